This is an optimization exercise on Yosys and OpenROAD, whose aim is small area, a short achievable clock period and few clock cycles per item, not a production implementation. At most, simulation tests tie the RTL to the original design; equivalence was not proved. The runs stand in the order in which they began. Some may have run side by side, so a run need not build on the results above it, and the first need not be the original design. Not every run is shown, and edits may drop behaviour that the tests do not exercise. The RTL of runs 1 to 3, 16 and 17 was laid out without a check of its function. Power figures rest on the tool's default switching activity, not on a simulated workload.

===== flow/design.v =====
module fpu_pipe_unit #(
    parameter int EXP_W = 8,
    parameter int MAN_W = 23,
    parameter int TAG_W = 4
) (
    input  logic                 clk,
    input  logic                 rst_n,
    input  logic                 in_valid,
    output logic                 in_ready,
    input  logic [1:0]           in_op,
    input  logic [EXP_W+MAN_W:0] in_a,
    input  logic [EXP_W+MAN_W:0] in_b,
    input  logic [TAG_W-1:0]     in_tag,
    output logic                 out_valid,
    input  logic                 out_ready,
    output logic [EXP_W+MAN_W:0] out_y,
    output logic [TAG_W-1:0]     out_tag,
    output logic [3:0]           out_flags,
    output logic [3:0]           sticky,
    input  logic                 sticky_clr
);
    localparam int FW  = 1 + EXP_W + MAN_W;
    localparam int SW  = MAN_W + 4;           
    localparam int PW  = 2 * MAN_W + 2;
    localparam int EW  = EXP_W + 2;
    localparam int LZW = $clog2(SW);
    localparam logic signed [EW-1:0] BIAS = EW'((1 << (EXP_W - 1)) - 1);
    localparam logic signed [EW-1:0] EMAX = EW'((1 << EXP_W) - 1);
    localparam logic signed [EW-1:0] EMIN = EW'(1);
    localparam logic [1:0] OP_SUB = 2'b01;
    localparam logic [1:0] OP_MUL = 2'b10;
    logic out_v_q, stall;
    assign stall     = out_v_q && !out_ready;
    assign in_ready  = !stall;
    assign out_valid = out_v_q;
    logic             sa, sb, sbe, is_mul, is_sub;
    logic [EXP_W-1:0] ea, eb;
    logic [MAN_W-1:0] ma, mb;
    logic             za, zb, ia, ib, na, nb;
    assign is_mul = (in_op == OP_MUL);
    assign is_sub = (in_op == OP_SUB);
    assign sa  = in_a[FW-1];
    assign sb  = in_b[FW-1];
    assign ea  = in_a[FW-2:MAN_W];
    assign eb  = in_b[FW-2:MAN_W];
    assign ma  = in_a[MAN_W-1:0];
    assign mb  = in_b[MAN_W-1:0];
    assign sbe = sb ^ is_sub;
    assign za = (ea == '0);
    assign zb = (eb == '0);
    assign ia = (&ea) && (ma == '0);
    assign ib = (&eb) && (mb == '0);
    assign na = (&ea) && (ma != '0);
    assign nb = (&eb) && (mb != '0);
    logic sp_nan, sp_nv, sp_inf, sp_zero, sp_sgn;
    always_comb begin
        sp_nan  = 1'b0;
        sp_nv   = 1'b0;
        sp_inf  = 1'b0;
        sp_zero = 1'b0;
        sp_sgn  = 1'b0;
        if (na || nb) begin
            sp_nan = 1'b1;
        end else if (is_mul) begin
            sp_sgn = sa ^ sb;
            if ((ia && zb) || (za && ib)) begin
                sp_nan = 1'b1;
                sp_nv  = 1'b1;
            end else if (ia || ib) begin
                sp_inf = 1'b1;
            end else if (za || zb) begin
                sp_zero = 1'b1;
            end
        end else begin
            if (ia && ib && (sa != sbe)) begin
                sp_nan = 1'b1;
                sp_nv  = 1'b1;
            end else if (ia) begin
                sp_inf = 1'b1;
                sp_sgn = sa;
            end else if (ib) begin
                sp_inf = 1'b1;
                sp_sgn = sbe;
            end
        end
    end
    logic             a_ge;
    logic [MAN_W:0]   siga, sigb, sig_big, sig_sml;
    logic [EXP_W-1:0] e_big, e_diff;
    logic [SW-1:0]    ext_big, ext_sml, lost_mask, sml_al;
    logic             sml_lost;
    logic [SW:0]      sum;
    assign siga    = za ? '0 : {1'b1, ma};
    assign sigb    = zb ? '0 : {1'b1, mb};
    assign a_ge    = (in_a[FW-2:0] >= in_b[FW-2:0]);
    assign e_big   = a_ge ? ea : eb;
    assign e_diff  = a_ge ? (ea - eb) : (eb - ea);
    assign sig_big = a_ge ? siga : sigb;
    assign sig_sml = a_ge ? sigb : siga;
    assign ext_big = {sig_big, 3'b000};
    assign ext_sml = {sig_sml, 3'b000};
    assign lost_mask = ~({SW{1'b1}} << e_diff);
    assign sml_lost  = |(ext_sml & lost_mask);
    assign sml_al    = (ext_sml >> e_diff) | {{(SW-1){1'b0}}, sml_lost};
    assign sum = (sa ^ sbe) ? ({1'b0, ext_big} - {1'b0, sml_al})
                            : ({1'b0, ext_big} + {1'b0, sml_al});
    logic [PW-1:0]        prod;
    logic signed [EW-1:0] m_exp;
    assign prod  = PW'({1'b1, ma}) * PW'({1'b1, mb});
    assign m_exp = $signed({2'b00, ea}) + $signed({2'b00, eb}) - BIAS;
    logic                 r_spec, r_nan, r_nv, r_inf, r_sgn;
    logic [TAG_W-1:0]     r_tag;
    logic [EW-1:0]        r_exp;
    logic [SW:0]          r_sum;     
    always_ff @(posedge clk) begin
        if (!stall) begin
            r_tag  <= in_tag;
            r_spec <= sp_nan | sp_inf | sp_zero;
            r_nan  <= sp_nan;
            r_nv   <= sp_nv;
            r_inf  <= sp_inf;
            if (sp_nan | sp_inf | sp_zero)
                r_sgn <= sp_sgn;
            else if (is_mul)
                r_sgn <= sa ^ sb;
            else
                r_sgn <= a_ge ? sa : sbe;
            if (is_mul) begin
                r_exp <= m_exp;
                r_sum <= {prod[PW-1:PW-SW], |prod[PW-SW-1:0]};
            end else begin
                r_exp <= {2'b00, e_big};
                r_sum <= sum;
            end
        end
    end
    always_ff @(posedge clk or negedge rst_n) begin
        if (!rst_n) out_v_q <= 1'b0;
        else        out_v_q <= stall | in_valid;
    end
    logic [LZW-1:0]       lz;
    logic [SW-1:0]        nm;
    logic signed [EW-1:0] e_n, e_r;
    logic                 g_bit, rs_bit, up, inx;
    logic [MAN_W:0]       frc;
    always_comb begin
        lz = '0;
        for (int i = 0; i < SW; i++)
            if (r_sum[i]) lz = LZW'(SW - 1 - i);
    end
    always_comb begin
        if (r_sum[SW]) begin
            nm  = {r_sum[SW:2], r_sum[1] | r_sum[0]};
            e_n = $signed(r_exp) + EMIN;
        end else begin
            nm  = r_sum[SW-1:0] << lz;
            e_n = $signed(r_exp) - $signed(EW'(lz));
        end
    end
    assign g_bit  = nm[2];
    assign rs_bit = nm[1] | nm[0];
    assign up     = g_bit && (rs_bit || nm[3]);
    assign inx    = g_bit || rs_bit;
    assign frc    = {1'b0, nm[SW-2:3]} + {{MAN_W{1'b0}}, up};
    assign e_r    = e_n + $signed({{(EW-1){1'b0}}, frc[MAN_W]});
    logic [FW-1:0] y;
    logic [3:0]    flg;
    always_comb begin
        y   = '0;
        flg = '0;
        if (r_spec) begin
            y   = r_nan ? '1 : {r_sgn, r_inf ? {EXP_W{1'b1}} : {EXP_W{1'b0}}, {MAN_W{1'b0}}};
            flg = {r_nv, 3'b000};
        end else if (!nm[SW-1]) begin
            y   = '0;
        end else if (e_r >= EMAX) begin
            y   = {r_sgn, {EXP_W{1'b1}}, {MAN_W{1'b0}}};
            flg = 4'b0101;
        end else if (e_r < EMIN) begin
            y   = {r_sgn, {(FW-1){1'b0}}};
            flg = 4'b0011;
        end else begin
            y   = {r_sgn, e_r[EXP_W-1:0], frc[MAN_W-1:0]};
            flg = {3'b000, inx};
        end
    end
    assign out_y     = y;
    assign out_tag   = r_tag;
    assign out_flags = flg;
    logic [3:0] sticky_q;
    always_ff @(posedge clk or negedge rst_n) begin
        if (!rst_n)                    sticky_q <= '0;
        else if (sticky_clr)           sticky_q <= '0;
        else if (out_v_q && out_ready) sticky_q <= sticky_q | flg;
    end
    assign sticky = sticky_q;
endmodule

===== flow/run.sh =====
#!/bin/bash
# synth_recipe.tcl (not shown) runs the flow's synth.tcl, then flattens the netlist and writes it again
# the make line also repeats each setting of config.mk as NAME=value (left out here)
make -C /OpenROAD-flow-scripts/flow DESIGN_CONFIG=/design/flow/config.mk WORK_HOME=/design/flow/orfs CLKGATE_MAP_FILE= SYNTH_SCRIPT=/design/flow/synth_recipe.tcl finish

===== flow/config.mk =====
export PLATFORM = sky130hd
export DESIGN_NAME = fpu_pipe_unit
export DESIGN_NICKNAME = fpu_pipe_unit
export VERILOG_FILES = /design/flow/design.v
export SDC_FILE = /design/flow/constraint.sdc
export NUM_CORES = 4
export LEC_CHECK = 0
export CAP_MARGIN = 20
export CORE_MARGIN = 2
export CORE_UTILIZATION = 40
export SLEW_MARGIN = 20

===== flow/constraint.sdc =====
create_clock -name core_clock -period 14.0 [get_ports {clk}]
set_input_delay 2.8000 -clock core_clock [delete_from_list [all_inputs] [get_ports {clk}]]
set_output_delay 2.8000 -clock core_clock [all_outputs]
set_load 0.01 [all_outputs]

==> reports/metrics.yaml, run 1 <==
status: "finished clean"
fin_cells: 5006
netlist_area_um2: 31990
grt_max_degree: 55
drive_gt1_share_pct: 4.804
ctsResizeCount: 0
r2r_end: "sticky_q[0]"
hold_violations: 0
ys_seq_elements: 52
gp_congestion: 0.9834
whs_ns: 0.5009
clock_latency_ns: 0.31
crit_arrival_ns: 11.59
avgRoutedWirePerCell_um: 21.49
worst_path_dominant_cell_family: "adder cells"
initial_core_util_pct: 40.43
first_iter_violations: 2610
routed.top_layer: "met5"
avgSynthCellArea_um2: 7.982
synth_nets: 4881
critPathLaunchType: "input pin"
grt_pass1_vias: 29010
dpl_cell_area_um2: 34020
nets: 4827
reg2reg_from: "r_sum[0]"
holdPathStages: 2
fillers: 8051
worst-path-buf-inv: 5
hp-start: "sticky_q[0]"
wl_met2_um: 47250
dp.cells: 4997
cts_buffer_depth: 2
io_pins: 121
vias: 28460
cpMaxStageDelayCell: "clkdlybuf4s50_1"
synth_top_cell_area_share_pct: 30.48
hpwl_um: 82170
rsz0062_at_grt: "no"
viasPerCell: 5.686
max_freq_mhz: 86.84
synth_edf_count: 47
yosys_warnings: 1
gr-total-overflow: 0
clock_sinks: 52
seq_area_frac_synth_pct: 4.803
setup_viol: 0
ys.flop_type: "edfxtp_1"
required_ns: 14.07
r2r_setup_slack_ns: 6.80
die_x_um: 286.8
htreeDepth: 2
post_cts_buffers: 0
yosys.area.top_type: "fa_1"
reg2reg_depth: 26
endpoint_kind: "register"
port_buffers: 120
areaGrowthSynthToFinish_pct: 6.845
drc: 0
drv_slew: 0
synth.area.top_cells: "fa_1 30%, ha_1 12%, inv_1 7.7%"
setup-tns-final_ns: 0
multi_input_area_um2: 26870
grt_usage_pct: 26.30
seqCellArea_um2: 1536
dieArea_um2: 82250
cts_root_buf: "clkbuf_16"
crit_top_cell: "fa_1"
syn_inst: 4008
ant_nets: 0
drtPass1Iterations: 7
drt_wl_total_um: 107600
synth.distinct_cells: 110
async_reset_ff_share_pct: 9.615
antenna_found_initial: 1
tritoncts: "done"
crit_type: "input pin to register"
layout_common_cells: "655 x inv_1, 520 x nand2_1, 487 x fa_1"
finClkSkew_ns: 0.006466
detail_route.wirelength.met1_um: 46790
post-route-cell-area_um2: 34180
hold_class: "register to register"
fin_crit_ns: 11.52
worst-path-max-fanout: 15
worst_pin_slew_ns: 1.135
final_common_cell: "inv_1"
wl_met3_um: 9710
core_um2: 79130
worst_path_largest_cell_delay_ns: 1.22
fin_crit_sh_pct: 82.25
relSlewSlack_pct: 24.07
die_height_um: 286.8
postCtsHoldBufs: 0
rows: 103
clkTransAtPathRegs_ns: 0.08
cts_buffers: 5
grt_pass1_wl_um: 169300
holdPathEnd: "sticky_q[0]"
drv_cap: 0
==> worst register-to-register path, stage by stage (launching register included) <==
cell,delay (ns)
edfxtp_1,0.55
nor3b_1,0.21
o31ai_1,0.24
a211oi_1,0.15
o31a_1,0.27
o31ai_2,0.26
and3_1,0.37
nor2_1,0.08
buf_4,0.25
inv_2,0.33
mux2i_1,0.35
mux2i_1,0.25
a221oi_2,0.40
nand4_1,0.27
nor3_1,0.40
nand3_1,0.12
nor4_1,0.52
ha_1,0.29
ha_1,0.23
nand2_1,0.07
nor3_1,0.25
xnor2_1,0.16
o41ai_1,0.58
nor2_1,0.08
a31oi_1,0.27
a31oi_1,0.12
nor2_1,0.09
==> cells in the mapped netlist (all sizes together), types with 8 or more instances <==
cell     count
inv        658
nand2      524
fa         487
ha         311
nor2       262
clkbuf     209
and2       205
o21ai      159
a21oi      154
mux2i       95
nand3       83
nor3        68
xnor2       63
buf         55
a31oi       54
edfxtp      47
a21o        39
xor2        39
o211ai      31
o31ai       31
a211oi      29
nand4       29
nor4        28
o21a        26
and3        24
nor2b       23
o21bai      23
mux2        17
o22ai       17
or3         17
nand2b      15
or2         13
a211o       10
mux4        10
a2111oi      9
a221oi       8
o31a         8
o41ai        8
==> sequential cells by signal (all words and copies together) (netlist names) <==
register and cells:
r_sum 28, r_exp 10, r_tag 4, sticky_q 4, out_v_q 1, r_inf 1
r_nan 1, r_nv 1, r_sgn 1, r_spec 1
==> final cells by class <==
type | instances | area share (%)
Multi-Input combinational cell | 3030 | 78.63
Sequential cell | 52 | 4.495
Clock inverter | 3 | 0.08419
Clock buffer | 5 | 0.3661
Tap cell | 1050 | 3.844
Timing Repair Buffer | 203 | 5.308
Inverter | 662 | 7.270
Antenna cell | 1 | 0.007321
==> layer usage <==
metal	GRT usage [%]	up-vias
li1	-	12910
met1	36.47	13880
met2	41.95	1412
met3	4.333	255
met4	8.229	2
met5	0	-
==> per-stage QoR <==
step           utilization, %  setup slack (ns)
5_1_grt                 43.19             1.892
3_5_place_dp            43.00             2.287
3_3_place_gp            43.00             2.419
2_1_floorplan               -             3.698
6_report                43.20             2.485
4_1_cts                 43.19             2.500
==> cell families (layout without fill, tap and decap cells) <==
family,count (synthesis),in the layout,share of synthesized area [%]
xor gates and xnor gates,102,102,2.793
buffers and inverters,926,873,11.30
DFF,52,52,4.803
and+or+nand+nor,1312,1312,19.41
AOI/OAI and AO/OA,696,696,14.78
adders and majority gates,798,798,42.64
other,0,1,0
muxes,122,122,4.275
==> worst max path at each step <==
| stage | startpoint | slack, ns | cells after the start | to |
|---|---|---|---|---|
| 6_report | in_a[3] | 2.48 | 30 | r_sum[27] |
| 5_1_grt | r_sum[0] | 1.89 | 28 | out_y[12] |
| 4_1_cts | r_sum[0] | 2.50 | 28 | out_y[12] |
| 3_5_place_dp | in_b[6] | 2.29 | 30 | r_sum[27] |
| 3_3_place_gp | in_a[3] | 2.42 | 30 | r_sum[27] |
| 2_1_floorplan | in_a[16] | 3.70 | 30 | r_sum[27] |
Power of run 1 is not shown: default switching activity piles up to over one toggle a cycle in this logic, so the estimate is an artifact.
==> run 2: changes to the inputs <==
--- a/flow/design.v
+++ b/flow/design.v
@@ -107,5 +107,35 @@
     logic [PW-1:0]        prod;
     logic signed [EW-1:0] m_exp;
-    assign prod  = PW'({1'b1, ma}) * PW'({1'b1, mb});
+    logic [MAN_W:0]   bx;
+    logic [MAN_W+2:0] by;
+    logic [PW-1:0]    pp [14];
+    logic [PW-1:0]    pp_k;
+    assign bx = {1'b1, ma};
+    assign by = {2'b00, 1'b1, mb};
+    always_comb begin
+        pp_k = '0;
+        for (int i = 0; i < 12; i++) begin
+            logic y2, y1, y0, one, two;
+            logic [MAN_W+1:0] row;
+            y2  = by[2*i+1];
+            y1  = by[2*i];
+            y0  = (i == 0) ? 1'b0 : by[2*i-1];
+            one = y1 ^ y0;
+            two = (y2 & ~y1 & ~y0) | (~y2 & y1 & y0);
+            for (int j = 0; j <= MAN_W + 1; j++) begin
+                logic xj, xjm;
+                xj  = (j <= MAN_W) ? bx[j] : 1'b0;
+                xjm = (j > 0) ? bx[j-1] : 1'b0;
+                row[j] = ((one & xj) | (two & xjm)) ^ y2;
+            end
+            pp[i] = PW'({~y2, row}) << (2*i);
+            pp_k[2*i] = y2;
+            pp_k = pp_k - (PW'(1) << (MAN_W + 2 + 2*i));
+        end
+        pp[12] = PW'(bx) << (2*12);
+        pp[13] = '0;
+    end
+    assign prod = pp[0] + pp[1] + pp[2] + pp[3] + pp[4] + pp[5] + pp[6] + pp[7]
+                + pp[8] + pp[9] + pp[10] + pp[11] + pp[12] + pp_k;
     assign m_exp = $signed({2'b00, ea}) + $signed({2'b00, eb}) - BIAS;
     logic                 r_spec, r_nan, r_nv, r_inf, r_sgn;
--- a/flow/config.mk
+++ b/flow/config.mk
@@ -6,4 +6,5 @@
 export NUM_CORES = 4
 export LEC_CHECK = 0
+export ABC_AREA = 1
 export CAP_MARGIN = 20
 export CORE_MARGIN = 2
==> run 2 against run 1 <==
  * Sequential cell count stayed put
  * Design area decreased by 15%
  * First-iteration DRC count up 21%
  * Non-clock buffer count fell by 19
  * Register-to-register slack improved by 0.09 ns
  * Via count decreased by 2.5%
  * Final cell count is 5.2% lower
  * Core utilization up 0.13 points
==> reports/metrics.yaml, run 2 <==
hpwl_um: 80450
holdPathStages: 2
n_antenna_cell: 0
ant_nets: 0
netlist_area_um2: 27010
htreeDepth: 2
drt_wl_total_um: 102800
areaGrowthSynthToFinish_pct: 7.513
gp_congestion: 0.9822
drv_cap: 0
hold_violations: 0
synth_most_common_cell: "nand2_1"
ctsResizeCount: 0
grt_pass1_vias: 26620
drv_slew: 0
postCtsHoldBufs: 0
drive_gt1_share_pct: 4.158
reg2reg_depth: 36
tritoncts: "done"
grt_pass1_wl_um: 157200
cts_buffers: 5
required_ns: 14.09
first_iter_violations: 3161
final_common_cell: "nand2_1"
yosys_warnings: 2
post_cts_buffers: 0
antenna_found_initial: 4
dieArea_um2: 69630
synth_common_cells: "635 x nand2_1, 532 x inv_1, 333 x nand3_1"
worst_pin_slew_ns: 0.9679
die_x_um: 263.9
reg_top3: "r_sum x28, r_exp x10"
rsz0062_at_grt: "no"
synth_top_cell_area_share_pct: 18.97
status: "finished clean"
fin_crit_ns: 11.80
worst_path_largest_cell_delay_ns: 0.75
grt_max_degree: 51
avgRoutedWirePerCell_um: 21.66
nets: 4499
avgSynthCellArea_um2: 6.937
synth_nets: 4522
seq_area_frac_synth_pct: 5.688
drtPass1Iterations: 6
cpMaxStageDelayCell: "clkdlybuf4s50_1"
syn_inst: 3894
vias: 27740
critPathLaunchType: "input pin"
fin_crit_sh_pct: 84.26
setup_viol: 0
crit_top_cell: "nand2_1"
top_register: "r_sum"
synth.distinct_cells: 63
ys_seq_elements: 52
die_height_um: 263.9
clock_sinks: 52
layout_common_cells: "634 x nand2_1, 532 x inv_1, 333 x nand3_1"
synth_edf_count: 47
io_pins: 121
hold_class: "register to register"
async_reset_ff_share_pct: 9.615
cts_buffer_depth: 2
drc: 0
clock_latency_ns: 0.33
yosys.area.top_type: "fa_1"
ys.flop_type: "edfxtp_1"
endpoint_kind: "register"
relSlewSlack_pct: 34.88
rows: 95
synth.area.top_cells: "fa_1 19%, ha_1 14%, xor2_1 10%"
initial_core_util_pct: 40.29
gr-total-overflow: 0
crit_type: "input pin to register"
clkTransAtPathRegs_ns: 0.08
crit_arrival_ns: 11.88
finClkSkew_ns: 0.007449
max_freq_mhz: 84.78
setup-tns-final_ns: 0
core_um2: 67040
grt_usage_pct: 28.88
worst-path-max-fanout: 26
cts_root_buf: "clkbuf_16"
largest_register_ffs: 28
port_buffers: 120
viasPerCell: 5.847
-- run 2: through the flow --
step	area, µm²	util, %	std cells	setup WS [ns]	hold WS, ns
final	29040	43.32	4745	2.204	0.5180
after global routing	29040	43.32	4745	1.636	0.5678
after CTS	29040	43.32	4745	2.327	0.5174
after detailed placement	28890	43.09	4737	1.993	0.4999
after global placement	28880	43.09	4737	2.106	0.4917
after floorplan	27010	-	3894	4.032	0.5276
-- run 2: worst max-delay path, delay by kind of cell --
family	cells	cell delay, ns
XOR/XNOR	1	0.20
buffers and inverters	5	1.72
AND/OR/NAND/NOR	8	1.30
adder cells (fa/ha/maj)	7	2.95
AO/OA/AOI/OAI	14	2.91
-- run 2: worst paths after layout --
check                            startpoint           to  slack [ns]
min in group asynchronous             rst_n  sticky_q[2]        2.68
worst min-delay path            sticky_q[3]  sticky_q[3]        0.52
worst max register to register     r_sum[0]  sticky_q[0]        6.89
worst min register to register  sticky_q[3]  sticky_q[3]        0.52
worst max-delay path                in_b[7]    r_sum[25]        2.20
max in group asynchronous             rst_n  sticky_q[0]       11.12
-- run 2: area by class of cell --
type                            instances  area [µm²]
Multi-Input combinational cell       3048       22400
Clock inverter                          3       27.53
Inverter                              580        2180
Tap cell                              873        1092
Clock buffer                            5       125.1
Fill cell                            7035       38000
Sequential cell                        52        1536
Timing Repair Buffer                  184        1682
-- run 2: logic make-up after synthesis --
group / Yosys count / share of synthesized area (%)
xor gates and xnor gates: 323 / 10.47
and+or+nand+nor: 1358 / 22.02
DFF: 52 / 5.688
muxes: 1 / 0.03706
AOI/OAI and AO/OA: 813 / 17.62
adders and majority gates: 553 / 32.73
buffers and inverters: 794 / 11.43
-- run 2: per-layer routing --
| metal | up-vias | GRT usage (%) | share of wire, % |
|---|---|---|---|
| li1 | 12940 | - | - |
| met1 | 13190 | 40.41 | 43 |
| met2 | 1379 | 44.66 | 43 |
| met3 | 234 | 4.801 | 9.7 |
| met4 | 6 | 10.64 | 4.0 |
| met5 | - | 0 | 0.041 |
Power of run 2 is left out for the same reason.
==> run 3: changes to the inputs <==
--- a/flow/design.v
+++ b/flow/design.v
@@ -109,33 +109,1640 @@
     logic [MAN_W:0]   bx;
     logic [MAN_W+2:0] by;
-    logic [PW-1:0]    pp [14];
-    logic [PW-1:0]    pp_k;
     assign bx = {1'b1, ma};
     assign by = {2'b00, 1'b1, mb};
-    always_comb begin
-        pp_k = '0;
-        for (int i = 0; i < 12; i++) begin
-            logic y2, y1, y0, one, two;
-            logic [MAN_W+1:0] row;
-            y2  = by[2*i+1];
-            y1  = by[2*i];
-            y0  = (i == 0) ? 1'b0 : by[2*i-1];
-            one = y1 ^ y0;
-            two = (y2 & ~y1 & ~y0) | (~y2 & y1 & y0);
-            for (int j = 0; j <= MAN_W + 1; j++) begin
-                logic xj, xjm;
-                xj  = (j <= MAN_W) ? bx[j] : 1'b0;
-                xjm = (j > 0) ? bx[j-1] : 1'b0;
-                row[j] = ((one & xj) | (two & xjm)) ^ y2;
-            end
-            pp[i] = PW'({~y2, row}) << (2*i);
-            pp_k[2*i] = y2;
-            pp_k = pp_k - (PW'(1) << (MAN_W + 2 + 2*i));
-        end
-        pp[12] = PW'(bx) << (2*12);
-        pp[13] = '0;
-    end
-    assign prod = pp[0] + pp[1] + pp[2] + pp[3] + pp[4] + pp[5] + pp[6] + pp[7]
-                + pp[8] + pp[9] + pp[10] + pp[11] + pp[12] + pp_k;
+    logic [11:0] bd_one;
+    logic [11:0] bd_two;
+    logic [11:0] bd_neg;
+    assign bd_one[0] = by[0] ^ 1'b0;
+    assign bd_two[0] = (by[1] & ~by[0] & ~1'b0) | (~by[1] & by[0] & 1'b0);
+    assign bd_neg[0] = by[1];
+    assign bd_one[1] = by[2] ^ by[1];
+    assign bd_two[1] = (by[3] & ~by[2] & ~by[1]) | (~by[3] & by[2] & by[1]);
+    assign bd_neg[1] = by[3];
+    assign bd_one[2] = by[4] ^ by[3];
+    assign bd_two[2] = (by[5] & ~by[4] & ~by[3]) | (~by[5] & by[4] & by[3]);
+    assign bd_neg[2] = by[5];
+    assign bd_one[3] = by[6] ^ by[5];
+    assign bd_two[3] = (by[7] & ~by[6] & ~by[5]) | (~by[7] & by[6] & by[5]);
+    assign bd_neg[3] = by[7];
+    assign bd_one[4] = by[8] ^ by[7];
+    assign bd_two[4] = (by[9] & ~by[8] & ~by[7]) | (~by[9] & by[8] & by[7]);
+    assign bd_neg[4] = by[9];
+    assign bd_one[5] = by[10] ^ by[9];
+    assign bd_two[5] = (by[11] & ~by[10] & ~by[9]) | (~by[11] & by[10] & by[9]);
+    assign bd_neg[5] = by[11];
+    assign bd_one[6] = by[12] ^ by[11];
+    assign bd_two[6] = (by[13] & ~by[12] & ~by[11]) | (~by[13] & by[12] & by[11]);
+    assign bd_neg[6] = by[13];
+    assign bd_one[7] = by[14] ^ by[13];
+    assign bd_two[7] = (by[15] & ~by[14] & ~by[13]) | (~by[15] & by[14] & by[13]);
+    assign bd_neg[7] = by[15];
+    assign bd_one[8] = by[16] ^ by[15];
+    assign bd_two[8] = (by[17] & ~by[16] & ~by[15]) | (~by[17] & by[16] & by[15]);
+    assign bd_neg[8] = by[17];
+    assign bd_one[9] = by[18] ^ by[17];
+    assign bd_two[9] = (by[19] & ~by[18] & ~by[17]) | (~by[19] & by[18] & by[17]);
+    assign bd_neg[9] = by[19];
+    assign bd_one[10] = by[20] ^ by[19];
+    assign bd_two[10] = (by[21] & ~by[20] & ~by[19]) | (~by[21] & by[20] & by[19]);
+    assign bd_neg[10] = by[21];
+    assign bd_one[11] = by[22] ^ by[21];
+    assign bd_two[11] = (by[23] & ~by[22] & ~by[21]) | (~by[23] & by[22] & by[21]);
+    assign bd_neg[11] = by[23];
+    logic [24:0] bp0;
+    assign bp0[0] = ((bd_one[0] & bx[0])) ^ bd_neg[0];
+    assign bp0[1] = ((bd_one[0] & bx[1]) | (bd_two[0] & bx[0])) ^ bd_neg[0];
+    assign bp0[2] = ((bd_one[0] & bx[2]) | (bd_two[0] & bx[1])) ^ bd_neg[0];
+    assign bp0[3] = ((bd_one[0] & bx[3]) | (bd_two[0] & bx[2])) ^ bd_neg[0];
+    assign bp0[4] = ((bd_one[0] & bx[4]) | (bd_two[0] & bx[3])) ^ bd_neg[0];
+    assign bp0[5] = ((bd_one[0] & bx[5]) | (bd_two[0] & bx[4])) ^ bd_neg[0];
+    assign bp0[6] = ((bd_one[0] & bx[6]) | (bd_two[0] & bx[5])) ^ bd_neg[0];
+    assign bp0[7] = ((bd_one[0] & bx[7]) | (bd_two[0] & bx[6])) ^ bd_neg[0];
+    assign bp0[8] = ((bd_one[0] & bx[8]) | (bd_two[0] & bx[7])) ^ bd_neg[0];
+    assign bp0[9] = ((bd_one[0] & bx[9]) | (bd_two[0] & bx[8])) ^ bd_neg[0];
+    assign bp0[10] = ((bd_one[0] & bx[10]) | (bd_two[0] & bx[9])) ^ bd_neg[0];
+    assign bp0[11] = ((bd_one[0] & bx[11]) | (bd_two[0] & bx[10])) ^ bd_neg[0];
+    assign bp0[12] = ((bd_one[0] & bx[12]) | (bd_two[0] & bx[11])) ^ bd_neg[0];
+    assign bp0[13] = ((bd_one[0] & bx[13]) | (bd_two[0] & bx[12])) ^ bd_neg[0];
+    assign bp0[14] = ((bd_one[0] & bx[14]) | (bd_two[0] & bx[13])) ^ bd_neg[0];
+    assign bp0[15] = ((bd_one[0] & bx[15]) | (bd_two[0] & bx[14])) ^ bd_neg[0];
+    assign bp0[16] = ((bd_one[0] & bx[16]) | (bd_two[0] & bx[15])) ^ bd_neg[0];
+    assign bp0[17] = ((bd_one[0] & bx[17]) | (bd_two[0] & bx[16])) ^ bd_neg[0];
+    assign bp0[18] = ((bd_one[0] & bx[18]) | (bd_two[0] & bx[17])) ^ bd_neg[0];
+    assign bp0[19] = ((bd_one[0] & bx[19]) | (bd_two[0] & bx[18])) ^ bd_neg[0];
+    assign bp0[20] = ((bd_one[0] & bx[20]) | (bd_two[0] & bx[19])) ^ bd_neg[0];
+    assign bp0[21] = ((bd_one[0] & bx[21]) | (bd_two[0] & bx[20])) ^ bd_neg[0];
+    assign bp0[22] = ((bd_one[0] & bx[22]) | (bd_two[0] & bx[21])) ^ bd_neg[0];
+    assign bp0[23] = ((bd_one[0] & bx[23]) | (bd_two[0] & bx[22])) ^ bd_neg[0];
+    assign bp0[24] = ((bd_two[0] & bx[23])) ^ bd_neg[0];
+    logic [24:0] bp1;
+    assign bp1[0] = ((bd_one[1] & bx[0])) ^ bd_neg[1];
+    assign bp1[1] = ((bd_one[1] & bx[1]) | (bd_two[1] & bx[0])) ^ bd_neg[1];
+    assign bp1[2] = ((bd_one[1] & bx[2]) | (bd_two[1] & bx[1])) ^ bd_neg[1];
+    assign bp1[3] = ((bd_one[1] & bx[3]) | (bd_two[1] & bx[2])) ^ bd_neg[1];
+    assign bp1[4] = ((bd_one[1] & bx[4]) | (bd_two[1] & bx[3])) ^ bd_neg[1];
+    assign bp1[5] = ((bd_one[1] & bx[5]) | (bd_two[1] & bx[4])) ^ bd_neg[1];
+    assign bp1[6] = ((bd_one[1] & bx[6]) | (bd_two[1] & bx[5])) ^ bd_neg[1];
+    assign bp1[7] = ((bd_one[1] & bx[7]) | (bd_two[1] & bx[6])) ^ bd_neg[1];
+    assign bp1[8] = ((bd_one[1] & bx[8]) | (bd_two[1] & bx[7])) ^ bd_neg[1];
+    assign bp1[9] = ((bd_one[1] & bx[9]) | (bd_two[1] & bx[8])) ^ bd_neg[1];
+    assign bp1[10] = ((bd_one[1] & bx[10]) | (bd_two[1] & bx[9])) ^ bd_neg[1];
+    assign bp1[11] = ((bd_one[1] & bx[11]) | (bd_two[1] & bx[10])) ^ bd_neg[1];
+    assign bp1[12] = ((bd_one[1] & bx[12]) | (bd_two[1] & bx[11])) ^ bd_neg[1];
+    assign bp1[13] = ((bd_one[1] & bx[13]) | (bd_two[1] & bx[12])) ^ bd_neg[1];
+    assign bp1[14] = ((bd_one[1] & bx[14]) | (bd_two[1] & bx[13])) ^ bd_neg[1];
+    assign bp1[15] = ((bd_one[1] & bx[15]) | (bd_two[1] & bx[14])) ^ bd_neg[1];
+    assign bp1[16] = ((bd_one[1] & bx[16]) | (bd_two[1] & bx[15])) ^ bd_neg[1];
+    assign bp1[17] = ((bd_one[1] & bx[17]) | (bd_two[1] & bx[16])) ^ bd_neg[1];
+    assign bp1[18] = ((bd_one[1] & bx[18]) | (bd_two[1] & bx[17])) ^ bd_neg[1];
+    assign bp1[19] = ((bd_one[1] & bx[19]) | (bd_two[1] & bx[18])) ^ bd_neg[1];
+    assign bp1[20] = ((bd_one[1] & bx[20]) | (bd_two[1] & bx[19])) ^ bd_neg[1];
+    assign bp1[21] = ((bd_one[1] & bx[21]) | (bd_two[1] & bx[20])) ^ bd_neg[1];
+    assign bp1[22] = ((bd_one[1] & bx[22]) | (bd_two[1] & bx[21])) ^ bd_neg[1];
+    assign bp1[23] = ((bd_one[1] & bx[23]) | (bd_two[1] & bx[22])) ^ bd_neg[1];
+    assign bp1[24] = ((bd_two[1] & bx[23])) ^ bd_neg[1];
+    logic [24:0] bp2;
+    assign bp2[0] = ((bd_one[2] & bx[0])) ^ bd_neg[2];
+    assign bp2[1] = ((bd_one[2] & bx[1]) | (bd_two[2] & bx[0])) ^ bd_neg[2];
+    assign bp2[2] = ((bd_one[2] & bx[2]) | (bd_two[2] & bx[1])) ^ bd_neg[2];
+    assign bp2[3] = ((bd_one[2] & bx[3]) | (bd_two[2] & bx[2])) ^ bd_neg[2];
+    assign bp2[4] = ((bd_one[2] & bx[4]) | (bd_two[2] & bx[3])) ^ bd_neg[2];
+    assign bp2[5] = ((bd_one[2] & bx[5]) | (bd_two[2] & bx[4])) ^ bd_neg[2];
+    assign bp2[6] = ((bd_one[2] & bx[6]) | (bd_two[2] & bx[5])) ^ bd_neg[2];
+    assign bp2[7] = ((bd_one[2] & bx[7]) | (bd_two[2] & bx[6])) ^ bd_neg[2];
+    assign bp2[8] = ((bd_one[2] & bx[8]) | (bd_two[2] & bx[7])) ^ bd_neg[2];
+    assign bp2[9] = ((bd_one[2] & bx[9]) | (bd_two[2] & bx[8])) ^ bd_neg[2];
+    assign bp2[10] = ((bd_one[2] & bx[10]) | (bd_two[2] & bx[9])) ^ bd_neg[2];
+    assign bp2[11] = ((bd_one[2] & bx[11]) | (bd_two[2] & bx[10])) ^ bd_neg[2];
+    assign bp2[12] = ((bd_one[2] & bx[12]) | (bd_two[2] & bx[11])) ^ bd_neg[2];
+    assign bp2[13] = ((bd_one[2] & bx[13]) | (bd_two[2] & bx[12])) ^ bd_neg[2];
+    assign bp2[14] = ((bd_one[2] & bx[14]) | (bd_two[2] & bx[13])) ^ bd_neg[2];
+    assign bp2[15] = ((bd_one[2] & bx[15]) | (bd_two[2] & bx[14])) ^ bd_neg[2];
+    assign bp2[16] = ((bd_one[2] & bx[16]) | (bd_two[2] & bx[15])) ^ bd_neg[2];
+    assign bp2[17] = ((bd_one[2] & bx[17]) | (bd_two[2] & bx[16])) ^ bd_neg[2];
+    assign bp2[18] = ((bd_one[2] & bx[18]) | (bd_two[2] & bx[17])) ^ bd_neg[2];
+    assign bp2[19] = ((bd_one[2] & bx[19]) | (bd_two[2] & bx[18])) ^ bd_neg[2];
+    assign bp2[20] = ((bd_one[2] & bx[20]) | (bd_two[2] & bx[19])) ^ bd_neg[2];
+    assign bp2[21] = ((bd_one[2] & bx[21]) | (bd_two[2] & bx[20])) ^ bd_neg[2];
+    assign bp2[22] = ((bd_one[2] & bx[22]) | (bd_two[2] & bx[21])) ^ bd_neg[2];
+    assign bp2[23] = ((bd_one[2] & bx[23]) | (bd_two[2] & bx[22])) ^ bd_neg[2];
+    assign bp2[24] = ((bd_two[2] & bx[23])) ^ bd_neg[2];
+    logic [24:0] bp3;
+    assign bp3[0] = ((bd_one[3] & bx[0])) ^ bd_neg[3];
+    assign bp3[1] = ((bd_one[3] & bx[1]) | (bd_two[3] & bx[0])) ^ bd_neg[3];
+    assign bp3[2] = ((bd_one[3] & bx[2]) | (bd_two[3] & bx[1])) ^ bd_neg[3];
+    assign bp3[3] = ((bd_one[3] & bx[3]) | (bd_two[3] & bx[2])) ^ bd_neg[3];
+    assign bp3[4] = ((bd_one[3] & bx[4]) | (bd_two[3] & bx[3])) ^ bd_neg[3];
+    assign bp3[5] = ((bd_one[3] & bx[5]) | (bd_two[3] & bx[4])) ^ bd_neg[3];
+    assign bp3[6] = ((bd_one[3] & bx[6]) | (bd_two[3] & bx[5])) ^ bd_neg[3];
+    assign bp3[7] = ((bd_one[3] & bx[7]) | (bd_two[3] & bx[6])) ^ bd_neg[3];
+    assign bp3[8] = ((bd_one[3] & bx[8]) | (bd_two[3] & bx[7])) ^ bd_neg[3];
+    assign bp3[9] = ((bd_one[3] & bx[9]) | (bd_two[3] & bx[8])) ^ bd_neg[3];
+    assign bp3[10] = ((bd_one[3] & bx[10]) | (bd_two[3] & bx[9])) ^ bd_neg[3];
+    assign bp3[11] = ((bd_one[3] & bx[11]) | (bd_two[3] & bx[10])) ^ bd_neg[3];
+    assign bp3[12] = ((bd_one[3] & bx[12]) | (bd_two[3] & bx[11])) ^ bd_neg[3];
+    assign bp3[13] = ((bd_one[3] & bx[13]) | (bd_two[3] & bx[12])) ^ bd_neg[3];
+    assign bp3[14] = ((bd_one[3] & bx[14]) | (bd_two[3] & bx[13])) ^ bd_neg[3];
+    assign bp3[15] = ((bd_one[3] & bx[15]) | (bd_two[3] & bx[14])) ^ bd_neg[3];
+    assign bp3[16] = ((bd_one[3] & bx[16]) | (bd_two[3] & bx[15])) ^ bd_neg[3];
+    assign bp3[17] = ((bd_one[3] & bx[17]) | (bd_two[3] & bx[16])) ^ bd_neg[3];
+    assign bp3[18] = ((bd_one[3] & bx[18]) | (bd_two[3] & bx[17])) ^ bd_neg[3];
+    assign bp3[19] = ((bd_one[3] & bx[19]) | (bd_two[3] & bx[18])) ^ bd_neg[3];
+    assign bp3[20] = ((bd_one[3] & bx[20]) | (bd_two[3] & bx[19])) ^ bd_neg[3];
+    assign bp3[21] = ((bd_one[3] & bx[21]) | (bd_two[3] & bx[20])) ^ bd_neg[3];
+    assign bp3[22] = ((bd_one[3] & bx[22]) | (bd_two[3] & bx[21])) ^ bd_neg[3];
+    assign bp3[23] = ((bd_one[3] & bx[23]) | (bd_two[3] & bx[22])) ^ bd_neg[3];
+    assign bp3[24] = ((bd_two[3] & bx[23])) ^ bd_neg[3];
+    logic [24:0] bp4;
+    assign bp4[0] = ((bd_one[4] & bx[0])) ^ bd_neg[4];
+    assign bp4[1] = ((bd_one[4] & bx[1]) | (bd_two[4] & bx[0])) ^ bd_neg[4];
+    assign bp4[2] = ((bd_one[4] & bx[2]) | (bd_two[4] & bx[1])) ^ bd_neg[4];
+    assign bp4[3] = ((bd_one[4] & bx[3]) | (bd_two[4] & bx[2])) ^ bd_neg[4];
+    assign bp4[4] = ((bd_one[4] & bx[4]) | (bd_two[4] & bx[3])) ^ bd_neg[4];
+    assign bp4[5] = ((bd_one[4] & bx[5]) | (bd_two[4] & bx[4])) ^ bd_neg[4];
+    assign bp4[6] = ((bd_one[4] & bx[6]) | (bd_two[4] & bx[5])) ^ bd_neg[4];
+    assign bp4[7] = ((bd_one[4] & bx[7]) | (bd_two[4] & bx[6])) ^ bd_neg[4];
+    assign bp4[8] = ((bd_one[4] & bx[8]) | (bd_two[4] & bx[7])) ^ bd_neg[4];
+    assign bp4[9] = ((bd_one[4] & bx[9]) | (bd_two[4] & bx[8])) ^ bd_neg[4];
+    assign bp4[10] = ((bd_one[4] & bx[10]) | (bd_two[4] & bx[9])) ^ bd_neg[4];
+    assign bp4[11] = ((bd_one[4] & bx[11]) | (bd_two[4] & bx[10])) ^ bd_neg[4];
+    assign bp4[12] = ((bd_one[4] & bx[12]) | (bd_two[4] & bx[11])) ^ bd_neg[4];
+    assign bp4[13] = ((bd_one[4] & bx[13]) | (bd_two[4] & bx[12])) ^ bd_neg[4];
+    assign bp4[14] = ((bd_one[4] & bx[14]) | (bd_two[4] & bx[13])) ^ bd_neg[4];
+    assign bp4[15] = ((bd_one[4] & bx[15]) | (bd_two[4] & bx[14])) ^ bd_neg[4];
+    assign bp4[16] = ((bd_one[4] & bx[16]) | (bd_two[4] & bx[15])) ^ bd_neg[4];
+    assign bp4[17] = ((bd_one[4] & bx[17]) | (bd_two[4] & bx[16])) ^ bd_neg[4];
+    assign bp4[18] = ((bd_one[4] & bx[18]) | (bd_two[4] & bx[17])) ^ bd_neg[4];
+    assign bp4[19] = ((bd_one[4] & bx[19]) | (bd_two[4] & bx[18])) ^ bd_neg[4];
+    assign bp4[20] = ((bd_one[4] & bx[20]) | (bd_two[4] & bx[19])) ^ bd_neg[4];
+    assign bp4[21] = ((bd_one[4] & bx[21]) | (bd_two[4] & bx[20])) ^ bd_neg[4];
+    assign bp4[22] = ((bd_one[4] & bx[22]) | (bd_two[4] & bx[21])) ^ bd_neg[4];
+    assign bp4[23] = ((bd_one[4] & bx[23]) | (bd_two[4] & bx[22])) ^ bd_neg[4];
+    assign bp4[24] = ((bd_two[4] & bx[23])) ^ bd_neg[4];
+    logic [24:0] bp5;
+    assign bp5[0] = ((bd_one[5] & bx[0])) ^ bd_neg[5];
+    assign bp5[1] = ((bd_one[5] & bx[1]) | (bd_two[5] & bx[0])) ^ bd_neg[5];
+    assign bp5[2] = ((bd_one[5] & bx[2]) | (bd_two[5] & bx[1])) ^ bd_neg[5];
+    assign bp5[3] = ((bd_one[5] & bx[3]) | (bd_two[5] & bx[2])) ^ bd_neg[5];
+    assign bp5[4] = ((bd_one[5] & bx[4]) | (bd_two[5] & bx[3])) ^ bd_neg[5];
+    assign bp5[5] = ((bd_one[5] & bx[5]) | (bd_two[5] & bx[4])) ^ bd_neg[5];
+    assign bp5[6] = ((bd_one[5] & bx[6]) | (bd_two[5] & bx[5])) ^ bd_neg[5];
+    assign bp5[7] = ((bd_one[5] & bx[7]) | (bd_two[5] & bx[6])) ^ bd_neg[5];
+    assign bp5[8] = ((bd_one[5] & bx[8]) | (bd_two[5] & bx[7])) ^ bd_neg[5];
+    assign bp5[9] = ((bd_one[5] & bx[9]) | (bd_two[5] & bx[8])) ^ bd_neg[5];
+    assign bp5[10] = ((bd_one[5] & bx[10]) | (bd_two[5] & bx[9])) ^ bd_neg[5];
+    assign bp5[11] = ((bd_one[5] & bx[11]) | (bd_two[5] & bx[10])) ^ bd_neg[5];
+    assign bp5[12] = ((bd_one[5] & bx[12]) | (bd_two[5] & bx[11])) ^ bd_neg[5];
+    assign bp5[13] = ((bd_one[5] & bx[13]) | (bd_two[5] & bx[12])) ^ bd_neg[5];
+    assign bp5[14] = ((bd_one[5] & bx[14]) | (bd_two[5] & bx[13])) ^ bd_neg[5];
+    assign bp5[15] = ((bd_one[5] & bx[15]) | (bd_two[5] & bx[14])) ^ bd_neg[5];
+    assign bp5[16] = ((bd_one[5] & bx[16]) | (bd_two[5] & bx[15])) ^ bd_neg[5];
+    assign bp5[17] = ((bd_one[5] & bx[17]) | (bd_two[5] & bx[16])) ^ bd_neg[5];
+    assign bp5[18] = ((bd_one[5] & bx[18]) | (bd_two[5] & bx[17])) ^ bd_neg[5];
+    assign bp5[19] = ((bd_one[5] & bx[19]) | (bd_two[5] & bx[18])) ^ bd_neg[5];
+    assign bp5[20] = ((bd_one[5] & bx[20]) | (bd_two[5] & bx[19])) ^ bd_neg[5];
+    assign bp5[21] = ((bd_one[5] & bx[21]) | (bd_two[5] & bx[20])) ^ bd_neg[5];
+    assign bp5[22] = ((bd_one[5] & bx[22]) | (bd_two[5] & bx[21])) ^ bd_neg[5];
+    assign bp5[23] = ((bd_one[5] & bx[23]) | (bd_two[5] & bx[22])) ^ bd_neg[5];
+    assign bp5[24] = ((bd_two[5] & bx[23])) ^ bd_neg[5];
+    logic [24:0] bp6;
+    assign bp6[0] = ((bd_one[6] & bx[0])) ^ bd_neg[6];
+    assign bp6[1] = ((bd_one[6] & bx[1]) | (bd_two[6] & bx[0])) ^ bd_neg[6];
+    assign bp6[2] = ((bd_one[6] & bx[2]) | (bd_two[6] & bx[1])) ^ bd_neg[6];
+    assign bp6[3] = ((bd_one[6] & bx[3]) | (bd_two[6] & bx[2])) ^ bd_neg[6];
+    assign bp6[4] = ((bd_one[6] & bx[4]) | (bd_two[6] & bx[3])) ^ bd_neg[6];
+    assign bp6[5] = ((bd_one[6] & bx[5]) | (bd_two[6] & bx[4])) ^ bd_neg[6];
+    assign bp6[6] = ((bd_one[6] & bx[6]) | (bd_two[6] & bx[5])) ^ bd_neg[6];
+    assign bp6[7] = ((bd_one[6] & bx[7]) | (bd_two[6] & bx[6])) ^ bd_neg[6];
+    assign bp6[8] = ((bd_one[6] & bx[8]) | (bd_two[6] & bx[7])) ^ bd_neg[6];
+    assign bp6[9] = ((bd_one[6] & bx[9]) | (bd_two[6] & bx[8])) ^ bd_neg[6];
+    assign bp6[10] = ((bd_one[6] & bx[10]) | (bd_two[6] & bx[9])) ^ bd_neg[6];
+    assign bp6[11] = ((bd_one[6] & bx[11]) | (bd_two[6] & bx[10])) ^ bd_neg[6];
+    assign bp6[12] = ((bd_one[6] & bx[12]) | (bd_two[6] & bx[11])) ^ bd_neg[6];
+    assign bp6[13] = ((bd_one[6] & bx[13]) | (bd_two[6] & bx[12])) ^ bd_neg[6];
+    assign bp6[14] = ((bd_one[6] & bx[14]) | (bd_two[6] & bx[13])) ^ bd_neg[6];
+    assign bp6[15] = ((bd_one[6] & bx[15]) | (bd_two[6] & bx[14])) ^ bd_neg[6];
+    assign bp6[16] = ((bd_one[6] & bx[16]) | (bd_two[6] & bx[15])) ^ bd_neg[6];
+    assign bp6[17] = ((bd_one[6] & bx[17]) | (bd_two[6] & bx[16])) ^ bd_neg[6];
+    assign bp6[18] = ((bd_one[6] & bx[18]) | (bd_two[6] & bx[17])) ^ bd_neg[6];
+    assign bp6[19] = ((bd_one[6] & bx[19]) | (bd_two[6] & bx[18])) ^ bd_neg[6];
+    assign bp6[20] = ((bd_one[6] & bx[20]) | (bd_two[6] & bx[19])) ^ bd_neg[6];
+    assign bp6[21] = ((bd_one[6] & bx[21]) | (bd_two[6] & bx[20])) ^ bd_neg[6];
+    assign bp6[22] = ((bd_one[6] & bx[22]) | (bd_two[6] & bx[21])) ^ bd_neg[6];
+    assign bp6[23] = ((bd_one[6] & bx[23]) | (bd_two[6] & bx[22])) ^ bd_neg[6];
+    assign bp6[24] = ((bd_two[6] & bx[23])) ^ bd_neg[6];
+    logic [24:0] bp7;
+    assign bp7[0] = ((bd_one[7] & bx[0])) ^ bd_neg[7];
+    assign bp7[1] = ((bd_one[7] & bx[1]) | (bd_two[7] & bx[0])) ^ bd_neg[7];
+    assign bp7[2] = ((bd_one[7] & bx[2]) | (bd_two[7] & bx[1])) ^ bd_neg[7];
+    assign bp7[3] = ((bd_one[7] & bx[3]) | (bd_two[7] & bx[2])) ^ bd_neg[7];
+    assign bp7[4] = ((bd_one[7] & bx[4]) | (bd_two[7] & bx[3])) ^ bd_neg[7];
+    assign bp7[5] = ((bd_one[7] & bx[5]) | (bd_two[7] & bx[4])) ^ bd_neg[7];
+    assign bp7[6] = ((bd_one[7] & bx[6]) | (bd_two[7] & bx[5])) ^ bd_neg[7];
+    assign bp7[7] = ((bd_one[7] & bx[7]) | (bd_two[7] & bx[6])) ^ bd_neg[7];
+    assign bp7[8] = ((bd_one[7] & bx[8]) | (bd_two[7] & bx[7])) ^ bd_neg[7];
+    assign bp7[9] = ((bd_one[7] & bx[9]) | (bd_two[7] & bx[8])) ^ bd_neg[7];
+    assign bp7[10] = ((bd_one[7] & bx[10]) | (bd_two[7] & bx[9])) ^ bd_neg[7];
+    assign bp7[11] = ((bd_one[7] & bx[11]) | (bd_two[7] & bx[10])) ^ bd_neg[7];
+    assign bp7[12] = ((bd_one[7] & bx[12]) | (bd_two[7] & bx[11])) ^ bd_neg[7];
+    assign bp7[13] = ((bd_one[7] & bx[13]) | (bd_two[7] & bx[12])) ^ bd_neg[7];
+    assign bp7[14] = ((bd_one[7] & bx[14]) | (bd_two[7] & bx[13])) ^ bd_neg[7];
+    assign bp7[15] = ((bd_one[7] & bx[15]) | (bd_two[7] & bx[14])) ^ bd_neg[7];
+    assign bp7[16] = ((bd_one[7] & bx[16]) | (bd_two[7] & bx[15])) ^ bd_neg[7];
+    assign bp7[17] = ((bd_one[7] & bx[17]) | (bd_two[7] & bx[16])) ^ bd_neg[7];
+    assign bp7[18] = ((bd_one[7] & bx[18]) | (bd_two[7] & bx[17])) ^ bd_neg[7];
+    assign bp7[19] = ((bd_one[7] & bx[19]) | (bd_two[7] & bx[18])) ^ bd_neg[7];
+    assign bp7[20] = ((bd_one[7] & bx[20]) | (bd_two[7] & bx[19])) ^ bd_neg[7];
+    assign bp7[21] = ((bd_one[7] & bx[21]) | (bd_two[7] & bx[20])) ^ bd_neg[7];
+    assign bp7[22] = ((bd_one[7] & bx[22]) | (bd_two[7] & bx[21])) ^ bd_neg[7];
+    assign bp7[23] = ((bd_one[7] & bx[23]) | (bd_two[7] & bx[22])) ^ bd_neg[7];
+    assign bp7[24] = ((bd_two[7] & bx[23])) ^ bd_neg[7];
+    logic [24:0] bp8;
+    assign bp8[0] = ((bd_one[8] & bx[0])) ^ bd_neg[8];
+    assign bp8[1] = ((bd_one[8] & bx[1]) | (bd_two[8] & bx[0])) ^ bd_neg[8];
+    assign bp8[2] = ((bd_one[8] & bx[2]) | (bd_two[8] & bx[1])) ^ bd_neg[8];
+    assign bp8[3] = ((bd_one[8] & bx[3]) | (bd_two[8] & bx[2])) ^ bd_neg[8];
+    assign bp8[4] = ((bd_one[8] & bx[4]) | (bd_two[8] & bx[3])) ^ bd_neg[8];
+    assign bp8[5] = ((bd_one[8] & bx[5]) | (bd_two[8] & bx[4])) ^ bd_neg[8];
+    assign bp8[6] = ((bd_one[8] & bx[6]) | (bd_two[8] & bx[5])) ^ bd_neg[8];
+    assign bp8[7] = ((bd_one[8] & bx[7]) | (bd_two[8] & bx[6])) ^ bd_neg[8];
+    assign bp8[8] = ((bd_one[8] & bx[8]) | (bd_two[8] & bx[7])) ^ bd_neg[8];
+    assign bp8[9] = ((bd_one[8] & bx[9]) | (bd_two[8] & bx[8])) ^ bd_neg[8];
+    assign bp8[10] = ((bd_one[8] & bx[10]) | (bd_two[8] & bx[9])) ^ bd_neg[8];
+    assign bp8[11] = ((bd_one[8] & bx[11]) | (bd_two[8] & bx[10])) ^ bd_neg[8];
+    assign bp8[12] = ((bd_one[8] & bx[12]) | (bd_two[8] & bx[11])) ^ bd_neg[8];
+    assign bp8[13] = ((bd_one[8] & bx[13]) | (bd_two[8] & bx[12])) ^ bd_neg[8];
+    assign bp8[14] = ((bd_one[8] & bx[14]) | (bd_two[8] & bx[13])) ^ bd_neg[8];
+    assign bp8[15] = ((bd_one[8] & bx[15]) | (bd_two[8] & bx[14])) ^ bd_neg[8];
+    assign bp8[16] = ((bd_one[8] & bx[16]) | (bd_two[8] & bx[15])) ^ bd_neg[8];
+    assign bp8[17] = ((bd_one[8] & bx[17]) | (bd_two[8] & bx[16])) ^ bd_neg[8];
+    assign bp8[18] = ((bd_one[8] & bx[18]) | (bd_two[8] & bx[17])) ^ bd_neg[8];
+    assign bp8[19] = ((bd_one[8] & bx[19]) | (bd_two[8] & bx[18])) ^ bd_neg[8];
+    assign bp8[20] = ((bd_one[8] & bx[20]) | (bd_two[8] & bx[19])) ^ bd_neg[8];
+    assign bp8[21] = ((bd_one[8] & bx[21]) | (bd_two[8] & bx[20])) ^ bd_neg[8];
+    assign bp8[22] = ((bd_one[8] & bx[22]) | (bd_two[8] & bx[21])) ^ bd_neg[8];
+    assign bp8[23] = ((bd_one[8] & bx[23]) | (bd_two[8] & bx[22])) ^ bd_neg[8];
+    assign bp8[24] = ((bd_two[8] & bx[23])) ^ bd_neg[8];
+    logic [24:0] bp9;
+    assign bp9[0] = ((bd_one[9] & bx[0])) ^ bd_neg[9];
+    assign bp9[1] = ((bd_one[9] & bx[1]) | (bd_two[9] & bx[0])) ^ bd_neg[9];
+    assign bp9[2] = ((bd_one[9] & bx[2]) | (bd_two[9] & bx[1])) ^ bd_neg[9];
+    assign bp9[3] = ((bd_one[9] & bx[3]) | (bd_two[9] & bx[2])) ^ bd_neg[9];
+    assign bp9[4] = ((bd_one[9] & bx[4]) | (bd_two[9] & bx[3])) ^ bd_neg[9];
+    assign bp9[5] = ((bd_one[9] & bx[5]) | (bd_two[9] & bx[4])) ^ bd_neg[9];
+    assign bp9[6] = ((bd_one[9] & bx[6]) | (bd_two[9] & bx[5])) ^ bd_neg[9];
+    assign bp9[7] = ((bd_one[9] & bx[7]) | (bd_two[9] & bx[6])) ^ bd_neg[9];
+    assign bp9[8] = ((bd_one[9] & bx[8]) | (bd_two[9] & bx[7])) ^ bd_neg[9];
+    assign bp9[9] = ((bd_one[9] & bx[9]) | (bd_two[9] & bx[8])) ^ bd_neg[9];
+    assign bp9[10] = ((bd_one[9] & bx[10]) | (bd_two[9] & bx[9])) ^ bd_neg[9];
+    assign bp9[11] = ((bd_one[9] & bx[11]) | (bd_two[9] & bx[10])) ^ bd_neg[9];
+    assign bp9[12] = ((bd_one[9] & bx[12]) | (bd_two[9] & bx[11])) ^ bd_neg[9];
+    assign bp9[13] = ((bd_one[9] & bx[13]) | (bd_two[9] & bx[12])) ^ bd_neg[9];
+    assign bp9[14] = ((bd_one[9] & bx[14]) | (bd_two[9] & bx[13])) ^ bd_neg[9];
+    assign bp9[15] = ((bd_one[9] & bx[15]) | (bd_two[9] & bx[14])) ^ bd_neg[9];
+    assign bp9[16] = ((bd_one[9] & bx[16]) | (bd_two[9] & bx[15])) ^ bd_neg[9];
+    assign bp9[17] = ((bd_one[9] & bx[17]) | (bd_two[9] & bx[16])) ^ bd_neg[9];
+    assign bp9[18] = ((bd_one[9] & bx[18]) | (bd_two[9] & bx[17])) ^ bd_neg[9];
+    assign bp9[19] = ((bd_one[9] & bx[19]) | (bd_two[9] & bx[18])) ^ bd_neg[9];
+    assign bp9[20] = ((bd_one[9] & bx[20]) | (bd_two[9] & bx[19])) ^ bd_neg[9];
+    assign bp9[21] = ((bd_one[9] & bx[21]) | (bd_two[9] & bx[20])) ^ bd_neg[9];
+    assign bp9[22] = ((bd_one[9] & bx[22]) | (bd_two[9] & bx[21])) ^ bd_neg[9];
+    assign bp9[23] = ((bd_one[9] & bx[23]) | (bd_two[9] & bx[22])) ^ bd_neg[9];
+    assign bp9[24] = ((bd_two[9] & bx[23])) ^ bd_neg[9];
+    logic [24:0] bp10;
+    assign bp10[0] = ((bd_one[10] & bx[0])) ^ bd_neg[10];
+    assign bp10[1] = ((bd_one[10] & bx[1]) | (bd_two[10] & bx[0])) ^ bd_neg[10];
+    assign bp10[2] = ((bd_one[10] & bx[2]) | (bd_two[10] & bx[1])) ^ bd_neg[10];
+    assign bp10[3] = ((bd_one[10] & bx[3]) | (bd_two[10] & bx[2])) ^ bd_neg[10];
+    assign bp10[4] = ((bd_one[10] & bx[4]) | (bd_two[10] & bx[3])) ^ bd_neg[10];
+    assign bp10[5] = ((bd_one[10] & bx[5]) | (bd_two[10] & bx[4])) ^ bd_neg[10];
+    assign bp10[6] = ((bd_one[10] & bx[6]) | (bd_two[10] & bx[5])) ^ bd_neg[10];
+    assign bp10[7] = ((bd_one[10] & bx[7]) | (bd_two[10] & bx[6])) ^ bd_neg[10];
+    assign bp10[8] = ((bd_one[10] & bx[8]) | (bd_two[10] & bx[7])) ^ bd_neg[10];
+    assign bp10[9] = ((bd_one[10] & bx[9]) | (bd_two[10] & bx[8])) ^ bd_neg[10];
+    assign bp10[10] = ((bd_one[10] & bx[10]) | (bd_two[10] & bx[9])) ^ bd_neg[10];
+    assign bp10[11] = ((bd_one[10] & bx[11]) | (bd_two[10] & bx[10])) ^ bd_neg[10];
+    assign bp10[12] = ((bd_one[10] & bx[12]) | (bd_two[10] & bx[11])) ^ bd_neg[10];
+    assign bp10[13] = ((bd_one[10] & bx[13]) | (bd_two[10] & bx[12])) ^ bd_neg[10];
+    assign bp10[14] = ((bd_one[10] & bx[14]) | (bd_two[10] & bx[13])) ^ bd_neg[10];
+    assign bp10[15] = ((bd_one[10] & bx[15]) | (bd_two[10] & bx[14])) ^ bd_neg[10];
+    assign bp10[16] = ((bd_one[10] & bx[16]) | (bd_two[10] & bx[15])) ^ bd_neg[10];
+    assign bp10[17] = ((bd_one[10] & bx[17]) | (bd_two[10] & bx[16])) ^ bd_neg[10];
+    assign bp10[18] = ((bd_one[10] & bx[18]) | (bd_two[10] & bx[17])) ^ bd_neg[10];
+    assign bp10[19] = ((bd_one[10] & bx[19]) | (bd_two[10] & bx[18])) ^ bd_neg[10];
+    assign bp10[20] = ((bd_one[10] & bx[20]) | (bd_two[10] & bx[19])) ^ bd_neg[10];
+    assign bp10[21] = ((bd_one[10] & bx[21]) | (bd_two[10] & bx[20])) ^ bd_neg[10];
+    assign bp10[22] = ((bd_one[10] & bx[22]) | (bd_two[10] & bx[21])) ^ bd_neg[10];
+    assign bp10[23] = ((bd_one[10] & bx[23]) | (bd_two[10] & bx[22])) ^ bd_neg[10];
+    assign bp10[24] = ((bd_two[10] & bx[23])) ^ bd_neg[10];
+    logic [24:0] bp11;
+    assign bp11[0] = ((bd_one[11] & bx[0])) ^ bd_neg[11];
+    assign bp11[1] = ((bd_one[11] & bx[1]) | (bd_two[11] & bx[0])) ^ bd_neg[11];
+    assign bp11[2] = ((bd_one[11] & bx[2]) | (bd_two[11] & bx[1])) ^ bd_neg[11];
+    assign bp11[3] = ((bd_one[11] & bx[3]) | (bd_two[11] & bx[2])) ^ bd_neg[11];
+    assign bp11[4] = ((bd_one[11] & bx[4]) | (bd_two[11] & bx[3])) ^ bd_neg[11];
+    assign bp11[5] = ((bd_one[11] & bx[5]) | (bd_two[11] & bx[4])) ^ bd_neg[11];
+    assign bp11[6] = ((bd_one[11] & bx[6]) | (bd_two[11] & bx[5])) ^ bd_neg[11];
+    assign bp11[7] = ((bd_one[11] & bx[7]) | (bd_two[11] & bx[6])) ^ bd_neg[11];
+    assign bp11[8] = ((bd_one[11] & bx[8]) | (bd_two[11] & bx[7])) ^ bd_neg[11];
+    assign bp11[9] = ((bd_one[11] & bx[9]) | (bd_two[11] & bx[8])) ^ bd_neg[11];
+    assign bp11[10] = ((bd_one[11] & bx[10]) | (bd_two[11] & bx[9])) ^ bd_neg[11];
+    assign bp11[11] = ((bd_one[11] & bx[11]) | (bd_two[11] & bx[10])) ^ bd_neg[11];
+    assign bp11[12] = ((bd_one[11] & bx[12]) | (bd_two[11] & bx[11])) ^ bd_neg[11];
+    assign bp11[13] = ((bd_one[11] & bx[13]) | (bd_two[11] & bx[12])) ^ bd_neg[11];
+    assign bp11[14] = ((bd_one[11] & bx[14]) | (bd_two[11] & bx[13])) ^ bd_neg[11];
+    assign bp11[15] = ((bd_one[11] & bx[15]) | (bd_two[11] & bx[14])) ^ bd_neg[11];
+    assign bp11[16] = ((bd_one[11] & bx[16]) | (bd_two[11] & bx[15])) ^ bd_neg[11];
+    assign bp11[17] = ((bd_one[11] & bx[17]) | (bd_two[11] & bx[16])) ^ bd_neg[11];
+    assign bp11[18] = ((bd_one[11] & bx[18]) | (bd_two[11] & bx[17])) ^ bd_neg[11];
+    assign bp11[19] = ((bd_one[11] & bx[19]) | (bd_two[11] & bx[18])) ^ bd_neg[11];
+    assign bp11[20] = ((bd_one[11] & bx[20]) | (bd_two[11] & bx[19])) ^ bd_neg[11];
+    assign bp11[21] = ((bd_one[11] & bx[21]) | (bd_two[11] & bx[20])) ^ bd_neg[11];
+    assign bp11[22] = ((bd_one[11] & bx[22]) | (bd_two[11] & bx[21])) ^ bd_neg[11];
+    assign bp11[23] = ((bd_one[11] & bx[23]) | (bd_two[11] & bx[22])) ^ bd_neg[11];
+    assign bp11[24] = ((bd_two[11] & bx[23])) ^ bd_neg[11];
+    logic hs1;
+    logic hc2;
+    assign hs1 = bp0[16] ^ bp1[14];
+    assign hc2 = bp0[16] & bp1[14];
+    logic hs3;
+    logic hc4;
+    assign hs3 = bp0[17] ^ bp1[15];
+    assign hc4 = bp0[17] & bp1[15];
+    logic fs5;
+    logic fc6;
+    assign fs5 = bp0[18] ^ bp1[16] ^ bp2[14];
+    assign fc6 = (bp0[18] & bp1[16]) | (bp2[14] & (bp0[18] ^ bp1[16]));
+    logic hs7;
+    logic hc8;
+    assign hs7 = bp3[12] ^ bp4[10];
+    assign hc8 = bp3[12] & bp4[10];
+    logic fs9;
+    logic fc10;
+    assign fs9 = bp0[19] ^ bp1[17] ^ bp2[15];
+    assign fc10 = (bp0[19] & bp1[17]) | (bp2[15] & (bp0[19] ^ bp1[17]));
+    logic hs11;
+    logic hc12;
+    assign hs11 = bp3[13] ^ bp4[11];
+    assign hc12 = bp3[13] & bp4[11];
+    logic fs13;
+    logic fc14;
+    assign fs13 = bp0[20] ^ bp1[18] ^ bp2[16];
+    assign fc14 = (bp0[20] & bp1[18]) | (bp2[16] & (bp0[20] ^ bp1[18]));
+    logic fs15;
+    logic fc16;
+    assign fs15 = bp3[14] ^ bp4[12] ^ bp5[10];
+    assign fc16 = (bp3[14] & bp4[12]) | (bp5[10] & (bp3[14] ^ bp4[12]));
+    logic hs17;
+    logic hc18;
+    assign hs17 = bp6[8] ^ bp7[6];
+    assign hc18 = bp6[8] & bp7[6];
+    logic fs19;
+    logic fc20;
+    assign fs19 = bp0[21] ^ bp1[19] ^ bp2[17];
+    assign fc20 = (bp0[21] & bp1[19]) | (bp2[17] & (bp0[21] ^ bp1[19]));
+    logic fs21;
+    logic fc22;
+    assign fs21 = bp3[15] ^ bp4[13] ^ bp5[11];
+    assign fc22 = (bp3[15] & bp4[13]) | (bp5[11] & (bp3[15] ^ bp4[13]));
+    logic hs23;
+    logic hc24;
+    assign hs23 = bp6[9] ^ bp7[7];
+    assign hc24 = bp6[9] & bp7[7];
+    logic fs25;
+    logic fc26;
+    assign fs25 = bp0[22] ^ bp1[20] ^ bp2[18];
+    assign fc26 = (bp0[22] & bp1[20]) | (bp2[18] & (bp0[22] ^ bp1[20]));
+    logic fs27;
+    logic fc28;
+    assign fs27 = bp3[16] ^ bp4[14] ^ bp5[12];
+    assign fc28 = (bp3[16] & bp4[14]) | (bp5[12] & (bp3[16] ^ bp4[14]));
+    logic fs29;
+    logic fc30;
+    assign fs29 = bp6[10] ^ bp7[8] ^ bp8[6];
+    assign fc30 = (bp6[10] & bp7[8]) | (bp8[6] & (bp6[10] ^ bp7[8]));
+    logic hs31;
+    logic hc32;
+    assign hs31 = bp9[4] ^ bp10[2];
+    assign hc32 = bp9[4] & bp10[2];
+    logic fs33;
+    logic fc34;
+    assign fs33 = bp0[23] ^ bp1[21] ^ bp2[19];
+    assign fc34 = (bp0[23] & bp1[21]) | (bp2[19] & (bp0[23] ^ bp1[21]));
+    logic fs35;
+    logic fc36;
+    assign fs35 = bp3[17] ^ bp4[15] ^ bp5[13];
+    assign fc36 = (bp3[17] & bp4[15]) | (bp5[13] & (bp3[17] ^ bp4[15]));
+    logic fs37;
+    logic fc38;
+    assign fs37 = bp6[11] ^ bp7[9] ^ bp8[7];
+    assign fc38 = (bp6[11] & bp7[9]) | (bp8[7] & (bp6[11] ^ bp7[9]));
+    logic hs39;
+    logic hc40;
+    assign hs39 = bp9[5] ^ bp10[3];
+    assign hc40 = bp9[5] & bp10[3];
+    logic fs41;
+    logic fc42;
+    assign fs41 = bp0[24] ^ bp1[22] ^ bp2[20];
+    assign fc42 = (bp0[24] & bp1[22]) | (bp2[20] & (bp0[24] ^ bp1[22]));
+    logic fs43;
+    logic fc44;
+    assign fs43 = bp3[18] ^ bp4[16] ^ bp5[14];
+    assign fc44 = (bp3[18] & bp4[16]) | (bp5[14] & (bp3[18] ^ bp4[16]));
+    logic fs45;
+    logic fc46;
+    assign fs45 = bp6[12] ^ bp7[10] ^ bp8[8];
+    assign fc46 = (bp6[12] & bp7[10]) | (bp8[8] & (bp6[12] ^ bp7[10]));
+    logic fs47;
+    logic fc48;
+    assign fs47 = bp9[6] ^ bp10[4] ^ bp11[2];
+    assign fc48 = (bp9[6] & bp10[4]) | (bp11[2] & (bp9[6] ^ bp10[4]));
+    logic fs49;
+    logic fc50;
+    assign fs49 = bp1[23] ^ bp2[21] ^ bp3[19];
+    assign fc50 = (bp1[23] & bp2[21]) | (bp3[19] & (bp1[23] ^ bp2[21]));
+    logic fs51;
+    logic fc52;
+    assign fs51 = bp4[17] ^ bp5[15] ^ bp6[13];
+    assign fc52 = (bp4[17] & bp5[15]) | (bp6[13] & (bp4[17] ^ bp5[15]));
+    logic fs53;
+    logic fc54;
+    assign fs53 = bp7[11] ^ bp8[9] ^ bp9[7];
+    assign fc54 = (bp7[11] & bp8[9]) | (bp9[7] & (bp7[11] ^ bp8[9]));
+    logic fs55;
+    logic fc56;
+    assign fs55 = bp10[5] ^ bp11[3] ^ bx[1];
+    assign fc56 = (bp10[5] & bp11[3]) | (bx[1] & (bp10[5] ^ bp11[3]));
+    logic fs57;
+    logic fc58;
+    assign fs57 = bp1[24] ^ bp2[22] ^ bp3[20];
+    assign fc58 = (bp1[24] & bp2[22]) | (bp3[20] & (bp1[24] ^ bp2[22]));
+    logic fs59;
+    logic fc60;
+    assign fs59 = bp4[18] ^ bp5[16] ^ bp6[14];
+    assign fc60 = (bp4[18] & bp5[16]) | (bp6[14] & (bp4[18] ^ bp5[16]));
+    logic fs61;
+    logic fc62;
+    assign fs61 = bp7[12] ^ bp8[10] ^ bp9[8];
+    assign fc62 = (bp7[12] & bp8[10]) | (bp9[8] & (bp7[12] ^ bp8[10]));
+    logic fs63;
+    logic fc64;
+    assign fs63 = bp10[6] ^ bp11[4] ^ bx[2];
+    assign fc64 = (bp10[6] & bp11[4]) | (bx[2] & (bp10[6] ^ bp11[4]));
+    logic fs65;
+    logic fc66;
+    assign fs65 = ~bd_neg[1] ^ bp2[23] ^ bp3[21];
+    assign fc66 = (~bd_neg[1] & bp2[23]) | (bp3[21] & (~bd_neg[1] ^ bp2[23]));
+    logic fs67;
+    logic fc68;
+    assign fs67 = bp4[19] ^ bp5[17] ^ bp6[15];
+    assign fc68 = (bp4[19] & bp5[17]) | (bp6[15] & (bp4[19] ^ bp5[17]));
+    logic fs69;
+    logic fc70;
+    assign fs69 = bp7[13] ^ bp8[11] ^ bp9[9];
+    assign fc70 = (bp7[13] & bp8[11]) | (bp9[9] & (bp7[13] ^ bp8[11]));
+    logic fs71;
+    logic fc72;
+    assign fs71 = bp10[7] ^ bp11[5] ^ bx[3];
+    assign fc72 = (bp10[7] & bp11[5]) | (bx[3] & (bp10[7] ^ bp11[5]));
+    logic fs73;
+    logic fc74;
+    assign fs73 = bp2[24] ^ bp3[22] ^ bp4[20];
+    assign fc74 = (bp2[24] & bp3[22]) | (bp4[20] & (bp2[24] ^ bp3[22]));
+    logic fs75;
+    logic fc76;
+    assign fs75 = bp5[18] ^ bp6[16] ^ bp7[14];
+    assign fc76 = (bp5[18] & bp6[16]) | (bp7[14] & (bp5[18] ^ bp6[16]));
+    logic fs77;
+    logic fc78;
+    assign fs77 = bp8[12] ^ bp9[10] ^ bp10[8];
+    assign fc78 = (bp8[12] & bp9[10]) | (bp10[8] & (bp8[12] ^ bp9[10]));
+    logic hs79;
+    logic hc80;
+    assign hs79 = bp11[6] ^ bx[4];
+    assign hc80 = bp11[6] & bx[4];
+    logic fs81;
+    logic fc82;
+    assign fs81 = ~bd_neg[2] ^ bp3[23] ^ bp4[21];
+    assign fc82 = (~bd_neg[2] & bp3[23]) | (bp4[21] & (~bd_neg[2] ^ bp3[23]));
+    logic fs83;
+    logic fc84;
+    assign fs83 = bp5[19] ^ bp6[17] ^ bp7[15];
+    assign fc84 = (bp5[19] & bp6[17]) | (bp7[15] & (bp5[19] ^ bp6[17]));
+    logic fs85;
+    logic fc86;
+    assign fs85 = bp8[13] ^ bp9[11] ^ bp10[9];
+    assign fc86 = (bp8[13] & bp9[11]) | (bp10[9] & (bp8[13] ^ bp9[11]));
+    logic fs87;
+    logic fc88;
+    assign fs87 = bp3[24] ^ bp4[22] ^ bp5[20];
+    assign fc88 = (bp3[24] & bp4[22]) | (bp5[20] & (bp3[24] ^ bp4[22]));
+    logic fs89;
+    logic fc90;
+    assign fs89 = bp6[18] ^ bp7[16] ^ bp8[14];
+    assign fc90 = (bp6[18] & bp7[16]) | (bp8[14] & (bp6[18] ^ bp7[16]));
+    logic hs91;
+    logic hc92;
+    assign hs91 = bp9[12] ^ bp10[10];
+    assign hc92 = bp9[12] & bp10[10];
+    logic fs93;
+    logic fc94;
+    assign fs93 = ~bd_neg[3] ^ bp4[23] ^ bp5[21];
+    assign fc94 = (~bd_neg[3] & bp4[23]) | (bp5[21] & (~bd_neg[3] ^ bp4[23]));
+    logic fs95;
+    logic fc96;
+    assign fs95 = bp6[19] ^ bp7[17] ^ bp8[15];
+    assign fc96 = (bp6[19] & bp7[17]) | (bp8[15] & (bp6[19] ^ bp7[17]));
+    logic fs97;
+    logic fc98;
+    assign fs97 = bp4[24] ^ bp5[22] ^ bp6[20];
+    assign fc98 = (bp4[24] & bp5[22]) | (bp6[20] & (bp4[24] ^ bp5[22]));
+    logic hs99;
+    logic hc100;
+    assign hs99 = bp7[18] ^ bp8[16];
+    assign hc100 = bp7[18] & bp8[16];
+    logic fs101;
+    logic fc102;
+    assign fs101 = ~bd_neg[4] ^ bp5[23] ^ bp6[21];
+    assign fc102 = (~bd_neg[4] & bp5[23]) | (bp6[21] & (~bd_neg[4] ^ bp5[23]));
+    logic hs103;
+    logic hc104;
+    assign hs103 = bp5[24] ^ bp6[22];
+    assign hc104 = bp5[24] & bp6[22];
+    logic hs105;
+    logic hc106;
+    assign hs105 = bp0[10] ^ bp1[8];
+    assign hc106 = bp0[10] & bp1[8];
+    logic hs107;
+    logic hc108;
+    assign hs107 = bp0[11] ^ bp1[9];
+    assign hc108 = bp0[11] & bp1[9];
+    logic fs109;
+    logic fc110;
+    assign fs109 = bp0[12] ^ bp1[10] ^ bp2[8];
+    assign fc110 = (bp0[12] & bp1[10]) | (bp2[8] & (bp0[12] ^ bp1[10]));
+    logic hs111;
+    logic hc112;
+    assign hs111 = bp3[6] ^ bp4[4];
+    assign hc112 = bp3[6] & bp4[4];
+    logic fs113;
+    logic fc114;
+    assign fs113 = bp0[13] ^ bp1[11] ^ bp2[9];
+    assign fc114 = (bp0[13] & bp1[11]) | (bp2[9] & (bp0[13] ^ bp1[11]));
+    logic hs115;
+    logic hc116;
+    assign hs115 = bp3[7] ^ bp4[5];
+    assign hc116 = bp3[7] & bp4[5];
+    logic fs117;
+    logic fc118;
+    assign fs117 = bp0[14] ^ bp1[12] ^ bp2[10];
+    assign fc118 = (bp0[14] & bp1[12]) | (bp2[10] & (bp0[14] ^ bp1[12]));
+    logic fs119;
+    logic fc120;
+    assign fs119 = bp3[8] ^ bp4[6] ^ bp5[4];
+    assign fc120 = (bp3[8] & bp4[6]) | (bp5[4] & (bp3[8] ^ bp4[6]));
+    logic hs121;
+    logic hc122;
+    assign hs121 = bp6[2] ^ bp7[0];
+    assign hc122 = bp6[2] & bp7[0];
+    logic fs123;
+    logic fc124;
+    assign fs123 = bp0[15] ^ bp1[13] ^ bp2[11];
+    assign fc124 = (bp0[15] & bp1[13]) | (bp2[11] & (bp0[15] ^ bp1[13]));
+    logic fs125;
+    logic fc126;
+    assign fs125 = bp3[9] ^ bp4[7] ^ bp5[5];
+    assign fc126 = (bp3[9] & bp4[7]) | (bp5[5] & (bp3[9] ^ bp4[7]));
+    logic hs127;
+    logic hc128;
+    assign hs127 = bp6[3] ^ bp7[1];
+    assign hc128 = bp6[3] & bp7[1];
+    logic fs129;
+    logic fc130;
+    assign fs129 = bp2[12] ^ bp3[10] ^ bp4[8];
+    assign fc130 = (bp2[12] & bp3[10]) | (bp4[8] & (bp2[12] ^ bp3[10]));
+    logic fs131;
+    logic fc132;
+    assign fs131 = bp5[6] ^ bp6[4] ^ bp7[2];
+    assign fc132 = (bp5[6] & bp6[4]) | (bp7[2] & (bp5[6] ^ bp6[4]));
+    logic fs133;
+    logic fc134;
+    assign fs133 = bp8[0] ^ bd_neg[8] ^ hs1;
+    assign fc134 = (bp8[0] & bd_neg[8]) | (hs1 & (bp8[0] ^ bd_neg[8]));
+    logic fs135;
+    logic fc136;
+    assign fs135 = bp2[13] ^ bp3[11] ^ bp4[9];
+    assign fc136 = (bp2[13] & bp3[11]) | (bp4[9] & (bp2[13] ^ bp3[11]));
+    logic fs137;
+    logic fc138;
+    assign fs137 = bp5[7] ^ bp6[5] ^ bp7[3];
+    assign fc138 = (bp5[7] & bp6[5]) | (bp7[3] & (bp5[7] ^ bp6[5]));
+    logic fs139;
+    logic fc140;
+    assign fs139 = bp8[1] ^ hc2 ^ hs3;
+    assign fc140 = (bp8[1] & hc2) | (hs3 & (bp8[1] ^ hc2));
+    logic fs141;
+    logic fc142;
+    assign fs141 = bp5[8] ^ bp6[6] ^ bp7[4];
+    assign fc142 = (bp5[8] & bp6[6]) | (bp7[4] & (bp5[8] ^ bp6[6]));
+    logic fs143;
+    logic fc144;
+    assign fs143 = bp8[2] ^ bp9[0] ^ bd_neg[9];
+    assign fc144 = (bp8[2] & bp9[0]) | (bd_neg[9] & (bp8[2] ^ bp9[0]));
+    logic fs145;
+    logic fc146;
+    assign fs145 = hc4 ^ fs5 ^ hs7;
+    assign fc146 = (hc4 & fs5) | (hs7 & (hc4 ^ fs5));
+    logic fs147;
+    logic fc148;
+    assign fs147 = bp5[9] ^ bp6[7] ^ bp7[5];
+    assign fc148 = (bp5[9] & bp6[7]) | (bp7[5] & (bp5[9] ^ bp6[7]));
+    logic fs149;
+    logic fc150;
+    assign fs149 = bp8[3] ^ bp9[1] ^ fc6;
+    assign fc150 = (bp8[3] & bp9[1]) | (fc6 & (bp8[3] ^ bp9[1]));
+    logic fs151;
+    logic fc152;
+    assign fs151 = hc8 ^ fs9 ^ hs11;
+    assign fc152 = (hc8 & fs9) | (hs11 & (hc8 ^ fs9));
+    logic fs153;
+    logic fc154;
+    assign fs153 = bp8[4] ^ bp9[2] ^ bp10[0];
+    assign fc154 = (bp8[4] & bp9[2]) | (bp10[0] & (bp8[4] ^ bp9[2]));
+    logic fs155;
+    logic fc156;
+    assign fs155 = bd_neg[10] ^ fc10 ^ hc12;
+    assign fc156 = (bd_neg[10] & fc10) | (hc12 & (bd_neg[10] ^ fc10));
+    logic fs157;
+    logic fc158;
+    assign fs157 = fs13 ^ fs15 ^ hs17;
+    assign fc158 = (fs13 & fs15) | (hs17 & (fs13 ^ fs15));
+    logic fs159;
+    logic fc160;
+    assign fs159 = bp8[5] ^ bp9[3] ^ bp10[1];
+    assign fc160 = (bp8[5] & bp9[3]) | (bp10[1] & (bp8[5] ^ bp9[3]));
+    logic fs161;
+    logic fc162;
+    assign fs161 = fc14 ^ fc16 ^ hc18;
+    assign fc162 = (fc14 & fc16) | (hc18 & (fc14 ^ fc16));
+    logic fs163;
+    logic fc164;
+    assign fs163 = fs19 ^ fs21 ^ hs23;
+    assign fc164 = (fs19 & fs21) | (hs23 & (fs19 ^ fs21));
+    logic fs165;
+    logic fc166;
+    assign fs165 = bp11[0] ^ bd_neg[11] ^ fc20;
+    assign fc166 = (bp11[0] & bd_neg[11]) | (fc20 & (bp11[0] ^ bd_neg[11]));
+    logic fs167;
+    logic fc168;
+    assign fs167 = fc22 ^ hc24 ^ fs25;
+    assign fc168 = (fc22 & hc24) | (fs25 & (fc22 ^ hc24));
+    logic fs169;
+    logic fc170;
+    assign fs169 = fs27 ^ fs29 ^ hs31;
+    assign fc170 = (fs27 & fs29) | (hs31 & (fs27 ^ fs29));
+    logic fs171;
+    logic fc172;
+    assign fs171 = bp11[1] ^ fc26 ^ fc28;
+    assign fc172 = (bp11[1] & fc26) | (fc28 & (bp11[1] ^ fc26));
+    logic fs173;
+    logic fc174;
+    assign fs173 = fc30 ^ hc32 ^ fs33;
+    assign fc174 = (fc30 & hc32) | (fs33 & (fc30 ^ hc32));
+    logic fs175;
+    logic fc176;
+    assign fs175 = fs35 ^ fs37 ^ hs39;
+    assign fc176 = (fs35 & fs37) | (hs39 & (fs35 ^ fs37));
+    logic fs177;
+    logic fc178;
+    assign fs177 = bx[0] ^ fc34 ^ fc36;
+    assign fc178 = (bx[0] & fc34) | (fc36 & (bx[0] ^ fc34));
+    logic fs179;
+    logic fc180;
+    assign fs179 = fc38 ^ hc40 ^ fs41;
+    assign fc180 = (fc38 & hc40) | (fs41 & (fc38 ^ hc40));
+    logic fs181;
+    logic fc182;
+    assign fs181 = fs43 ^ fs45 ^ fs47;
+    assign fc182 = (fs43 & fs45) | (fs47 & (fs43 ^ fs45));
+    logic fs183;
+    logic fc184;
+    assign fs183 = bd_neg[0] ^ fc42 ^ fc44;
+    assign fc184 = (bd_neg[0] & fc42) | (fc44 & (bd_neg[0] ^ fc42));
+    logic fs185;
+    logic fc186;
+    assign fs185 = fc46 ^ fc48 ^ fs49;
+    assign fc186 = (fc46 & fc48) | (fs49 & (fc46 ^ fc48));
+    logic fs187;
+    logic fc188;
+    assign fs187 = fs51 ^ fs53 ^ fs55;
+    assign fc188 = (fs51 & fs53) | (fs55 & (fs51 ^ fs53));
+    logic fs189;
+    logic fc190;
+    assign fs189 = bd_neg[0] ^ fc50 ^ fc52;
+    assign fc190 = (bd_neg[0] & fc50) | (fc52 & (bd_neg[0] ^ fc50));
+    logic fs191;
+    logic fc192;
+    assign fs191 = fc54 ^ fc56 ^ fs57;
+    assign fc192 = (fc54 & fc56) | (fs57 & (fc54 ^ fc56));
+    logic fs193;
+    logic fc194;
+    assign fs193 = fs59 ^ fs61 ^ fs63;
+    assign fc194 = (fs59 & fs61) | (fs63 & (fs59 ^ fs61));
+    logic fs195;
+    logic fc196;
+    assign fs195 = ~bd_neg[0] ^ fc58 ^ fc60;
+    assign fc196 = (~bd_neg[0] & fc58) | (fc60 & (~bd_neg[0] ^ fc58));
+    logic fs197;
+    logic fc198;
+    assign fs197 = fc62 ^ fc64 ^ fs65;
+    assign fc198 = (fc62 & fc64) | (fs65 & (fc62 ^ fc64));
+    logic fs199;
+    logic fc200;
+    assign fs199 = fs67 ^ fs69 ^ fs71;
+    assign fc200 = (fs67 & fs69) | (fs71 & (fs67 ^ fs69));
+    logic fs201;
+    logic fc202;
+    assign fs201 = 1'b1 ^ fc66 ^ fc68;
+    assign fc202 = (1'b1 & fc66) | (fc68 & (1'b1 ^ fc66));
+    logic fs203;
+    logic fc204;
+    assign fs203 = fc70 ^ fc72 ^ fs73;
+    assign fc204 = (fc70 & fc72) | (fs73 & (fc70 ^ fc72));
+    logic fs205;
+    logic fc206;
+    assign fs205 = fs75 ^ fs77 ^ hs79;
+    assign fc206 = (fs75 & fs77) | (hs79 & (fs75 ^ fs77));
+    logic fs207;
+    logic fc208;
+    assign fs207 = bp11[7] ^ bx[5] ^ fc74;
+    assign fc208 = (bp11[7] & bx[5]) | (fc74 & (bp11[7] ^ bx[5]));
+    logic fs209;
+    logic fc210;
+    assign fs209 = fc76 ^ fc78 ^ hc80;
+    assign fc210 = (fc76 & fc78) | (hc80 & (fc76 ^ fc78));
+    logic fs211;
+    logic fc212;
+    assign fs211 = fs81 ^ fs83 ^ fs85;
+    assign fc212 = (fs81 & fs83) | (fs85 & (fs81 ^ fs83));
+    logic fs213;
+    logic fc214;
+    assign fs213 = bp11[8] ^ bx[6] ^ 1'b1;
+    assign fc214 = (bp11[8] & bx[6]) | (1'b1 & (bp11[8] ^ bx[6]));
+    logic fs215;
+    logic fc216;
+    assign fs215 = fc82 ^ fc84 ^ fc86;
+    assign fc216 = (fc82 & fc84) | (fc86 & (fc82 ^ fc84));
+    logic fs217;
+    logic fc218;
+    assign fs217 = fs87 ^ fs89 ^ hs91;
+    assign fc218 = (fs87 & fs89) | (hs91 & (fs87 ^ fs89));
+    logic fs219;
+    logic fc220;
+    assign fs219 = bp9[13] ^ bp10[11] ^ bp11[9];
+    assign fc220 = (bp9[13] & bp10[11]) | (bp11[9] & (bp9[13] ^ bp10[11]));
+    logic fs221;
+    logic fc222;
+    assign fs221 = bx[7] ^ fc88 ^ fc90;
+    assign fc222 = (bx[7] & fc88) | (fc90 & (bx[7] ^ fc88));
+    logic fs223;
+    logic fc224;
+    assign fs223 = hc92 ^ fs93 ^ fs95;
+    assign fc224 = (hc92 & fs93) | (fs95 & (hc92 ^ fs93));
+    logic fs225;
+    logic fc226;
+    assign fs225 = bp9[14] ^ bp10[12] ^ bp11[10];
+    assign fc226 = (bp9[14] & bp10[12]) | (bp11[10] & (bp9[14] ^ bp10[12]));
+    logic fs227;
+    logic fc228;
+    assign fs227 = bx[8] ^ 1'b1 ^ fc94;
+    assign fc228 = (bx[8] & 1'b1) | (fc94 & (bx[8] ^ 1'b1));
+    logic fs229;
+    logic fc230;
+    assign fs229 = fc96 ^ fs97 ^ hs99;
+    assign fc230 = (fc96 & fs97) | (hs99 & (fc96 ^ fs97));
+    logic fs231;
+    logic fc232;
+    assign fs231 = bp7[19] ^ bp8[17] ^ bp9[15];
+    assign fc232 = (bp7[19] & bp8[17]) | (bp9[15] & (bp7[19] ^ bp8[17]));
+    logic fs233;
+    logic fc234;
+    assign fs233 = bp10[13] ^ bp11[11] ^ bx[9];
+    assign fc234 = (bp10[13] & bp11[11]) | (bx[9] & (bp10[13] ^ bp11[11]));
+    logic fs235;
+    logic fc236;
+    assign fs235 = fc98 ^ hc100 ^ fs101;
+    assign fc236 = (fc98 & hc100) | (fs101 & (fc98 ^ hc100));
+    logic fs237;
+    logic fc238;
+    assign fs237 = bp7[20] ^ bp8[18] ^ bp9[16];
+    assign fc238 = (bp7[20] & bp8[18]) | (bp9[16] & (bp7[20] ^ bp8[18]));
+    logic fs239;
+    logic fc240;
+    assign fs239 = bp10[14] ^ bp11[12] ^ bx[10];
+    assign fc240 = (bp10[14] & bp11[12]) | (bx[10] & (bp10[14] ^ bp11[12]));
+    logic fs241;
+    logic fc242;
+    assign fs241 = 1'b1 ^ fc102 ^ hs103;
+    assign fc242 = (1'b1 & fc102) | (hs103 & (1'b1 ^ fc102));
+    logic fs243;
+    logic fc244;
+    assign fs243 = ~bd_neg[5] ^ bp6[23] ^ bp7[21];
+    assign fc244 = (~bd_neg[5] & bp6[23]) | (bp7[21] & (~bd_neg[5] ^ bp6[23]));
+    logic fs245;
+    logic fc246;
+    assign fs245 = bp8[19] ^ bp9[17] ^ bp10[15];
+    assign fc246 = (bp8[19] & bp9[17]) | (bp10[15] & (bp8[19] ^ bp9[17]));
+    logic fs247;
+    logic fc248;
+    assign fs247 = bp11[13] ^ bx[11] ^ hc104;
+    assign fc248 = (bp11[13] & bx[11]) | (hc104 & (bp11[13] ^ bx[11]));
+    logic fs249;
+    logic fc250;
+    assign fs249 = bp6[24] ^ bp7[22] ^ bp8[20];
+    assign fc250 = (bp6[24] & bp7[22]) | (bp8[20] & (bp6[24] ^ bp7[22]));
+    logic fs251;
+    logic fc252;
+    assign fs251 = bp9[18] ^ bp10[16] ^ bp11[14];
+    assign fc252 = (bp9[18] & bp10[16]) | (bp11[14] & (bp9[18] ^ bp10[16]));
+    logic hs253;
+    logic hc254;
+    assign hs253 = bx[12] ^ 1'b1;
+    assign hc254 = bx[12] & 1'b1;
+    logic fs255;
+    logic fc256;
+    assign fs255 = ~bd_neg[6] ^ bp7[23] ^ bp8[21];
+    assign fc256 = (~bd_neg[6] & bp7[23]) | (bp8[21] & (~bd_neg[6] ^ bp7[23]));
+    logic fs257;
+    logic fc258;
+    assign fs257 = bp9[19] ^ bp10[17] ^ bp11[15];
+    assign fc258 = (bp9[19] & bp10[17]) | (bp11[15] & (bp9[19] ^ bp10[17]));
+    logic fs259;
+    logic fc260;
+    assign fs259 = bp7[24] ^ bp8[22] ^ bp9[20];
+    assign fc260 = (bp7[24] & bp8[22]) | (bp9[20] & (bp7[24] ^ bp8[22]));
+    logic hs261;
+    logic hc262;
+    assign hs261 = bp10[18] ^ bp11[16];
+    assign hc262 = bp10[18] & bp11[16];
+    logic fs263;
+    logic fc264;
+    assign fs263 = ~bd_neg[7] ^ bp8[23] ^ bp9[21];
+    assign fc264 = (~bd_neg[7] & bp8[23]) | (bp9[21] & (~bd_neg[7] ^ bp8[23]));
+    logic hs265;
+    logic hc266;
+    assign hs265 = bp8[24] ^ bp9[22];
+    assign hc266 = bp8[24] & bp9[22];
+    logic hs267;
+    logic hc268;
+    assign hs267 = bp0[6] ^ bp1[4];
+    assign hc268 = bp0[6] & bp1[4];
+    logic hs269;
+    logic hc270;
+    assign hs269 = bp0[7] ^ bp1[5];
+    assign hc270 = bp0[7] & bp1[5];
+    logic fs271;
+    logic fc272;
+    assign fs271 = bp0[8] ^ bp1[6] ^ bp2[4];
+    assign fc272 = (bp0[8] & bp1[6]) | (bp2[4] & (bp0[8] ^ bp1[6]));
+    logic hs273;
+    logic hc274;
+    assign hs273 = bp3[2] ^ bp4[0];
+    assign hc274 = bp3[2] & bp4[0];
+    logic fs275;
+    logic fc276;
+    assign fs275 = bp0[9] ^ bp1[7] ^ bp2[5];
+    assign fc276 = (bp0[9] & bp1[7]) | (bp2[5] & (bp0[9] ^ bp1[7]));
+    logic hs277;
+    logic hc278;
+    assign hs277 = bp3[3] ^ bp4[1];
+    assign hc278 = bp3[3] & bp4[1];
+    logic fs279;
+    logic fc280;
+    assign fs279 = bp2[6] ^ bp3[4] ^ bp4[2];
+    assign fc280 = (bp2[6] & bp3[4]) | (bp4[2] & (bp2[6] ^ bp3[4]));
+    logic fs281;
+    logic fc282;
+    assign fs281 = bp5[0] ^ bd_neg[5] ^ hs105;
+    assign fc282 = (bp5[0] & bd_neg[5]) | (hs105 & (bp5[0] ^ bd_neg[5]));
+    logic fs283;
+    logic fc284;
+    assign fs283 = bp2[7] ^ bp3[5] ^ bp4[3];
+    assign fc284 = (bp2[7] & bp3[5]) | (bp4[3] & (bp2[7] ^ bp3[5]));
+    logic fs285;
+    logic fc286;
+    assign fs285 = bp5[1] ^ hc106 ^ hs107;
+    assign fc286 = (bp5[1] & hc106) | (hs107 & (bp5[1] ^ hc106));
+    logic fs287;
+    logic fc288;
+    assign fs287 = bp5[2] ^ bp6[0] ^ bd_neg[6];
+    assign fc288 = (bp5[2] & bp6[0]) | (bd_neg[6] & (bp5[2] ^ bp6[0]));
+    logic fs289;
+    logic fc290;
+    assign fs289 = hc108 ^ fs109 ^ hs111;
+    assign fc290 = (hc108 & fs109) | (hs111 & (hc108 ^ fs109));
+    logic fs291;
+    logic fc292;
+    assign fs291 = bp5[3] ^ bp6[1] ^ fc110;
+    assign fc292 = (bp5[3] & bp6[1]) | (fc110 & (bp5[3] ^ bp6[1]));
+    logic fs293;
+    logic fc294;
+    assign fs293 = hc112 ^ fs113 ^ hs115;
+    assign fc294 = (hc112 & fs113) | (hs115 & (hc112 ^ fs113));
+    logic fs295;
+    logic fc296;
+    assign fs295 = bd_neg[7] ^ fc114 ^ hc116;
+    assign fc296 = (bd_neg[7] & fc114) | (hc116 & (bd_neg[7] ^ fc114));
+    logic fs297;
+    logic fc298;
+    assign fs297 = fs117 ^ fs119 ^ hs121;
+    assign fc298 = (fs117 & fs119) | (hs121 & (fs117 ^ fs119));
+    logic fs299;
+    logic fc300;
+    assign fs299 = fc118 ^ fc120 ^ hc122;
+    assign fc300 = (fc118 & fc120) | (hc122 & (fc118 ^ fc120));
+    logic fs301;
+    logic fc302;
+    assign fs301 = fs123 ^ fs125 ^ hs127;
+    assign fc302 = (fs123 & fs125) | (hs127 & (fs123 ^ fs125));
+    logic fs303;
+    logic fc304;
+    assign fs303 = fc124 ^ fc126 ^ hc128;
+    assign fc304 = (fc124 & fc126) | (hc128 & (fc124 ^ fc126));
+    logic fs305;
+    logic fc306;
+    assign fs305 = fs129 ^ fs131 ^ fs133;
+    assign fc306 = (fs129 & fs131) | (fs133 & (fs129 ^ fs131));
+    logic fs307;
+    logic fc308;
+    assign fs307 = fc130 ^ fc132 ^ fc134;
+    assign fc308 = (fc130 & fc132) | (fc134 & (fc130 ^ fc132));
+    logic fs309;
+    logic fc310;
+    assign fs309 = fs135 ^ fs137 ^ fs139;
+    assign fc310 = (fs135 & fs137) | (fs139 & (fs135 ^ fs137));
+    logic fs311;
+    logic fc312;
+    assign fs311 = fc136 ^ fc138 ^ fc140;
+    assign fc312 = (fc136 & fc138) | (fc140 & (fc136 ^ fc138));
+    logic fs313;
+    logic fc314;
+    assign fs313 = fs141 ^ fs143 ^ fs145;
+    assign fc314 = (fs141 & fs143) | (fs145 & (fs141 ^ fs143));
+    logic fs315;
+    logic fc316;
+    assign fs315 = fc142 ^ fc144 ^ fc146;
+    assign fc316 = (fc142 & fc144) | (fc146 & (fc142 ^ fc144));
+    logic fs317;
+    logic fc318;
+    assign fs317 = fs147 ^ fs149 ^ fs151;
+    assign fc318 = (fs147 & fs149) | (fs151 & (fs147 ^ fs149));
+    logic fs319;
+    logic fc320;
+    assign fs319 = fc148 ^ fc150 ^ fc152;
+    assign fc320 = (fc148 & fc150) | (fc152 & (fc148 ^ fc150));
+    logic fs321;
+    logic fc322;
+    assign fs321 = fs153 ^ fs155 ^ fs157;
+    assign fc322 = (fs153 & fs155) | (fs157 & (fs153 ^ fs155));
+    logic fs323;
+    logic fc324;
+    assign fs323 = fc154 ^ fc156 ^ fc158;
+    assign fc324 = (fc154 & fc156) | (fc158 & (fc154 ^ fc156));
+    logic fs325;
+    logic fc326;
+    assign fs325 = fs159 ^ fs161 ^ fs163;
+    assign fc326 = (fs159 & fs161) | (fs163 & (fs159 ^ fs161));
+    logic fs327;
+    logic fc328;
+    assign fs327 = fc160 ^ fc162 ^ fc164;
+    assign fc328 = (fc160 & fc162) | (fc164 & (fc160 ^ fc162));
+    logic fs329;
+    logic fc330;
+    assign fs329 = fs165 ^ fs167 ^ fs169;
+    assign fc330 = (fs165 & fs167) | (fs169 & (fs165 ^ fs167));
+    logic fs331;
+    logic fc332;
+    assign fs331 = fc166 ^ fc168 ^ fc170;
+    assign fc332 = (fc166 & fc168) | (fc170 & (fc166 ^ fc168));
+    logic fs333;
+    logic fc334;
+    assign fs333 = fs171 ^ fs173 ^ fs175;
+    assign fc334 = (fs171 & fs173) | (fs175 & (fs171 ^ fs173));
+    logic fs335;
+    logic fc336;
+    assign fs335 = fc172 ^ fc174 ^ fc176;
+    assign fc336 = (fc172 & fc174) | (fc176 & (fc172 ^ fc174));
+    logic fs337;
+    logic fc338;
+    assign fs337 = fs177 ^ fs179 ^ fs181;
+    assign fc338 = (fs177 & fs179) | (fs181 & (fs177 ^ fs179));
+    logic fs339;
+    logic fc340;
+    assign fs339 = fc178 ^ fc180 ^ fc182;
+    assign fc340 = (fc178 & fc180) | (fc182 & (fc178 ^ fc180));
+    logic fs341;
+    logic fc342;
+    assign fs341 = fs183 ^ fs185 ^ fs187;
+    assign fc342 = (fs183 & fs185) | (fs187 & (fs183 ^ fs185));
+    logic fs343;
+    logic fc344;
+    assign fs343 = fc184 ^ fc186 ^ fc188;
+    assign fc344 = (fc184 & fc186) | (fc188 & (fc184 ^ fc186));
+    logic fs345;
+    logic fc346;
+    assign fs345 = fs189 ^ fs191 ^ fs193;
+    assign fc346 = (fs189 & fs191) | (fs193 & (fs189 ^ fs191));
+    logic fs347;
+    logic fc348;
+    assign fs347 = fc190 ^ fc192 ^ fc194;
+    assign fc348 = (fc190 & fc192) | (fc194 & (fc190 ^ fc192));
+    logic fs349;
+    logic fc350;
+    assign fs349 = fs195 ^ fs197 ^ fs199;
+    assign fc350 = (fs195 & fs197) | (fs199 & (fs195 ^ fs197));
+    logic fs351;
+    logic fc352;
+    assign fs351 = fc196 ^ fc198 ^ fc200;
+    assign fc352 = (fc196 & fc198) | (fc200 & (fc196 ^ fc198));
+    logic fs353;
+    logic fc354;
+    assign fs353 = fs201 ^ fs203 ^ fs205;
+    assign fc354 = (fs201 & fs203) | (fs205 & (fs201 ^ fs203));
+    logic fs355;
+    logic fc356;
+    assign fs355 = fc202 ^ fc204 ^ fc206;
+    assign fc356 = (fc202 & fc204) | (fc206 & (fc202 ^ fc204));
+    logic fs357;
+    logic fc358;
+    assign fs357 = fs207 ^ fs209 ^ fs211;
+    assign fc358 = (fs207 & fs209) | (fs211 & (fs207 ^ fs209));
+    logic fs359;
+    logic fc360;
+    assign fs359 = fc208 ^ fc210 ^ fc212;
+    assign fc360 = (fc208 & fc210) | (fc212 & (fc208 ^ fc210));
+    logic fs361;
+    logic fc362;
+    assign fs361 = fs213 ^ fs215 ^ fs217;
+    assign fc362 = (fs213 & fs215) | (fs217 & (fs213 ^ fs215));
+    logic fs363;
+    logic fc364;
+    assign fs363 = fc214 ^ fc216 ^ fc218;
+    assign fc364 = (fc214 & fc216) | (fc218 & (fc214 ^ fc216));
+    logic fs365;
+    logic fc366;
+    assign fs365 = fs219 ^ fs221 ^ fs223;
+    assign fc366 = (fs219 & fs221) | (fs223 & (fs219 ^ fs221));
+    logic fs367;
+    logic fc368;
+    assign fs367 = fc220 ^ fc222 ^ fc224;
+    assign fc368 = (fc220 & fc222) | (fc224 & (fc220 ^ fc222));
+    logic fs369;
+    logic fc370;
+    assign fs369 = fs225 ^ fs227 ^ fs229;
+    assign fc370 = (fs225 & fs227) | (fs229 & (fs225 ^ fs227));
+    logic fs371;
+    logic fc372;
+    assign fs371 = fc226 ^ fc228 ^ fc230;
+    assign fc372 = (fc226 & fc228) | (fc230 & (fc226 ^ fc228));
+    logic fs373;
+    logic fc374;
+    assign fs373 = fs231 ^ fs233 ^ fs235;
+    assign fc374 = (fs231 & fs233) | (fs235 & (fs231 ^ fs233));
+    logic fs375;
+    logic fc376;
+    assign fs375 = fc232 ^ fc234 ^ fc236;
+    assign fc376 = (fc232 & fc234) | (fc236 & (fc232 ^ fc234));
+    logic fs377;
+    logic fc378;
+    assign fs377 = fs237 ^ fs239 ^ fs241;
+    assign fc378 = (fs237 & fs239) | (fs241 & (fs237 ^ fs239));
+    logic fs379;
+    logic fc380;
+    assign fs379 = fc238 ^ fc240 ^ fc242;
+    assign fc380 = (fc238 & fc240) | (fc242 & (fc238 ^ fc240));
+    logic fs381;
+    logic fc382;
+    assign fs381 = fs243 ^ fs245 ^ fs247;
+    assign fc382 = (fs243 & fs245) | (fs247 & (fs243 ^ fs245));
+    logic fs383;
+    logic fc384;
+    assign fs383 = fc244 ^ fc246 ^ fc248;
+    assign fc384 = (fc244 & fc246) | (fc248 & (fc244 ^ fc246));
+    logic fs385;
+    logic fc386;
+    assign fs385 = fs249 ^ fs251 ^ hs253;
+    assign fc386 = (fs249 & fs251) | (hs253 & (fs249 ^ fs251));
+    logic fs387;
+    logic fc388;
+    assign fs387 = bx[13] ^ fc250 ^ fc252;
+    assign fc388 = (bx[13] & fc250) | (fc252 & (bx[13] ^ fc250));
+    logic fs389;
+    logic fc390;
+    assign fs389 = hc254 ^ fs255 ^ fs257;
+    assign fc390 = (hc254 & fs255) | (fs257 & (hc254 ^ fs255));
+    logic fs391;
+    logic fc392;
+    assign fs391 = bx[14] ^ 1'b1 ^ fc256;
+    assign fc392 = (bx[14] & 1'b1) | (fc256 & (bx[14] ^ 1'b1));
+    logic fs393;
+    logic fc394;
+    assign fs393 = fc258 ^ fs259 ^ hs261;
+    assign fc394 = (fc258 & fs259) | (hs261 & (fc258 ^ fs259));
+    logic fs395;
+    logic fc396;
+    assign fs395 = bp10[19] ^ bp11[17] ^ bx[15];
+    assign fc396 = (bp10[19] & bp11[17]) | (bx[15] & (bp10[19] ^ bp11[17]));
+    logic fs397;
+    logic fc398;
+    assign fs397 = fc260 ^ hc262 ^ fs263;
+    assign fc398 = (fc260 & hc262) | (fs263 & (fc260 ^ hc262));
+    logic fs399;
+    logic fc400;
+    assign fs399 = bp10[20] ^ bp11[18] ^ bx[16];
+    assign fc400 = (bp10[20] & bp11[18]) | (bx[16] & (bp10[20] ^ bp11[18]));
+    logic fs401;
+    logic fc402;
+    assign fs401 = 1'b1 ^ fc264 ^ hs265;
+    assign fc402 = (1'b1 & fc264) | (hs265 & (1'b1 ^ fc264));
+    logic fs403;
+    logic fc404;
+    assign fs403 = ~bd_neg[8] ^ bp9[23] ^ bp10[21];
+    assign fc404 = (~bd_neg[8] & bp9[23]) | (bp10[21] & (~bd_neg[8] ^ bp9[23]));
+    logic fs405;
+    logic fc406;
+    assign fs405 = bp11[19] ^ bx[17] ^ hc266;
+    assign fc406 = (bp11[19] & bx[17]) | (hc266 & (bp11[19] ^ bx[17]));
+    logic fs407;
+    logic fc408;
+    assign fs407 = bp9[24] ^ bp10[22] ^ bp11[20];
+    assign fc408 = (bp9[24] & bp10[22]) | (bp11[20] & (bp9[24] ^ bp10[22]));
+    logic hs409;
+    logic hc410;
+    assign hs409 = bx[18] ^ 1'b1;
+    assign hc410 = bx[18] & 1'b1;
+    logic fs411;
+    logic fc412;
+    assign fs411 = ~bd_neg[9] ^ bp10[23] ^ bp11[21];
+    assign fc412 = (~bd_neg[9] & bp10[23]) | (bp11[21] & (~bd_neg[9] ^ bp10[23]));
+    logic hs413;
+    logic hc414;
+    assign hs413 = bp10[24] ^ bp11[22];
+    assign hc414 = bp10[24] & bp11[22];
+    logic hs415;
+    logic hc416;
+    assign hs415 = bp0[4] ^ bp1[2];
+    assign hc416 = bp0[4] & bp1[2];
+    logic hs417;
+    logic hc418;
+    assign hs417 = bp0[5] ^ bp1[3];
+    assign hc418 = bp0[5] & bp1[3];
+    logic fs419;
+    logic fc420;
+    assign fs419 = bp2[2] ^ bp3[0] ^ bd_neg[3];
+    assign fc420 = (bp2[2] & bp3[0]) | (bd_neg[3] & (bp2[2] ^ bp3[0]));
+    logic fs421;
+    logic fc422;
+    assign fs421 = bp2[3] ^ bp3[1] ^ hc268;
+    assign fc422 = (bp2[3] & bp3[1]) | (hc268 & (bp2[3] ^ bp3[1]));
+    logic fs423;
+    logic fc424;
+    assign fs423 = bd_neg[4] ^ hc270 ^ fs271;
+    assign fc424 = (bd_neg[4] & hc270) | (fs271 & (bd_neg[4] ^ hc270));
+    logic fs425;
+    logic fc426;
+    assign fs425 = fc272 ^ hc274 ^ fs275;
+    assign fc426 = (fc272 & hc274) | (fs275 & (fc272 ^ hc274));
+    logic fs427;
+    logic fc428;
+    assign fs427 = fc276 ^ hc278 ^ fs279;
+    assign fc428 = (fc276 & hc278) | (fs279 & (fc276 ^ hc278));
+    logic fs429;
+    logic fc430;
+    assign fs429 = fc280 ^ fc282 ^ fs283;
+    assign fc430 = (fc280 & fc282) | (fs283 & (fc280 ^ fc282));
+    logic fs431;
+    logic fc432;
+    assign fs431 = fc284 ^ fc286 ^ fs287;
+    assign fc432 = (fc284 & fc286) | (fs287 & (fc284 ^ fc286));
+    logic fs433;
+    logic fc434;
+    assign fs433 = fc288 ^ fc290 ^ fs291;
+    assign fc434 = (fc288 & fc290) | (fs291 & (fc288 ^ fc290));
+    logic fs435;
+    logic fc436;
+    assign fs435 = fc292 ^ fc294 ^ fs295;
+    assign fc436 = (fc292 & fc294) | (fs295 & (fc292 ^ fc294));
+    logic fs437;
+    logic fc438;
+    assign fs437 = fc296 ^ fc298 ^ fs299;
+    assign fc438 = (fc296 & fc298) | (fs299 & (fc296 ^ fc298));
+    logic fs439;
+    logic fc440;
+    assign fs439 = fc300 ^ fc302 ^ fs303;
+    assign fc440 = (fc300 & fc302) | (fs303 & (fc300 ^ fc302));
+    logic fs441;
+    logic fc442;
+    assign fs441 = fc304 ^ fc306 ^ fs307;
+    assign fc442 = (fc304 & fc306) | (fs307 & (fc304 ^ fc306));
+    logic fs443;
+    logic fc444;
+    assign fs443 = fc308 ^ fc310 ^ fs311;
+    assign fc444 = (fc308 & fc310) | (fs311 & (fc308 ^ fc310));
+    logic fs445;
+    logic fc446;
+    assign fs445 = fc312 ^ fc314 ^ fs315;
+    assign fc446 = (fc312 & fc314) | (fs315 & (fc312 ^ fc314));
+    logic fs447;
+    logic fc448;
+    assign fs447 = fc316 ^ fc318 ^ fs319;
+    assign fc448 = (fc316 & fc318) | (fs319 & (fc316 ^ fc318));
+    logic fs449;
+    logic fc450;
+    assign fs449 = fc320 ^ fc322 ^ fs323;
+    assign fc450 = (fc320 & fc322) | (fs323 & (fc320 ^ fc322));
+    logic fs451;
+    logic fc452;
+    assign fs451 = fc324 ^ fc326 ^ fs327;
+    assign fc452 = (fc324 & fc326) | (fs327 & (fc324 ^ fc326));
+    logic fs453;
+    logic fc454;
+    assign fs453 = fc328 ^ fc330 ^ fs331;
+    assign fc454 = (fc328 & fc330) | (fs331 & (fc328 ^ fc330));
+    logic fs455;
+    logic fc456;
+    assign fs455 = fc332 ^ fc334 ^ fs335;
+    assign fc456 = (fc332 & fc334) | (fs335 & (fc332 ^ fc334));
+    logic fs457;
+    logic fc458;
+    assign fs457 = fc336 ^ fc338 ^ fs339;
+    assign fc458 = (fc336 & fc338) | (fs339 & (fc336 ^ fc338));
+    logic fs459;
+    logic fc460;
+    assign fs459 = fc340 ^ fc342 ^ fs343;
+    assign fc460 = (fc340 & fc342) | (fs343 & (fc340 ^ fc342));
+    logic fs461;
+    logic fc462;
+    assign fs461 = fc344 ^ fc346 ^ fs347;
+    assign fc462 = (fc344 & fc346) | (fs347 & (fc344 ^ fc346));
+    logic fs463;
+    logic fc464;
+    assign fs463 = fc348 ^ fc350 ^ fs351;
+    assign fc464 = (fc348 & fc350) | (fs351 & (fc348 ^ fc350));
+    logic fs465;
+    logic fc466;
+    assign fs465 = fc352 ^ fc354 ^ fs355;
+    assign fc466 = (fc352 & fc354) | (fs355 & (fc352 ^ fc354));
+    logic fs467;
+    logic fc468;
+    assign fs467 = fc356 ^ fc358 ^ fs359;
+    assign fc468 = (fc356 & fc358) | (fs359 & (fc356 ^ fc358));
+    logic fs469;
+    logic fc470;
+    assign fs469 = fc360 ^ fc362 ^ fs363;
+    assign fc470 = (fc360 & fc362) | (fs363 & (fc360 ^ fc362));
+    logic fs471;
+    logic fc472;
+    assign fs471 = fc364 ^ fc366 ^ fs367;
+    assign fc472 = (fc364 & fc366) | (fs367 & (fc364 ^ fc366));
+    logic fs473;
+    logic fc474;
+    assign fs473 = fc368 ^ fc370 ^ fs371;
+    assign fc474 = (fc368 & fc370) | (fs371 & (fc368 ^ fc370));
+    logic fs475;
+    logic fc476;
+    assign fs475 = fc372 ^ fc374 ^ fs375;
+    assign fc476 = (fc372 & fc374) | (fs375 & (fc372 ^ fc374));
+    logic fs477;
+    logic fc478;
+    assign fs477 = fc376 ^ fc378 ^ fs379;
+    assign fc478 = (fc376 & fc378) | (fs379 & (fc376 ^ fc378));
+    logic fs479;
+    logic fc480;
+    assign fs479 = fc380 ^ fc382 ^ fs383;
+    assign fc480 = (fc380 & fc382) | (fs383 & (fc380 ^ fc382));
+    logic fs481;
+    logic fc482;
+    assign fs481 = fc384 ^ fc386 ^ fs387;
+    assign fc482 = (fc384 & fc386) | (fs387 & (fc384 ^ fc386));
+    logic fs483;
+    logic fc484;
+    assign fs483 = fc388 ^ fc390 ^ fs391;
+    assign fc484 = (fc388 & fc390) | (fs391 & (fc388 ^ fc390));
+    logic fs485;
+    logic fc486;
+    assign fs485 = fc392 ^ fc394 ^ fs395;
+    assign fc486 = (fc392 & fc394) | (fs395 & (fc392 ^ fc394));
+    logic fs487;
+    logic fc488;
+    assign fs487 = fc396 ^ fc398 ^ fs399;
+    assign fc488 = (fc396 & fc398) | (fs399 & (fc396 ^ fc398));
+    logic fs489;
+    logic fc490;
+    assign fs489 = fc400 ^ fc402 ^ fs403;
+    assign fc490 = (fc400 & fc402) | (fs403 & (fc400 ^ fc402));
+    logic fs491;
+    logic fc492;
+    assign fs491 = fc404 ^ fc406 ^ fs407;
+    assign fc492 = (fc404 & fc406) | (fs407 & (fc404 ^ fc406));
+    logic fs493;
+    logic fc494;
+    assign fs493 = bx[19] ^ fc408 ^ hc410;
+    assign fc494 = (bx[19] & fc408) | (hc410 & (bx[19] ^ fc408));
+    logic fs495;
+    logic fc496;
+    assign fs495 = bx[20] ^ 1'b1 ^ fc412;
+    assign fc496 = (bx[20] & 1'b1) | (fc412 & (bx[20] ^ 1'b1));
+    logic fs497;
+    logic fc498;
+    assign fs497 = ~bd_neg[10] ^ bp11[23] ^ bx[21];
+    assign fc498 = (~bd_neg[10] & bp11[23]) | (bx[21] & (~bd_neg[10] ^ bp11[23]));
+    logic hs499;
+    logic hc500;
+    assign hs499 = bp11[24] ^ bx[22];
+    assign hc500 = bp11[24] & bx[22];
+    logic hs501;
+    logic hc502;
+    assign hs501 = bp0[2] ^ bp1[0];
+    assign hc502 = bp0[2] & bp1[0];
+    logic hs503;
+    logic hc504;
+    assign hs503 = bp0[3] ^ bp1[1];
+    assign hc504 = bp0[3] & bp1[1];
+    logic fs505;
+    logic fc506;
+    assign fs505 = bp2[0] ^ bd_neg[2] ^ hs415;
+    assign fc506 = (bp2[0] & bd_neg[2]) | (hs415 & (bp2[0] ^ bd_neg[2]));
+    logic fs507;
+    logic fc508;
+    assign fs507 = bp2[1] ^ hc416 ^ hs417;
+    assign fc508 = (bp2[1] & hc416) | (hs417 & (bp2[1] ^ hc416));
+    logic fs509;
+    logic fc510;
+    assign fs509 = hs267 ^ hc418 ^ fs419;
+    assign fc510 = (hs267 & hc418) | (fs419 & (hs267 ^ hc418));
+    logic fs511;
+    logic fc512;
+    assign fs511 = hs269 ^ fc420 ^ fs421;
+    assign fc512 = (hs269 & fc420) | (fs421 & (hs269 ^ fc420));
+    logic fs513;
+    logic fc514;
+    assign fs513 = hs273 ^ fc422 ^ fs423;
+    assign fc514 = (hs273 & fc422) | (fs423 & (hs273 ^ fc422));
+    logic fs515;
+    logic fc516;
+    assign fs515 = hs277 ^ fc424 ^ fs425;
+    assign fc516 = (hs277 & fc424) | (fs425 & (hs277 ^ fc424));
+    logic fs517;
+    logic fc518;
+    assign fs517 = fs281 ^ fc426 ^ fs427;
+    assign fc518 = (fs281 & fc426) | (fs427 & (fs281 ^ fc426));
+    logic fs519;
+    logic fc520;
+    assign fs519 = fs285 ^ fc428 ^ fs429;
+    assign fc520 = (fs285 & fc428) | (fs429 & (fs285 ^ fc428));
+    logic fs521;
+    logic fc522;
+    assign fs521 = fs289 ^ fc430 ^ fs431;
+    assign fc522 = (fs289 & fc430) | (fs431 & (fs289 ^ fc430));
+    logic fs523;
+    logic fc524;
+    assign fs523 = fs293 ^ fc432 ^ fs433;
+    assign fc524 = (fs293 & fc432) | (fs433 & (fs293 ^ fc432));
+    logic fs525;
+    logic fc526;
+    assign fs525 = fs297 ^ fc434 ^ fs435;
+    assign fc526 = (fs297 & fc434) | (fs435 & (fs297 ^ fc434));
+    logic fs527;
+    logic fc528;
+    assign fs527 = fs301 ^ fc436 ^ fs437;
+    assign fc528 = (fs301 & fc436) | (fs437 & (fs301 ^ fc436));
+    logic fs529;
+    logic fc530;
+    assign fs529 = fs305 ^ fc438 ^ fs439;
+    assign fc530 = (fs305 & fc438) | (fs439 & (fs305 ^ fc438));
+    logic fs531;
+    logic fc532;
+    assign fs531 = fs309 ^ fc440 ^ fs441;
+    assign fc532 = (fs309 & fc440) | (fs441 & (fs309 ^ fc440));
+    logic fs533;
+    logic fc534;
+    assign fs533 = fs313 ^ fc442 ^ fs443;
+    assign fc534 = (fs313 & fc442) | (fs443 & (fs313 ^ fc442));
+    logic fs535;
+    logic fc536;
+    assign fs535 = fs317 ^ fc444 ^ fs445;
+    assign fc536 = (fs317 & fc444) | (fs445 & (fs317 ^ fc444));
+    logic fs537;
+    logic fc538;
+    assign fs537 = fs321 ^ fc446 ^ fs447;
+    assign fc538 = (fs321 & fc446) | (fs447 & (fs321 ^ fc446));
+    logic fs539;
+    logic fc540;
+    assign fs539 = fs325 ^ fc448 ^ fs449;
+    assign fc540 = (fs325 & fc448) | (fs449 & (fs325 ^ fc448));
+    logic fs541;
+    logic fc542;
+    assign fs541 = fs329 ^ fc450 ^ fs451;
+    assign fc542 = (fs329 & fc450) | (fs451 & (fs329 ^ fc450));
+    logic fs543;
+    logic fc544;
+    assign fs543 = fs333 ^ fc452 ^ fs453;
+    assign fc544 = (fs333 & fc452) | (fs453 & (fs333 ^ fc452));
+    logic fs545;
+    logic fc546;
+    assign fs545 = fs337 ^ fc454 ^ fs455;
+    assign fc546 = (fs337 & fc454) | (fs455 & (fs337 ^ fc454));
+    logic fs547;
+    logic fc548;
+    assign fs547 = fs341 ^ fc456 ^ fs457;
+    assign fc548 = (fs341 & fc456) | (fs457 & (fs341 ^ fc456));
+    logic fs549;
+    logic fc550;
+    assign fs549 = fs345 ^ fc458 ^ fs459;
+    assign fc550 = (fs345 & fc458) | (fs459 & (fs345 ^ fc458));
+    logic fs551;
+    logic fc552;
+    assign fs551 = fs349 ^ fc460 ^ fs461;
+    assign fc552 = (fs349 & fc460) | (fs461 & (fs349 ^ fc460));
+    logic fs553;
+    logic fc554;
+    assign fs553 = fs353 ^ fc462 ^ fs463;
+    assign fc554 = (fs353 & fc462) | (fs463 & (fs353 ^ fc462));
+    logic fs555;
+    logic fc556;
+    assign fs555 = fs357 ^ fc464 ^ fs465;
+    assign fc556 = (fs357 & fc464) | (fs465 & (fs357 ^ fc464));
+    logic fs557;
+    logic fc558;
+    assign fs557 = fs361 ^ fc466 ^ fs467;
+    assign fc558 = (fs361 & fc466) | (fs467 & (fs361 ^ fc466));
+    logic fs559;
+    logic fc560;
+    assign fs559 = fs365 ^ fc468 ^ fs469;
+    assign fc560 = (fs365 & fc468) | (fs469 & (fs365 ^ fc468));
+    logic fs561;
+    logic fc562;
+    assign fs561 = fs369 ^ fc470 ^ fs471;
+    assign fc562 = (fs369 & fc470) | (fs471 & (fs369 ^ fc470));
+    logic fs563;
+    logic fc564;
+    assign fs563 = fs373 ^ fc472 ^ fs473;
+    assign fc564 = (fs373 & fc472) | (fs473 & (fs373 ^ fc472));
+    logic fs565;
+    logic fc566;
+    assign fs565 = fs377 ^ fc474 ^ fs475;
+    assign fc566 = (fs377 & fc474) | (fs475 & (fs377 ^ fc474));
+    logic fs567;
+    logic fc568;
+    assign fs567 = fs381 ^ fc476 ^ fs477;
+    assign fc568 = (fs381 & fc476) | (fs477 & (fs381 ^ fc476));
+    logic fs569;
+    logic fc570;
+    assign fs569 = fs385 ^ fc478 ^ fs479;
+    assign fc570 = (fs385 & fc478) | (fs479 & (fs385 ^ fc478));
+    logic fs571;
+    logic fc572;
+    assign fs571 = fs389 ^ fc480 ^ fs481;
+    assign fc572 = (fs389 & fc480) | (fs481 & (fs389 ^ fc480));
+    logic fs573;
+    logic fc574;
+    assign fs573 = fs393 ^ fc482 ^ fs483;
+    assign fc574 = (fs393 & fc482) | (fs483 & (fs393 ^ fc482));
+    logic fs575;
+    logic fc576;
+    assign fs575 = fs397 ^ fc484 ^ fs485;
+    assign fc576 = (fs397 & fc484) | (fs485 & (fs397 ^ fc484));
+    logic fs577;
+    logic fc578;
+    assign fs577 = fs401 ^ fc486 ^ fs487;
+    assign fc578 = (fs401 & fc486) | (fs487 & (fs401 ^ fc486));
+    logic fs579;
+    logic fc580;
+    assign fs579 = fs405 ^ fc488 ^ fs489;
+    assign fc580 = (fs405 & fc488) | (fs489 & (fs405 ^ fc488));
+    logic fs581;
+    logic fc582;
+    assign fs581 = hs409 ^ fc490 ^ fs491;
+    assign fc582 = (hs409 & fc490) | (fs491 & (hs409 ^ fc490));
+    logic fs583;
+    logic fc584;
+    assign fs583 = fs411 ^ fc492 ^ fs493;
+    assign fc584 = (fs411 & fc492) | (fs493 & (fs411 ^ fc492));
+    logic fs585;
+    logic fc586;
+    assign fs585 = hs413 ^ fc494 ^ fs495;
+    assign fc586 = (hs413 & fc494) | (fs495 & (hs413 ^ fc494));
+    logic fs587;
+    logic fc588;
+    assign fs587 = hc414 ^ fc496 ^ fs497;
+    assign fc588 = (hc414 & fc496) | (fs497 & (hc414 ^ fc496));
+    logic fs589;
+    logic fc590;
+    assign fs589 = 1'b1 ^ fc498 ^ hs499;
+    assign fc590 = (1'b1 & fc498) | (hs499 & (1'b1 ^ fc498));
+    logic fs591;
+    logic fc592;
+    assign fs591 = ~bd_neg[11] ^ 1'b1 ^ hc500;
+    assign fc592 = (~bd_neg[11] & 1'b1) | (hc500 & (~bd_neg[11] ^ 1'b1));
+    logic [47:0] mt_a;
+    logic [47:0] mt_b;
+    assign mt_a[0] = bp0[0];
+    assign mt_b[0] = bd_neg[0];
+    assign mt_a[1] = bp0[1];
+    assign mt_b[1] = 1'b0;
+    assign mt_a[2] = bd_neg[1];
+    assign mt_b[2] = hs501;
+    assign mt_a[3] = hc502;
+    assign mt_b[3] = hs503;
+    assign mt_a[4] = hc504;
+    assign mt_b[4] = fs505;
+    assign mt_a[5] = fc506;
+    assign mt_b[5] = fs507;
+    assign mt_a[6] = fc508;
+    assign mt_b[6] = fs509;
+    assign mt_a[7] = fc510;
+    assign mt_b[7] = fs511;
+    assign mt_a[8] = fc512;
+    assign mt_b[8] = fs513;
+    assign mt_a[9] = fc514;
+    assign mt_b[9] = fs515;
+    assign mt_a[10] = fc516;
+    assign mt_b[10] = fs517;
+    assign mt_a[11] = fc518;
+    assign mt_b[11] = fs519;
+    assign mt_a[12] = fc520;
+    assign mt_b[12] = fs521;
+    assign mt_a[13] = fc522;
+    assign mt_b[13] = fs523;
+    assign mt_a[14] = fc524;
+    assign mt_b[14] = fs525;
+    assign mt_a[15] = fc526;
+    assign mt_b[15] = fs527;
+    assign mt_a[16] = fc528;
+    assign mt_b[16] = fs529;
+    assign mt_a[17] = fc530;
+    assign mt_b[17] = fs531;
+    assign mt_a[18] = fc532;
+    assign mt_b[18] = fs533;
+    assign mt_a[19] = fc534;
+    assign mt_b[19] = fs535;
+    assign mt_a[20] = fc536;
+    assign mt_b[20] = fs537;
+    assign mt_a[21] = fc538;
+    assign mt_b[21] = fs539;
+    assign mt_a[22] = fc540;
+    assign mt_b[22] = fs541;
+    assign mt_a[23] = fc542;
+    assign mt_b[23] = fs543;
+    assign mt_a[24] = fc544;
+    assign mt_b[24] = fs545;
+    assign mt_a[25] = fc546;
+    assign mt_b[25] = fs547;
+    assign mt_a[26] = fc548;
+    assign mt_b[26] = fs549;
+    assign mt_a[27] = fc550;
+    assign mt_b[27] = fs551;
+    assign mt_a[28] = fc552;
+    assign mt_b[28] = fs553;
+    assign mt_a[29] = fc554;
+    assign mt_b[29] = fs555;
+    assign mt_a[30] = fc556;
+    assign mt_b[30] = fs557;
+    assign mt_a[31] = fc558;
+    assign mt_b[31] = fs559;
+    assign mt_a[32] = fc560;
+    assign mt_b[32] = fs561;
+    assign mt_a[33] = fc562;
+    assign mt_b[33] = fs563;
+    assign mt_a[34] = fc564;
+    assign mt_b[34] = fs565;
+    assign mt_a[35] = fc566;
+    assign mt_b[35] = fs567;
+    assign mt_a[36] = fc568;
+    assign mt_b[36] = fs569;
+    assign mt_a[37] = fc570;
+    assign mt_b[37] = fs571;
+    assign mt_a[38] = fc572;
+    assign mt_b[38] = fs573;
+    assign mt_a[39] = fc574;
+    assign mt_b[39] = fs575;
+    assign mt_a[40] = fc576;
+    assign mt_b[40] = fs577;
+    assign mt_a[41] = fc578;
+    assign mt_b[41] = fs579;
+    assign mt_a[42] = fc580;
+    assign mt_b[42] = fs581;
+    assign mt_a[43] = fc582;
+    assign mt_b[43] = fs583;
+    assign mt_a[44] = fc584;
+    assign mt_b[44] = fs585;
+    assign mt_a[45] = fc586;
+    assign mt_b[45] = fs587;
+    assign mt_a[46] = fc588;
+    assign mt_b[46] = fs589;
+    assign mt_a[47] = fc590;
+    assign mt_b[47] = fs591;
+    assign prod = mt_a + mt_b;
     assign m_exp = $signed({2'b00, ea}) + $signed({2'b00, eb}) - BIAS;
     logic                 r_spec, r_nan, r_nv, r_inf, r_sgn;
--- a/flow/config.mk
+++ b/flow/config.mk
@@ -10,3 +10,4 @@
 export CORE_MARGIN = 2
 export CORE_UTILIZATION = 40
+export SETUP_SLACK_MARGIN = 3
 export SLEW_MARGIN = 20
==> run 3 against run 2 <==
  * Count of clock-buffer cells in the layout is 1 higher
  * Clock skew shrank 0.0019 ns
  * Maximum frequency up 14%
  * Core utilization is 0.33 points higher
  * Largest cell class unchanged
==> reports/metrics.yaml, run 3 <==
status: "finished clean"
grt_max_degree: 72
port_buffers: 120
endpoint_kind: "register"
drive_gt1_share_pct: 4.669
hold_violations: 0
whs_ns: 0.5098
final_common_cell: "nand2_1"
async_reset_ff_share_pct: 9.615
setup_viol: 0
grt_pass1_wl_um: 161600
fin_cells: 4826
clock_latency_ns: 0.31
drc: 0
dieArea_um2: 69040
drv_slew: 0
required_ns: 14.17
io_pins: 121
drv_cap: 0
largest_register_ffs: 28
setup-tns-final_ns: 0
layout_common_cells: "709 x nand2_1, 590 x inv_1, 340 x nand3_1"
synth.distinct_cells: 76
finClkSkew_ns: 0.005532
met3_usage_pct: 4.591
postCtsHoldBufs: 0
avgRoutedWirePerCell_um: 22.02
ant_nets: 0
worst_pin_slew_ns: 1.088
syn_inst: 3987
cpMaxStageDelayCell: "nand2_1"
top_register: "r_sum"
rsz0062_at_grt: "yes"
gp_congestion: 1.006
drt_wl_total_um: 106300
crit_type: "input pin to register"
core_um2: 65980
htreeDepth: 2
worst-path-buf-inv: 3
netlist_area_um2: 26780
cts_buffers: 5
synth_nets: 4520
initial_core_util_pct: 40.59
yosys.area.top_type: "fa_1"
fin_crit_ns: 10.38
vias: 28140
crit_arrival_ns: 10.55
cts_root_buf: "clkbuf_16"
worst-path-max-fanout: 26
clkTransAtPathRegs_ns: 0.08
nets: 4494
worst_path_dominant_cell_family: "adder cells"
synth_top_cell_area_share_pct: 18.91
synth_most_common_cell: "nand2_1"
max_freq_mhz: 96.37
worst_path_largest_cell_delay_ns: 0.70
cts_buffer_depth: 2
grt_usage_pct: 29.87
ys_seq_elements: 52
avgSynthCellArea_um2: 6.717
relSlewSlack_pct: 27.27
hold_class: "register to register"
crit_top_cell: "nand2_1"
grt_pass1_vias: 26620
reg_top3: "r_sum x28, r_exp x10"
seq_area_frac_synth_pct: 5.737
drtPass1Iterations: 6
die_height_um: 262.8
critPathLaunchType: "input pin"
n_antenna_cell: 0
rows: 94
clock_sinks: 52
tritoncts: "done"
met1_usage_pct: 41.52
gr-total-overflow: 0
ys.flop_type: "edfxtp_1"
fin_crit_sh_pct: 74.12
first_iter_violations: 3291
areaGrowthSynthToFinish_pct: 7.540
gr-usage-met2_pct: 46.66
hpwl_um: 83000
yosys_warnings: 1
top_usage_layer: "met2"
fillers: 6991
synth_edf_count: 47
synth_common_cells: "710 x nand2_1, 592 x inv_1, 340 x nand3_1"
antenna_found_initial: 0
die_x_um: 262.8
viasPerCell: 5.832
synth.area.top_cells: "fa_1 19%, xor2_1 10%, nand2_1 10%"
dp.cells: 4808
post-route-cell-area_um2: 28800
dpl_cell_area_um2: 28460
-- run 3: changes by cell type after synthesis, sizes merged, moves of 8 or more --
cell / previous run / this run
a31oi: 14 / 34
buf: 67 / 99
clkbuf: 147 / 122
ha: 297 / 205
inv: 555 / 607
nand2: 655 / 733
nand3: 336 / 351
nor2: 252 / 277
o22ai: 312 / 283
o31ai: 11 / 21
xnor2: 14 / 22
-- run 3: logic make-up (layout without fill, tap and decap cells) --
kind of cell	count (synthesis)	after routing	share of synthesized area (%)
simple gates	1475	1477	24.23
buf+inv	854	827	12.70
fa+ha+maj	458	458	28.49
mux	5	5	0.1869
flops	52	52	5.737
xor+xnor	331	331	10.85
compound gates	812	812	17.80
-- run 3: cell type report --
| cell class | instances | area (µm²) | share of cell area, % |
|---|---|---|---|
| Clock inverter | 2 | 38.79 | 0.1347 |
| Sequential cell | 52 | 1536 | 5.335 |
| Timing Repair inverter | 1 | 5.005 | 0.01738 |
| Clock buffer | 6 | 128.9 | 0.4475 |
| Multi-Input combinational cell | 3083 | 21910 | 76.08 |
| Tap cell | 864 | 1081 | 3.753 |
| Inverter | 631 | 2394 | 8.311 |
| Timing Repair Buffer | 187 | 1705 | 5.921 |
-- run 3: path summary, 6_finish.rpt --
check	from	slack, ns	cells past startpoint	to
min reg2reg	sticky_q[3]	0.51	2	sticky_q[3]
max reg2reg	r_sum[1]	7.19	41	sticky_q[0]
min in group asynchronous	rst_n	2.70	1	sticky_q[1]
min	sticky_q[3]	0.51	2	sticky_q[3]
max in group asynchronous	rst_n	11.10	1	sticky_q[3]
max	in_b[0]	3.62	27	r_sum[27]
-- run 3: stage by stage --
stage                     util [%]  setup slack, ns
after floorplan                  -            5.566
after global placement       43.14            2.450
after detailed placement     43.14            2.328
after CTS                    43.42            3.147
after global routing         43.65            2.970
final                        43.65            3.623
-- run 3: worst reg2reg max path, delay by kind of cell (launching register included) --
| family | cells | cell delay, ns |
|---|---|---|
| compound gates | 4 | 0.80 |
| xor+xnor | 2 | 0.40 |
| fa+ha+maj | 1 | 0.23 |
| buf+inv | 4 | 1.12 |
| flops | 1 | 0.48 |
| simple gates | 30 | 3.69 |
-- run 3: metal layers --
metal / up-vias / routed length (µm)
met5: - / 0
met4: 0 / 4324
met3: 223 / 10080
met2: 1550 / 46300
met1: 13270 / 45570
li1: 13100 / -
-- run 3: repair_timing --
action / CTS / global route
setup endpoints to repair: 7 / 46
endpoints found under the hold margin: 0 / 0
cloned: 1 / 2
pin swaps: 1 / 2
setup buffers: 0 / 7
gates resized for setup: 3 / 28
Power of run 3 is left out for the same reason.
==> run 4: changes to the inputs <==
--- a/flow/design.v
+++ b/flow/design.v
@@ -24,5 +24,4 @@
     localparam int PW  = 2 * MAN_W + 2;
     localparam int EW  = EXP_W + 2;
-    localparam int LZW = $clog2(SW);
     localparam logic signed [EW-1:0] BIAS = EW'((1 << (EXP_W - 1)) - 1);
     localparam logic signed [EW-1:0] EMAX = EW'((1 << EXP_W) - 1);
@@ -1776,29 +1775,75 @@
         else        out_v_q <= stall | in_valid;
     end
-    logic [LZW-1:0]       lz;
-    logic [SW-1:0]        nm;
-    logic signed [EW-1:0] e_n, e_r;
-    logic                 g_bit, rs_bit, up, inx;
-    logic [MAN_W:0]       frc;
+    logic [SW:0]          R;
+    logic                 rnd_path;
+    logic [MAN_W-1:0]     rm, frc_r;
+    logic                 r_lsb, r_g, r_s, up, inx, cy;
+    logic signed [EW-1:0] e_r;
+    assign R        = r_sum;
+    assign rnd_path = R[SW] | R[SW-1] | R[SW-2];
     always_comb begin
-        lz = '0;
-        for (int i = 0; i < SW; i++)
-            if (r_sum[i]) lz = LZW'(SW - 1 - i);
+        if (R[SW]) begin
+            rm = R[SW-1:4];  r_lsb = R[4]; r_g = R[3]; r_s = |R[2:0];
+        end else if (R[SW-1]) begin
+            rm = R[SW-2:3];  r_lsb = R[3]; r_g = R[2]; r_s = |R[1:0];
+        end else begin
+            rm = R[SW-3:2];  r_lsb = R[2]; r_g = R[1]; r_s = R[0];
+        end
     end
+    logic [MAN_W-1:0]     rm_inc;
+    logic signed [EW-1:0] ex_lo, ex_hi;
+    logic                 ovf_lo, ovf_hi, unf_lo, unf_hi, ovf, unf;
+    assign up     = r_g && (r_s || r_lsb);
+    assign inx    = r_g || r_s;
+    assign rm_inc = rm + 1'b1;
+    assign cy     = up && (&rm);
+    assign frc_r  = up ? rm_inc : rm;
     always_comb begin
-        if (r_sum[SW]) begin
-            nm  = {r_sum[SW:2], r_sum[1] | r_sum[0]};
-            e_n = $signed(r_exp) + EMIN;
-        end else begin
-            nm  = r_sum[SW-1:0] << lz;
-            e_n = $signed(r_exp) - $signed(EW'(lz));
+        if (R[SW])        begin ex_lo = $signed(r_exp) + EW'(1); ex_hi = $signed(r_exp) + EW'(2); end
+        else if (R[SW-1]) begin ex_lo = $signed(r_exp);          ex_hi = $signed(r_exp) + EW'(1); end
+        else              begin ex_lo = $signed(r_exp) - EW'(1); ex_hi = $signed(r_exp);          end
+    end
+    assign ovf_lo = (ex_lo >= EMAX);
+    assign ovf_hi = (ex_hi >= EMAX);
+    assign unf_lo = (ex_lo < EMIN);
+    assign unf_hi = (ex_hi < EMIN);
+    assign e_r    = cy ? ex_hi : ex_lo;
+    assign ovf    = cy ? ovf_hi : ovf_lo;
+    assign unf    = cy ? unf_hi : unf_lo;
+    localparam int LW = 32;
+    logic [LW-1:0]        lzin;
+    logic [4:0]           lzk;
+    logic [SW-3:0]        T;
+    logic signed [EW-1:0] e_s;
+    assign lzin = {R[SW-3:0], {(LW-SW+2){1'b1}}};
+    logic [LW-1:0]   lv0;
+    logic [LW/2-1:0] lv1; logic [LW/2-1:0][0:0] lc1;
+    logic [LW/4-1:0] lv2; logic [LW/4-1:0][1:0] lc2;
+    logic [LW/8-1:0] lv3; logic [LW/8-1:0][2:0] lc3;
+    logic [LW/16-1:0] lv4; logic [LW/16-1:0][3:0] lc4;
+    always_comb begin
+        lv0 = lzin;
+        for (int i = 0; i < LW/2; i++) begin
+            lv1[i] = lv0[2*i+1] | lv0[2*i];
+            lc1[i] = ~lv0[2*i+1];
         end
+        for (int i = 0; i < LW/4; i++) begin
+            lv2[i] = lv1[2*i+1] | lv1[2*i];
+            lc2[i] = lv1[2*i+1] ? {1'b0, lc1[2*i+1]} : {1'b1, lc1[2*i]};
+        end
+        for (int i = 0; i < LW/8; i++) begin
+            lv3[i] = lv2[2*i+1] | lv2[2*i];
+            lc3[i] = lv2[2*i+1] ? {1'b0, lc2[2*i+1]} : {1'b1, lc2[2*i]};
+        end
+        for (int i = 0; i < LW/16; i++) begin
+            lv4[i] = lv3[2*i+1] | lv3[2*i];
+            lc4[i] = lv3[2*i+1] ? {1'b0, lc3[2*i+1]} : {1'b1, lc3[2*i]};
+        end
+        lzk    = lv4[1] ? {1'b0, lc4[1]} : {1'b1, lc4[0]};
     end
-    assign g_bit  = nm[2];
-    assign rs_bit = nm[1] | nm[0];
-    assign up     = g_bit && (rs_bit || nm[3]);
-    assign inx    = g_bit || rs_bit;
-    assign frc    = {1'b0, nm[SW-2:3]} + {{MAN_W{1'b0}}, up};
-    assign e_r    = e_n + $signed({{(EW-1){1'b0}}, frc[MAN_W]});
+    logic lz_any_d;
+    assign lz_any_d = |R[SW-3:0];
+    assign T   = R[SW-3:0] << lzk;
+    assign e_s = $signed(r_exp) - $signed(EW'(lzk)) - $signed(EW'(2));
     logic [FW-1:0] y;
     logic [3:0]    flg;
@@ -1809,15 +1854,22 @@
             y   = r_nan ? '1 : {r_sgn, r_inf ? {EXP_W{1'b1}} : {EXP_W{1'b0}}, {MAN_W{1'b0}}};
             flg = {r_nv, 3'b000};
-        end else if (!nm[SW-1]) begin
+        end else if (rnd_path) begin
+            if (ovf) begin
+                y   = {r_sgn, {EXP_W{1'b1}}, {MAN_W{1'b0}}};
+                flg = 4'b0101;
+            end else if (unf) begin
+                y   = {r_sgn, {(FW-1){1'b0}}};
+                flg = 4'b0011;
+            end else begin
+                y   = {r_sgn, e_r[EXP_W-1:0], frc_r};
+                flg = {3'b000, inx};
+            end
+        end else if (!lz_any_d) begin
             y   = '0;
-        end else if (e_r >= EMAX) begin
-            y   = {r_sgn, {EXP_W{1'b1}}, {MAN_W{1'b0}}};
-            flg = 4'b0101;
-        end else if (e_r < EMIN) begin
+        end else if (e_s < EMIN) begin
             y   = {r_sgn, {(FW-1){1'b0}}};
             flg = 4'b0011;
         end else begin
-            y   = {r_sgn, e_r[EXP_W-1:0], frc[MAN_W-1:0]};
-            flg = {3'b000, inx};
+            y   = {r_sgn, e_s[EXP_W-1:0], T[SW-4:1]};
         end
     end
--- a/flow/config.mk
+++ b/flow/config.mk
@@ -10,4 +10,4 @@
 export CORE_MARGIN = 2
 export CORE_UTILIZATION = 40
-export SETUP_SLACK_MARGIN = 3
+export SETUP_SLACK_MARGIN = 4
 export SLEW_MARGIN = 20
==> run 4 against run 3 <==
  * Still clean
  * Sequential share of layout area down 0.27 points
  * Critical path depth unchanged
  * Worst hold slack worse by 0.011 ns
  * First-iteration DRC count up 15%
  * Register-to-register slack better by 1.5 ns
  * Area after synthesis up 3.8%
  * Global-route usage up 1.4 points
  * Critical endpoint is now r_sum[21]
  * Largest cell class unchanged
==> reports/metrics.yaml, run 4 <==
largest_register_ffs: 28
rsz0062_at_grt: "yes"
cts_buffer_depth: 2
synth_edf_count: 47
clkTransAtPathRegs_ns: 0.07
first_iter_violations: 3795
avgRoutedWirePerCell_um: 22.14
setup_viol: 0
netlist_area_um2: 27790
areaGrowthSynthToFinish_pct: 9.078
hold_class: "register to register"
required_ns: 14.06
htreeDepth: 2
seq_area_frac_synth_pct: 5.530
clock_latency_ns: 0.30
status: "finished clean"
grt_usage_pct: 31.28
yosys.area.top_type: "fa_1"
yosys_warnings: 1
cts_buffers: 5
gp_congestion: 1.021
io_pins: 121
ant_nets: 0
port_buffers: 120
initial_core_util_pct: 40.44
gr-total-overflow: 0
drc: 0
seqCellArea_um2: 1536
cts_root_buf: "clkbuf_16"
hpwl_um: 88350
crit_type: "input pin to register"
grt_pass1_wl_um: 171900
reg_top3: "r_sum x28, r_exp x10"
crit_top_cell: "fa_1"
drv_cap: 0
synth_common_cells: "768 x nand2_1, 675 x inv_1, 311 x xor2_1"
worst-path-max-fanout: 26
rows: 96
worst_path_largest_cell_delay_ns: 0.66
drv_slew: 0
critPathLaunchType: "input pin"
antenna_found_initial: 0
fin_crit_ns: 9.691
fillers: 7392
vias: 30180
avgSynthCellArea_um2: 6.530
multi_input_area_um2: 22720
drt_wl_total_um: 114900
crit_arrival_ns: 9.75
drive_gt1_share_pct: 4.745
grt_pass1_vias: 28100
async_reset_ff_share_pct: 9.615
synth.area.top_cells: "fa_1 18%, nand2_1 10%, xor2_1 9.8%"
drtPass1Iterations: 8
fin_crit_sh_pct: 69.22
die_height_um: 267.6
final_common_cell: "nand2_1"
setup-tns-final_ns: 0
cpMaxStageDelayCell: "fa_1"
ys_seq_elements: 52
dieArea_um2: 71590
top_register: "r_sum"
ys.flop_type: "edfxtp_1"
grt_max_degree: 51
layout_common_cells: "755 x nand2_1, 670 x inv_1, 311 x xor2_1"
synth_top_cell_area_share_pct: 18.23
finClkSkew_ns: 0.003897
worst_pin_slew_ns: 1.109
clock_sinks: 52
synth_most_common_cell: "nand2_1"
n_antenna_cell: 0
die_x_um: 267.6
core_um2: 68710
synth_nets: 4791
syn_inst: 4255
synth.distinct_cells: 63
nets: 4793
postCtsHoldBufs: 0
max_freq_mhz: 103.2
endpoint_kind: "register"
hold_violations: 0
tritoncts: "done"
relSlewSlack_pct: 25.41
viasPerCell: 5.817
[run 4: cell types whose count changed in the layout (fill, tap and decap cells not counted), moves of 17 or more]
| cell | before | now |
|---|---|---|
| nor3_1 | 29 | 46 |
| a21oi_1 | 185 | 244 |
| buf_4 | 63 | 84 |
| nor2_1 | 259 | 293 |
| o21ai_0 | 173 | 262 |
| nand2_1 | 709 | 755 |
| o21a_1 | 6 | 30 |
| inv_1 | 590 | 670 |
| nand3_1 | 340 | 233 |
[run 4: cell families after synthesis]
group | count (synthesis) | share of synthesized area (%)
multiplexers | 5 | 0.1801
buffers and inverters | 950 | 13.18
AND/OR/NAND/NOR | 1468 | 22.46
adder cells (fa/ha/maj) | 461 | 27.59
flip-flops | 52 | 5.530
XOR/XNOR | 330 | 10.40
AO/OA/AOI/OAI | 989 | 20.66
[run 4: area by class of cell]
| class | count | share of cell area (%) |
|---|---|---|
| inverters | 725 | 9.061 |
| clock inverters | 2 | 0.1982 |
| flip-flops and latches | 52 | 5.069 |
| multi-input cells | 3257 | 74.98 |
| well taps | 931 | 3.843 |
| repair buffers | 212 | 6.366 |
| clock buffers | 5 | 0.4128 |
| repair inverters | 4 | 0.07431 |
[run 4: metal layers]
| metal | track usage, % | share of wire, % |
|---|---|---|
| met5 | 0 | 0 |
| met4 | 12.06 | 4.4 |
| met3 | 5.425 | 10 |
| met2 | 48.14 | 43 |
| met1 | 43.48 | 42 |
[run 4: per-stage QoR]
stage | std cells | instance area (µm²) | utilization, % | setup WS, ns | hold WS, ns
4_1_cts | 5161 | 29990 | 43.65 | 4.025 | 0.5042
3_3_place_gp | 5149 | 29730 | 43.27 | 2.826 | 0.4744
5_1_grt | 5188 | 30310 | 44.11 | 3.977 | 0.5440
2_1_floorplan | 4255 | 27790 | - | 5.325 | 0.5276
6_report | 5188 | 30310 | 44.11 | 4.309 | 0.4991
3_5_place_dp | 5149 | 29730 | 43.27 | 2.661 | 0.4880
[run 4: final timing paths]
| check | startpoint | endpoint | slack [ns] | cells past startpoint |
|---|---|---|---|---|
| setup reg to reg | r_sum[23] | sticky_q[0] | 8.64 | 26 |
| max in group asynchronous | rst_n | sticky_q[3] | 11.10 | 1 |
| hold reg to reg | sticky_q[3] | sticky_q[3] | 0.50 | 2 |
| min in group asynchronous | rst_n | out_v_q | 2.72 | 1 |
| setup / recovery | in_b[3] | r_sum[21] | 4.31 | 27 |
| hold / removal | sticky_q[3] | sticky_q[3] | 0.50 | 2 |
[run 4: timing repair]
action,4_1_cts,5_1_grt
resized for setup,14,39
pin swaps,3,5
setup buffers,0,24
gates cloned,5,3
endpoints found under the setup margin,33,24
[run 4: worst max-delay path: cells and delay by family]
kind            cells  cell delay, ns
simple gates        4            0.70
xor+xnor            1            0.21
fa+ha+maj           6            2.81
buf+inv             7            1.40
compound gates      9            1.78
Testbench counts for the RTL of run 4, summed over its fixed seeds: cycles 4,008, items 4,000.
Power of run 4 is left out for the same reason.
==> run 5: changes to the inputs <==
==> flow/flow/run.sh (new file) <==
#!/bin/bash
# Own layout flow: the standard ORFS flow with stronger port buffers and a
# fanout limit for the placement-stage design repair. Every make/tool output
# goes to a log file in this work folder.
set -euo pipefail
here=$(pwd)
bash standard.sh \
    "BUFFER_PORTS_ARGS=-buffer_cell sky130_fd_sc_hd__buf_4" \
    "PRE_RESIZE_TCL=$here/flow/pre_resize.tcl" \
    finish > "$here/standard_flow.log" 2>&1
==> flow/flow/pre_resize.tcl (new file) <==
# Limit fanout so that repair_design buffers the wide Booth-select and
# operand nets instead of leaving them on small drivers.
set_max_fanout 10 [current_design]
==> flow/standard.sh (new file) <==
#!/bin/bash
# synth_recipe.tcl (not shown) runs the flow's synth.tcl, then flattens the netlist and writes it again
# the make line also repeats each setting of config.mk as NAME=value (left out here)
make -C /OpenROAD-flow-scripts/flow DESIGN_CONFIG=/design/flow/config.mk WORK_HOME=/design/flow/orfs CLKGATE_MAP_FILE= SYNTH_SCRIPT=/design/flow/synth_recipe.tcl "${@:-finish}"
removed: flow/run.sh
==> run 5 against run 4 <==
  * Still clean
  * Register-to-register slack lost 1.3 ns
  * Via count up 6.2%
  * Die area did not move
  * Maximum frequency fell by 3.0%
  * Setup slack lost 0.30 ns
  * Non-clock buffer count is 260 higher
  * Final cell count grew 4.9%
  * Clock skew is essentially flat
  * Count of clock-buffer cells in the layout grew 1
  * Worst hold slack better by 0.0067 ns
  * Global-route usage is 3.2 points higher
  * Routed wire length is 9.9% higher
  * Critical path type unchanged
  * Highest routed layer unchanged
==> reports/metrics.yaml, run 5 <==
endpoint_kind: "register"
reg2reg_from: "r_sum[27]"
drt_wl_total_um: 126200
largest_register_ffs: 28
relSlewSlack_pct: 26.99
worst-path-buf-inv: 10
top_register: "r_sum"
wl_met3_um: 14440
grt_usage_pct: 34.51
dpl_cell_area_um2: 32270
setup_viol: 0
cts_root_buf: "clkbuf_16"
fin_crit_sh_pct: 71.37
status: "finished clean"
die_height_um: 267.6
ys.flop_type: "edfxtp_1"
first_iter_violations: 4072
hold_violations: 0
reg2reg_depth: 22
setup-tns-final_ns: 0
cts_buffers: 5
antenna_found_initial: 1
avgSynthCellArea_um2: 6.530
synth.distinct_cells: 63
worst-path-max-fanout: 10
post-route-cell-area_um2: 32460
worst_path_dominant_cell_family: "adder cells"
viasPerCell: 5.891
layout_common_cells: "763 x nand2_1, 673 x inv_1, 311 x xor2_1"
hp-start: "sticky_q[3]"
drv_cap: 0
avgRoutedWirePerCell_um: 23.19
drv_slew: 0
nets: 5045
grt_pass1_vias: 30160
reg_top3: "r_sum x28, r_exp x10"
ant_nets: 0
rows: 96
synth_nets: 4791
drtPass1Iterations: 9
clkTransAtPathRegs_ns: 0.07
finClkSkew_ns: 0.004261
tritoncts: "done"
ys_seq_elements: 52
holdPathStages: 2
seq_area_frac_synth_pct: 5.530
yosys_warnings: 1
areaGrowthSynthToFinish_pct: 16.82
fin_crit_ns: 9.991
netlist_area_um2: 27790
cts_buffer_depth: 2
htreeDepth: 2
yosys.area.top_type: "fa_1"
max_freq_mhz: 100.1
syn_inst: 4255
gp_congestion: 1.050
required_ns: 14.05
dp.cells: 5430
synth_common_cells: "768 x nand2_1, 675 x inv_1, 311 x xor2_1"
detail_route.wirelength.met1_um: 51100
synth_top_cell_area_share_pct: 18.23
critPathLaunchType: "input pin"
vias: 32050
clock_sinks: 52
port_buffers: 120
clock_latency_ns: 0.30
whs_ns: 0.5058
drc: 0
synth.area.top_cells: "fa_1 18%, nand2_1 10%, xor2_1 9.8%"
synth_most_common_cell: "nand2_1"
hold_class: "register to register"
die_x_um: 267.6
fillers: 7277
dieArea_um2: 71590
worst_path_largest_cell_delay_ns: 1.07
hpwl_um: 105200
n_antenna_cell: 0
cp.depth: 26
async_reset_ff_share_pct: 9.615
routed.top_layer: "met4"
synth_edf_count: 47
worst_pin_slew_ns: 1.085
initial_core_util_pct: 40.44
postCtsHoldBufs: 0
final_common_cell: "nand2_1"
crit_arrival_ns: 10.04
grt_pass1_wl_um: 187400
crit_type: "input pin to register"
wl_met2_um: 53210
core_um2: 68710
rsz0062_at_grt: "yes"
io_pins: 121
crit_start: "in_a[11]"
drive_gt1_share_pct: 8.958
gr-total-overflow: 0
fin_cells: 5441
grt_max_degree: 16
cpMaxStageDelayCell: "clkdlybuf4s50_1"
[run 5: cell count changes in the layout (fill, tap and decap cells not counted), sizes merged, moves of 3 or more]
cell	change
clkbuf	+45
clkdlybuf4s15	+37
clkdlybuf4s18	+4
dlymetal6s2s	+30
dlygate4sd2	+23
buf	+114
clkdlybuf4s50	+8
nor2	-3
clkinvlp	-6
[run 5: repair_timing]
item | in CTS | in global routing
pin swaps | 1 | 3
setup buffers | 2 | 1
gates resized for setup | 364 | 188
setup endpoints to repair | 62 | 46
gates cloned | 0 | 0
[run 5: area by class of cell]
type	count	area, µm²	area share (%)
Multi-Input combinational cell	3253	22780	70.17
Timing Repair Buffer	472	4099	12.63
Inverter	725	2743	8.449
Sequential cell	52	1536	4.733
Tap cell	931	1165	3.589
Clock buffer	6	128.9	0.3970
Clock inverter	2	11.26	0.03469
[run 5: metal layers]
layer | up-vias | track usage (%)
li1 | 14540 | -
met1 | 14970 | 46.38
met2 | 2128 | 52.62
met3 | 420 | 7.843
met4 | 0 | 15.49
met5 | - | 0
[run 5: kinds of logic after synthesis]
family	Yosys count	synth area share, %
compound gates	989	20.66
xor+xnor	330	10.40
fa+ha+maj	461	27.59
buf+inv	950	13.18
flops	52	5.530
mux	5	0.1801
simple gates	1468	22.46
[run 5: per-stage QoR]
step / worst slack [ns] / utilization [%]
2_1_floorplan: 5.325 / -
4_1_cts: 3.888 / 47.25
6_report: 4.009 / 47.24
3_3_place_gp: 3.365 / 42.73
3_5_place_dp: -0.9613 / 46.97
5_1_grt: 3.905 / 47.24
[run 5: final timing paths]
kind	to	slack, ns
min in group asynchronous	out_v_q	2.29
max	r_sum[24]	4.01
max in group asynchronous	sticky_q[2]	11.61
min	sticky_q[3]	0.51
max reg2reg	sticky_q[0]	7.37
min reg2reg	sticky_q[3]	0.51
[run 5: worst min-delay path: stages, from the launching register on]
cell     delay (ns)
dfrtp_1        0.35
a21oi_1        0.04
nor2_1         0.08
Power of run 5 is not shown: the default activity estimate is doubtful for this run.
==> run 6: changes to the inputs <==
==> flow/run.sh (new file) <==
#!/bin/bash
# synth_recipe.tcl (not shown) runs the flow's synth.tcl, then flattens the netlist and writes it again
# the make line also repeats each setting of config.mk as NAME=value (left out here)
make -C /OpenROAD-flow-scripts/flow DESIGN_CONFIG=/design/flow/config.mk WORK_HOME=/design/flow/orfs CLKGATE_MAP_FILE= SYNTH_SCRIPT=/design/flow/synth_recipe.tcl finish
--- a/flow/config.mk
+++ b/flow/config.mk
@@ -9,5 +9,5 @@
 export CAP_MARGIN = 20
 export CORE_MARGIN = 2
-export CORE_UTILIZATION = 40
+export CORE_UTILIZATION = 60
 export SETUP_SLACK_MARGIN = 4
 export SLEW_MARGIN = 20
removed: flow/flow/run.sh
removed: flow/flow/pre_resize.tcl
removed: flow/standard.sh
==> run 6 against run 5 <==
  * Still clean
  * Worst hold slack better by 0.0016 ns
  * Sequential cell count stayed put
  * Clock skew is 0.0040 ns higher
  * Non-clock buffer count is 262 lower
  * Count of clock-buffer cells in the layout is 1 lower
  * Final cell count is 11% lower
  * Routed wire length is 12% lower
  * Area after synthesis stayed put
  * Register-to-register slack better by 1.5 ns
  * Critical path depth stayed put
==> reports/metrics.yaml, run 6 <==
status: "finished clean"
reg2reg_depth: 26
worst_path_dominant_cell_family: "adder cells"
ant_nets: 0
crit_arrival_ns: 9.82
grt_usage_pct: 45.50
layout_common_cells: "760 x nand2_1, 671 x inv_1, 311 x xor2_1"
synth_most_common_cell: "nand2_1"
cp.depth: 26
final_core_util_pct: 65.44
synth.distinct_cells: 63
port_buffers: 120
cts_buffer_depth: 2
drt_wl_total_um: 110700
drv_cap: 0
die_height_um: 219.2
first_iter_violations: 4312
viasPerCell: 6.413
drtPass1Iterations: 8
endpoint_kind: "register"
worst_pin_slew_ns: 1.009
relSlewSlack_pct: 32.24
async_reset_ff_share_pct: 9.615
fin_crit_ns: 9.761
clock_latency_ns: 0.32
die_x_um: 219.2
yosys_warnings: 1
worst-path-buf-inv: 7
antenna_found_initial: 5
synth_top_cell_area_share_pct: 18.23
hold_violations: 0
holdPathStages: 2
rows: 78
crit_top_cell: "fa_1"
gr-total-overflow: 0
tritoncts: "done"
drv_slew: 0
reg_top3: "r_sum x28, r_exp x10"
critPathLaunchType: "input pin"
gp_congestion: 1.033
avgRoutedWirePerCell_um: 22.79
drive_gt1_share_pct: 4.583
worst_path_largest_cell_delay_ns: 0.53
clkTransAtPathRegs_ns: 0.08
drc: 0
fin_crit_sh_pct: 69.72
hold_class: "register to register"
max_freq_mhz: 102.4
grt_pass1_vias: 29290
cpMaxStageDelayCell: "fa_1"
ys.flop_type: "edfxtp_1"
cts_root_buf: "clkbuf_16"
nets: 4790
vias: 31150
required_ns: 14.06
io_pins: 121
yosys.area.top_type: "fa_1"
finClkSkew_ns: 0.008294
grt_pass1_wl_um: 167800
r2r_setup_slack_ns: 8.89
grt_max_degree: 70
synth_edf_count: 47
largest_register_ffs: 28
synth_common_cells: "768 x nand2_1, 675 x inv_1, 311 x xor2_1"
dieArea_um2: 48050
areaGrowthSynthToFinish_pct: 7.340
clock_sinks: 52
setup_viol: 0
htreeDepth: 2
syn_inst: 4255
initial_core_util_pct: 60.97
whs_ns: 0.5074
synth.area.top_cells: "fa_1 18%, nand2_1 10%, xor2_1 9.8%"
synth_nets: 4791
final_common_cell: "nand2_1"
rsz0062_at_grt: "yes"
avgSynthCellArea_um2: 6.530
top_register: "r_sum"
worst-path-max-fanout: 24
ys_seq_elements: 52
seq_area_frac_synth_pct: 5.530
cts_buffers: 5
setup-tns-final_ns: 0
netlist_area_um2: 27790
hpwl_um: 82470
core_um2: 45580
crit_type: "input pin to register"
-- run 6: cell counts after synthesis --
Identical to the previous run, type by type.
-- run 6: layout make-up --
class | instances | area [µm²]
diodes | 3 | 7.507
repair buffers | 210 | 1898
repair inverters | 2 | 10.01
fillers | 4302 | 15750
multi-input cells | 3258 | 22710
well taps | 600 | 750.7
flip-flops and latches | 52 | 1536
inverters | 725 | 2745
clock inverters | 3 | 42.54
clock buffers | 5 | 125.1
-- run 6: per-stage QoR --
stage	setup WS (ns)	instances	instance area, µm²
after floorplan	5.325	4255	27790
after global placement	2.807	4827	29380
after detailed placement	2.582	4827	29380
after CTS	3.994	4840	29610
after global routing	3.950	4857	29820
final	4.239	4858	29830
-- run 6: cells by family (layout without fill, tap and decap cells) --
| kind of cell | after synthesis | after routing | synth area share (%) |
|---|---|---|---|
| AND/OR/NAND/NOR | 1468 | 1473 | 22.46 |
| AO/OA/AOI/OAI | 989 | 989 | 20.66 |
| buffers and inverters | 950 | 945 | 13.18 |
| adder cells (fa/ha/maj) | 461 | 461 | 27.59 |
| XOR/XNOR | 330 | 330 | 10.40 |
| flip-flops | 52 | 52 | 5.530 |
| multiplexers | 5 | 5 | 0.1801 |
| other | 0 | 3 | 0 |
-- run 6: metal layers --
metal	wire [µm]	GRT usage, %
met1	41760	59.21
met2	45790	68.30
met3	15770	12.86
met4	7357	24.37
met5	55	0
-- run 6: final timing paths --
check,startpoint,end
worst max-delay path,in_b[7],r_sum[23]
worst min-delay path,sticky_q[3],sticky_q[3]
worst max register to register,r_sum[24],sticky_q[0]
worst min register to register,sticky_q[3],sticky_q[3]
max in group asynchronous,rst_n,out_v_q
min in group asynchronous,rst_n,sticky_q[0]
-- run 6: worst reg2reg max path, cell delays in order, from the launching register on --
cell      delay [ns]
edfxtp_1        0.51
nor2_1          0.18
inv_1           0.05
nor3_1          0.21
nand2_1         0.19
nor3_1          0.21
buf_4           0.28
nand2_1         0.07
nand2_1         0.06
buf_4           0.26
inv_1           0.10
buf_4           0.21
ha_1            0.30
inv_1           0.07
fa_1            0.46
a21oi_1         0.17
o21bai_1        0.10
a211o_1         0.30
nor3_1          0.19
xor2_1          0.21
nand3_1         0.19
nand3_1         0.19
inv_1           0.06
o31ai_1         0.14
inv_1           0.13
nand2_1         0.08
a21oi_1         0.05
-- run 6: repair_timing --
action                                  in CTS  in global routing
pin swaps                                    1                  4
hold buffers                                 0                  0
resized for setup                           11                 31
endpoints found under the setup margin      23                 14
setup buffers                                1                 12
gates cloned                                 4                  3
Power of run 6 is not shown: default switching activity piles up to over one toggle a cycle in this logic, so the estimate is an artifact.
==> run 7: changes to the inputs <==
==> flow/flow/run.sh (new file) <==
#!/bin/bash
# Own layout flow: the standard ORFS flow, with plain buf_2 cells as the
# port buffers. All make/tool output goes to a log file in this work folder.
set -euo pipefail
here=$(pwd)
bash standard.sh \
    "BUFFER_PORTS_ARGS=-buffer_cell sky130_fd_sc_hd__buf_2" \
    finish > "$here/standard_flow.log" 2>&1
==> flow/standard.sh (new file) <==
#!/bin/bash
# synth_recipe.tcl (not shown) runs the flow's synth.tcl, then flattens the netlist and writes it again
# the make line also repeats each setting of config.mk as NAME=value (left out here)
make -C /OpenROAD-flow-scripts/flow DESIGN_CONFIG=/design/flow/config.mk WORK_HOME=/design/flow/orfs CLKGATE_MAP_FILE= SYNTH_SCRIPT=/design/flow/synth_recipe.tcl "${@:-finish}"
--- a/flow/config.mk
+++ b/flow/config.mk
@@ -9,5 +9,5 @@
 export CAP_MARGIN = 20
 export CORE_MARGIN = 2
-export CORE_UTILIZATION = 60
+export CORE_UTILIZATION = 40
 export SETUP_SLACK_MARGIN = 4
 export SLEW_MARGIN = 20
removed: flow/run.sh
==> run 7 against run 6 <==
  * Still clean on timing, DRC and antenna
  * Synthesized cell count unchanged
  * Critical path depth is 3 lower
  * Register-to-register slack got worse by 0.07 ns
  * Maximum frequency up 0.91%
  * Setup slack improved by 0.089 ns
  * Routed wire length rose by 5.4%
  * Design area is 1.1% lower
  * Clock skew is 0.0064 ns higher
  * Count of clock-buffer cells in the layout stayed put
  * Final cell count increased by 6.5%
==> reports/metrics.yaml, run 7 <==
status: "finished clean"
ys_seq_elements: 52
synth_nets: 4791
clock_sinks: 52
worst_path_dominant_cell_family: "compound AO/OA/AOI/OAI gates"
setup-tns-final_ns: 0
post-route-cell-area_um2: 29510
gr-usage-met2_pct: 49.37
htreeDepth: 2
clock_latency_ns: 0.32
viasPerCell: 5.812
setup_viol: 0
holdPathStages: 2
top_usage_layer: "met2"
die_x_um: 267.6
drtPass1Iterations: 6
fin_crit_sh_pct: 69.09
yosys_warnings: 1
yosys.area.top_type: "fa_1"
max_freq_mhz: 103.4
top_register: "r_sum"
reg2reg_from: "r_sum[23]"
worst-path-buf-inv: 3
syn_inst: 4255
crit_type: "input pin to register"
antenna_found_initial: 1
final_common_cell: "nand2_1"
synth_top_cell_area_share_pct: 18.23
relSlewSlack_pct: 23.95
worst_path_largest_cell_delay_ns: 0.58
port_buffers: 120
r2r_end: "sticky_q[0]"
gr-total-overflow: 0
hpwl_um: 90290
hp-start: "sticky_q[3]"
grt_max_degree: 52
reg2reg_depth: 24
worst-path-max-fanout: 24
worst_pin_slew_ns: 1.134
reg_top3: "r_sum x28, r_exp x10"
endpoint_kind: "register"
finClkSkew_ns: 0.01468
io_pins: 121
postCtsHoldBufs: 0
layout_setup_ws_ns: 4.327
seq_area_frac_synth_pct: 5.530
tritoncts: "done"
areaGrowthSynthToFinish_pct: 6.196
hold_class: "register to register"
crit_chain: "clkbuf_4 -> inv_2 -> nand2_1 -> nand2_1 -> o22ai_1 -> xor2_1 -> fa_1 -> fa_1 -> fa_1 -> fa_1 -> ha_1 -> a21oi_1 -> o21ai_0 -> a21oi_1 -> inv_1 -> a21oi_1 -> o21ai_0 -> a21boi_0 -> o21ai_0 -> nand3_1 -> nand2_1 -> o21ai_0 -> nand2_1"
met3_usage_pct: 4.974
critPathLaunchType: "input pin"
cts_buffer_depth: 2
grt_pass1_wl_um: 174500
synth.area.top_cells: "fa_1 18%, nand2_1 10%, xor2_1 9.8%"
core_um2: 68710
ys.flop_type: "edfxtp_1"
largest_register_ffs: 28
first_iter_violations: 3343
initial_core_util_pct: 40.44
dpl_cell_area_um2: 29090
die_height_um: 267.6
avgRoutedWirePerCell_um: 22.55
cts_buffers: 5
met1_usage_pct: 44.40
layout_common_cells: "763 x nand2_1, 671 x inv_1, 311 x xor2_1"
gp_congestion: 1.015
r2r_setup_slack_ns: 8.82
async_reset_ff_share_pct: 9.615
cpMaxStageDelayCell: "nand2_1"
avgSynthCellArea_um2: 6.530
synth.distinct_cells: 63
synth_common_cells: "768 x nand2_1, 675 x inv_1, 311 x xor2_1"
drv_slew: 0
drive_gt1_share_pct: 6.976
netlist_area_um2: 27790
whs_ns: 0.4951
crit_arrival_ns: 9.73
rows: 96
fin_crit_ns: 9.673
drc: 0
grt_usage_pct: 31.88
required_ns: 14.06
clkTransAtPathRegs_ns: 0.08
ant_nets: 0
vias: 30080
nets: 4778
place_ws_ns: 3.006
hold_violations: 0
drv_cap: 0
synth_edf_count: 47
grt_pass1_vias: 28290
holdPathEnd: "sticky_q[3]"
drt_wl_total_um: 116700
cts_root_buf: "clkbuf_16"
rsz0062_at_grt: "yes"
synth_most_common_cell: "nand2_1"
dieArea_um2: 71590
fillers: 7522
run 7: cell counts after synthesis:
No cell type changed its count.
run 7: what timing repair did:
item	in CTS	in global routing
gates cloned	4	4
pin swaps	2	4
gates resized for setup	7	21
setup buffers	0	14
setup endpoints to repair	14	26
run 7: metal layers:
metal	vias up	share of wire, %
li1	13970	-
met1	14180	42
met2	1668	43
met3	251	10
met4	2	4.3
met5	-	0.011
run 7: worst min-delay path, cell delays in order, from the launching register on:
cell,delay [ns]
dfrtp_1,0.34
a21oi_1,0.04
nor2_1,0.07
run 7: worst max path at each step:
| stage | startpoint | to | slack [ns] | depth (start not counted) |
|---|---|---|---|---|
| 2_1_floorplan | in_b[21] | r_sum[24] | 5.32 | 27 |
| 6_report | in_b[7] | r_sum[22] | 4.33 | 23 |
| 4_1_cts | in_b[13] | r_sum[25] | 3.94 | 43 |
| 3_3_place_gp | in_b[13] | r_sum[25] | 3.06 | 39 |
| 3_5_place_dp | in_b[13] | r_sum[25] | 3.01 | 39 |
| 5_1_grt | in_b[15] | r_sum[25] | 3.94 | 47 |
run 7: area by class of cell:
type                            instances  area, µm²  area share, %
Multi-Input combinational cell       3257      22690          76.88
Inverter                              725       2740          9.286
Sequential cell                        52       1536          5.207
Timing Repair Buffer                  197       1191          4.037
Tap cell                              931       1165          3.948
Clock buffer                            5      125.1         0.4240
Clock inverter                          3      42.54         0.1442
Timing Repair inverter                  4      20.02        0.06784
Antenna cell                            1      2.502       0.008480
run 7: kinds of logic after synthesis:
family,synth area share (%)
XOR/XNOR,10.40
AND/OR/NAND/NOR,22.46
buffers and inverters,13.18
flip-flops,5.530
AO/OA/AOI/OAI,20.66
adder cells (fa/ha/maj),27.59
multiplexers,0.1801
run 7: per-stage QoR:
stage                     utilization, %  std cells
after floorplan                        -       4255
after global placement             42.34       5144
after detailed placement           42.34       5144
after CTS                          42.67       5156
after global routing               42.95       5174
final                              42.95       5175
Power of run 7 is left out for the same reason.
==> run 8: changes to the inputs <==
==> flow/flow/run.sh (replaced) <==
#!/bin/bash
# Own layout flow:
#  1. the standard synthesis, unchanged (standard.sh, up to 1_2_yosys.v);
#  2. flow/fa_polarity.py removes inverters around full-adder cells of that
#     netlist (a full adder is self-dual); registers and ports are untouched;
#  3. the rest of the standard ORFS flow on that netlist, with plain
#     buf_2 cells as the port buffers.
# Each step's full output goes to a log file of its own in this folder.
set -euo pipefail
here=$(pwd)
res="$here/orfs/results/$FLOW_PLATFORM/fpu_pipe_unit/base"
bash standard.sh "$res/1_2_yosys.v" > "$here/flow_synth.log" 2>&1
cp "$res/1_2_yosys.v" "$here/1_2_yosys_standard.v"
python3 "$here/flow/fa_polarity.py" "$here/1_2_yosys_standard.v" "$res/1_2_yosys.v" > "$here/flow_polarity.log" 2>&1
touch "$res/1_2_yosys.v"
bash standard.sh \
    "BUFFER_PORTS_ARGS=-buffer_cell sky130_fd_sc_hd__buf_2" \
    finish > "$here/flow_layout.log" 2>&1
==> flow/flow/fa_polarity.py (new file) <==
#!/usr/bin/env python3
"""Remove inverters around full-adder cells of a flat gate-level netlist.

A full adder is self-dual: FA(~a, ~b, ~c) = (~sum, ~cout). Flipping an adder
(feeding it the complements of its inputs and treating its outputs as the
complements of the old ones) removes inverters on its inputs and outputs and
may need new ones elsewhere; an adder is flipped only when that saves
inverters. Registers, ports and every other cell are left as they are.

usage: fa_polarity.py IN.v OUT.v
"""
import re
import sys
from collections import defaultdict

src = open(sys.argv[1]).read()
m_start = src.index("module ")
m_end = src.rindex("endmodule")
body = src[m_start:m_end]

inst_re = re.compile(r"^(\s*)(sky130_fd_sc_hd__\w+)\s+(\S+)\s*\((.*?)\);\s*$", re.S | re.M)
pin_re = re.compile(r"\.(\w+)\(\s*(.*?)\s*\)(?:,|\s*$)", re.S)

head_end = None
insts = {}          # name -> [type, {pin: net}]
order = []
for m in inst_re.finditer(body):
    if head_end is None:
        head_end = m.start()
    typ, name, pins = m.group(2), m.group(3), m.group(4)
    pm = {}
    for p, n in re.findall(r"\.(\w+)\(([^()]*)\)", pins):
        pm[p] = n.strip()
    insts[name] = [typ, pm]
    order.append(name)
header = body[:head_end]
tail = body[inst_re.search(body[::1], 0) and 0:]  # unused

# ports: nets named in the module header port list or declared input/output
port_nets = set()
for m in re.finditer(r"^\s*(input|output)\s+(\[[^\]]*\]\s*)?(\S+);", header, re.M):
    port_nets.add(m.group(3))

OUT_PINS = {"X", "Y", "Q", "Q_N", "SUM", "COUT", "HI", "LO"}

def base_net(n):
    return re.sub(r"\s*\[\d+\]$", "", n.lstrip("\\").strip())

def is_port(n):
    return base_net(n) in port_nets or n.lstrip("\\").split("[")[0].strip() in port_nets

def is_inv(name):
    return "__inv_" in insts[name][0] or "__clkinv_" in insts[name][0]

def is_fa(name):
    return insts[name][0].startswith("sky130_fd_sc_hd__fa_")

drv = {}
loads = defaultdict(set)
def rebuild():
    drv.clear(); loads.clear()
    for name, (typ, pm) in insts.items():
        for p, n in pm.items():
            if p in OUT_PINS:
                drv[n] = (name, p)
            else:
                loads[n].add((name, p))
rebuild()

counter = [0]
new_wires = []
def new_net():
    counter[0] += 1
    n = f"_fapol_n{counter[0]}_"
    new_wires.append(n)
    return n
def new_inv(a, y):
    counter[0] += 1
    name = f"_fapol_i{counter[0]}_"
    insts[name] = ["sky130_fd_sc_hd__inv_1", {"A": a, "Y": y}]
    order.append(name)
    drv[y] = (name, "Y")
    loads[a].add((name, "A"))
    return name
def del_inst(name):
    typ, pm = insts.pop(name)
    for p, n in pm.items():
        if p in OUT_PINS:
            drv.pop(n, None)
        else:
            loads[n].discard((name, p))
def connect(name, pin, net):
    old = insts[name][1][pin]
    if pin in OUT_PINS:
        drv.pop(old, None); drv[net] = (name, pin)
    else:
        loads[old].discard((name, pin)); loads[net].add((name, pin))
    insts[name][1][pin] = net

def inv_driver(n):
    d = drv.get(n)
    if d and d[0] in insts and is_inv(d[0]):
        return d[0]
    return None
def existing_inv_of(n):
    for (l, p) in loads[n]:
        if is_inv(l):
            return l
    return None

def gain(f):
    g = 0
    pm = insts[f][1]
    for p in ("A", "B", "CIN"):
        n = pm[p]
        i = inv_driver(n)
        if i is not None:
            others = [x for x in loads[n] if x != (f, p)]
            if not others and not is_port(n):
                g += 1
        elif existing_inv_of(n) is None:
            g -= 1
    for q in ("SUM", "COUT"):
        n = pm[q]
        if is_port(n):
            return -99
        plain = False
        for (l, p) in loads[n]:
            if is_inv(l) and not is_port(insts[l][1]["Y"]):
                g += 1
            else:
                plain = True
        if plain:
            g -= 1
    return g

def flip(f):
    pm = insts[f][1]
    for p in ("A", "B", "CIN"):
        n = pm[p]
        i = inv_driver(n)
        if i is not None:
            connect(f, p, insts[i][1]["A"])
            if not loads[n] and not is_port(n):
                del_inst(i)
        else:
            e = existing_inv_of(n)
            if e is not None:
                connect(f, p, insts[e][1]["Y"])
            else:
                y = new_net()
                new_inv(n, y)
                connect(f, p, y)
    for q in ("SUM", "COUT"):
        n = pm[q]
        nn = new_net()
        connect(f, q, nn)          # f now drives nn = ~n
        plain = []
        for (l, p) in list(loads[n]):
            if is_inv(l) and not is_port(insts[l][1]["Y"]):
                z = insts[l][1]["Y"]
                del_inst(l)
                for (l2, p2) in list(loads[z]):
                    connect(l2, p2, nn)
            else:
                plain.append((l, p))
        if plain:
            new_inv(nn, n)

before = sum(1 for n in insts if is_inv(n))
changed = True
passes = 0
while changed and passes < 50:
    changed = False
    passes += 1
    for f in list(order):
        if f in insts and is_fa(f) and gain(f) > 0:
            flip(f)
            changed = True
after = sum(1 for n in insts if is_inv(n))

# write out: header (with new wire declarations) + instances
out = [src[:m_start], header.rstrip("\n"), "\n"]
for w in new_wires:
    used = w in drv or loads.get(w)
    if used:
        out.append(f"  wire {w};\n")
for name in order:
    if name not in insts:
        continue
    typ, pm = insts[name]
    conns = ",\n".join(f"    .{p}({n}{' ' if n.startswith(chr(92)) else ''})" for p, n in pm.items())
    out.append(f"  {typ} {name} (\n{conns}\n  );\n")
out.append(src[m_end:])
open(sys.argv[2], "w").write("".join(out))
sys.stderr.write(f"fa_polarity: inverters {before} -> {after} in {passes} passes\n")
==> run 8 against run 7 <==
  * Sequential share of layout area increased by 0.15 points
  * Maximum frequency increased by 0.27%
  * Critical path type unchanged
  * Largest cell class unchanged
  * Design area down 2.9%
  * Die area fell by 2.5%
  * Still clean
  * First-iteration DRC count shrank 6.8%
==> reports/metrics.yaml, run 8 <==
gr-total-overflow: 0
gp_congestion: 1.025
top_register: "r_sum"
n_antenna_cell: 0
hp-start: "sticky_q[3]"
worst_pin_slew_ns: 1.108
nets: 4581
layout_common_cells: "763 x nand2_1, 487 x inv_1, 311 x xor2_1"
drive_gt1_share_pct: 6.945
clkTransAtPathRegs_ns: 0.07
dp.cells: 4896
critPathLaunchType: "input pin"
rsz0062_at_grt: "yes"
ant_nets: 0
fin_crit_sh_pct: 68.91
grt_usage_pct: 31.46
dieArea_um2: 69830
drv_cap: 0
yosys_warnings: 1
required_ns: 14.05
netlist_area_um2: 27090
setup_viol: 0
hold_class: "register to register"
status: "finished clean"
drtPass1Iterations: 7
grt_max_degree: 69
final_common_cell: "nand2_1"
io_pins: 121
max_freq_mhz: 103.7
vias: 29290
antenna_found_initial: 0
areaGrowthSynthToFinish_pct: 5.810
endpoint_kind: "register"
reg2reg_from: "r_sum[24]"
avgRoutedWirePerCell_um: 22.99
fin_crit_ns: 9.647
clock_latency_ns: 0.31
postCtsHoldBufs: 0
setup-tns-final_ns: 0
die_x_um: 264.3
relSlewSlack_pct: 25.96
drv_slew: 0
port_buffers: 120
fin_cells: 4919
crit_type: "input pin to register"
cts_buffer_depth: 2
hold_violations: 0
htreeDepth: 2
first_iter_violations: 3117
drt_wl_total_um: 113100
core_um2: 67160
crit_arrival_ns: 9.70
cts_buffers: 5
synth_nets: 4606
initial_core_util_pct: 40.34
syn_inst: 4070
grt_pass1_wl_um: 170300
hpwl_um: 86500
finClkSkew_ns: 0.007267
clock_sinks: 52
drc: 0
reg_top3: "r_sum x28, r_exp x10"
viasPerCell: 5.953
worst-path-max-fanout: 23
crit_start: "in_b[21]"
cts_root_buf: "clkbuf_16"
largest_register_ffs: 28
avgSynthCellArea_um2: 6.657
die_height_um: 264.3
tritoncts: "done"
rows: 95
grt_pass1_vias: 27770
[run 8: per-layer routing]
layer / vias up / share of wire (%) / global-route usage, %
met5: - / 0 / 0
met4: 0 / 4.0 / 11.15
met3: 244 / 10 / 5.611
met2: 1567 / 43 / 48.62
met1: 13890 / 43 / 43.92
li1: 13590 / - / -
[run 8: critical path: stages]
cell and delay (ns):
buf_2 0.58, inv_1 0.14, buf_4 0.27, ha_1 0.25, inv_1 0.75, o22ai_1 0.24
fa_1 0.55, inv_1 0.07, fa_1 0.45, fa_1 0.42, fa_1 0.54, fa_1 0.42
ha_1 0.36, a21oi_1 0.16, inv_1 0.07, a31oi_1 0.12, inv_1 0.08, a21oi_1 0.10
o21ai_0 0.19, a31oi_1 0.21, inv_1 0.09, a21o_1 0.17, o21ai_0 0.53, nand2_1 0.10
[run 8: metrics by stage]
step	area (µm²)	util, %	hold slack (ns)	worst slack, ns
3_5_place_dp	28290	42.12	0.4882	2.714
3_3_place_gp	28290	42.12	0.4748	2.919
6_report	28670	42.68	0.5008	4.353
5_1_grt	28670	42.68	0.5396	3.955
2_1_floorplan	27090	-	0.5276	5.387
4_1_cts	28500	42.43	0.5062	4.009
[run 8: timing repair]
item | 4_1_cts | 5_1_grt
setup buffers | 0 | 9
hold endpoints to repair | 0 | 0
resized for setup | 9 | 15
endpoints found under the setup margin | 22 | 17
pin swaps | 1 | 3
cloned | 2 | 4
[run 8: layout make-up]
class | count | area [µm²]
Inverter | 540 | 2043
Sequential cell | 52 | 1536
Fill cell | 7195 | 38490
Multi-Input combinational cell | 3257 | 22670
Clock buffer | 6 | 128.9
Tap cell | 873 | 1092
Timing Repair inverter | 2 | 12.51
Clock inverter | 2 | 38.79
Timing Repair Buffer | 187 | 1149
[run 8: worst paths after layout]
| path | to | slack (ns) | cells after the start |
|---|---|---|---|
| max | r_sum[24] | 4.35 | 24 |
| min in group asynchronous | sticky_q[2] | 2.29 | 1 |
| max in group asynchronous | sticky_q[0] | 11.58 | 1 |
| min reg2reg | sticky_q[3] | 0.50 | 2 |
| min | sticky_q[3] | 0.50 | 2 |
| max reg2reg | sticky_q[0] | 8.59 | 25 |
Power of run 8 is left out for the same reason.
==> run 9: changes to the inputs <==
--- a/flow/design.v
+++ b/flow/design.v
@@ -88,6 +88,5 @@
     logic [EXP_W-1:0] e_big, e_diff;
     logic [SW-1:0]    ext_big, ext_sml, lost_mask, sml_al;
-    logic             sml_lost;
-    logic [SW:0]      sum;
+    logic             sml_lost, a_sub;
     assign siga    = za ? '0 : {1'b1, ma};
     assign sigb    = zb ? '0 : {1'b1, mb};
@@ -102,7 +101,7 @@
     assign sml_lost  = |(ext_sml & lost_mask);
     assign sml_al    = (ext_sml >> e_diff) | {{(SW-1){1'b0}}, sml_lost};
-    assign sum = (sa ^ sbe) ? ({1'b0, ext_big} - {1'b0, sml_al})
-                            : ({1'b0, ext_big} + {1'b0, sml_al});
-    logic [PW-1:0]        prod;
+    assign a_sub     = sa ^ sbe;
+    localparam int LO = PW - SW - 1;       
+    logic [LO:0]          p_lo;
     logic signed [EW-1:0] m_exp;
     logic [MAN_W:0]   bx;
@@ -1743,10 +1742,22 @@
     assign mt_a[47] = fc590;
     assign mt_b[47] = fs591;
-    assign prod = mt_a + mt_b;
+    assign p_lo = {1'b0, mt_a[LO-1:0]} + {1'b0, mt_b[LO-1:0]};
+    logic [4:0] tz_x, tz_y;
+    logic       p_st;
+    always_comb begin
+        tz_x = 5'(MAN_W);
+        tz_y = 5'(MAN_W);
+        for (int i = MAN_W - 1; i >= 0; i--) begin
+            if (ma[i]) tz_x = 5'(i);
+            if (mb[i]) tz_y = 5'(i);
+        end
+    end
+    assign p_st = ({1'b0, tz_x} + {1'b0, tz_y}) < 6'(LO);
     assign m_exp = $signed({2'b00, ea}) + $signed({2'b00, eb}) - BIAS;
     logic                 r_spec, r_nan, r_nv, r_inf, r_sgn;
     logic [TAG_W-1:0]     r_tag;
     logic [EW-1:0]        r_exp;
-    logic [SW:0]          r_sum;     
+    logic [SW:0]          r_xa, r_xb;
+    logic                 r_cin, r_st;
     always_ff @(posedge clk) begin
         if (!stall) begin
@@ -1764,8 +1775,14 @@
             if (is_mul) begin
                 r_exp <= m_exp;
-                r_sum <= {prod[PW-1:PW-SW], |prod[PW-SW-1:0]};
+                r_xa  <= mt_a[PW-1:LO];
+                r_xb  <= mt_b[PW-1:LO];
+                r_cin <= p_lo[LO];
+                r_st  <= p_st;
             end else begin
                 r_exp <= {2'b00, e_big};
-                r_sum <= sum;
+                r_xa  <= {1'b0, ext_big};
+                r_xb  <= a_sub ? ~{1'b0, sml_al} : {1'b0, sml_al};
+                r_cin <= a_sub;
+                r_st  <= 1'b0;
             end
         end
@@ -1780,5 +1797,7 @@
     logic                 r_lsb, r_g, r_s, up, inx, cy;
     logic signed [EW-1:0] e_r;
-    assign R        = r_sum;
+    logic [SW:0] S;
+    assign S        = r_xa + r_xb + {{SW{1'b0}}, r_cin};
+    assign R        = {S[SW:1], S[0] | r_st};
     assign rnd_path = R[SW] | R[SW-1] | R[SW-2];
     always_comb begin
@@ -1845,5 +1864,9 @@
     assign lz_any_d = |R[SW-3:0];
     assign T   = R[SW-3:0] << lzk;
-    assign e_s = $signed(r_exp) - $signed(EW'(lzk)) - $signed(EW'(2));
+    logic signed [EW-1:0] ex_m2;
+    logic                 unf_s;
+    assign ex_m2 = $signed(r_exp) - $signed(EW'(2));
+    assign e_s   = ex_m2 - $signed(EW'(lzk));
+    assign unf_s = (ex_m2 <= $signed(EW'(lzk)));
     logic [FW-1:0] y;
     logic [3:0]    flg;
@@ -1867,5 +1890,5 @@
         end else if (!lz_any_d) begin
             y   = '0;
-        end else if (e_s < EMIN) begin
+        end else if (unf_s) begin
             y   = {r_sgn, {(FW-1){1'b0}}};
             flg = 4'b0011;
==> flow/flow/run.sh (replaced) <==
#!/bin/bash
# Own layout flow: the standard ORFS flow, with plain buf_2 cells as the
# port buffers. All make/tool output goes to a log file in this work folder.
set -euo pipefail
here=$(pwd)
bash standard.sh \
    "BUFFER_PORTS_ARGS=-buffer_cell sky130_fd_sc_hd__buf_2" \
    finish > "$here/standard_flow.log" 2>&1
removed: flow/flow/fa_polarity.py
==> run 9 against run 8 <==
  * Global-route usage fell by 2.2 points
  * Clock skew up 0.012 ns
  * Non-clock buffer count rose by 4
  * Final cell count up 2.3%
  * Core utilization fell by 0.19 points
  * Setup slack better by 0.29 ns
  * Die area rose by 1.6%
  * Sequential share of layout area is 3.0 points higher
  * Critical endpoint is now out_y[6]
==> reports/metrics.yaml, run 9 <==
grt_usage_pct: 29.26
initial_core_util_pct: 40.30
tritoncts: "done"
synth_top_cell_area_share_pct: 18.46
crit_top_cell: "nand2_1"
cts_buffer_depth: 2
avgSynthCellArea_um2: 6.596
grt_pass1_wl_um: 161000
p_leak_uw: 0.01441
worst_pin_slew_ns: 1.133
fin_crit_ns: 9.357
cpMaxStageDelayCell: "fa_1"
yosys_warnings: 1
vias: 28710
ant_nets: 0
hold_violations: 0
relSlewSlack_pct: 24.29
drt_wl_total_um: 105000
setup_viol: 0
synth.distinct_cells: 62
htreeDepth: 3
power_density_nw_per_um2: 232.0
seq_area_frac_synth_pct: 8.850
yosys.area.top_type: "fa_1"
reg_top3: "r_xa x28, r_xb x28, r_exp x10"
drive_gt1_share_pct: 7.664
avgRoutedWirePerCell_um: 20.87
synth_nets: 4660
clock_sinks: 82
worst_path_largest_cell_delay_ns: 0.40
gr-total-overflow: 0
cts_root_buf: "clkbuf_16"
worst-path-max-fanout: 28
syn_inst: 4175
first_iter_violations: 2740
gp_congestion: 0.9875
synth_common_cells: "1081 x nand2_1, 562 x inv_1, 364 x nand3_1"
layout_setup_ws_ns: 4.643
place_ws_ns: 4.412
crit_type: "register to output pin"
critPathLaunchType: "register"
ys.flop_type: "edfxtp_1"
die_x_um: 266.4
ys_seq_elements: 82
core_um2: 68350
grt_max_degree: 70
max_freq_mhz: 106.9
drc: 0
clock_latency_ns: 0.37
viasPerCell: 5.705
ir_worst_vdd_mv: 0.1820
grt_pass1_vias: 27020
endpoint_kind: "output pin"
clkTransAtPathRegs_ns: 0.08
areaGrowthSynthToFinish_pct: 5.452
cts_buffers: 9
layout_common_cells: "1080 x nand2_1, 562 x inv_1, 363 x nand3_1"
fin_crit_sh_pct: 66.83
die_height_um: 266.4
antenna_found_initial: 5
port_buffers: 120
required_ns: 11.20
synth.area.top_cells: "fa_1 18%, nand2_1 15%, xor2_1 9.9%"
async_reset_ff_share_pct: 6.098
drv_slew: 0
final_common_cell: "nand2_1"
drtPass1Iterations: 6
rsz0062_at_grt: "no"
hold_class: "register to register"
hpwl_um: 80040
fillers: 7317
netlist_area_um2: 27540
synth_edf_count: 77
crit_arrival_ns: 6.56
status: "finished clean"
drv_cap: 0
synth_most_common_cell: "nand2_1"
setup-tns-final_ns: 0
final_core_util_pct: 42.49
rows: 96
dieArea_um2: 70970
post_cts_buffers: 0
io_pins: 121
finClkSkew_ns: 0.01952
nets: 4629
-- run 9: changes by cell type in the layout (fill, tap and decap cells not counted), sizes merged, moves of 8 or more --
cell and change:
a21oi -83, a22oi -16, a31oi -17, edfxtp +30, ha -52, inv +68
nand2 +329, nand3 +134, nor2 -32, nor3 -25, o21a -29, o21ai -147
o221ai -8, o22ai -21
-- run 9: report_power, final --
group          switching [µW]  total (µW)  leakage (µW)  internal, µW
Clock                     108         229      0.000138           121
Sequential               35.2         414      0.000851           378
Combinational            4040        6090        0.0134          2050
Total                    4190        6740        0.0144          2550
-- run 9: final timing paths --
| kind | slack (ns) | startpoint | depth (start not counted) | endpoint |
|---|---|---|---|---|
| hold / removal | 0.52 | sticky_q[3] | 2 | sticky_q[3] |
| setup reg to reg | 8.28 | r_xa[0] | 27 | sticky_q[1] |
| min in group asynchronous | 2.23 | rst_n | 1 | sticky_q[1] |
| max in group asynchronous | 11.63 | rst_n | 1 | out_v_q |
| setup / recovery | 4.64 | r_xa[0] | 36 | out_y[6] |
| hold reg to reg | 0.52 | sticky_q[3] | 2 | sticky_q[3] |
-- run 9: cell families after synthesis --
kind of cell    Yosys count  share of synthesized area (%)
simple gates           1866                          29.06
buf+inv                 832                          11.98
compound gates          654                          14.02
fa+ha+maj               410                          25.55
xor+xnor                328                          10.43
flops                    82                          8.850
mux                       3                         0.1090
-- run 9: critical path: cells and delay by family, from the launching register on --
family / cells / cell delay [ns]
compound gates: 5 / 0.94
buf+inv: 6 / 0.62
simple gates: 21 / 3.28
fa+ha+maj: 4 / 1.01
flops: 1 / 0.32
-- run 9: final cells by class --
cell class / instances / area [µm²] / share of cell area (%)
Antenna cell: 1 / 2.502 / 0.008617
Clock buffer: 9 / 225.2 / 0.7755
Clock inverter: 7 / 48.80 / 0.1680
Inverter: 599 / 2251 / 7.751
Multi-Input combinational cell: 3261 / 21840 / 75.20
Sequential cell: 82 / 2437 / 8.393
Tap cell: 882 / 1104 / 3.800
Timing Repair Buffer: 191 / 1134 / 3.903
-- run 9: repair_timing --
action | 4_1_cts | 5_1_grt
hold buffers | 0 | 0
resized for setup | 0 | 2
endpoints found under the setup margin | 0 | 4
-- run 9: metrics by stage --
stage / total power, µW / hold WS [ns] / cell area (µm²) / cells
floorplan: 4681 / 0.5277 / 27540 / 4175
global placement: 6413 / 0.4824 / 28750 / 5015
detailed placement: 6421 / 0.4959 / 28750 / 5015
CTS: 6686 / 0.5128 / 29030 / 5031
global route: 7483 / 0.5535 / 29040 / 5031
finish: 6738 / 0.5158 / 29040 / 5032
-- run 9: routing by layer --
metal,share of wire (%),global-route usage (%),vias up
li1,-,-,13460
met1,42,38.33,13660
met2,46,48.03,1347
met3,8.4,5.130,235
met4,4.0,11.14,2
met5,0.017,0,-
Testbench counts for the RTL of run 9, summed over its fixed seeds: cycles 4,008, items 4,000.
==> run 10: changes to the inputs <==
==> flow/flow/run.sh (replaced) <==
#!/bin/bash
# Own layout flow:
#  1. the standard synthesis, unchanged (standard.sh, up to 1_2_yosys.v);
#  2. flow/fa_polarity.py removes inverters around full-adder cells of that
#     netlist (a full adder is self-dual); registers and ports are untouched;
#  3. the rest of the standard ORFS flow on that netlist, with plain
#     buf_2 cells as the port buffers.
# Each step's full output goes to a log file of its own in this folder.
set -euo pipefail
here=$(pwd)
res="$here/orfs/results/$FLOW_PLATFORM/fpu_pipe_unit/base"
bash standard.sh "$res/1_2_yosys.v" > "$here/flow_synth.log" 2>&1
cp "$res/1_2_yosys.v" "$here/1_2_yosys_standard.v"
python3 "$here/flow/fa_polarity.py" "$here/1_2_yosys_standard.v" "$res/1_2_yosys.v" > "$here/flow_polarity.log" 2>&1
touch "$res/1_2_yosys.v"
bash standard.sh \
    "BUFFER_PORTS_ARGS=-buffer_cell sky130_fd_sc_hd__buf_2" \
    finish > "$here/flow_layout.log" 2>&1
==> flow/flow/fa_polarity.py: back to that of run 8 <==
==> run 10 against run 9 <==
  * Combinational power is essentially flat
  * Non-clock buffer count shrank 4
  * Sequential cell count is the same
  * Sequential share of layout area grew 0.19 points
  * Die area shrank 2.2%
  * Highest routed layer unchanged
  * Count of clock-buffer cells in the layout grew 2
  * Via count shrank 2.9%
  * Setup slack lost 0.0035 ns
  * Design area shrank 2.2%
  * Total power grew 0.65%
  * Worst hold slack lost 0.022 ns
  * Maximum frequency is essentially flat
==> reports/metrics.yaml, run 10 <==
status: "finished clean"
post-route-cell-area_um2: 28400
postCtsHoldBufs: 0
holdPathStages: 2
reg_top3: "r_xa x28, r_xb x28, r_exp x10"
die_height_um: 263.4
grt_pass1_wl_um: 158900
gr-total-overflow: 0
layout_common_cells: "1080 x nand2_1, 398 x inv_1, 364 x nand3_1"
post_cts_buffers: 0
worst-path-max-fanout: 25
port_buffers: 120
nets: 4461
drc: 0
clock_sinks: 82
fillers: 7177
worst_pin_slew_ns: 1.126
fin_crit_sh_pct: 66.86
fin_cells: 4854
netlist_area_um2: 26920
grt_pass1_vias: 26640
cts_buffer_depth: 2
cp.depth: 32
crit_arrival_ns: 6.56
hold_violations: 0
hpwl_um: 78460
relSlewSlack_pct: 24.48
io_pins: 121
hold_class: "register to register"
vias: 27880
worst_path_dominant_cell_family: "simple AND/OR/NAND/NOR gates"
rows: 95
avgRoutedWirePerCell_um: 21.32
dieArea_um2: 69400
avgSynthCellArea_um2: 6.713
n_antenna_cell: 0
cts_root_buf: "clkbuf_16"
whs_ns: 0.4940
areaGrowthSynthToFinish_pct: 5.479
gp_congestion: 0.9821
tritoncts: "done"
drt_wl_total_um: 103500
antenna_found_initial: 3
drtPass1Iterations: 8
drv_cap: 0
drive_gt1_share_pct: 7.862
die_x_um: 263.4
power_density_nw_per_um2: 238.8
cts_buffers: 9
max_freq_mhz: 106.8
grt_usage_pct: 29.22
syn_inst: 4011
ant_nets: 0
final_core_util_pct: 42.44
critPathLaunchType: "register"
ctsResizeCount: 0
clock_latency_ns: 0.37
endpoint_kind: "output pin"
initial_core_util_pct: 40.23
dpl_cell_area_um2: 28090
crit_type: "register to output pin"
worst-path-buf-inv: 4
cpMaxStageDelayCell: "nor2_2"
reg2reg_depth: 27
setup_viol: 0
dp.cells: 4838
required_ns: 11.20
drv_slew: 0
synth_nets: 4496
grt_max_degree: 63
viasPerCell: 5.744
worst_path_largest_cell_delay_ns: 0.73
rsz0062_at_grt: "no"
clkTransAtPathRegs_ns: 0.07
yosys_warnings: 1
first_iter_violations: 2931
htreeDepth: 3
fin_crit_ns: 9.360
final_common_cell: "nand2_1"
crit_top_cell: "nand2_1"
p_leak_uw: 0.01358
setup-tns-final_ns: 0
finClkSkew_ns: 0.01638
ir_worst_vdd_mv: 0.1133
core_um2: 66920
[run 10: per-stage QoR]
| step | total power [µW] | setup slack (ns) |
|---|---|---|
| floorplan | 4665 | 6.379 |
| global placement | 6399 | 5.058 |
| detailed placement | 6419 | 4.919 |
| CTS | 6701 | 4.681 |
| global route | 7487 | 4.031 |
| finish | 6782 | 4.640 |
[run 10: path summary, 6_finish.rpt]
| check | startpoint | end | slack (ns) |
|---|---|---|---|
| worst min-delay path | sticky_q[2] | sticky_q[2] | 0.49 |
| min in group asynchronous | rst_n | sticky_q[2] | 2.23 |
| worst max register to register | r_xa[0] | sticky_q[1] | 7.92 |
| worst min register to register | sticky_q[2] | sticky_q[2] | 0.49 |
| max in group asynchronous | rst_n | sticky_q[0] | 11.64 |
| worst max-delay path | r_xa[0] | out_y[6] | 4.64 |
[run 10: layer usage]
layer / global-route usage [%] / routed length, µm / vias up
li1: - / - / 13130
met1: 38.66 / 42810 / 13100
met2: 47.83 / 47460 / 1410
met3: 4.705 / 9002 / 239
met4: 11.09 / 4204 / 4
met5: 0 / 27 / -
[run 10: where the power goes]
part	internal (µW)	total (µW)	switching, µW
combinational	2080	6100	4030
sequential	380	429	49.6
clock	144	248	104
[run 10: worst reg2reg max path: stages (launching register included)]
cell and delay [ns]:
edfxtp_1 0.41, fa_1 0.53, fa_1 0.47, nand3_1 0.11, nand2_1 0.11, nand2_1 0.10, nand2_1 0.12, nand2_1 0.11
nand3_1 0.08, nand2_1 0.06, nand2_1 0.15, nand2_1 0.18, nor2_4 0.07, nand3_1 0.08, buf_4 0.21, nor2_1 0.08
nor2_2 0.73, inv_2 0.44, fa_1 0.53, nand2_1 0.12, o31ai_1 0.08, nand2_1 0.06, nand2_1 0.08, o31ai_1 0.09
a31oi_1 0.17, o31ai_1 0.55, nand3_1 0.15, a21oi_1 0.15
[run 10: cell type report]
class | count | area [µm²] | area share [%]
Multi-Input combinational cell | 3261 | 21830 | 76.85
Timing Repair Buffer | 187 | 1104 | 3.886
Inverter | 435 | 1635 | 5.758
Sequential cell | 82 | 2437 | 8.582
Clock inverter | 5 | 62.56 | 0.2203
Tap cell | 873 | 1092 | 3.846
Clock buffer | 11 | 242.7 | 0.8547
==> run 11: changes to the inputs <==
--- a/flow/config.mk
+++ b/flow/config.mk
@@ -10,4 +10,4 @@
 export CORE_MARGIN = 2
 export CORE_UTILIZATION = 40
-export SETUP_SLACK_MARGIN = 4
+export SETUP_SLACK_MARGIN = 5
 export SLEW_MARGIN = 20
==> run 11 against run 10 <==
  * Final cell count is 0.33% higher
  * Routed wire length is 0.77% higher
  * Design area is 0.92% higher
  * Combinational power is 2% higher
  * Synthesized cell count stayed put
  * Count of clock-buffer cells in the layout stayed put
  * Largest power group unchanged
==> reports/metrics.yaml, run 11 <==
fillers: 7157
worst_path_largest_cell_delay_ns: 0.64
worst-path-max-fanout: 28
multi_input_area_um2: 21970
nets: 4477
endpoint_kind: "register"
worst_pin_slew_ns: 1.088
internal-power_uw: 2633
post-route-cell-area_um2: 28660
cts_buffer_depth: 2
grt_pass1_wl_um: 159200
crit_top_cell: "fa_1"
dpl_cell_area_um2: 28090
crit_type: "input pin to register"
fin_crit_sh_pct: 61.71
cts_buffers: 9
syn_inst: 4011
viasPerCell: 5.764
antenna_found_initial: 3
reg2reg_from: "r_cin"
power.switching_uw: 4250
rsz0062_at_grt: "yes"
r2r_setup_slack_ns: 8.67
final_common_cell: "nand2_1"
avgSynthCellArea_um2: 6.713
hp-start: "sticky_q[2]"
htreeDepth: 3
max_freq_mhz: 115.7
worst_path_dominant_cell_family: "adder cells"
drv_cap: 0
holdPathStages: 2
holdPathEnd: "sticky_q[2]"
core_um2: 66920
power_density_nw_per_um2: 240.1
status: "finished clean"
combPwrFrac_pct: 90.1
reg_top3: "r_xa x28, r_xb x28, r_exp x10"
whs_ns: 0.4944
postCtsHoldBufs: 0
reg2reg_depth: 27
clock_sinks: 82
hpwl_um: 78460
netlist_area_um2: 26920
critPathLaunchType: "input pin"
grt_max_degree: 63
hold_violations: 0
tritoncts: "done"
drive_gt1_share_pct: 8.656
yosys_warnings: 1
clock_latency_ns: 0.37
die_height_um: 263.4
p_clk_share_pct: 3.6
drc: 0
io_pins: 121
rows: 95
port_buffers: 120
crit_arrival_ns: 8.75
gp_congestion: 0.9821
crit_chain: "buf_2 -> clkinvlp_4 -> nand2_1 -> nand2_1 -> o22ai_1 -> xor2_1 -> fa_1 -> fa_1 -> fa_1 -> fa_1 -> fa_1 -> ha_1 -> nand4_1 -> a21oi_1 -> a2111oi_0 -> nand3_1 -> nand2_1 -> nand2_1"
die_x_um: 263.4
swShare_pct: 61.75
cts_root_buf: "clkbuf_16"
synth_nets: 4496
finClkSkew_ns: 0.01641
hold_class: "register to register"
avgRoutedWirePerCell_um: 21.42
areaGrowthSynthToFinish_pct: 6.446
p_leak_uw: 0.01366
layout_setup_ws_ns: 5.360
drv_slew: 0
dieArea_um2: 69400
ant_nets: 0
layout_common_cells: "1075 x nand2_1, 397 x inv_1, 363 x nand3_1"
grt_pass1_vias: 26670
setup-tns-final_ns: 0
gr-total-overflow: 0
relSlewSlack_pct: 27.03
grt_usage_pct: 29.25
drt_wl_total_um: 104300
vias: 28070
setup_viol: 0
worst-path-buf-inv: 2
initial_core_util_pct: 40.23
sequentialPowerShare_pct: 6.2
drtPass1Iterations: 6
clkTransAtPathRegs_ns: 0.07
place_ws_ns: 4.919
ir_worst_vdd_mv: 0.1182
n_antenna_cell: 0
seqCellArea_um2: 2437
first_iter_violations: 3176
required_ns: 14.11
r2r_end: "sticky_q[1]"
cpMaxStageDelayCell: "buf_2"
fin_crit_ns: 8.640
[run 11: power groups by stage]
| stage | registers, µW | logic (µW) | clock network (µW) |
|---|---|---|---|
| after floorplan | 405 | 4260 | 0 |
| after global placement | 434 | 5960 | 0 |
| after detailed placement | 434 | 5980 | 0 |
| after CTS | 431 | 6030 | 255 |
| after global routing | 437 | 6870 | 263 |
| final | 430 | 6200 | 249 |
[run 11: repair_timing]
action | in CTS | in global routing
pin swaps | 0 | 10
gates resized for setup | 8 | 24
endpoints found under the setup margin | 28 | 34
setup buffers | 0 | 10
gates cloned | 1 | 5
[run 11: tightest hold or removal path, delay by kind of cell (launching register included)]
family,cells,cell delay [ns]
DFF,1,0.34
and+or+nand+nor,1,0.07
AOI/OAI and AO/OA,1,0.04
[run 11: worst max-delay path by stage]
| stage | startpoint | cells past startpoint | to | slack, ns |
|---|---|---|---|---|
| finish | in_b[5] | 18 | r_cin | 5.36 |
| global route | r_cin | 33 | out_y[2] | 4.95 |
| CTS | r_xa[0] | 33 | out_y[2] | 5.00 |
| detailed placement | in_b[5] | 18 | r_cin | 4.92 |
| global placement | in_b[5] | 18 | r_cin | 5.06 |
| floorplan | r_xa[0] | 27 | out_y[8] | 6.38 |
[run 11: layer usage]
metal	share of wire, %	wire, µm	global-route usage (%)	vias to the layer above
met4	4.4	4563	11.21	4
li1	-	-	-	13180
met5	0.026	27	0	-
met2	46	47580	47.85	1387
met3	8.5	8858	4.705	279
met1	41	43260	38.68	13230
[run 11: cell type report]
type | instances | share of cell area [%]
inverter | 435 | 5.767
multi-input combinational | 3266 | 76.67
clock inverter | 5 | 0.2183
timing repair inverter | 1 | 0.01746
tap | 873 | 3.811
sequential | 82 | 8.504
clock buffer | 11 | 0.8469
timing repair buffer | 197 | 4.169
[run 11: metrics by stage]
stage               instances  total power, µW  util, %
floorplan                4011             4665        -
global placement         4838             6399    41.98
detailed placement       4838             6419    41.98
CTS                      4855             6719    42.51
global route             4870             7571    42.83
finish                   4870             6883    42.83
==> run 12: changes to the inputs <==
--- a/flow/design.v
+++ b/flow/design.v
@@ -1811,23 +1811,33 @@
     end
     logic [MAN_W-1:0]     rm_inc;
-    logic signed [EW-1:0] ex_lo, ex_hi;
-    logic                 ovf_lo, ovf_hi, unf_lo, unf_hi, ovf, unf;
+    logic signed [EW-1:0] ex_m1, ex_0, ex_p1, ex_p2;
+    logic                 ovf, unf;
+    logic [3:0]           xsel, xovf, xunf;
     assign up     = r_g && (r_s || r_lsb);
     assign inx    = r_g || r_s;
-    assign rm_inc = rm + 1'b1;
-    assign cy     = up && (&rm);
-    assign frc_r  = up ? rm_inc : rm;
+    logic [MAN_W-1:0] ao;
     always_comb begin
-        if (R[SW])        begin ex_lo = $signed(r_exp) + EW'(1); ex_hi = $signed(r_exp) + EW'(2); end
-        else if (R[SW-1]) begin ex_lo = $signed(r_exp);          ex_hi = $signed(r_exp) + EW'(1); end
-        else              begin ex_lo = $signed(r_exp) - EW'(1); ex_hi = $signed(r_exp);          end
+        ao = rm;
+        for (int d = 1; d < MAN_W; d = d * 2)
+            for (int i = MAN_W - 1; i >= d; i--)
+                ao[i] = ao[i] & ao[i-d];
     end
-    assign ovf_lo = (ex_lo >= EMAX);
-    assign ovf_hi = (ex_hi >= EMAX);
-    assign unf_lo = (ex_lo < EMIN);
-    assign unf_hi = (ex_hi < EMIN);
-    assign e_r    = cy ? ex_hi : ex_lo;
-    assign ovf    = cy ? ovf_hi : ovf_lo;
-    assign unf    = cy ? unf_hi : unf_lo;
+    assign rm_inc = rm ^ {ao[MAN_W-2:0], 1'b1};
+    assign cy     = up && ao[MAN_W-1];
+    assign frc_r  = up ? rm_inc : rm;
+    assign ex_m1 = $signed(r_exp) - EW'(1);
+    assign ex_0  = $signed(r_exp);
+    assign ex_p1 = $signed(r_exp) + EW'(1);
+    assign ex_p2 = $signed(r_exp) + EW'(2);
+    assign xovf  = {ex_p2 >= EMAX, ex_p1 >= EMAX, ex_0 >= EMAX, ex_m1 >= EMAX};
+    assign xunf  = {ex_p2 < EMIN,  ex_p1 < EMIN,  ex_0 < EMIN,  ex_m1 < EMIN};
+    assign xsel[0] = !R[SW] && !R[SW-1] && !cy;
+    assign xsel[1] = !R[SW] && (R[SW-1] ? !cy : cy);
+    assign xsel[2] = R[SW] ? !cy : (R[SW-1] && cy);
+    assign xsel[3] = R[SW] && cy;
+    assign e_r = ({EW{xsel[0]}} & ex_m1) | ({EW{xsel[1]}} & ex_0)
+               | ({EW{xsel[2]}} & ex_p1) | ({EW{xsel[3]}} & ex_p2);
+    assign ovf = |(xsel & xovf);
+    assign unf = |(xsel & xunf);
     localparam int LW = 32;
     logic [LW-1:0]        lzin;
==> run 12 against run 11 <==
  * Count of clock-buffer cells in the layout is 2 lower
  * Worst hold slack better by 0.023 ns
  * Setup slack worse by 0.19 ns
  * Final cell count is 4.7% lower
  * Total power is 0.74% lower
  * Critical endpoint unchanged
  * Area after synthesis is 3.4% lower
  * Synthesized cell count is 5.9% lower
  * Routed wire length is 2.0% lower
  * Clock skew is 0.0031 ns lower
  * Clock power is about 10% higher
  * First-iteration DRC count is 12% lower
  * Design area is 2.1% lower
==> reports/metrics.yaml, run 12 <==
ir_worst_vdd_mv: 0.2313
io_pins: 121
critPathLaunchType: "input pin"
drtPass1Iterations: 7
rows: 93
swShare_pct: 59.97
fin_crit_sh_pct: 63.10
p_clk_share_pct: 4.0
crit_arrival_ns: 8.85
worst-path-max-fanout: 27
drt_wl_total_um: 102200
max_freq_mhz: 113.2
crit_type: "input pin to register"
setup_viol: 0
routed.top_layer: "met4"
p_leak_uw: 0.01327
grt_pass1_vias: 26010
crit_chain: "buf_2 -> buf_4 -> clkinvlp_4 -> nand2_1 -> nand2_1 -> o22ai_1 -> xor2_1 -> fa_1 -> fa_1 -> fa_1 -> fa_1 -> fa_1 -> ha_1 -> nand2_1 -> inv_1 -> o2111ai_1 -> a41oi_1"
nets: 4267
detail_route.wirelength.met1_um: 40960
yosys_warnings: 1
required_ns: 14.02
cts_root_buf: "clkbuf_16"
reg_top3: "r_xa x28, r_xb x28, r_exp x10"
hold_class: "register to register"
dieArea_um2: 67070
sequentialPowerShare_pct: 6.1
die_height_um: 259.0
clock_sinks: 82
power.switching_uw: 4097
netlist_area_um2: 26000
worst_path_largest_cell_delay_ns: 0.73
place_ws_ns: 4.367
tritoncts: "done"
endpoint_kind: "register"
drive_gt1_share_pct: 9.091
initial_core_util_pct: 40.41
viasPerCell: 5.861
core_um2: 64350
gr-total-overflow: 0
power_density_nw_per_um2: 243.4
internal-power_uw: 2734
areaGrowthSynthToFinish_pct: 7.929
drv_cap: 0
wl_met3_um: 8997
cts_buffers: 9
drc: 0
avgSynthCellArea_um2: 6.889
final_common_cell: "nand2_1"
relSlewSlack_pct: 26.25
drv_slew: 0
grt_pass1_wl_um: 155500
rsz0062_at_grt: "no"
setup-tns-final_ns: 0
hold_violations: 0
first_iter_violations: 2780
cpMaxStageDelayCell: "a41oi_1"
die_x_um: 259.0
status: "finished clean"
syn_inst: 3775
fin_crit_ns: 8.834
worst_pin_slew_ns: 1.104
ant_nets: 0
avgRoutedWirePerCell_um: 22.03
vias: 27200
hpwl_um: 75110
clock_latency_ns: 0.36
synth_nets: 4263
antenna_found_initial: 3
postCtsHoldBufs: 0
layout_setup_ws_ns: 5.166
clkTransAtPathRegs_ns: 0.06
grt_usage_pct: 29.87
combPwrFrac_pct: 89.9
layout_common_cells: "898 x nand2_1, 367 x nand3_1, 366 x inv_1"
gp_congestion: 0.9565
wl_met2_um: 45790
cts_buffer_depth: 2
finClkSkew_ns: 0.01335
crit_top_cell: "fa_1"
port_buffers: 120
htreeDepth: 3
grt_max_degree: 68
## run 12: area by class of cell
class | count | area, µm²
multi-input cells | 3060 | 21300
repair buffers | 210 | 1348
well taps | 855 | 1070
flip-flops and latches | 82 | 2437
fillers | 6776 | 36280
clock inverters | 7 | 107.6
inverters | 416 | 1578
clock buffers | 9 | 225.2
diodes | 1 | 2.502
## run 12: metal layers
layer / global-route usage (%) / vias up
li1: - / 12570
met1: 38.53 / 12850
met2: 47.87 / 1440
met5: 0 / -
met3: 4.745 / 337
met4: 16.33 / 0
## run 12: power by group through the flow
stage	combinational (µW)	clock [µW]	sequential, µW
final	6140	274	416
after global routing	6830	290	425
after CTS	5860	283	416
after detailed placement	5780	0	421
after global placement	5760	0	418
after floorplan	4100	0	405
## run 12: repair_timing
action,4_1_cts,5_1_grt
pin swaps,3,11
setup buffers,2,20
gates cloned,1,5
gates resized for setup,19,33
setup endpoints to repair,33,33
## run 12: path summary, 6_finish.rpt
path | startpoint | endpoint | slack (ns) | cells past startpoint
min in group asynchronous | rst_n | out_v_q | 2.27 | 1
max | in_b[5] | r_cin | 5.17 | 17
min reg2reg | sticky_q[3] | sticky_q[3] | 0.52 | 2
max in group asynchronous | rst_n | sticky_q[3] | 11.58 | 1
max reg2reg | r_cin | sticky_q[1] | 8.74 | 27
min | sticky_q[3] | sticky_q[3] | 0.52 | 2
## run 12: per-stage QoR
step	instances	cell area, µm²	utilization (%)	total power (µW)	hold WS (ns)
2_1_floorplan	3775	26000	-	4504	0.5277
3_3_place_gp	4593	27230	42.32	6175	0.4984
3_5_place_dp	4593	27230	42.32	6203	0.5055
4_1_cts	4612	27680	43.02	6564	0.5215
5_1_grt	4640	28070	43.62	7550	0.5465
6_report	4640	28070	43.62	6831	0.5177
## run 12: critical path, delay by kind of cell
kind	cells	cell delay, ns
fa+ha+maj	6	2.66
compound gates	3	1.24
buf+inv	4	1.07
simple gates	3	0.83
xor+xnor	1	0.21
Testbench counts for the RTL of run 12, summed over its fixed seeds: cycles 4,008, items 4,000.
==> run 13: changes to the inputs <==
--- a/flow/design.v
+++ b/flow/design.v
@@ -1811,33 +1811,23 @@
     end
     logic [MAN_W-1:0]     rm_inc;
-    logic signed [EW-1:0] ex_m1, ex_0, ex_p1, ex_p2;
-    logic                 ovf, unf;
-    logic [3:0]           xsel, xovf, xunf;
+    logic signed [EW-1:0] ex_lo, ex_hi;
+    logic                 ovf_lo, ovf_hi, unf_lo, unf_hi, ovf, unf;
     assign up     = r_g && (r_s || r_lsb);
     assign inx    = r_g || r_s;
-    logic [MAN_W-1:0] ao;
+    assign rm_inc = rm + 1'b1;
+    assign cy     = up && (&rm);
+    assign frc_r  = up ? rm_inc : rm;
     always_comb begin
-        ao = rm;
-        for (int d = 1; d < MAN_W; d = d * 2)
-            for (int i = MAN_W - 1; i >= d; i--)
-                ao[i] = ao[i] & ao[i-d];
+        if (R[SW])        begin ex_lo = $signed(r_exp) + EW'(1); ex_hi = $signed(r_exp) + EW'(2); end
+        else if (R[SW-1]) begin ex_lo = $signed(r_exp);          ex_hi = $signed(r_exp) + EW'(1); end
+        else              begin ex_lo = $signed(r_exp) - EW'(1); ex_hi = $signed(r_exp);          end
     end
-    assign rm_inc = rm ^ {ao[MAN_W-2:0], 1'b1};
-    assign cy     = up && ao[MAN_W-1];
-    assign frc_r  = up ? rm_inc : rm;
-    assign ex_m1 = $signed(r_exp) - EW'(1);
-    assign ex_0  = $signed(r_exp);
-    assign ex_p1 = $signed(r_exp) + EW'(1);
-    assign ex_p2 = $signed(r_exp) + EW'(2);
-    assign xovf  = {ex_p2 >= EMAX, ex_p1 >= EMAX, ex_0 >= EMAX, ex_m1 >= EMAX};
-    assign xunf  = {ex_p2 < EMIN,  ex_p1 < EMIN,  ex_0 < EMIN,  ex_m1 < EMIN};
-    assign xsel[0] = !R[SW] && !R[SW-1] && !cy;
-    assign xsel[1] = !R[SW] && (R[SW-1] ? !cy : cy);
-    assign xsel[2] = R[SW] ? !cy : (R[SW-1] && cy);
-    assign xsel[3] = R[SW] && cy;
-    assign e_r = ({EW{xsel[0]}} & ex_m1) | ({EW{xsel[1]}} & ex_0)
-               | ({EW{xsel[2]}} & ex_p1) | ({EW{xsel[3]}} & ex_p2);
-    assign ovf = |(xsel & xovf);
-    assign unf = |(xsel & xunf);
+    assign ovf_lo = (ex_lo >= EMAX);
+    assign ovf_hi = (ex_hi >= EMAX);
+    assign unf_lo = (ex_lo < EMIN);
+    assign unf_hi = (ex_hi < EMIN);
+    assign e_r    = cy ? ex_hi : ex_lo;
+    assign ovf    = cy ? ovf_hi : ovf_lo;
+    assign unf    = cy ? unf_hi : unf_lo;
     localparam int LW = 32;
     logic [LW-1:0]        lzin;
--- a/flow/flow/run.sh
+++ b/flow/flow/run.sh
@@ -4,7 +4,4 @@
 #  2. flow/fa_polarity.py removes inverters around full-adder cells of that
 #     netlist (a full adder is self-dual); registers and ports are untouched;
-#  3. the rest of the standard ORFS flow on that netlist, with plain
-#     buf_2 cells as the port buffers.
-# Each step's full output goes to a log file of its own in this folder.
 set -euo pipefail
 here=$(pwd)
@@ -16,3 +13,4 @@
 bash standard.sh \
     "BUFFER_PORTS_ARGS=-buffer_cell sky130_fd_sc_hd__buf_2" \
+    "SETUP_SLACK_MARGIN=7" \
     finish > "$here/flow_layout.log" 2>&1
==> run 13 against run 12 <==
  * Critical endpoint is now out_y[17]
  * Core utilization grew 3.3 points
  * Die area rose by 3.5%
  * Critical path type is now register to output pin
  * Worst hold slack got worse by 0.010 ns
  * Sequential cell count did not move
  * Via count increased by 7.9%
  * Register-to-register slack better by 0.46 ns
  * Global-route usage grew 0.99 points
==> reports/metrics.yaml, run 13 <==
crit_type: "register to output pin"
max_freq_mhz: 125.4
cts_buffers: 9
syn_inst: 4011
critPathLaunchType: "register"
worst_pin_slew_ns: 0.9973
clock_sinks: 82
layout_common_cells: "1019 x nand2_1, 377 x inv_1, 342 x nand3_1"
port_buffers: 120
antenna_found_initial: 6
n_antenna_cell: 0
tritoncts: "done"
status: "finished clean"
hp-start: "sticky_q[3]"
r2r_setup_slack_ns: 9.20
grt_max_degree: 75
die_x_um: 263.4
worst-path-max-fanout: 12
drtPass1Iterations: 6
clkTransAtPathRegs_ns: 0.07
required_ns: 11.20
gr-total-overflow: 0
reg_top3: "r_xa x28, r_xb x28, r_exp x10"
finClkSkew_ns: 0.01184
avgRoutedWirePerCell_um: 22.16
endpoint_kind: "output pin"
clock_latency_ns: 0.36
crit_arrival_ns: 5.17
worst_path_largest_cell_delay_ns: 0.44
final_common_cell: "nand2_1"
drt_wl_total_um: 110900
grt_pass1_wl_um: 166800
die_height_um: 263.4
yosys_warnings: 1
setup_viol: 0
netlist_area_um2: 26920
rsz0062_at_grt: "yes"
crit_top_cell: "nand2_4"
first_iter_violations: 3273
core_um2: 66920
drv_cap: 0
dieArea_um2: 69400
nets: 4614
place_ws_ns: 4.956
fin_crit_sh_pct: 56.96
grt_pass1_vias: 27780
crit_start: "r_cin"
viasPerCell: 5.859
reg2reg_from: "r_cin"
cts_root_buf: "clkbuf_16"
post-route-cell-area_um2: 31420
relSlewSlack_pct: 33.27
drive_gt1_share_pct: 15.77
layout_setup_ws_ns: 6.025
hpwl_um: 79050
dpl_cell_area_um2: 28230
grt_usage_pct: 30.86
cpMaxStageDelayCell: "fa_2"
areaGrowthSynthToFinish_pct: 16.70
gp_congestion: 0.9878
initial_core_util_pct: 40.23
hold_violations: 0
htreeDepth: 3
io_pins: 121
ant_nets: 0
hold_class: "register to register"
drv_slew: 0
rows: 95
drc: 0
fin_crit_ns: 7.975
vias: 29340
postCtsHoldBufs: 0
cts_buffer_depth: 2
setup-tns-final_ns: 0
avgSynthCellArea_um2: 6.713
synth_nets: 4496
[run 13: what timing repair did]
action / CTS / global route
setup buffers: 68 / 56
gates resized for setup: 230 / 122
cloned: 24 / 5
pin swaps: 67 / 66
setup endpoints to repair: 78 / 58
endpoints found under the hold margin: 0 / 0
[run 13: final cells by class]
cell class	count	area (µm²)
clock buffer	9	225.2
clock inverter	7	61.31
fill	6853	35500
inverter	435	1738
multi-input combinational	3272	22960
sequential	82	2437
tap	873	1092
timing repair buffer	324	2870
timing repair inverter	5	32.53
[run 13: worst paths after layout]
check                         endpoint  cells past startpoint
hold / removal             sticky_q[3]                      2
setup reg to reg           sticky_q[0]                     32
setup / recovery             out_y[17]                     30
hold reg to reg            sticky_q[3]                      2
max in group asynchronous  sticky_q[0]                      1
min in group asynchronous      out_v_q                      1
[run 13: layer usage]
layer | GRT usage (%) | share of wire [%] | vias to the layer above | wire, µm
met2 | 48.94 | 44 | 1606 | 49310
met1 | 39.71 | 40 | 13820 | 43840
met3 | 6.351 | 9.7 | 427 | 10730
met4 | 15.80 | 6.3 | 8 | 7023
li1 | - | - | 13480 | -
met5 | 0 | 0.044 | - | 49
[run 13: stage by stage]
step | utilization [%] | hold WS [ns] | instances
finish | 46.95 | 0.5074 | 5007
global route | 46.95 | 0.5361 | 5007
CTS | 45.48 | 0.5038 | 4946
detailed placement | 42.18 | 0.4863 | 4838
global placement | 42.18 | 0.4730 | 4838
floorplan | - | 0.5277 | 4011
[run 13: critical path: cells and delay by family, from the launching register on]
| family | cells | cell delay [ns] |
|---|---|---|
| flops | 1 | 0.41 |
| fa+ha+maj | 3 | 1.14 |
| compound gates | 6 | 0.97 |
| buf+inv | 6 | 0.66 |
| simple gates | 15 | 1.64 |
Testbench counts for the RTL of run 13, summed over its fixed seeds: cycles 4,008, items 4,000.
Power of run 13 is not shown: the default activity estimate is doubtful for this run.
==> run 14: changes to the inputs <==
--- a/flow/flow/run.sh
+++ b/flow/flow/run.sh
@@ -4,4 +4,7 @@
 #  2. flow/fa_polarity.py removes inverters around full-adder cells of that
 #     netlist (a full adder is self-dual); registers and ports are untouched;
+#  3. the rest of the standard ORFS flow on that netlist, with plain
+#     buf_2 cells as the port buffers.
+# Each step's full output goes to a log file of its own in this folder.
 set -euo pipefail
 here=$(pwd)
@@ -13,4 +16,3 @@
 bash standard.sh \
     "BUFFER_PORTS_ARGS=-buffer_cell sky130_fd_sc_hd__buf_2" \
-    "SETUP_SLACK_MARGIN=7" \
     finish > "$here/flow_layout.log" 2>&1
--- a/flow/config.mk
+++ b/flow/config.mk
@@ -10,4 +10,5 @@
 export CORE_MARGIN = 2
 export CORE_UTILIZATION = 40
+export GPL_ROUTABILITY_DRIVEN = 0
 export SETUP_SLACK_MARGIN = 5
 export SLEW_MARGIN = 20
==> run 14 against run 13 <==
  * Area after synthesis unchanged
  * Global-route usage fell by 2.0 points
  * Via count shrank 3.9%
  * Critical path depth up 3
  * First-iteration DRC count down 10%
  * Design area down 8.8%
  * Setup slack worse by 0.57 ns
  * Sequential cell count is the same
  * Core utilization shrank 4.1 points
  * Worst hold slack got worse by 0.0052 ns
  * Final cell count shrank 2.7%
  * Clock skew is 0.0038 ns higher
  * Critical endpoint unchanged
==> reports/metrics.yaml, run 14 <==
status: "finished clean"
final_common_cell: "nand2_1"
fillers: 7136
die_height_um: 263.4
drt_wl_total_um: 102300
fin_crit_sh_pct: 61.06
rows: 95
drv_cap: 0
drtPass1Iterations: 6
core_um2: 66920
required_ns: 11.20
cpMaxStageDelayCell: "fa_2"
crit_start: "r_cin"
power_density_nw_per_um2: 236.1
hpwl_um: 76560
grt_max_degree: 73
nets: 4480
drive_gt1_share_pct: 8.602
reg2reg_from: "r_cin"
post-route-cell-area_um2: 28650
gr-total-overflow: 0
p_leak_uw: 0.01369
clock_sinks: 82
cts_buffer_depth: 2
yosys_warnings: 1
worst_path_largest_cell_delay_ns: 0.44
vias: 28200
synth_nets: 4496
setup_viol: 0
initial_core_util_pct: 40.23
relSlewSlack_pct: 27.80
cts_root_buf: "clkbuf_16"
first_iter_violations: 2934
n_antenna_cell: 0
antenna_found_initial: 2
endpoint_kind: "output pin"
drc: 0
hold_class: "register to register"
r2r_setup_slack_ns: 8.62
tritoncts: "done"
crit_arrival_ns: 5.75
port_buffers: 120
crit_top_cell: "nand2_1"
postCtsHoldBufs: 0
grt_pass1_wl_um: 157100
critPathLaunchType: "register"
setup-tns-final_ns: 0
hold_violations: 0
htreeDepth: 3
areaGrowthSynthToFinish_pct: 6.422
cts_buffers: 9
avgSynthCellArea_um2: 6.713
rsz0062_at_grt: "yes"
max_freq_mhz: 117.0
worst-path-max-fanout: 13
die_x_um: 263.4
worst_pin_slew_ns: 1.076
netlist_area_um2: 26920
avgRoutedWirePerCell_um: 21.00
dieArea_um2: 69400
finClkSkew_ns: 0.01561
reg_top3: "r_xa x28, r_xb x28, r_exp x10"
crit_type: "register to output pin"
grt_pass1_vias: 26820
clkTransAtPathRegs_ns: 0.07
crit_end: "out_y[17]"
viasPerCell: 5.787
ant_nets: 0
ir_worst_vdd_mv: 0.1321
reg2reg_depth: 28
grt_usage_pct: 28.85
dpl_cell_area_um2: 28090
syn_inst: 4011
drv_slew: 0
io_pins: 121
r2r_end: "sticky_q[0]"
clock_latency_ns: 0.36
layout_common_cells: "1077 x nand2_1, 397 x inv_1, 362 x nand3_1"
fin_crit_ns: 8.548
run 14: worst min path at each step:
stage,cells past startpoint,endpoint,slack (ns),start
6_report,2,sticky_q[3],0.50,sticky_q[3]
3_3_place_gp,2,sticky_q[2],0.47,sticky_q[2]
4_1_cts,2,sticky_q[3],0.51,sticky_q[3]
5_1_grt,2,sticky_q[3],0.53,sticky_q[3]
3_5_place_dp,2,sticky_q[3],0.50,sticky_q[3]
2_1_floorplan,2,sticky_q[2],0.53,sticky_q[2]
run 14: layout make-up:
| type | count | area, µm² | share of cell area, % |
|---|---|---|---|
| flip-flops and latches | 82 | 2437 | 8.506 |
| clock buffers | 9 | 225.2 | 0.7860 |
| well taps | 873 | 1092 | 3.812 |
| repair buffers | 201 | 1211 | 4.227 |
| inverters | 435 | 1647 | 5.746 |
| repair inverters | 1 | 5.005 | 0.01747 |
| multi-input cells | 3265 | 21960 | 76.65 |
| clock inverters | 6 | 72.57 | 0.2533 |
run 14: metrics by stage:
| step | cells | utilization, % | power [µW] | setup WS (ns) | hold WS (ns) |
|---|---|---|---|---|---|
| floorplan | 4011 | - | 4665 | 6.379 | 0.5277 |
| global placement | 4838 | 41.98 | 6327 | 5.009 | 0.4700 |
| detailed placement | 4838 | 41.98 | 6351 | 4.877 | 0.4959 |
| CTS | 4855 | 42.52 | 6640 | 5.021 | 0.5120 |
| global route | 4872 | 42.82 | 7470 | 4.925 | 0.5263 |
| finish | 4872 | 42.82 | 6765 | 5.452 | 0.5022 |
run 14: repair_timing:
action                     CTS  global route
pin swaps                    0             9
gates cloned                 1             4
gates resized for setup      9            18
setup buffers                1            13
setup endpoints to repair   31            34
run 14: metal layers:
metal | wire length [µm] | vias up | global-route usage [%] | part of all wire (%)
li1 | - | 13170 | - | -
met1 | 41490 | 13250 | 37.44 | 41
met2 | 46420 | 1462 | 47.30 | 45
met3 | 9554 | 307 | 4.957 | 9.3
met4 | 4852 | 2 | 12.22 | 4.7
met5 | 11 | - | 0 | 0.011
run 14: worst max-delay path, delay by kind of cell (launching register included):
kind                       cells  cell delay, ns
and+or+nand+nor               20            2.50
adders and majority gates      3            1.21
DFF                            1            0.40
AOI/OAI and AO/OA              6            0.86
buffers and inverters          4            0.45
run 14: report_power, final:
part	internal [µW]	total [µW]	switching, µW
logic	2100	6100	3990
registers	380	426	46.0
clock network	140	244	104
total	2620	6770	4140
==> run 15: changes to the inputs <==
--- a/flow/config.mk
+++ b/flow/config.mk
@@ -11,4 +11,5 @@
 export CORE_UTILIZATION = 40
 export GPL_ROUTABILITY_DRIVEN = 0
+export PLACE_DENSITY = 0.75
 export SETUP_SLACK_MARGIN = 5
 export SLEW_MARGIN = 20
==> run 15 against run 14 <==
  * Maximum frequency is 1.9% lower
  * Setup slack worse by 0.16 ns
  * Sequential share of layout area is essentially flat
  * Largest cell class unchanged
==> reports/metrics.yaml, run 15 <==
status: "finished clean"
drive_gt1_share_pct: 8.444
tritoncts: "done"
cts_buffers: 9
fin_cells: 4865
final_core_util_pct: 42.71
finClkSkew_ns: 0.01686
clock_sinks: 82
rsz0062_at_grt: "no"
endpoint_kind: "output pin"
setup_viol: 0
worst-path-max-fanout: 23
synth_nets: 4496
dp.cells: 4835
clkTransAtPathRegs_ns: 0.07
hold_violations: 0
reg_top3: "r_xa x28, r_xb x28, r_exp x10"
clock_latency_ns: 0.36
hold_class: "register to register"
crit_arrival_ns: 5.91
setup-tns-final_ns: 0
vias: 28960
die_height_um: 263.4
grt_pass1_wl_um: 152700
layout_common_cells: "1077 x nand2_1, 397 x inv_1, 363 x nand3_1"
drv_cap: 0
io_pins: 121
rows: 95
antenna_found_initial: 4
syn_inst: 4011
fin_crit_ns: 8.710
viasPerCell: 5.953
critPathLaunchType: "register"
cpMaxStageDelayCell: "fa_2"
fillers: 6844
die_x_um: 263.4
grt_pass1_vias: 27120
nets: 4471
crit_type: "register to output pin"
relSlewSlack_pct: 33.37
yosys_warnings: 1
ant_nets: 0
fin_crit_sh_pct: 62.22
max_freq_mhz: 114.8
gr-total-overflow: 0
areaGrowthSynthToFinish_pct: 6.153
netlist_area_um2: 26920
drt_wl_total_um: 98620
port_buffers: 120
drc: 0
dieArea_um2: 69400
postCtsHoldBufs: 0
drv_slew: 0
cts_buffer_depth: 2
initial_core_util_pct: 40.23
grt_max_degree: 63
first_iter_violations: 3933
final_common_cell: "nand2_1"
avgSynthCellArea_um2: 6.713
worst_pin_slew_ns: 0.9984
drtPass1Iterations: 7
htreeDepth: 3
avgRoutedWirePerCell_um: 20.27
core_um2: 66920
grt_usage_pct: 27.57
hpwl_um: 72130
cts_root_buf: "clkbuf_16"
crit_top_cell: "nand2_1"
worst_path_largest_cell_delay_ns: 0.46
whs_ns: 0.5112
required_ns: 11.20
## run 15: stage by stage
step	area, µm²	worst slack (ns)
CTS	28430	5.014
finish	28580	5.290
global placement	28060	5.054
floorplan	26920	6.379
global route	28580	4.948
detailed placement	28060	4.863
## run 15: timing repair
item                                    CTS  global route
gates resized for setup                   8            17
pin swaps                                 0             6
endpoints found under the setup margin   31            34
setup buffers                             1             9
gates cloned                              1             2
## run 15: layout make-up
type / instances / area (µm²) / share of cell area [%]
antenna: 1 / 2.502 / 0.008755
inverter: 435 / 1648 / 5.765
timing repair inverter: 1 / 5.005 / 0.01751
multi-input combinational: 3263 / 21930 / 76.73
clock buffer: 10 / 239.0 / 0.8361
timing repair buffer: 194 / 1156 / 4.045
sequential: 82 / 2437 / 8.528
tap: 873 / 1092 / 3.822
clock inverter: 6 / 70.07 / 0.2452
## run 15: layer usage
metal	vias up	global-route usage (%)	share of wire [%]
met5	-	0	0.046
met2	2041	42.49	43
met1	13240	35.24	37
met4	6	16.53	7.2
li1	13170	-	-
met3	506	6.183	13
## run 15: worst paths after layout
kind	start	endpoint	slack, ns	cells after the start
worst max-delay path	r_xa[0]	out_y[6]	5.29	33
worst max register to register	r_xa[0]	sticky_q[0]	8.52	29
min in group asynchronous	rst_n	sticky_q[3]	2.24	1
max in group asynchronous	rst_n	out_v_q	11.64	1
worst min-delay path	sticky_q[3]	sticky_q[3]	0.51	2
worst min register to register	sticky_q[3]	sticky_q[3]	0.51	2
## run 15: worst max-delay path: cells and delay by family, from the launching register on
kind | cells | cell delay, ns
flops | 1 | 0.40
simple gates | 20 | 2.64
buf+inv | 4 | 0.40
fa+ha+maj | 4 | 1.27
compound gates | 5 | 0.83
Power of run 15 is not shown: the default activity estimate is doubtful for this run.
==> run 16: changes to the inputs <==
--- a/flow/design.v
+++ b/flow/design.v
@@ -84,8 +84,18 @@
         end
     end
+    logic [4:0] tz_x, tz_y;
+    logic       p_st;
+    always_comb begin
+        tz_x = 5'(MAN_W);
+        tz_y = 5'(MAN_W);
+        for (int i = MAN_W - 1; i >= 0; i--) begin
+            if (ma[i]) tz_x = 5'(i);
+            if (mb[i]) tz_y = 5'(i);
+        end
+    end
     logic             a_ge;
     logic [MAN_W:0]   siga, sigb, sig_big, sig_sml;
     logic [EXP_W-1:0] e_big, e_diff;
-    logic [SW-1:0]    ext_big, ext_sml, lost_mask, sml_al;
+    logic [SW-1:0]    ext_big, ext_sml, sml_al;
     logic             sml_lost, a_sub;
     assign siga    = za ? '0 : {1'b1, ma};
@@ -98,6 +108,5 @@
     assign ext_big = {sig_big, 3'b000};
     assign ext_sml = {sig_sml, 3'b000};
-    assign lost_mask = ~({SW{1'b1}} << e_diff);
-    assign sml_lost  = |(ext_sml & lost_mask);
+    assign sml_lost  = (a_ge ? !zb : !za) && (e_diff > 8'(3 + (a_ge ? tz_y : tz_x)));
     assign sml_al    = (ext_sml >> e_diff) | {{(SW-1){1'b0}}, sml_lost};
     assign a_sub     = sa ^ sbe;
@@ -1743,14 +1752,4 @@
     assign mt_b[47] = fs591;
     assign p_lo = {1'b0, mt_a[LO-1:0]} + {1'b0, mt_b[LO-1:0]};
-    logic [4:0] tz_x, tz_y;
-    logic       p_st;
-    always_comb begin
-        tz_x = 5'(MAN_W);
-        tz_y = 5'(MAN_W);
-        for (int i = MAN_W - 1; i >= 0; i--) begin
-            if (ma[i]) tz_x = 5'(i);
-            if (mb[i]) tz_y = 5'(i);
-        end
-    end
     assign p_st = ({1'b0, tz_x} + {1'b0, tz_y}) < 6'(LO);
     assign m_exp = $signed({2'b00, ea}) + $signed({2'b00, eb}) - BIAS;
@@ -1811,23 +1810,33 @@
     end
     logic [MAN_W-1:0]     rm_inc;
-    logic signed [EW-1:0] ex_lo, ex_hi;
-    logic                 ovf_lo, ovf_hi, unf_lo, unf_hi, ovf, unf;
+    logic signed [EW-1:0] ex_m1, ex_0, ex_p1, ex_p2;
+    logic                 ovf, unf;
+    logic [3:0]           xsel, xovf, xunf;
     assign up     = r_g && (r_s || r_lsb);
     assign inx    = r_g || r_s;
-    assign rm_inc = rm + 1'b1;
-    assign cy     = up && (&rm);
-    assign frc_r  = up ? rm_inc : rm;
+    logic [MAN_W-1:0] ao;
     always_comb begin
-        if (R[SW])        begin ex_lo = $signed(r_exp) + EW'(1); ex_hi = $signed(r_exp) + EW'(2); end
-        else if (R[SW-1]) begin ex_lo = $signed(r_exp);          ex_hi = $signed(r_exp) + EW'(1); end
-        else              begin ex_lo = $signed(r_exp) - EW'(1); ex_hi = $signed(r_exp);          end
+        ao = rm;
+        for (int d = 1; d < MAN_W; d = d * 2)
+            for (int i = MAN_W - 1; i >= d; i--)
+                ao[i] = ao[i] & ao[i-d];
     end
-    assign ovf_lo = (ex_lo >= EMAX);
-    assign ovf_hi = (ex_hi >= EMAX);
-    assign unf_lo = (ex_lo < EMIN);
-    assign unf_hi = (ex_hi < EMIN);
-    assign e_r    = cy ? ex_hi : ex_lo;
-    assign ovf    = cy ? ovf_hi : ovf_lo;
-    assign unf    = cy ? unf_hi : unf_lo;
+    assign rm_inc = rm ^ {ao[MAN_W-2:0], 1'b1};
+    assign cy     = up && ao[MAN_W-1];
+    assign frc_r  = up ? rm_inc : rm;
+    assign ex_m1 = $signed(r_exp) - EW'(1);
+    assign ex_0  = $signed(r_exp);
+    assign ex_p1 = $signed(r_exp) + EW'(1);
+    assign ex_p2 = $signed(r_exp) + EW'(2);
+    assign xovf  = {ex_p2 >= EMAX, ex_p1 >= EMAX, ex_0 >= EMAX, ex_m1 >= EMAX};
+    assign xunf  = {ex_p2 < EMIN,  ex_p1 < EMIN,  ex_0 < EMIN,  ex_m1 < EMIN};
+    assign xsel[0] = !R[SW] && !R[SW-1] && !cy;
+    assign xsel[1] = !R[SW] && (R[SW-1] ? !cy : cy);
+    assign xsel[2] = R[SW] ? !cy : (R[SW-1] && cy);
+    assign xsel[3] = R[SW] && cy;
+    assign e_r = ({EW{xsel[0]}} & ex_m1) | ({EW{xsel[1]}} & ex_0)
+               | ({EW{xsel[2]}} & ex_p1) | ({EW{xsel[3]}} & ex_p2);
+    assign ovf = |(xsel & xovf);
+    assign unf = |(xsel & xunf);
     localparam int LW = 32;
     logic [LW-1:0]        lzin;
--- a/flow/config.mk
+++ b/flow/config.mk
@@ -11,5 +11,4 @@
 export CORE_UTILIZATION = 40
 export GPL_ROUTABILITY_DRIVEN = 0
-export PLACE_DENSITY = 0.75
 export SETUP_SLACK_MARGIN = 5
 export SLEW_MARGIN = 20
==> run 16 against run 15 <==
  * First-iteration DRC count is 31% lower
  * Final cell count is 5.1% lower
  * Sequential cell count stayed put
==> reports/metrics.yaml, run 16 <==
dieArea_um2: 66580
status: "finished clean"
fillers: 6733
ant_nets: 0
hpwl_um: 73400
fin_cells: 4617
die_x_um: 258.0
hold_violations: 0
port_buffers: 120
cts_buffer_depth: 2
rows: 93
worst_path_largest_cell_delay_ns: 0.63
clkTransAtPathRegs_ns: 0.06
crit_top_cell: "nand2_1"
core_um2: 64120
avgRoutedWirePerCell_um: 21.31
drv_cap: 0
netlist_area_um2: 25810
required_ns: 11.20
dp.cells: 4573
syn_inst: 3746
drive_gt1_share_pct: 9.335
clock_latency_ns: 0.35
layout_common_cells: "862 x nand2_1, 379 x nand3_1, 351 x inv_1"
setup-tns-final_ns: 0
initial_core_util_pct: 40.26
yosys_warnings: 1
rsz0062_at_grt: "yes"
relSlewSlack_pct: 25.32
holdPathStages: 2
io_pins: 121
drtPass1Iterations: 6
critPathLaunchType: "register"
die_height_um: 258.0
htreeDepth: 3
endpoint_kind: "output pin"
crit_arrival_ns: 5.92
cts_buffers: 9
nets: 4249
reg_top3: "r_xa x28, r_xb x28, r_exp x10"
antenna_found_initial: 2
fin_crit_sh_pct: 62.28
vias: 26940
tritoncts: "done"
viasPerCell: 5.834
synth_nets: 4240
areaGrowthSynthToFinish_pct: 8.157
crit_type: "register to output pin"
grt_pass1_vias: 26160
cts_root_buf: "clkbuf_16"
hold_class: "register to register"
final_common_cell: "nand2_1"
first_iter_violations: 2723
grt_pass1_wl_um: 152000
fin_crit_ns: 8.720
postCtsHoldBufs: 0
drv_slew: 0
grt_usage_pct: 29.09
drt_wl_total_um: 98400
cpMaxStageDelayCell: "xor2_1"
clock_sinks: 82
worst_pin_slew_ns: 1.118
reg2reg_depth: 22
gr-total-overflow: 0
avgSynthCellArea_um2: 6.891
finClkSkew_ns: 0.008362
drc: 0
grt_max_degree: 51
final_core_util_pct: 43.55
worst-path-max-fanout: 26
max_freq_mhz: 114.7
setup_viol: 0
run 16: path summary, 6_finish.rpt:
kind / from / slack, ns / to
worst max-delay path: r_cin / 5.28 / out_y[7]
worst min-delay path: sticky_q[3] / 0.51 / sticky_q[3]
worst max register to register: r_cin / 8.85 / sticky_q[2]
worst min register to register: sticky_q[3] / 0.51 / sticky_q[3]
max in group asynchronous: rst_n / 11.61 / out_v_q
min in group asynchronous: rst_n / 2.25 / sticky_q[1]
run 16: cell type report:
class                      count  area (µm²)  share of cell area [%]
sequential                    82        2437                   8.730
tap                          855        1070                   3.832
inverter                     403        1531                   5.485
timing repair inverter         1       5.005                 0.01793
antenna                        2       5.005                 0.01793
clock inverter                 7       82.58                  0.2958
clock buffer                   9       225.2                  0.8066
multi-input combinational   3045       21250                   76.11
timing repair buffer         213        1314                   4.705
run 16: metrics by stage:
stage          setup WS (ns)  hold slack (ns)  cell area, µm²
2_1_floorplan          5.978           0.5276           25810
3_3_place_gp           3.402           0.4901           27140
3_5_place_dp           3.313           0.5001           27140
4_1_cts                5.039           0.5147           27590
5_1_grt                4.889           0.5495           27920
6_report               5.280           0.5055           27920
run 16: critical path, delay by kind of cell, from the launching register on:
kind	cells	cell delay, ns
simple gates	14	1.69
fa+ha+maj	3	1.24
buf+inv	7	0.89
compound gates	5	0.68
xor+xnor	1	0.63
flops	1	0.41
run 16: what timing repair did:
item,CTS,global route
setup buffers,7,17
gates resized for setup,17,51
gates cloned,2,0
pin swaps,4,22
endpoints found under the hold margin,0,0
endpoints found under the setup margin,33,34
run 16: metal layers:
layer / share of wire (%) / up-vias / wire length (µm) / track usage [%]
li1: - / 12480 / - / -
met1: 39 / 12730 / 38480 / 36.58
met2: 46 / 1436 / 45700 / 47.86
met3: 9.0 / 284 / 8814 / 4.986
met4: 5.5 / 2 / 5391 / 15.16
met5: 0.012 / - / 12 / 0
Power of run 16 is not shown: the default activity estimate is doubtful for this run.
==> run 17: changes to the inputs <==
--- a/flow/design.v
+++ b/flow/design.v
@@ -84,18 +84,8 @@
         end
     end
-    logic [4:0] tz_x, tz_y;
-    logic       p_st;
-    always_comb begin
-        tz_x = 5'(MAN_W);
-        tz_y = 5'(MAN_W);
-        for (int i = MAN_W - 1; i >= 0; i--) begin
-            if (ma[i]) tz_x = 5'(i);
-            if (mb[i]) tz_y = 5'(i);
-        end
-    end
     logic             a_ge;
     logic [MAN_W:0]   siga, sigb, sig_big, sig_sml;
     logic [EXP_W-1:0] e_big, e_diff;
-    logic [SW-1:0]    ext_big, ext_sml, sml_al;
+    logic [SW-1:0]    ext_big, ext_sml, lost_mask, sml_al;
     logic             sml_lost, a_sub;
     assign siga    = za ? '0 : {1'b1, ma};
@@ -108,9 +98,9 @@
     assign ext_big = {sig_big, 3'b000};
     assign ext_sml = {sig_sml, 3'b000};
-    assign sml_lost  = (a_ge ? !zb : !za) && (e_diff > 8'(3 + (a_ge ? tz_y : tz_x)));
+    assign lost_mask = ~({SW{1'b1}} << e_diff);
+    assign sml_lost  = |(ext_sml & lost_mask);
     assign sml_al    = (ext_sml >> e_diff) | {{(SW-1){1'b0}}, sml_lost};
     assign a_sub     = sa ^ sbe;
     localparam int LO = PW - SW - 1;       
-    logic [LO:0]          p_lo;
     logic signed [EW-1:0] m_exp;
     logic [MAN_W:0]   bx;
@@ -1751,5 +1741,24 @@
     assign mt_a[47] = fc590;
     assign mt_b[47] = fs591;
-    assign p_lo = {1'b0, mt_a[LO-1:0]} + {1'b0, mt_b[LO-1:0]};
+    localparam int NG = LO / 5;
+    logic [NG-1:0] lo_g, lo_p;
+    always_comb begin
+        for (int k = 0; k < NG; k++) begin
+            logic [5:0] gs;
+            gs = {1'b0, mt_a[5*k +: 5]} + {1'b0, mt_b[5*k +: 5]};
+            lo_g[k] = gs[5];
+            lo_p[k] = &(mt_a[5*k +: 5] ^ mt_b[5*k +: 5]);
+        end
+    end
+    logic [4:0] tz_x, tz_y;
+    logic       p_st;
+    always_comb begin
+        tz_x = 5'(MAN_W);
+        tz_y = 5'(MAN_W);
+        for (int i = MAN_W - 1; i >= 0; i--) begin
+            if (ma[i]) tz_x = 5'(i);
+            if (mb[i]) tz_y = 5'(i);
+        end
+    end
     assign p_st = ({1'b0, tz_x} + {1'b0, tz_y}) < 6'(LO);
     assign m_exp = $signed({2'b00, ea}) + $signed({2'b00, eb}) - BIAS;
@@ -1758,5 +1767,6 @@
     logic [EW-1:0]        r_exp;
     logic [SW:0]          r_xa, r_xb;
-    logic                 r_cin, r_st;
+    logic [NG-1:0]        r_cg, r_cp;
+    logic                 r_st;
     always_ff @(posedge clk) begin
         if (!stall) begin
@@ -1776,5 +1786,6 @@
                 r_xa  <= mt_a[PW-1:LO];
                 r_xb  <= mt_b[PW-1:LO];
-                r_cin <= p_lo[LO];
+                r_cg  <= lo_g;
+                r_cp  <= lo_p;
                 r_st  <= p_st;
             end else begin
@@ -1782,5 +1793,6 @@
                 r_xa  <= {1'b0, ext_big};
                 r_xb  <= a_sub ? ~{1'b0, sml_al} : {1'b0, sml_al};
-                r_cin <= a_sub;
+                r_cg  <= {{(NG-1){1'b0}}, a_sub};
+                r_cp  <= '1;
                 r_st  <= 1'b0;
             end
@@ -1797,4 +1809,9 @@
     logic signed [EW-1:0] e_r;
     logic [SW:0] S;
+    logic        r_cin;
+    always_comb begin
+        r_cin = r_cg[0];
+        for (int k = 1; k < NG; k++) r_cin = r_cg[k] | (r_cp[k] & r_cin);
+    end
     assign S        = r_xa + r_xb + {{SW{1'b0}}, r_cin};
     assign R        = {S[SW:1], S[0] | r_st};
==> run 17 against run 16 <==
  * Register-to-register slack got worse by 0.14 ns
  * Sequential cell count rose by 6
  * Worst hold slack improved by 0.0034 ns
  * Sequential share of layout area rose by 0.37 points
  * Final cell count rose by 3.5%
  * Global-route usage rose by 1.1 points
  * Core utilization rose by 0.11 points
  * Count of clock-buffer cells in the layout did not move
  * Clock skew rose by 0.0021 ns
  * Die area rose by 3.0%
==> reports/metrics.yaml, run 17 <==
fin_crit_sh_pct: 61.65
finClkSkew_ns: 0.01043
worst_pin_slew_ns: 1.198
max_freq_mhz: 115.9
reg2reg_depth: 28
n_antenna_cell: 0
clock_latency_ns: 0.35
combPwrFrac_pct: 89.3
avgSynthCellArea_um2: 6.815
drtPass1Iterations: 9
power.switching_uw: 4164
die_height_um: 261.9
viasPerCell: 5.853
p_clk_share_pct: 4.3
grt_pass1_vias: 26340
endpoint_kind: "output pin"
clock_sinks: 88
initial_core_util_pct: 40.40
setup_viol: 0
drive_gt1_share_pct: 9.272
dpl_cell_area_um2: 27900
crit_arrival_ns: 5.83
areaGrowthSynthToFinish_pct: 8.060
rows: 94
internal-power_uw: 2736
post-route-cell-area_um2: 28750
htreeDepth: 3
grt_usage_pct: 30.16
clkTransAtPathRegs_ns: 0.06
swShare_pct: 60.35
worst_path_largest_cell_delay_ns: 0.41
die_x_um: 261.9
sequentialPowerShare_pct: 6.4
rsz0062_at_grt: "no"
power_density_nw_per_um2: 240.0
p_total_uw: 6900
cts_root_buf: "clkbuf_16"
drv_slew: 0
critPathLaunchType: "register"
layout_common_cells: "963 x nand2_1, 405 x inv_1, 366 x nand3_1"
final_common_cell: "nand2_1"
vias: 27970
gr-total-overflow: 0
setup-tns-final_ns: 0
hpwl_um: 77520
p_leak_uw: 0.01372
ir_worst_vdd_mv: 0.1887
tritoncts: "done"
cpMaxStageDelayCell: "fa_2"
dieArea_um2: 68600
avgRoutedWirePerCell_um: 22.02
yosys_warnings: 1
required_ns: 11.20
port_buffers: 120
synth_nets: 4391
fin_crit_ns: 8.631
drc: 0
grt_max_degree: 57
cts_buffers: 9
ant_nets: 0
drv_cap: 0
hold_violations: 0
crit_type: "register to output pin"
nets: 4398
io_pins: 121
core_um2: 65860
netlist_area_um2: 26610
first_iter_violations: 3387
relSlewSlack_pct: 19.91
holdPathStages: 2
grt_pass1_wl_um: 158200
cts_buffer_depth: 2
crit_top_cell: "nand2_1"
status: "finished clean"
hold_class: "register to register"
syn_inst: 3904
antenna_found_initial: 2
drt_wl_total_um: 105200
whs_ns: 0.5089
reg_top3: "r_xa x28, r_xb x28, r_exp x10"
worst-path-max-fanout: 8
==> run 17: what timing repair did <==
action | in CTS | in global routing
setup buffers | 5 | 17
hold buffers | 0 | 0
cloned | 0 | 6
endpoints found under the setup margin | 33 | 35
pin swaps | 5 | 8
resized for setup | 22 | 42
==> run 17: worst paths after layout <==
kind | start | to | slack, ns
min in group asynchronous | rst_n | sticky_q[0] | 2.25
min | sticky_q[3] | sticky_q[3] | 0.51
min reg2reg | sticky_q[3] | sticky_q[3] | 0.51
max reg2reg | r_cp[1] | sticky_q[1] | 8.71
max in group asynchronous | rst_n | sticky_q[1] | 11.62
max | r_cp[1] | out_y[0] | 5.37
==> run 17: power by group through the flow <==
stage / combinational [µW] / sequential, µW / clock (µW)
floorplan: 4070 / 434 / 0
global placement: 5800 / 447 / 0
finish: 6160 / 445 / 295
detailed placement: 5820 / 449 / 0
CTS: 5880 / 445 / 302
global route: 6810 / 454 / 308
==> run 17: through the flow <==
| stage | worst slack, ns | cells | util, % |
|---|---|---|---|
| after floorplan | 5.840 | 3904 | - |
| final | 5.369 | 4779 | 43.65 |
| after global routing | 4.988 | 4779 | 43.65 |
| after global placement | 4.013 | 4735 | 42.36 |
| after CTS | 5.003 | 4755 | 43.08 |
| after detailed placement | 3.983 | 4735 | 42.36 |
==> run 17: area by class of cell <==
| cell class | count | area (µm²) |
|---|---|---|
| clock buffers | 9 | 225.2 |
| clock inverters | 6 | 132.6 |
| fillers | 6946 | 37110 |
| inverters | 455 | 1742 |
| multi-input cells | 3143 | 21620 |
| flip-flops and latches | 88 | 2618 |
| well taps | 864 | 1081 |
| repair buffers | 212 | 1313 |
| repair inverters | 2 | 16.27 |
==> run 17: critical path: cells and delay by family, from the launching register on <==
| family | cells | cell delay (ns) |
|---|---|---|
| AOI/OAI and AO/OA | 7 | 1.22 |
| adders and majority gates | 4 | 1.34 |
| DFF | 1 | 0.36 |
| and+or+nand+nor | 20 | 1.86 |
| buffers and inverters | 6 | 0.70 |
==> run 17: per-layer routing <==
layer | GRT usage, % | vias to the layer above | routed length, µm
li1 | - | 12900 | -
met1 | 39.82 | 13080 | 42580
met2 | 47.43 | 1629 | 46100
met3 | 5.961 | 357 | 10690
met4 | 14.31 | 4 | 5818
met5 | 0 | - | 27
==> run 18: changes to the inputs <==
--- a/flow/design.v
+++ b/flow/design.v
@@ -103,4 +103,5 @@
     assign a_sub     = sa ^ sbe;
     localparam int LO = PW - SW - 1;       
+    logic [LO:0]          p_lo;
     logic signed [EW-1:0] m_exp;
     logic [MAN_W:0]   bx;
@@ -1741,14 +1742,5 @@
     assign mt_a[47] = fc590;
     assign mt_b[47] = fs591;
-    localparam int NG = LO / 5;
-    logic [NG-1:0] lo_g, lo_p;
-    always_comb begin
-        for (int k = 0; k < NG; k++) begin
-            logic [5:0] gs;
-            gs = {1'b0, mt_a[5*k +: 5]} + {1'b0, mt_b[5*k +: 5]};
-            lo_g[k] = gs[5];
-            lo_p[k] = &(mt_a[5*k +: 5] ^ mt_b[5*k +: 5]);
-        end
-    end
+    assign p_lo = {1'b0, mt_a[LO-1:0]} + {1'b0, mt_b[LO-1:0]};
     logic [4:0] tz_x, tz_y;
     logic       p_st;
@@ -1767,6 +1759,5 @@
     logic [EW-1:0]        r_exp;
     logic [SW:0]          r_xa, r_xb;
-    logic [NG-1:0]        r_cg, r_cp;
-    logic                 r_st;
+    logic                 r_cin, r_st;
     always_ff @(posedge clk) begin
         if (!stall) begin
@@ -1786,6 +1777,5 @@
                 r_xa  <= mt_a[PW-1:LO];
                 r_xb  <= mt_b[PW-1:LO];
-                r_cg  <= lo_g;
-                r_cp  <= lo_p;
+                r_cin <= p_lo[LO];
                 r_st  <= p_st;
             end else begin
@@ -1793,6 +1783,5 @@
                 r_xa  <= {1'b0, ext_big};
                 r_xb  <= a_sub ? ~{1'b0, sml_al} : {1'b0, sml_al};
-                r_cg  <= {{(NG-1){1'b0}}, a_sub};
-                r_cp  <= '1;
+                r_cin <= a_sub;
                 r_st  <= 1'b0;
             end
@@ -1809,9 +1798,4 @@
     logic signed [EW-1:0] e_r;
     logic [SW:0] S;
-    logic        r_cin;
-    always_comb begin
-        r_cin = r_cg[0];
-        for (int k = 1; k < NG; k++) r_cin = r_cg[k] | (r_cp[k] & r_cin);
-    end
     assign S        = r_xa + r_xb + {{SW{1'b0}}, r_cin};
     assign R        = {S[SW:1], S[0] | r_st};
==> run 18 against run 17 <==
  * First-iteration DRC count fell by 16%
  * Count of clock-buffer cells in the layout did not move
  * Area after synthesis fell by 2.3%
  * Critical endpoint is now out_y[13]
==> reports/metrics.yaml, run 18 <==
antenna_found_initial: 1
yosys_warnings: 1
reg_top3: "r_xa x28, r_xb x28, r_exp x10"
max_freq_mhz: 116.6
wl_met2_um: 44780
grt_pass1_wl_um: 152200
crit_start: "r_cin"
relSlewSlack_pct: 23.59
dpl_cell_area_um2: 27250
setup_viol: 0
finClkSkew_ns: 0.01175
hpwl_um: 73480
dieArea_um2: 67070
hold_violations: 0
fillers: 6839
p_leak_uw: 0.01318
cpMaxStageDelayCell: "fa_2"
routed.top_layer: "met5"
grt_max_degree: 61
ir_worst_vdd_mv: 0.2239
drv_cap: 0
ant_nets: 0
endpoint_kind: "output pin"
hold_class: "register to register"
holdPathEnd: "sticky_q[3]"
n_antenna_cell: 0
first_iter_violations: 2841
io_pins: 121
hp-start: "sticky_q[3]"
fin_crit_sh_pct: 61.26
grt_pass1_vias: 25900
crit_type: "register to output pin"
vias: 26940
holdPathStages: 2
rows: 93
clkTransAtPathRegs_ns: 0.07
initial_core_util_pct: 40.41
post-route-cell-area_um2: 27890
power_density_nw_per_um2: 240.2
status: "finished clean"
setup-tns-final_ns: 0
grt_usage_pct: 29.22
rsz0062_at_grt: "no"
reg2reg_depth: 26
crit_arrival_ns: 5.78
cts_buffers: 9
drive_gt1_share_pct: 8.737
wl_met3_um: 8972
crit_top_cell: "nand2_1"
r2r_setup_slack_ns: 8.81
tritoncts: "done"
critPathLaunchType: "register"
nets: 4260
synth_nets: 4263
netlist_area_um2: 26000
die_height_um: 259.0
r2r_end: "sticky_q[2]"
reg2reg_from: "r_cin"
syn_inst: 3775
worst-path-max-fanout: 22
worst_path_largest_cell_delay_ns: 0.43
avgSynthCellArea_um2: 6.889
drc: 0
cts_root_buf: "clkbuf_16"
final_common_cell: "nand2_1"
die_x_um: 259.0
viasPerCell: 5.816
fin_crit_ns: 8.577
port_buffers: 120
gr-total-overflow: 0
drtPass1Iterations: 6
avgRoutedWirePerCell_um: 21.52
layout_common_cells: "899 x nand2_1, 369 x nand3_1, 367 x inv_1"
drt_wl_total_um: 99690
detail_route.wirelength.met1_um: 40260
areaGrowthSynthToFinish_pct: 7.260
clock_sinks: 82
cts_buffer_depth: 2
clock_latency_ns: 0.37
drv_slew: 0
worst_pin_slew_ns: 1.139
core_um2: 64350
htreeDepth: 3
required_ns: 11.20
[run 18: critical path: cells and delay by family, from the launching register on]
kind                     cells  cell delay, ns
AND/OR/NAND/NOR             26            2.70
adder cells (fa/ha/maj)      4            1.19
AO/OA/AOI/OAI                2            0.20
flip-flops                   1            0.41
buffers and inverters        8            0.90
[run 18: layer usage]
| metal | track usage [%] | vias to the layer above |
|---|---|---|
| li1 | - | 12540 |
| met1 | 37.66 | 12670 |
| met2 | 47.03 | 1420 |
| met3 | 4.979 | 304 |
| met4 | 15.11 | 2 |
| met5 | 0 | - |
[run 18: worst max path at each step]
stage                            to  slack, ns
after floorplan            out_y[7]       5.96
after global placement    out_y[22]       4.58
after detailed placement   out_y[9]       4.46
after CTS                  out_y[9]       5.00
after global routing      out_y[10]       4.97
final                     out_y[13]       5.42
[run 18: repair_timing]
item | CTS | global route
resized for setup | 19 | 25
hold buffers | 0 | 0
gates cloned | 1 | 2
pin swaps | 4 | 8
setup endpoints to repair | 33 | 33
setup buffers | 3 | 14
[run 18: power breakdown]
part	switching, µW	leakage, µW	internal [µW]
clock network	118	0.000139	126
logic	3860	0.0122	2180
registers	37.0	0.000851	378
total	4020	0.0132	2680
[run 18: metrics by stage]
| step | hold slack, ns | total power [µW] | worst slack (ns) | std cells | util [%] |
|---|---|---|---|---|---|
| CTS | 0.5231 | 6503 | 5.001 | 4616 | 43.01 |
| global route | 0.5326 | 7396 | 4.973 | 4632 | 43.35 |
| finish | 0.5163 | 6699 | 5.423 | 4632 | 43.35 |
| global placement | 0.4947 | 6149 | 4.581 | 4596 | 42.35 |
| floorplan | 0.5277 | 4504 | 5.961 | 3775 | - |
| detailed placement | 0.4996 | 6174 | 4.456 | 4596 | 42.35 |
[run 18: cell type report]
| class | count | area, µm² | area share [%] |
|---|---|---|---|
| multi-input combinational | 3058 | 21250 | 76.19 |
| sequential | 82 | 2437 | 8.738 |
| inverter | 416 | 1574 | 5.643 |
| timing repair buffer | 205 | 1265 | 4.535 |
| tap | 855 | 1070 | 3.835 |
| clock buffer | 9 | 225.2 | 0.8074 |
| clock inverter | 7 | 71.32 | 0.2557 |
Testbench counts for the RTL of run 18, summed over its fixed seeds: cycles 4,008, items 4,000.
==> run 19: changes to the inputs <==
--- a/flow/config.mk
+++ b/flow/config.mk
@@ -7,8 +7,8 @@
 export LEC_CHECK = 0
 export ABC_AREA = 1
-export CAP_MARGIN = 20
+export CAP_MARGIN = 0
 export CORE_MARGIN = 2
 export CORE_UTILIZATION = 40
 export GPL_ROUTABILITY_DRIVEN = 0
 export SETUP_SLACK_MARGIN = 5
-export SLEW_MARGIN = 20
+export SLEW_MARGIN = 0
==> run 19 against run 18 <==
  * Area after synthesis unchanged
  * Combinational power about the same
  * Clock skew unchanged
  * Register-to-register slack hardly changed
  * Final cell count stayed put
  * Clock power is essentially flat
==> reports/metrics.yaml, run 19 <==
status: "finished clean"
yosys_warnings: 1
p_total_uw: 6699
die_height_um: 259.0
initial_core_util_pct: 40.41
port_buffers: 120
setup_viol: 0
crit_top_cell: "nand2_1"
htreeDepth: 3
layout_setup_ws_ns: 5.423
sequentialPowerShare_pct: 6.2
cts_root_buf: "clkbuf_16"
cpMaxStageDelayCell: "fa_2"
cts_buffer_depth: 2
layout_common_cells: "899 x nand2_1, 369 x nand3_1, 367 x inv_1"
drt_wl_total_um: 99690
hold_class: "register to register"
grt_usage_pct: 29.22
viasPerCell: 5.816
relSlewSlack_pct: 23.59
finClkSkew_ns: 0.01175
power.switching_uw: 4018
synth_nets: 4263
endpoint_kind: "output pin"
seqCellArea_um2: 2437
clock_sinks: 82
worst-path-max-fanout: 22
cts_buffers: 9
gr-total-overflow: 0
drv_slew: 0
vias: 26940
clkTransAtPathRegs_ns: 0.07
netlist_area_um2: 26000
first_iter_violations: 2841
clock_latency_ns: 0.37
place_ws_ns: 4.456
final_common_cell: "nand2_1"
reg_top3: "r_xa x28, r_xb x28, r_exp x10"
p_clk_share_pct: 3.6
core_um2: 64350
internal-power_uw: 2681
combPwrFrac_pct: 90.2
drive_gt1_share_pct: 8.737
worst_pin_slew_ns: 1.139
critPathLaunchType: "register"
p_leak_uw: 0.01318
dieArea_um2: 67070
avgRoutedWirePerCell_um: 21.52
max_freq_mhz: 116.6
areaGrowthSynthToFinish_pct: 7.260
avgSynthCellArea_um2: 6.889
crit_type: "register to output pin"
ir_worst_vdd_mv: 0.2239
setup-tns-final_ns: 0
swShare_pct: 59.98
drc: 0
nets: 4260
rows: 93
die_x_um: 259.0
io_pins: 121
hold_violations: 0
worst_path_largest_cell_delay_ns: 0.43
syn_inst: 3775
drtPass1Iterations: 6
rsz0062_at_grt: "no"
hpwl_um: 73480
tritoncts: "done"
antenna_found_initial: 1
ant_nets: 0
fin_crit_sh_pct: 61.26
n_antenna_cell: 0
fin_crit_ns: 8.577
required_ns: 11.20
drv_cap: 0
fillers: 6839
grt_pass1_vias: 25900
grt_max_degree: 61
crit_arrival_ns: 5.78
power_density_nw_per_um2: 240.2
grt_pass1_wl_um: 152200
multi_input_area_um2: 21250
## run 19: power by group through the flow
stage	clock network, µW	registers [µW]	logic (µW)
finish	244	415	6040
CTS	248	415	5840
global placement	0	417	5730
floorplan	0	405	4100
global route	259	423	6710
detailed placement	0	420	5750
## run 19: path summary, 6_finish.rpt
path                              from     endpoint  slack (ns)  depth (start not counted)
min in group asynchronous        rst_n      out_v_q        2.25                          1
max in group asynchronous        rst_n  sticky_q[1]       11.59                          1
min reg2reg                sticky_q[3]  sticky_q[3]        0.52                          2
min                        sticky_q[3]  sticky_q[3]        0.52                          2
max reg2reg                      r_cin  sticky_q[2]        8.81                         26
max                              r_cin    out_y[13]        5.42                         40
## run 19: repair_timing
item | CTS | global route
cloned | 1 | 2
pin swaps | 4 | 8
gates resized for setup | 19 | 25
hold buffers | 0 | 0
setup endpoints to repair | 33 | 33
setup buffers | 3 | 14
endpoints found under the hold margin | 0 | 0
## run 19: layer usage
layer / track usage, % / up-vias / part of all wire (%) / routed length [µm]
li1: - / 12540 / - / -
met1: 37.66 / 12670 / 40 / 40260
met2: 47.03 / 1420 / 45 / 44780
met3: 4.979 / 304 / 9.0 / 8972
met4: 15.11 / 2 / 5.7 / 5656
met5: 0 / - / 0.013 / 13
## run 19: critical path: cells and delay by family, from the launching register on
family	cells	cell delay (ns)
adders and majority gates	4	1.19
AOI/OAI and AO/OA	2	0.20
DFF	1	0.41
buffers and inverters	8	0.90
and+or+nand+nor	26	2.70
## run 19: stage by stage
step                instances  hold WS, ns  area [µm²]  utilization [%]
floorplan                3775       0.5277       26000                -
global placement         4596       0.4947       27250            42.35
CTS                      4616       0.5231       27680            43.01
finish                   4632       0.5163       27890            43.35
detailed placement       4596       0.4996       27250            42.35
global route             4632       0.5326       27890            43.35
## run 19: cell type report
| class | count | area share [%] |
|---|---|---|
| Multi-Input combinational cell | 3058 | 76.19 |
| Clock inverter | 7 | 0.2557 |
| Tap cell | 855 | 3.835 |
| Inverter | 416 | 5.643 |
| Clock buffer | 9 | 0.8074 |
| Timing Repair Buffer | 205 | 4.535 |
| Sequential cell | 82 | 8.738 |
==> run 20: changes to the inputs <==
--- a/flow/config.mk
+++ b/flow/config.mk
@@ -7,8 +7,8 @@
 export LEC_CHECK = 0
 export ABC_AREA = 1
-export CAP_MARGIN = 0
+export CAP_MARGIN = 20
 export CORE_MARGIN = 2
-export CORE_UTILIZATION = 40
+export CORE_UTILIZATION = 33
 export GPL_ROUTABILITY_DRIVEN = 0
 export SETUP_SLACK_MARGIN = 5
-export SLEW_MARGIN = 0
+export SLEW_MARGIN = 20
==> run 20 against run 19 <==
  * Design area grew 1.0%
  * Clock skew increased by 0.0032 ns
  * Via count is 1.5% higher
==> reports/metrics.yaml, run 20 <==
gr-total-overflow: 0
detail_route.wirelength.met1_um: 41690
avgSynthCellArea_um2: 6.889
grt_pass1_vias: 25710
holdPathEnd: "sticky_q[3]"
setup-tns-final_ns: 0
layout_common_cells: "898 x nand2_1, 367 x nand3_1, 366 x inv_1"
die_x_um: 284.7
first_iter_violations: 3338
fin_crit_sh_pct: 61.74
synth_nets: 4263
die_height_um: 284.7
r2r_setup_slack_ns: 8.79
drc: 0
core_um2: 77720
reg_top3: "r_xa x28, r_xb x28, r_exp x10"
initial_core_util_pct: 33.46
cts_buffers: 9
status: "finished clean"
tritoncts: "done"
dieArea_um2: 81070
wl_met3_um: 9929
routed.top_layer: "met5"
fin_crit_ns: 8.643
crit_type: "input pin to register"
rsz0062_at_grt: "yes"
htreeDepth: 3
hp-start: "sticky_q[3]"
grt_max_degree: 68
grt_usage_pct: 24.33
netlist_area_um2: 26000
rows: 102
port_buffers: 120
crit_arrival_ns: 8.73
worst_pin_slew_ns: 1.164
viasPerCell: 5.677
nets: 4260
relSlewSlack_pct: 21.67
required_ns: 14.09
final_common_cell: "nand2_1"
vias: 27350
reg2reg_depth: 26
clock_latency_ns: 0.36
hpwl_um: 75940
setup_viol: 0
reg2reg_from: "r_xb[0]"
grt_pass1_wl_um: 154600
syn_inst: 3775
max_freq_mhz: 115.7
r2r_end: "sticky_q[2]"
antenna_found_initial: 3
io_pins: 121
yosys_warnings: 1
drive_gt1_share_pct: 8.817
hold_violations: 0
clock_sinks: 82
endpoint_kind: "register"
cts_buffer_depth: 2
clkTransAtPathRegs_ns: 0.08
postCtsHoldBufs: 0
ant_nets: 0
drt_wl_total_um: 102000
drv_cap: 0
finClkSkew_ns: 0.01493
drv_slew: 0
hold_class: "register to register"
holdPathStages: 2
areaGrowthSynthToFinish_pct: 8.352
wl_met2_um: 45180
drtPass1Iterations: 8
worst-path-max-fanout: 27
cts_root_buf: "clkbuf_16"
critPathLaunchType: "input pin"
avgRoutedWirePerCell_um: 21.18
-- run 20: area by class of cell --
class | count | area (µm²)
diodes | 1 | 2.502
clock buffers | 9 | 225.2
clock inverters | 7 | 73.82
fillers | 8376 | 49550
inverters | 416 | 1587
multi-input cells | 3060 | 21280
flip-flops and latches | 82 | 2437
well taps | 1040 | 1301
repair buffers | 203 | 1275
-- run 20: metal layers --
| layer | vias to the layer above | track usage [%] |
|---|---|---|
| li1 | 12560 | - |
| met1 | 12880 | 32.64 |
| met2 | 1600 | 38.52 |
| met3 | 313 | 3.587 |
| met4 | 2 | 11.29 |
| met5 | - | 0 |
-- run 20: worst max-delay path by stage --
stage / from / end / slack (ns) / depth (start not counted)
CTS: r_xa[0] / out_y[22] / 5.00 / 40
global route: r_xb[0] / out_y[13] / 4.94 / 41
global placement: r_xa[0] / out_y[22] / 4.52 / 40
finish: in_b[5] / r_cin / 5.36 / 16
floorplan: r_xa[0] / out_y[7] / 5.96 / 34
detailed placement: r_xa[0] / out_y[22] / 4.39 / 40
-- run 20: per-stage QoR --
step           hold slack, ns  setup slack (ns)  instances  utilization [%]  instance area (µm²)
2_1_floorplan          0.5277             5.961       3775                -                26000
3_3_place_gp           0.4823             4.523       4775            35.31                27440
3_5_place_dp           0.4954             4.388       4775            35.31                27440
4_1_cts                0.5129             5.002       4798            35.88                27890
5_1_grt                0.5336             4.944       4817            36.25                28170
6_report               0.5093             5.357       4818            36.25                28180
-- run 20: worst max-delay path, cell delays in order --
cell and delay (ns):
buf_2 0.66, clkinvlp_4 0.63, nand2_1 0.19, nand2_1 0.52, o22ai_1 0.38, xor2_1 0.21, fa_1 0.46, fa_1 0.49
fa_1 0.40, fa_1 0.53, fa_1 0.43, ha_1 0.31, nand2_1 0.05, inv_1 0.08, o2111ai_1 0.12, a41oi_1 0.46
-- run 20: what timing repair did --
action / CTS / global route
setup buffers: 4 / 15
resized for setup: 16 / 35
hold endpoints to repair: 0 / 0
pin swaps: 5 / 10
endpoints found under the setup margin: 33 / 35
gates cloned: 3 / 3
Power of run 20 is not shown: the default activity estimate is doubtful for this run.
==> run 21: changes to the inputs <==
--- a/flow/config.mk
+++ b/flow/config.mk
@@ -9,5 +9,5 @@
 export CAP_MARGIN = 20
 export CORE_MARGIN = 2
-export CORE_UTILIZATION = 33
+export CORE_UTILIZATION = 48
 export GPL_ROUTABILITY_DRIVEN = 0
 export SETUP_SLACK_MARGIN = 5
==> run 21 against run 20 <==
  * Die area decreased by 31%
  * Sequential cell count is the same
  * Synthesized cell count stayed put
  * Register-to-register slack worse by 0.10 ns
  * Area after synthesis is the same
  * First-iteration DRC count shrank 20%
  * Critical path depth grew 12
  * Worst hold slack worse by 0.013 ns
  * Clock skew decreased by 0.0034 ns
==> reports/metrics.yaml, run 21 <==
detail_route.wirelength.met1_um: 38330
layout_common_cells: "899 x nand2_1, 369 x nand3_1, 368 x inv_1"
p_leak_uw: 0.01320
cts_root_buf: "clkbuf_16"
crit_type: "register to output pin"
wl_met3_um: 8051
required_ns: 11.20
hold_class: "register to register"
ant_nets: 0
grt_max_degree: 50
wl_met2_um: 45160
power_density_nw_per_um2: 238.9
first_iter_violations: 2656
place_ws_ns: 4.408
die_height_um: 236.8
worst_pin_slew_ns: 0.9927
gr-total-overflow: 0
grt_usage_pct: 34.83
final_common_cell: "nand2_1"
dieArea_um2: 56060
rows: 85
fin_crit_sh_pct: 61.85
drv_slew: 0
grt_pass1_wl_um: 151500
die_x_um: 236.8
avgRoutedWirePerCell_um: 22.05
vias: 26910
setup_viol: 0
areaGrowthSynthToFinish_pct: 6.553
critPathLaunchType: "register"
cpMaxStageDelayCell: "fa_2"
cts_buffers: 9
htreeDepth: 3
relSlewSlack_pct: 33.57
port_buffers: 120
worst-path-max-fanout: 22
postCtsHoldBufs: 0
tritoncts: "done"
hold_violations: 0
cts_buffer_depth: 2
drc: 0
drtPass1Iterations: 8
io_pins: 121
drive_gt1_share_pct: 8.757
crit_start: "r_xa[0]"
fin_cells: 4476
max_freq_mhz: 115.5
ir_worst_vdd_mv: 0.2086
syn_inst: 3775
clock_latency_ns: 0.35
initial_core_util_pct: 48.42
dp.cells: 4446
setup-tns-final_ns: 0
rsz0062_at_grt: "no"
hp-start: "sticky_q[3]"
netlist_area_um2: 26000
clock_sinks: 82
viasPerCell: 6.013
fin_crit_ns: 8.659
drt_wl_total_um: 98680
hpwl_um: 73920
clkTransAtPathRegs_ns: 0.07
synth_nets: 4263
n_antenna_cell: 0
grt_pass1_vias: 26120
routed.top_layer: "met4"
antenna_found_initial: 0
layout_setup_ws_ns: 5.341
yosys_warnings: 1
reg2reg_from: "r_xa[0]"
endpoint_kind: "output pin"
crit_top_cell: "nand2_1"
crit_arrival_ns: 5.86
drv_cap: 0
status: "finished clean"
fillers: 5569
finClkSkew_ns: 0.01151
avgSynthCellArea_um2: 6.889
core_um2: 53710
whs_ns: 0.4963
worst_path_largest_cell_delay_ns: 0.43
reg_top3: "r_xa x28, r_xb x28, r_exp x10"
nets: 4263
-- run 21: path summary, 6_finish.rpt --
check                               to  slack, ns  depth (start not counted)
min in group asynchronous      out_v_q       2.26                          1
min                        sticky_q[3]       0.50                          2
min reg2reg                sticky_q[3]       0.50                          2
max reg2reg                sticky_q[1]       8.69                         27
max                          out_y[21]       5.34                         28
max in group asynchronous  sticky_q[1]      11.60                          1
-- run 21: layout make-up --
| type | count | area [µm²] | area share (%) |
|---|---|---|---|
| tap | 696 | 870.8 | 3.143 |
| timing repair buffer | 208 | 1279 | 4.615 |
| inverter | 416 | 1574 | 5.680 |
| clock inverter | 7 | 81.33 | 0.2935 |
| clock buffer | 9 | 225.2 | 0.8128 |
| multi-input combinational | 3058 | 21240 | 76.66 |
| sequential | 82 | 2437 | 8.796 |
-- run 21: report_power, final --
part / switching [µW] / leakage, µW / internal, µW / total [µW]
registers: 34.4 / 0.000851 / 378 / 412
logic: 3820 / 0.0122 / 2150 / 5970
clock network: 113 / 0.000150 / 127 / 240
-- run 21: metrics by stage --
step	power (µW)	instance area, µm²	utilization, %
floorplan	4504	26000	-
global placement	6136	27130	50.51
detailed placement	6136	27130	50.51
CTS	6465	27540	51.28
global route	7352	27710	51.59
finish	6620	27710	51.59
-- run 21: routing by layer --
layer / vias up / track usage (%)
met3: 325 / 4.885
li1: 12560 / -
met5: - / 0
met1: 12660 / 42.88
met4: 0 / 21.67
met2: 1365 / 57.73
-- run 21: what timing repair did --
item	CTS	global route
gates cloned	1	2
pin swaps	5	4
setup buffers	3	8
gates resized for setup	14	26
setup endpoints to repair	33	33
-- run 21: critical path, delay by kind of cell, from the launching register on --
| kind | cells | cell delay [ns] |
|---|---|---|
| simple gates | 22 | 3.66 |
| fa+ha+maj | 3 | 1.03 |
| flops | 1 | 0.41 |
| buf+inv | 3 | 0.37 |

==> separate check: timing with driven ports <==
How much do the figures lean on ideal ports? The routed layouts below were timed once more, with nothing changed but the port constraints.
Step 1 (the two cells are an assumption about what drives the block):
set clk [get_ports {clk}]
set_driving_cell -lib_cell sky130_fd_sc_hd__clkbuf_16 $clk
set_driving_cell -lib_cell sky130_fd_sc_hd__buf_2 [delete_from_list [all_inputs] $clk]
Step 2 moves the port delays by t, midway between the first and last clock arrival at a register: inputs arrive t later, outputs are due t later. That takes back most of the time a late clock gives input paths.
Three values: ideal ports, drivers, drivers and shift; two values: the first two.
| run | t, ns | setup WS [ns] | slew at the worst register clock pin (ns) |
|---|---|---|---|
| run 1 | 0.360 | 2.485 / 2.513 / 2.153 | 0.08 / 0.08 |
| run 2 | 0.384 | 2.204 / 2.236 / 1.852 | 0.09 / 0.09 |
| run 3 | 0.362 | 3.623 / 3.574 / 3.291 | 0.08 / 0.08 |
| run 4 | 0.344 | 4.309 / 4.326 / 3.982 | 0.07 / 0.07 |
| run 5 | 0.345 | 4.009 / 4.033 / 3.688 | 0.07 / 0.07 |
| run 6 | 0.360 | 4.239 / 4.260 / 3.900 | 0.08 / 0.08 |
| run 7 | 0.357 | 4.327 / 4.345 / 3.988 | 0.08 / 0.08 |
| run 8 | 0.356 | 4.353 / 4.376 / 4.020 | 0.07 / 0.07 |
| run 9 | 0.415 | 4.643 / 4.587 / 4.361 | 0.08 / 0.08 |
| run 10 | 0.408 | 4.640 / 4.590 / 4.846 | 0.07 / 0.07 |
| run 11 | 0.408 | 5.360 / 5.330 / 4.972 | 0.07 / 0.07 |
| run 12 | 0.395 | 5.166 / 5.188 / 4.793 | 0.08 / 0.08 |
| run 13 | 0.405 | 6.025 / 5.975 / 6.333 | 0.07 / 0.07 |
| run 14 | 0.408 | 5.452 / 5.398 / 5.157 | 0.07 / 0.07 |
| run 15 | 0.412 | 5.290 / 5.232 / 5.097 | 0.07 / 0.07 |
| run 16 | 0.393 | 5.280 / 5.235 / 5.047 | 0.07 / 0.07 |
| run 17 | 0.394 | 5.369 / 5.323 / 5.101 | 0.07 / 0.07 |
| run 18 | 0.406 | 5.423 / 5.380 / 5.076 | 0.08 / 0.08 |
| run 19 | 0.406 | 5.423 / 5.380 / 5.076 | 0.08 / 0.08 |
| run 20 | 0.407 | 5.357 / 5.354 / 4.978 | 0.08 / 0.08 |
| run 21 | 0.397 | 5.341 / 5.291 / 5.410 | 0.08 / 0.08 |
After both steps every run listed still meets setup and hold. For run 11, which loses most, drivers alone change the setup slack by -0.030 ns; drivers and shift together by -0.388 ns.
